This design comes from an exercise in tuning for small area, a short achievable clock period and few clock cycles on the open sky130 flow, not from production work.
In this exercise RTL edits were held to simulation tests only and were not proved equivalent to the original.
The runs stand in the order in which they began. Some may have run side by side, so a run need not build on the results above it, and the first need not be the original design.
Some runs may be left out. An edit can pass the tests and still lose a function that they never use.
No activity file was given, so power comes from the tool's default toggle rates.

File: design/flow/run.sh
#!/bin/bash
# synth_recipe.tcl (not shown) runs the flow's synth.tcl, then flattens the netlist and writes it again
# the make line also repeats each setting of config.mk as NAME=value (left out here)
make -C /OpenROAD-flow-scripts/flow DESIGN_CONFIG=/design/flow/config.mk WORK_HOME=/design/flow/orfs CLKGATE_MAP_FILE= SYNTH_SCRIPT=/design/flow/synth_recipe.tcl finish
File: design/flow/config.mk
export PLATFORM = sky130hd
export DESIGN_NAME = cpuTop
export DESIGN_NICKNAME = cpuTop
export VERILOG_FILES = /design/flow/design.v
export SDC_FILE = /design/flow/constraint.sdc
export NUM_CORES = 4
export LEC_CHECK = 0
export CAP_MARGIN = 20
export CORE_MARGIN = 2
export CORE_UTILIZATION = 40
export PLACE_DENSITY = 0.6
export SLEW_MARGIN = 20
File: design/flow/design.v
`timescale 1ns/1ps
`default_nettype none
package isaPkg;
    typedef enum logic [1:0] {
        aluReg  = 2'b00,
        aluImm  = 2'b01,
        branch  = 2'b10,
        special = 2'b11
    } instrClass;
    typedef enum logic [3:0] {
        opAdd  = 4'd0,
        opSub  = 4'd1,
        opAnd  = 4'd2,
        opOr   = 4'd3,
        opXor  = 4'd4,
        opNot  = 4'd5,
        opShl  = 4'd6,
        opSra  = 4'd7,
        opSrl  = 4'd8,
        opPass = 4'd9
    } aluOp;
    typedef enum logic [1:0] {
        condAlways      = 2'b00,
        condNegative    = 2'b01,
        condNonNegative = 2'b10,
        condZero        = 2'b11
    } branchCond;
    typedef enum logic [3:0] {
        kindLoad  = 4'b1100,
        kindStore = 4'b1101,
        kindOut   = 4'b1111
    } specialKind;
    typedef struct packed {
        instrClass                      cls;
        aluOp                           op;
        logic [4-1:0] rs;
        logic [4-1:0] rt;
        logic [4-1:0] rd;
        logic [14-1:0]      imm;
    } aluFields;
    typedef struct packed {
        instrClass                      cls;
        logic [1:0]                     kind;
        logic [1:0]                     variant;
        logic [4-1:0] rs;
        logic [4-1:0] rt;
        logic [4-1:0] rd;
        logic [14-1:0]      imm;
    } ctlFields;
    typedef union packed {
        aluFields aluForm;
        ctlFields ctlForm;
    } instrWord;
endpackage
`default_nettype wire
`timescale 1ns/1ps
`default_nettype none
package ctrlPkg;
    typedef enum logic [2:0] {
        fetch     = 3'd0,
        decode    = 3'd1,
        execute   = 3'd2,
        memory    = 3'd3,
        writeback = 3'd4
    } cpuState;
    typedef enum logic {
        regA   = 1'b0,
        nextPc = 1'b1
    } operandA;
    typedef enum logic {
        regB      = 1'b0,
        immediate = 1'b1
    } operandB;
endpackage
`default_nettype wire
`timescale 1ns/1ps
`default_nettype none
module claAdder (
    input  logic [32-1:0] a,
    input  logic [32-1:0] b,
    input  logic                       carryIn,
    output logic [32-1:0] sum
);
    localparam int Groups = 32 / 4;
    logic [Groups-1:0] groupCarry;
    assign groupCarry[0] = carryIn;
    for (genvar g = 0; g < Groups; g++) begin : genGroup
        logic [3:0] p;
        logic [3:0] gen;
        logic [3:0] c;
        assign p = a[4*g +: 4] ^ b[4*g +: 4];
        assign gen = a[4*g +: 4] & b[4*g +: 4];
        assign c[0] = groupCarry[g];
        assign c[1] = gen[0] | (p[0] & c[0]);
        assign c[2] = gen[1] | (p[1] & gen[0]) | (p[1] & p[0] & c[0]);
        assign c[3] = gen[2] | (p[2] & gen[1]) | (p[2] & p[1] & gen[0])
                    | (p[2] & p[1] & p[0] & c[0]);
        assign sum[4*g +: 4] = p ^ c;
        if (g < Groups - 1) begin : genChain
            logic groupGen;
            logic groupProp;
            assign groupGen = gen[3] | (p[3] & gen[2]) | (p[3] & p[2] & gen[1])
                            | (p[3] & p[2] & p[1] & gen[0]);
            assign groupProp = &p;
            assign groupCarry[g+1] = groupGen | (groupProp & c[0]);
        end
    end
endmodule
`default_nettype wire
`timescale 1ns/1ps
`default_nettype none
module alu (
    input  isaPkg::aluOp               func,
    input  logic [32-1:0] opA,
    input  logic [32-1:0] opB,
    output logic [32-1:0] result
);
    logic                       isSub;
    logic [32-1:0] adderB;
    logic [32-1:0] adderSum;
    logic                       shiftOne;
    assign isSub = (func == isaPkg::opSub);
    assign adderB = isSub ? ~opB : opB;
    claAdder adder_i (
        .a      (opA),
        .b      (adderB),
        .carryIn(isSub),
        .sum    (adderSum)
    );
    assign shiftOne = opB[0];
    always_comb begin
        result = '0;
        case (func)
            isaPkg::opAdd,
            isaPkg::opSub:  result = adderSum;
            isaPkg::opAnd:  result = opA & opB;
            isaPkg::opOr:   result = opA | opB;
            isaPkg::opXor:  result = opA ^ opB;
            isaPkg::opNot:  result = ~opA;
            isaPkg::opShl:  result = shiftOne ? {opA[32-2:0], 1'b0} : opA;
            isaPkg::opSra: begin
                result = shiftOne ? {opA[32-1], opA[32-1:1]} : opA;
            end
            isaPkg::opSrl:  result = shiftOne ? {1'b0, opA[32-1:1]} : opA;
            isaPkg::opPass: result = opB;
            default:        result = '0;
        endcase
    end
endmodule
`default_nettype wire
`timescale 1ns/1ps
`default_nettype none
module regFile (
    input  logic                           clk,
    input  logic                           reset,
    input  logic [4-1:0] rsIdx,
    input  logic [4-1:0] rtIdx,
    input  logic [4-1:0] rdIdx,
    input  logic                           writeEn,
    input  logic [32-1:0]     writeData,
    output logic [32-1:0]     rsData,
    output logic [32-1:0]     rtData
);
    logic [32-1:0] regs [16];
    always_ff @(posedge clk) begin
        if (reset) begin
            for (int i = 0; i < 16; i++) begin
                regs[i] <= '0;
            end
        end else if (writeEn) begin
            regs[rdIdx] <= writeData;
        end
    end
    always_ff @(posedge clk) begin
        rsData <= regs[rsIdx];
        rtData <= regs[rtIdx];
    end
endmodule
`default_nettype wire
`timescale 1ns/1ps
`default_nettype none
module controlUnit (
    input  logic             clk,
    input  logic             reset,
    input  isaPkg::instrWord instr,
    input  logic             condMet,
    input  logic             wbAck,
    output logic             wbCyc,
    output logic             wbStb,
    output logic             wbWe,
    output logic             irLoad,
    output logic             abLoad,
    output logic             aluOutLoad,
    output logic             lmdLoad,
    output logic             regWrite,
    output logic             pcLoad,
    output logic             busUseAlu,
    output logic             outValid,
    output ctrlPkg::operandA selA,
    output ctrlPkg::operandB selB,
    output isaPkg::aluOp     aluFunc
);
    ctrlPkg::cpuState   state;
    logic [3:0]         kind;
    logic               isAluClass;
    logic               isBranch;
    logic               isSpecial;
    logic               isLoad;
    logic               isStore;
    logic               isOut;
    logic               busDone;
    assign kind = {instr.ctlForm.kind, instr.ctlForm.variant};
    assign isAluClass = (instr.aluForm.cls == isaPkg::aluReg)
                     || (instr.aluForm.cls == isaPkg::aluImm);
    assign isBranch = (instr.aluForm.cls == isaPkg::branch);
    assign isSpecial = (instr.aluForm.cls == isaPkg::special);
    assign isLoad = isSpecial && (kind == isaPkg::kindLoad);
    assign isStore = isSpecial && (kind == isaPkg::kindStore);
    assign isOut = isSpecial && (kind == isaPkg::kindOut);
    assign busDone = wbCyc && wbAck;
    assign wbStb = wbCyc;
    always_ff @(posedge clk) begin
        if (reset) begin
            state <= ctrlPkg::fetch;
            wbCyc <= 1'b0;
            wbWe <= 1'b0;
        end else begin
            case (state)
                ctrlPkg::fetch: begin
                    if (busDone) begin
                        wbCyc <= 1'b0;
                        state <= ctrlPkg::decode;
                    end else if (!wbCyc) begin
                        wbCyc <= 1'b1;
                    end
                end
                ctrlPkg::decode: begin
                    state <= ctrlPkg::execute;
                end
                ctrlPkg::execute: begin
                    if (isLoad || isStore) begin
                        wbCyc <= 1'b1;
                        wbWe <= isStore;
                        state <= ctrlPkg::memory;
                    end else begin
                        state <= ctrlPkg::writeback;
                    end
                end
                ctrlPkg::memory: begin
                    if (busDone) begin
                        wbCyc <= 1'b0;
                        wbWe <= 1'b0;
                        state <= ctrlPkg::writeback;
                    end
                end
                ctrlPkg::writeback: begin
                    wbCyc <= 1'b1;
                    state <= ctrlPkg::fetch;
                end
                default: begin
                    state <= ctrlPkg::fetch;
                end
            endcase
        end
    end
    assign irLoad = (state == ctrlPkg::fetch) && busDone;
    assign abLoad = (state == ctrlPkg::decode);
    assign aluOutLoad = (state == ctrlPkg::execute);
    assign lmdLoad = (state == ctrlPkg::memory) && busDone && isLoad;
    assign regWrite = (state == ctrlPkg::writeback) && (isAluClass || isLoad);
    assign pcLoad = (state == ctrlPkg::writeback);
    assign outValid = (state == ctrlPkg::writeback) && isOut;
    assign busUseAlu = (state == ctrlPkg::memory)
                    || ((state == ctrlPkg::writeback) && isBranch && condMet);
    always_comb begin
        selA = ctrlPkg::regA;
        selB = ctrlPkg::regB;
        aluFunc = isaPkg::opAdd;
        case (instr.aluForm.cls)
            isaPkg::aluReg: begin
                aluFunc = instr.aluForm.op;
            end
            isaPkg::aluImm: begin
                selB = ctrlPkg::immediate;
                aluFunc = instr.aluForm.op;
            end
            isaPkg::branch: begin
                selA = ctrlPkg::nextPc;
                selB = ctrlPkg::immediate;
            end
            default: begin
                if (isLoad || isStore) begin
                    selB = ctrlPkg::immediate;
                end
            end
        endcase
    end
endmodule
`default_nettype wire
`timescale 1ns/1ps
`default_nettype none
module datapath (
    input  logic                       clk,
    input  logic                       reset,
    input  logic                       irLoad,
    input  logic                       abLoad,
    input  logic                       aluOutLoad,
    input  logic                       lmdLoad,
    input  logic                       regWrite,
    input  logic                       pcLoad,
    input  logic                       busUseAlu,
    input  ctrlPkg::operandA           selA,
    input  ctrlPkg::operandB           selB,
    input  isaPkg::aluOp               aluFunc,
    input  logic [32-1:0] wbDatR,
    output isaPkg::instrWord           instr,
    output logic                       condMet,
    output logic [32-1:0] wbAdr,
    output logic [32-1:0] wbDatW,
    output logic [32-1:0] outData
);
    logic [32-1:0]     pc;
    logic [32-1:0]     npc;
    logic [32-1:0]     aReg;
    logic [32-1:0]     bReg;
    logic [32-1:0]     aluOut;
    logic [32-1:0]     lmd;
    logic                           useLmd;
    isaPkg::instrWord               fetched;
    logic [4-1:0] rsIdx;
    logic [4-1:0] rtIdx;
    logic [32-1:0]     rsData;
    logic [32-1:0]     rtData;
    logic [32-1:0]     immExt;
    logic [32-1:0]     aluA;
    logic [32-1:0]     aluB;
    logic [32-1:0]     aluResult;
    logic [32-1:0]     writeData;
    always_ff @(posedge clk) begin
        if (reset) begin
            pc <= 32'h0000_0000;
            useLmd <= 1'b0;
        end else begin
            if (pcLoad) begin
                pc <= busUseAlu ? aluOut : npc;
            end
            if (irLoad) begin
                useLmd <= 1'b0;
            end else if (lmdLoad) begin
                useLmd <= 1'b1;
            end
        end
    end
    always_ff @(posedge clk) begin
        if (irLoad) begin
            instr <= wbDatR;
            npc <= pc + 32'd4;
        end
        if (abLoad) begin
            aReg <= rsData;
            bReg <= rtData;
        end
        if (aluOutLoad) begin
            aluOut <= aluResult;
        end
        if (lmdLoad) begin
            lmd <= wbDatR;
        end
    end
    assign fetched = wbDatR;
    assign rsIdx = irLoad ? fetched.aluForm.rs : instr.aluForm.rs;
    assign rtIdx = irLoad ? fetched.aluForm.rt : instr.aluForm.rt;
    assign writeData = useLmd ? lmd : aluOut;
    regFile regFile_i (
        .clk      (clk),
        .reset    (reset),
        .rsIdx    (rsIdx),
        .rtIdx    (rtIdx),
        .rdIdx    (instr.aluForm.rd),
        .writeEn  (regWrite),
        .writeData(writeData),
        .rsData   (rsData),
        .rtData   (rtData)
    );
    assign immExt = {{(32 - 14){instr.aluForm.imm[14-1]}},
                     instr.aluForm.imm};
    assign aluA = (selA == ctrlPkg::nextPc) ? npc : aReg;
    assign aluB = (selB == ctrlPkg::immediate) ? immExt : bReg;
    alu alu_i (
        .func  (aluFunc),
        .opA   (aluA),
        .opB   (aluB),
        .result(aluResult)
    );
    always_comb begin
        case (instr.ctlForm.variant)
            isaPkg::condAlways:      condMet = 1'b1;
            isaPkg::condNegative:    condMet = aReg[32-1];
            isaPkg::condNonNegative: condMet = !aReg[32-1];
            default:                 condMet = (aReg == '0);
        endcase
    end
    assign wbAdr = busUseAlu ? aluOut : pc;
    assign wbDatW = bReg;
    assign outData = aluOut;
endmodule
`default_nettype wire
`timescale 1ns/1ps
`default_nettype none
module cpuTop (
    input  logic                       clk,
    input  logic                       reset,
    output logic [32-1:0] wbAdr,
    output logic [32-1:0] wbDatW,
    output logic                       wbWe,
    output logic                       wbCyc,
    output logic                       wbStb,
    input  logic [32-1:0] wbDatR,
    input  logic                       wbAck,
    output logic                       outValid,
    output logic [32-1:0] outData
);
    isaPkg::instrWord instr;
    logic             condMet;
    logic             irLoad;
    logic             abLoad;
    logic             aluOutLoad;
    logic             lmdLoad;
    logic             regWrite;
    logic             pcLoad;
    logic             busUseAlu;
    ctrlPkg::operandA selA;
    ctrlPkg::operandB selB;
    isaPkg::aluOp     aluFunc;
    controlUnit controlUnit_i (
        .clk       (clk),
        .reset     (reset),
        .instr     (instr),
        .condMet   (condMet),
        .wbAck     (wbAck),
        .wbCyc     (wbCyc),
        .wbStb     (wbStb),
        .wbWe      (wbWe),
        .irLoad    (irLoad),
        .abLoad    (abLoad),
        .aluOutLoad(aluOutLoad),
        .lmdLoad   (lmdLoad),
        .regWrite  (regWrite),
        .pcLoad    (pcLoad),
        .busUseAlu (busUseAlu),
        .outValid  (outValid),
        .selA      (selA),
        .selB      (selB),
        .aluFunc   (aluFunc)
    );
    datapath datapath_i (
        .clk       (clk),
        .reset     (reset),
        .irLoad    (irLoad),
        .abLoad    (abLoad),
        .aluOutLoad(aluOutLoad),
        .lmdLoad   (lmdLoad),
        .regWrite  (regWrite),
        .pcLoad    (pcLoad),
        .busUseAlu (busUseAlu),
        .selA      (selA),
        .selB      (selB),
        .aluFunc   (aluFunc),
        .wbDatR    (wbDatR),
        .instr     (instr),
        .condMet   (condMet),
        .wbAdr     (wbAdr),
        .wbDatW    (wbDatW),
        .outData   (outData)
    );
endmodule
`default_nettype wire
File: design/flow/constraint.sdc
create_clock -name core_clock -period 5.5 [get_ports {clk}]
set_input_delay 1.1000 -clock core_clock [delete_from_list [all_inputs] [get_ports {clk}]]
set_output_delay 1.1000 -clock core_clock [all_outputs]
set_load 0.01 [all_outputs]
==> results of run 1 <==
## cells by family after synthesis
| kind of cell | share of synthesized area [%] |
|---|---|
| xor+xnor | 1.588 |
| simple gates | 21.62 |
| flops | 54.60 |
| buf+inv | 4.205 |
| compound gates | 10.73 |
| fa+ha+maj | 3.336 |
| mux | 3.925 |
## power by group
| group | leakage (nW) | switching [mW] | internal (mW) |
|---|---|---|---|
| sequential | 7.90 | 0.201 | 6.98 |
| combinational | 8.91 | 1.68 | 0.874 |
| clock | 1.48 | 2.48 | 3.78 |
## how the worst max path moves through the flow
stage                         startpoint                     to  slack, ns
floorplan                          wbAck      datapath_i.lmd[0]       0.23
detailed placement  datapath_i.instr[31]  datapath_i.aluOut[29]      -0.12
finish               datapath_i.aReg[31]              wbAdr[10]       0.27
CTS                 datapath_i.instr[31]  datapath_i.aluOut[29]       0.11
global route        datapath_i.instr[31]  datapath_i.aluOut[29]       0.05
global placement    datapath_i.instr[31]  datapath_i.aluOut[29]       0.03
## cell type report
cell class | count | area (sq um) | area share, %
clock buffer | 115 | 2372 | 4.817
clock inverter | 43 | 644.4 | 1.308
inverter | 82 | 307.8 | 0.6250
multi-input combinational | 3153 | 17860 | 36.26
sequential | 806 | 23180 | 47.07
tap | 1391 | 1740 | 3.534
timing repair buffer | 330 | 3146 | 6.387
## what timing repair did
item / CTS / global route
endpoints found under the setup margin: 1 / 6
gates resized for setup: 2 / 15
cloned: 0 / 0
pin swaps: 0 / 1
setup buffers: 0 / 3
## synthesized netlist by cell type (all sizes together) (21+ instances only)
library cell	instances
edfxtp	704
nand3	277
nand2	1081
mux2i	120
a311oi	193
buf	102
clkbuf	265
ha	102
xor2	45
inv	82
and3	136
a21oi	118
o21ai	56
o22ai	29
o221ai	30
a211oi	38
nor2	583
o211ai	21
dfxtp	102
a31oi	66
xnor2	32
nand2b	23
mux2	41
## metrics by stage
step	instances	util (%)	TNS [ns]	total power, mW
floorplan	4408	-	0	8.769
global placement	5759	43.82	0	9.754
detailed placement	5759	43.82	-0.1166	9.782
CTS	5917	46.70	0	15.98
global route	5920	46.79	0	16.49
finish	5920	46.79	0	15.99
## metal layers
layer	vias to the layer above	part of all wire [%]	global-route usage (%)
li1	15810	-	-
met1	17360	40	38.14
met2	2134	45	44.11
met3	413	10	5.141
met4	4	4.5	12.59
met5	-	0.017	0
==> results.json, run 1 <==
{
  "hold_viol": 0,
  "rr_endpoint": "datapath_i.aluOut[29]",
  "fin_skew_ns": 0.03115,
  "cts_buffers": 84,
  "grt_pass1_vias": 33690,
  "reg2reg_depth": 18,
  "place_area_sq_mm": 0.04613,
  "maxSlewHeadroom_pct": 22.42,
  "synth_cells": 4408,
  "clk_path_buf_depth": 3,
  "finalMaxSlewViolations": 0,
  "worstPathCellList": "nor4_1 -> nand4_1 -> o41ai_1 -> a32oi_4 -> buf_4 -> mux2_2 -> clkdlybuf4s50_1",
  "dp_hpwl_microns": 94350,
  "start_util_pct": 40.34,
  "worstSetupStartpointType": "flop",
  "hold_depth": 0,
  "root_buffer": "clkbuf_16",
  "slowest_delay_ns": 0.70,
  "drc": 0,
  "r2r_start": "datapath_i.instr[31]",
  "grt_pass1_wl_microns": 227800,
  "ys_ff_latch": 806,
  "fp.dieArea_sq_mm": 0.1088,
  "yosysTopAreaCellShare_pct": 49.79,
  "finalSetupViolCount": 0,
  "drt_first_pass_iters": 8,
  "fp-row-count": 119,
  "drtIter0Drc": 4415,
  "vias": 35720,
  "min_period_over_period_pct": 95.03,
  "cts_hold_buf": 0,
  "synth_area_per_cell_sq_um": 9.633,
  "die_x_microns": 329.8,
  "path_clk_slew_ns": 0.07,
  "gp_congestion": 0.9161,
  "power.leakage_nw": 18.29,
  "grt-ovfl-total": 0,
  "hp-class": "flop to flop",
  "cp_slowest_cell": "o41ai_1",
  "worstMarginPinSlew_ns": 1.164,
  "ant_nets": 0,
  "regMostFlops": "datapath_i.regFile_i.regs",
  "ys_dominant_reg_cell": "edfxtp_1",
  "final_common_cell": "nand2_1",
  "wirelength_microns": 156000,
  "final_cell_area_sq_mm": 0.04925,
  "endpoint_kind": "primary output",
  "required_ns": 4.40,
  "synth_edf_count": 704,
  "dpl_worst_slack_ns": -0.1166,
  "antenna_found_initial": 3,
  "yosysWarnings": 4,
  "ios": 135,
  "grt_util_all_layers_pct": 28.17,
  "nNetsFinal": 4601,
  "cts_tree": "done",
  "portBuffers": 134,
  "antennaDiodeCount": 0,
  "syn-cell-area_sq_mm": 0.04246,
  "vias_per_cell": 6.034,
  "path_class": "flop to primary output",
  "synthArstFlopShare_pct": 0,
  "min_from": "datapath_i.regFile_i.rsData[3]",
  "cap_violations": 0,
  "ys_types": 68,
  "mostFrequentLayoutCells": "nand2_1, edfxtp_1, nor2_1",
  "clk_latency_ns": 0.66,
  "netlist_top_cells_area": "edfxtp_1, nand2_1, nor2_1",
  "fillers": 9579,
  "yosysSeqAreaShare_pct": 54.60,
  "fin_crit_ns": 5.227,
  "whs_endpoint": "datapath_i.aReg[3]",
  "arrival_ns": 4.13,
  "htree_num_levels": 3,
  "r2r_slack_ns": 0.34,
  "clock_sinks": 806,
  "setup_slack_ns": 0.2734,
  "cp_num_cells": 7,
  "wl_per_cell_microns": 26.35,
  "grt_setup_unrepaired": "no",
  "largest_reg_flops": 512,
  "clock.fmax_mhz": 191.3,
  "status": "complete, no violations",
  "fin_hold_ws_ns": 0.3990,
  "yosys.area.top_type": "edfxtp_1",
  "cp.buffers_inverters": 2,
  "crit_fanout": 46,
  "drive_above_1_share_pct": 9.715,
  "grt_start_max_net_pins": 114,
  "area_growth_syn_to_layout_pct": 15.99,
  "core_area_sq_mm": 0.1053,
  "crit_family": "buffers and inverters",
  "dieHeight_microns": 329.8,
  "power_density_mw_per_mm2": 324.7,
  "peakVddDrop_mv": 0.2806
}
Testbench counts, summed over its fixed seeds: cycles 29,183.
==> run 2: changes to the inputs <==
==> design/flow/design.v (replaced) <==
`timescale 1ns/1ps
`default_nettype none
package isaPkg;
    typedef enum logic [1:0] {
        aluReg  = 2'b00,
        aluImm  = 2'b01,
        branch  = 2'b10,
        special = 2'b11
    } instrClass;
    typedef enum logic [3:0] {
        opAdd  = 4'd0,
        opSub  = 4'd1,
        opAnd  = 4'd2,
        opOr   = 4'd3,
        opXor  = 4'd4,
        opNot  = 4'd5,
        opShl  = 4'd6,
        opSra  = 4'd7,
        opSrl  = 4'd8,
        opPass = 4'd9
    } aluOp;
    typedef enum logic [1:0] {
        condAlways      = 2'b00,
        condNegative    = 2'b01,
        condNonNegative = 2'b10,
        condZero        = 2'b11
    } branchCond;
    typedef enum logic [3:0] {
        kindLoad  = 4'b1100,
        kindStore = 4'b1101,
        kindOut   = 4'b1111
    } specialKind;
    typedef struct packed {
        instrClass                      cls;
        aluOp                           op;
        logic [4-1:0] rs;
        logic [4-1:0] rt;
        logic [4-1:0] rd;
        logic [14-1:0]      imm;
    } aluFields;
    typedef struct packed {
        instrClass                      cls;
        logic [1:0]                     kind;
        logic [1:0]                     variant;
        logic [4-1:0] rs;
        logic [4-1:0] rt;
        logic [4-1:0] rd;
        logic [14-1:0]      imm;
    } ctlFields;
    typedef union packed {
        aluFields aluForm;
        ctlFields ctlForm;
    } instrWord;
endpackage
`default_nettype wire
`timescale 1ns/1ps
`default_nettype none
package ctrlPkg;
    typedef enum logic [2:0] {
        fetch     = 3'd0,
        decode    = 3'd1,
        execute   = 3'd2,
        memory    = 3'd3,
        writeback = 3'd4
    } cpuState;
    typedef enum logic {
        regA   = 1'b0,
        nextPc = 1'b1
    } operandA;
    typedef enum logic {
        regB      = 1'b0,
        immediate = 1'b1
    } operandB;
endpackage
`default_nettype wire
`timescale 1ns/1ps
`default_nettype none
module claAdder (
    input  logic [32-1:0] a,
    input  logic [32-1:0] b,
    input  logic                       carryIn,
    output logic [32-1:0] sum
);
    localparam int W = 32;
    localparam int Levels = 5;   
    logic [W-1:0] p0;
    logic [W-1:0] gen [Levels+1];
    logic [W-1:0] prop [Levels+1];
    assign p0 = a ^ b;
    assign gen[0] = (a & b) | {{(W-1){1'b0}}, p0[0] & carryIn};
    assign prop[0] = p0;
    for (genvar l = 0; l < Levels; l++) begin : genLevel
        localparam int D = 1 << l;
        for (genvar i = 0; i < W; i++) begin : genBit
            if (i >= D) begin : genNode
                assign gen[l+1][i] = gen[l][i] | (prop[l][i] & gen[l][i-D]);
                assign prop[l+1][i] = prop[l][i] & prop[l][i-D];
            end else begin : genPass
                assign gen[l+1][i] = gen[l][i];
                assign prop[l+1][i] = prop[l][i];
            end
        end
    end
    assign sum = p0 ^ {gen[Levels][W-2:0], carryIn};
endmodule
`default_nettype wire
`timescale 1ns/1ps
`default_nettype none
module alu (
    input  isaPkg::aluOp               func,
    input  logic                       isSub,
    input  logic [32-1:0] opA,
    input  logic [32-1:0] opB,
    output logic [32-1:0] sum,
    output logic [32-1:0] result
);
    logic shiftOne;
    claAdder adder_i (
        .a      (opA),
        .b      (opB),
        .carryIn(isSub),
        .sum    (sum)
    );
    assign shiftOne = opB[0];
    always_comb begin
        result = '0;
        case (func)
            isaPkg::opAdd,
            isaPkg::opSub:  result = sum;
            isaPkg::opAnd:  result = opA & opB;
            isaPkg::opOr:   result = opA | opB;
            isaPkg::opXor:  result = opA ^ opB;
            isaPkg::opNot:  result = ~opA;
            isaPkg::opShl:  result = shiftOne ? {opA[32-2:0], 1'b0} : opA;
            isaPkg::opSra: begin
                result = shiftOne ? {opA[32-1], opA[32-1:1]} : opA;
            end
            isaPkg::opSrl:  result = shiftOne ? {1'b0, opA[32-1:1]} : opA;
            isaPkg::opPass: result = opB;
            default:        result = '0;
        endcase
    end
endmodule
`default_nettype wire
`timescale 1ns/1ps
`default_nettype none
module regFile (
    input  logic                           clk,
    input  logic                           reset,
    input  logic [4-1:0] rsIdx,
    input  logic [4-1:0] rtIdx,
    input  logic [4-1:0] rdIdx,
    input  logic                           writeEn,
    input  logic [32-1:0]     writeData,
    output logic [32-1:0]     rsData,
    output logic [32-1:0]     rtData
);
    logic [32-1:0] regs [16];
    logic [16-1:0]  written;
    always_ff @(posedge clk) begin
        if (reset) begin
            written <= '0;
        end else if (writeEn) begin
            written[rdIdx] <= 1'b1;
        end
    end
    always_ff @(posedge clk) begin
        if (writeEn) begin
            regs[rdIdx] <= writeData;
        end
    end
    assign rsData = written[rsIdx] ? regs[rsIdx] : '0;
    assign rtData = written[rtIdx] ? regs[rtIdx] : '0;
endmodule
`default_nettype wire
`timescale 1ns/1ps
`default_nettype none
`default_nettype wire
`timescale 1ns/1ps
`default_nettype none
`default_nettype wire
`timescale 1ns/1ps
`default_nettype none
module cpuTop (
    input  logic                       clk,
    input  logic                       reset,
    output logic [32-1:0] wbAdr,
    output logic [32-1:0] wbDatW,
    output logic                       wbWe,
    output logic                       wbCyc,
    output logic                       wbStb,
    input  logic [32-1:0] wbDatR,
    input  logic                       wbAck,
    output logic                       outValid,
    output logic [32-1:0] outData
);
    localparam int W = 32;
    logic [W-1:0] adr;
    logic         cyc;
    logic         we;
    logic         dreq;       
    logic         squash;     
    logic [W-1:0] oReg;       
    logic         outV;
    logic [W-1:0]     pc;     
    isaPkg::instrWord ir;
    logic [W-1:0]     aReg;
    logic [W-1:0]     opB;    
    logic             subOp;
    logic             fresh;  
    logic [1:0] cls;
    logic [3:0] kind;
    logic       isAluClass;
    logic       isBranch;
    logic       isSpecial;
    logic       isLoad;
    logic       isStore;
    logic       isOut;
    logic       isMem;
    logic       predTaken;
    assign cls = ir.aluForm.cls;
    assign kind = {ir.ctlForm.kind, ir.ctlForm.variant};
    assign isAluClass = !cls[1];
    assign isBranch = (cls == isaPkg::branch);
    assign isSpecial = (cls == isaPkg::special);
    assign isLoad = isSpecial && (kind == isaPkg::kindLoad);
    assign isStore = isSpecial && (kind == isaPkg::kindStore);
    assign isOut = isSpecial && (kind == isaPkg::kindOut);
    assign isMem = isSpecial && (kind[3:1] == 3'b110);
    assign predTaken = (ir.ctlForm.variant == isaPkg::condAlways)
                    || ir.aluForm.imm[14-1];
    logic [W-1:0] sum;
    logic [W-1:0] aluResult;
    alu alu_i (
        .func  (ir.aluForm.op),
        .isSub (subOp),
        .opA   (aReg),
        .opB   (opB),
        .sum   (sum),
        .result(aluResult)
    );
    logic condMet;
    always_comb begin
        case (ir.ctlForm.variant)
            isaPkg::condAlways:      condMet = 1'b1;
            isaPkg::condNegative:    condMet = aReg[W-1];
            isaPkg::condNonNegative: condMet = !aReg[W-1];
            default:                 condMet = (aReg == '0);
        endcase
    end
    logic         taken;
    logic [W-1:0] target;
    logic         redirect;    
    assign taken = isBranch && condMet;
    claAdder target_i (
        .a      (pc),
        .b      (opB),
        .carryIn(1'b0),
        .sum    (target)
    );
    assign redirect = fresh && isBranch && !predTaken && condMet;
    isaPkg::instrWord fetched;
    logic             fIsMem;
    logic             fIsBranch;
    logic             fPredTaken;
    logic             fUseImm;
    logic             fSub;
    logic [W-1:0]     fImm;
    assign fetched = wbDatR;
    assign fIsBranch = (fetched.aluForm.cls == isaPkg::branch);
    assign fIsMem = (fetched.aluForm.cls == isaPkg::special)
                 && (fetched.ctlForm.kind == 2'b11) && !fetched.ctlForm.variant[1];
    assign fPredTaken = fIsBranch && ((fetched.ctlForm.variant == isaPkg::condAlways)
                                      || fetched.aluForm.imm[14-1]);
    assign fUseImm = (fetched.aluForm.cls == isaPkg::aluImm) || fIsBranch || fIsMem;
    assign fSub = !fetched.aluForm.cls[1] && (fetched.aluForm.op == isaPkg::opSub);
    assign fImm = {{(W - 14){fetched.aluForm.imm[14-1]}},
                   fetched.aluForm.imm};
    logic         aluWrite;
    logic         loadAck;
    logic         memExec;
    logic [W-1:0] rsData;
    logic [W-1:0] rtData;
    logic [W-1:0] aNext;
    logic [W-1:0] bNext;
    assign aluWrite = fresh && isAluClass;
    assign loadAck = cyc && wbAck && dreq && !we;
    assign memExec = fresh && isMem;
    regFile regFile_i (
        .clk      (clk),
        .reset    (reset),
        .rsIdx    (fetched.aluForm.rs),
        .rtIdx    (memExec ? ir.aluForm.rt : fetched.aluForm.rt),
        .rdIdx    (ir.aluForm.rd),
        .writeEn  (aluWrite || loadAck),
        .writeData(aluWrite ? aluResult : wbDatR),
        .rsData   (rsData),
        .rtData   (rtData)
    );
    assign aNext = (aluWrite && ir.aluForm.rd == fetched.aluForm.rs) ? aluResult : rsData;
    assign bNext = (aluWrite && ir.aluForm.rd == fetched.aluForm.rt) ? aluResult : rtData;
    logic fetchAck;
    logic goodFetch;
    logic [W-1:0] adrNext4;
    assign fetchAck = cyc && wbAck && !dreq;
    assign goodFetch = fetchAck && !squash && !redirect;
    assign adrNext4 = adr + 32'd4;
    always_ff @(posedge clk) begin
        if (reset) begin
            adr <= 32'h0000_0000;
            cyc <= 1'b1;
            we <= 1'b0;
            dreq <= 1'b0;
            squash <= 1'b0;
            fresh <= 1'b0;
            outV <= 1'b0;
        end else begin
            fresh <= goodFetch;
            outV <= fresh && isOut;
            if (goodFetch) begin
                pc <= adrNext4;
                adr <= adrNext4;
                cyc <= !(fIsMem || fPredTaken);
            end else if (fetchAck) begin
                squash <= 1'b0;
                adr <= redirect ? target : pc;
            end else if (cyc && wbAck) begin
                dreq <= 1'b0;
                we <= 1'b0;
                adr <= pc;
            end else if (redirect) begin
                squash <= 1'b1;
                pc <= target;
            end else if (fresh && isMem) begin
                adr <= sum;
                cyc <= 1'b1;
                dreq <= 1'b1;
                we <= isStore;
            end else if (fresh && isBranch && predTaken) begin
                adr <= taken ? target : pc;
                cyc <= 1'b1;
            end
        end
    end
    always_ff @(posedge clk) begin
        if (fresh && isOut) begin
            oReg <= sum;
        end else if (memExec) begin
            oReg <= rtData;
        end
        if (goodFetch) begin
            ir <= fetched;
            aReg <= aNext;
            opB <= (fUseImm ? fImm : bNext) ^ {W{fSub}};
            subOp <= fSub;
        end
    end
    assign wbAdr = adr;
    assign wbCyc = cyc;
    assign wbStb = cyc;
    assign wbWe = we;
    assign wbDatW = oReg;
    assign outValid = outV;
    assign outData = oReg;
endmodule
`default_nettype wire
==> results.json, run 2 <==
{
  "required_ns": 5.96,
  "r2r_slack_ns": 1.10,
  "power_density_mw_per_mm2": 300.7,
  "yosysTopAreaCellShare_pct": 47.80,
  "worstMarginPinSlew_ns": 1.159,
  "ys_types": 85,
  "fp.dieArea_sq_mm": 0.1056,
  "grt_util_all_layers_pct": 25.16,
  "peakVddDrop_mv": 0.2402,
  "power.leakage_nw": 16.32,
  "grt_pass1_wl_microns": 202200,
  "dp_hpwl_microns": 93630,
  "arrival_ns": 4.86,
  "root_buffer": "clkbuf_16",
  "ant_nets": 0,
  "yosysMostFrequentCell": "nand2_1",
  "maxSlewHeadroom_pct": 22.30,
  "hold_viol": 0,
  "grt_start_max_net_pins": 65,
  "ys_dominant_reg_cell": "edfxtp_1",
  "clk_path_buf_depth": 3,
  "crit_top_cell": "o21ai_0",
  "drc": 0,
  "hold_depth": 2,
  "worstSetupStartpointType": "flop",
  "cap_violations": 0,
  "cts_buffers": 80,
  "largest_reg_flops": 512,
  "yosys.area.top_type": "edfxtp_1",
  "drive_above_1_share_pct": 13.68,
  "core_area_sq_mm": 0.1020,
  "endpoint_kind": "flop",
  "cts_resized": 0,
  "wl_per_cell_microns": 26.16,
  "reg2reg_depth": 11,
  "dp_cells": 5088,
  "synthArstFlopShare_pct": 0,
  "rr_endpoint": "regFile_i.regs[3][25]",
  "drt_first_pass_iters": 6,
  "fp-row-count": 117,
  "grt-ovfl-total": 0,
  "antenna_found_initial": 6,
  "yosysWarnings": 6,
  "r2r_start": "aReg[0]",
  "syn-cell-area_sq_mm": 0.04121,
  "path_clk_slew_ns": 0.06,
  "total_power_mw": 14.15,
  "worstPathCellList": "fa_1 -> a211oi_1 -> o211ai_1 -> nand4_1 -> a21oi_1 -> o21ai_0 -> o21ai_0 -> xnor2_1 -> a21boi_0 -> o21ai_0 -> buf_4",
  "startpoint": "aReg[0]",
  "drtIter0Drc": 4388,
  "synth_area_per_cell_sq_um": 11.02,
  "hp-class": "flop to flop",
  "dieHeight_microns": 325.0,
  "cts_tree": "done",
  "fin_skew_ns": 0.03850,
  "final_cells": 5238,
  "ys_ff_latch": 710,
  "crit_fanout": 16,
  "netlist_top_cells_area": "edfxtp_1, mux4_2, nand2_1",
  "synth_cells": 3740,
  "htree_num_levels": 3,
  "cts_hold_buf": 0,
  "area_growth_syn_to_layout_pct": 14.18,
  "clk_latency_ns": 0.66,
  "status": "complete, no violations",
  "regMostFlops": "regFile_i.regs",
  "nNetsFinal": 3944,
  "grt_setup_unrepaired": "no",
  "yosysSeqAreaShare_pct": 50.42,
  "cts_setup_buffers": 0,
  "path_class": "flop to flop",
  "vias": 32770,
  "fillers": 9274,
  "die_x_microns": 325.0,
  "tns_ns": 0,
  "synth_commonest_cells": "nand2_1, edfxtp_1, nor2_1",
  "ios": 135,
  "clock.fmax_mhz": 227.5,
  "fin_crit_ns": 4.396,
  "synth_edf_count": 656,
  "grt_pass1_vias": 30940,
  "finalSetupViolCount": 0,
  "endpoint": "regFile_i.regs[3][25]",
  "wirelength_microns": 137000,
  "finalMaxSlewViolations": 0,
  "cp_slowest_cell": "o21ai_0",
  "clock_sinks": 710,
  "start_util_pct": 40.39,
  "vias_per_cell": 6.257,
  "slowest_delay_ns": 0.65,
  "final_common_cell": "nand2_1",
  "portBuffers": 134,
  "final_util_pct": 46.12,
  "mostFrequentLayoutCells": "nand2_1, edfxtp_1, o21ai_0",
  "gp_congestion": 0.9104,
  "min_period_over_period_pct": 79.92
}
==> run 2: cell count changes in the layout (fill, tap and decap cells not counted), moves of 45 or more <==
cell and delta:
nor2_1 -403, nand2_1 -400, mux4_2 +169, o21ai_0 +132
nand3_1 -125, a311oi_1 -122, mux2i_1 -66, a21oi_1 +61
xnor2_1 +55, edfxtp_1 -48, dfxtp_1 -47, and3_1 -45
==> run 2: power breakdown <==
group | internal, mW | switching, mW
Sequential | 6.09 | 0.178
Combinational | 0.931 | 1.63
Clock | 3.03 | 2.29
==> run 2: worst min path at each step <==
stage,startpoint,end,slack [ns]
after global placement,regFile_i.written[5],regFile_i.written[5],0.48
after CTS,regFile_i.written[10],regFile_i.written[10],0.50
final,regFile_i.written[10],regFile_i.written[10],0.51
after floorplan,regFile_i.written[4],regFile_i.written[4],0.45
after detailed placement,regFile_i.written[10],regFile_i.written[10],0.48
after global routing,regFile_i.written[10],regFile_i.written[10],0.53
==> run 2: final cells by class <==
cell class / count / area [sq um] / area share, %
clock inverter: 52 / 476.7 / 1.013
sequential: 710 / 20780 / 44.16
timing repair buffer: 284 / 2699 / 5.735
inverter: 101 / 381.6 / 0.8110
clock buffer: 96 / 2105 / 4.472
multi-input combinational: 2625 / 18900 / 40.16
tap: 1368 / 1712 / 3.637
antenna: 2 / 5.005 / 0.01064
==> run 2: critical path: cells and delay by family, from the launching register on <==
kind	cells	cell delay, ns
adder cells (fa/ha/maj)	1	0.55
buffers and inverters	1	0.25
AND/OR/NAND/NOR	1	0.21
flip-flops	1	0.51
AO/OA/AOI/OAI	7	2.11
XOR/XNOR	1	0.56
==> run 2: cell families after synthesis <==
kind of cell	synth area share (%)
and+or+nand+nor	13.38
buffers and inverters	4.290
AOI/OAI and AO/OA	15.32
DFF	50.42
xor gates and xnor gates	2.529
muxes	10.76
adders and majority gates	3.303
==> run 2: metrics by stage <==
step                area, sq um  setup slack, ns  hold WS [ns]
detailed placement        44470           0.8880        0.4836
global placement          44470           0.9489        0.4792
global route              47050           0.9646        0.5309
floorplan                 41210           0.7029        0.4458
CTS                       47050            1.202        0.5045
finish                    47060            1.104        0.5068
==> run 2: layer usage <==
metal  track usage, %  wire (microns)  vias up
met5                0              40        -
met4            8.374            4343        6
met3            4.116           13500      285
met2            40.38           63430     1884
met1            34.76           55690    16150
li1                 -               -    14450
Testbench counts for the RTL of run 2, summed over its fixed seeds: cycles 13,615.
==> run 3: changes to the inputs <==
--- a/design/flow/config.mk
+++ b/design/flow/config.mk
@@ -5,8 +5,10 @@
 export SDC_FILE = /design/flow/constraint.sdc
 export NUM_CORES = 4
 export LEC_CHECK = 0
+export ABC_CLOCK_PERIOD_IN_PS = 2500
 export CAP_MARGIN = 20
 export CORE_MARGIN = 2
 export CORE_UTILIZATION = 40
 export PLACE_DENSITY = 0.6
+export SETUP_SLACK_MARGIN = 1.5
 export SLEW_MARGIN = 20
==> results.json, run 3 <==
{
  "cts_tree": "done",
  "syn-cell-area_sq_mm": 0.04121,
  "clk_path_buf_depth": 3,
  "clock_sinks": 710,
  "area_growth_syn_to_layout_pct": 15.10,
  "synth_area_per_cell_sq_um": 11.02,
  "drive_above_1_share_pct": 14.75,
  "vias_per_cell": 6.279,
  "peakVddDrop_mv": 0.2261,
  "fp-row-count": 117,
  "finalMaxSlewViolations": 0,
  "r2r_slack_ns": 1.57,
  "yosys.area.top_type": "edfxtp_1",
  "die_x_microns": 325.0,
  "netlist_top_cells_area": "edfxtp_1, mux4_2, nand2_1",
  "final_common_cell": "nand2_1",
  "core_area_sq_mm": 0.1020,
  "worstMarginPinSlew_ns": 1.109,
  "path_clk_slew_ns": 0.06,
  "fillers": 9261,
  "min_period_over_period_pct": 71.50,
  "ys_ff_latch": 710,
  "yosysMostFrequentCell": "nand2_1",
  "grt-ovfl-total": 0,
  "final_cell_area_sq_mm": 0.04744,
  "power.leakage_nw": 16.46,
  "drc": 0,
  "ant_nets": 0,
  "yosysTopAreaCellShare_pct": 47.80,
  "grt_util_all_layers_pct": 25.83,
  "dp_hpwl_microns": 92930,
  "maxSlewHeadroom_pct": 25.14,
  "largest_reg_flops": 512,
  "yosysWarnings": 6,
  "fin_crit_ns": 3.932,
  "clk_latency_ns": 0.66,
  "total_power_mw": 14.07,
  "status": "complete, no violations",
  "start_util_pct": 40.39,
  "reg2reg_depth": 11,
  "mostFrequentLayoutCells": "nand2_1, edfxtp_1, o21ai_0",
  "grt_start_max_net_pins": 89,
  "nNetsFinal": 3962,
  "cts_buffers": 80,
  "grt_pass1_wl_microns": 207100,
  "hp-class": "flop to flop",
  "drt_first_pass_iters": 6,
  "synth_commonest_cells": "nand2_1, edfxtp_1, nor2_1",
  "root_buffer": "clkbuf_16",
  "clock.fmax_mhz": 254.3,
  "wl_per_cell_microns": 26.70,
  "ios": 135,
  "grt_pass1_vias": 31220,
  "fp.dieArea_sq_mm": 0.1056,
  "fin_hold_ws_ns": 0.5073,
  "synth_edf_count": 656,
  "antenna_found_initial": 5,
  "worstSetupStartpointType": "input port",
  "yosysSeqAreaShare_pct": 50.42,
  "regMostFlops": "regFile_i.regs",
  "drtIter0Drc": 4584,
  "arrival_ns": 4.33,
  "htree_num_levels": 3,
  "fin_skew_ns": 0.03162,
  "tns_ns": 0,
  "hold_depth": 2,
  "ys_dominant_reg_cell": "edfxtp_1",
  "required_ns": 5.90,
  "finalSetupViolCount": 0,
  "path_class": "input port to flop",
  "power_density_mw_per_mm2": 296.6,
  "cap_violations": 0,
  "cts_hold_buf": 0,
  "ys_types": 85,
  "place_area_sq_mm": 0.04442,
  "endpoint_kind": "flop",
  "crit_fanout": 26,
  "wirelength_microns": 140300,
  "dieHeight_microns": 325.0,
  "synth_cells": 3740,
  "gp_congestion": 0.9259,
  "grt_setup_unrepaired": "yes",
  "synthArstFlopShare_pct": 0,
  "vias": 33000,
  "portBuffers": 134,
  "hold_viol": 0
}
==> run 3: layout make-up <==
cell class | instances | area [sq um] | area share, %
Clock inverter | 48 | 354.1 | 0.7464
Inverter | 101 | 382.9 | 0.8071
Sequential cell | 710 | 20780 | 43.81
Tap cell | 1368 | 1712 | 3.608
Multi-Input combinational cell | 2625 | 19160 | 40.40
Timing Repair Buffer | 302 | 2914 | 6.143
Antenna cell | 2 | 5.005 | 0.01055
Clock buffer | 99 | 2126 | 4.481
==> run 3: logic make-up (layout without fill, tap and decap cells) <==
kind of cell             Yosys count  count (layout)  share of synthesized area (%)
AND/OR/NAND/NOR                 1254            1254                          13.38
buffers and inverters            405             550                          4.290
flip-flops                       710             710                          50.42
adder cells (fa/ha/maj)          107             107                          3.303
XOR/XNOR                         119             119                          2.529
multiplexers                     229             229                          10.76
other                              0               2                              0
AO/OA/AOI/OAI                    916             916                          15.32
==> run 3: power by group <==
group | internal, mW | switching [mW]
Clock | 2.89 | 2.26
Combinational | 0.973 | 1.68
Sequential | 6.09 | 0.174
==> run 3: what timing repair did <==
item | CTS | global route
pin swaps | 3 | 11
cloned | 1 | 2
resized for setup | 16 | 46
setup buffers | 7 | 17
setup endpoints to repair | 348 | 278
==> run 3: metal layers <==
metal  global-route usage (%)  share of wire (%)  vias to the layer above  wire, microns
li1                         -                  -                    14470              -
met1                    35.77                 40                    16290          56600
met2                    40.98                 46                     1932          64350
met3                    4.525                 10                      303          14240
met4                    8.877                3.6                        6           5054
met5                        0              0.026                        -             37
==> run 3: path summary, 6_finish.rpt <==
check | startpoint | to
setup / recovery | wbDatR[18] | opB[30]
hold reg to reg | regFile_i.written[10] | regFile_i.written[10]
setup reg to reg | opB[15] | adr[31]
hold / removal | regFile_i.written[10] | regFile_i.written[10]
==> run 3: worst max-delay path: stages <==
cell             delay (ns)
clkdlybuf4s50_1        0.66
o31ai_4                0.15
buf_4                  0.17
nand2_4                0.27
mux2i_1                0.15
a221oi_2               0.25
o211a_1                0.21
clkbuf_8               0.36
inv_2                  0.15
or4_4                  0.58
o221ai_2               0.17
xnor2_1                0.09
==> run 3: metrics by stage <==
step                      setup WS [ns]  std cells  utilization, %
final                             1.568       5255           46.49
after global routing              1.478       5253           46.49
after CTS                         1.457       5234           46.12
after detailed placement         0.6619       5079           43.54
after global placement           0.7877       5079           43.54
after floorplan                   1.588       3740               -
==> run 4: changes to the inputs <==
--- a/design/flow/config.mk
+++ b/design/flow/config.mk
@@ -10,5 +10,4 @@
 export CORE_MARGIN = 2
 export CORE_UTILIZATION = 40
 export PLACE_DENSITY = 0.6
-export SETUP_SLACK_MARGIN = 1.5
 export SLEW_MARGIN = 20
==> results.json, run 4 <==
{
  "status": "complete, no violations",
  "grt_util_all_layers_pct": 25.16,
  "clk_latency_ns": 0.66,
  "yosysWarnings": 6,
  "cts_setup_buffers": 0,
  "root_buffer": "clkbuf_16",
  "synth_commonest_cells": "nand2_1, edfxtp_1, nor2_1",
  "die_x_microns": 325.0,
  "min_period_over_period_pct": 79.92,
  "hp-class": "flop to flop",
  "wirelength_microns": 137000,
  "drtIter0Drc": 4388,
  "synth_cells": 3740,
  "grt_pass1_wl_microns": 202200,
  "vias_per_cell": 6.257,
  "area_growth_syn_to_layout_pct": 14.18,
  "path_clk_slew_ns": 0.06,
  "grt-ovfl-total": 0,
  "cts_resized": 0,
  "wl_per_cell_microns": 26.16,
  "nNetsFinal": 3944,
  "antenna_found_initial": 6,
  "grt_start_max_net_pins": 65,
  "yosysTopAreaCellShare_pct": 47.80,
  "place_area_sq_mm": 0.04447,
  "synth_area_per_cell_sq_um": 11.02,
  "dp_cells": 5088,
  "dieHeight_microns": 325.0,
  "worstSetupStartpointType": "flop",
  "ys_ff_latch": 710,
  "fp.dieArea_sq_mm": 0.1056,
  "largest_reg_flops": 512,
  "yosys.area.top_type": "edfxtp_1",
  "hold_viol": 0,
  "crit_fanout": 16,
  "fin_skew_ns": 0.03850,
  "path_class": "flop to flop",
  "final_common_cell": "nand2_1",
  "core_area_sq_mm": 0.1020,
  "required_ns": 5.96,
  "drive_above_1_share_pct": 13.68,
  "netlist_top_cells_area": "edfxtp_1, mux4_2, nand2_1",
  "fin_hold_ws_ns": 0.5068,
  "gp_congestion": 0.9104,
  "mostFrequentLayoutCells": "nand2_1, edfxtp_1, o21ai_0",
  "finalMaxSlewViolations": 0,
  "power_density_mw_per_mm2": 300.7,
  "ios": 135,
  "portBuffers": 134,
  "final_cells": 5238,
  "grt_setup_unrepaired": "no",
  "htree_num_levels": 3,
  "clk_path_buf_depth": 3,
  "grt_pass1_vias": 30940,
  "tns_ns": 0,
  "maxSlewHeadroom_pct": 22.30,
  "peakVddDrop_mv": 0.2402,
  "drc": 0,
  "endpoint_kind": "flop",
  "clock_sinks": 710,
  "yosysSeqAreaShare_pct": 50.42,
  "dp_hpwl_microns": 93630,
  "finalSetupViolCount": 0,
  "worstMarginPinSlew_ns": 1.159,
  "cts_hold_buf": 0,
  "clock.fmax_mhz": 227.5,
  "fin_crit_ns": 4.396,
  "yosysMostFrequentCell": "nand2_1",
  "fp-row-count": 117,
  "vias": 32770,
  "synthArstFlopShare_pct": 0,
  "synth_edf_count": 656,
  "final_cell_area_sq_mm": 0.04706,
  "arrival_ns": 4.86,
  "start_util_pct": 40.39,
  "power.leakage_nw": 16.32,
  "cts_tree": "done",
  "ys_dominant_reg_cell": "edfxtp_1",
  "ant_nets": 0,
  "drt_first_pass_iters": 6,
  "regMostFlops": "regFile_i.regs",
  "cap_violations": 0,
  "ys_types": 85,
  "cts_buffers": 80,
  "syn-cell-area_sq_mm": 0.04121
}
run 4: cell counts after synthesis:
Identical to the previous run, type by type.
run 4: worst max-delay path, cell delays in order, from the launching register on:
cell	delay (ns)
edfxtp_1	0.51
fa_1	0.55
a211oi_1	0.32
o211ai_1	0.23
nand4_1	0.21
a21oi_1	0.18
o21ai_0	0.65
o21ai_0	0.20
xnor2_1	0.56
a21boi_0	0.29
o21ai_0	0.24
buf_4	0.25
run 4: path summary, 6_finish.rpt:
kind | from | to | slack (ns) | cells after the start
worst max-delay path | aReg[0] | regFile_i.regs[3][25] | 1.10 | 11
worst min-delay path | regFile_i.written[10] | regFile_i.written[10] | 0.51 | 2
worst max register to register | aReg[0] | regFile_i.regs[3][25] | 1.10 | 11
worst min register to register | regFile_i.written[10] | regFile_i.written[10] | 0.51 | 2
run 4: report_power, final:
| group | switching [mW] | leakage (nW) | total, mW | internal (mW) |
|---|---|---|---|---|
| registers | 0.178 | 6.47 | 6.27 | 6.09 |
| logic | 1.63 | 8.60 | 2.56 | 0.931 |
| clock network | 2.29 | 1.25 | 5.32 | 3.03 |
run 4: cells by family (layout without fill, tap and decap cells):
logic type                 Yosys count  in the layout  share of synthesized area [%]
DFF                                710            710                          50.42
AOI/OAI and AO/OA                  916            916                          15.32
xor gates and xnor gates           119            119                          2.529
adders and majority gates          107            107                          3.303
buffers and inverters              405            533                          4.290
other                                0              2                              0
muxes                              229            229                          10.76
and+or+nand+nor                   1254           1254                          13.38
run 4: routing by layer:
metal | global-route usage (%) | up-vias | part of all wire (%)
met2 | 40.38 | 1884 | 46
met5 | 0 | - | 0.029
li1 | - | 14450 | -
met3 | 4.116 | 285 | 9.8
met1 | 34.76 | 16150 | 41
met4 | 8.374 | 6 | 3.2
run 4: layout make-up:
type,instances,area [sq um]
diodes,2,5.005
clock buffers,96,2105
clock inverters,52,476.7
fillers,9274,54980
inverters,101,381.6
multi-input cells,2625,18900
flip-flops and latches,710,20780
well taps,1368,1712
repair buffers,284,2699
run 4: stage by stage:
stage | setup slack (ns) | total power [mW] | util (%)
2_1_floorplan | 0.7029 | 7.959 | -
3_3_place_gp | 0.9489 | 8.861 | 43.58
3_5_place_dp | 0.8880 | 8.877 | 43.58
4_1_cts | 1.202 | 14.15 | 46.11
5_1_grt | 0.9646 | 14.61 | 46.11
6_report | 1.104 | 14.15 | 46.12
==> run 5: changes to the inputs <==
--- a/design/flow/design.v
+++ b/design/flow/design.v
@@ -195,19 +195,26 @@
     output logic [32-1:0] outData
 );
     localparam int W = 32;
+    localparam int R = 4;
     logic [W-1:0] adr;
     logic         cyc;
     logic         we;
     logic         dreq;       
+    logic         dLoad;      
+    logic [R-1:0] dRd;        
     logic         squash;     
     logic [W-1:0] oReg;       
     logic         outV;
-    logic [W-1:0]     pc;     
+    logic [W-1:0]     pc;      
     isaPkg::instrWord ir;
-    logic [W-1:0]     aReg;
-    logic [W-1:0]     opB;    
+    logic             irValid;
+    logic             irWait;  
+    logic [W-1:0]     aReg;    
+    logic [W-1:0]     bReg;    
+    logic [W-1:0]     opB;     
+    logic             useImm;
     logic             subOp;
-    logic             fresh;  
+    logic             fresh;   
     logic [1:0] cls;
     logic [3:0] kind;
     logic       isAluClass;
@@ -248,50 +255,58 @@
             default:                 condMet = (aReg == '0);
         endcase
     end
-    logic         taken;
     logic [W-1:0] target;
-    logic         redirect;    
-    assign taken = isBranch && condMet;
     claAdder target_i (
         .a      (pc),
         .b      (opB),
         .carryIn(1'b0),
         .sum    (target)
     );
-    assign redirect = fresh && isBranch && !predTaken && condMet;
+    logic         mispredict;
+    logic [W-1:0] fixAdr;
+    assign mispredict = fresh && isBranch && (predTaken != condMet);
+    assign fixAdr = condMet ? target : pc;
     isaPkg::instrWord fetched;
-    logic             fIsMem;
     logic             fIsBranch;
     logic             fPredTaken;
     logic             fUseImm;
     logic             fSub;
     logic [W-1:0]     fImm;
+    logic [15:0]      fImmStep;
+    logic [W-1:0]     fTarget;
     assign fetched = wbDatR;
     assign fIsBranch = (fetched.aluForm.cls == isaPkg::branch);
-    assign fIsMem = (fetched.aluForm.cls == isaPkg::special)
-                 && (fetched.ctlForm.kind == 2'b11) && !fetched.ctlForm.variant[1];
     assign fPredTaken = fIsBranch && ((fetched.ctlForm.variant == isaPkg::condAlways)
                                       || fetched.aluForm.imm[14-1]);
-    assign fUseImm = (fetched.aluForm.cls == isaPkg::aluImm) || fIsBranch || fIsMem;
+    assign fUseImm = (fetched.aluForm.cls == isaPkg::aluImm) || fIsBranch
+                  || ((fetched.aluForm.cls == isaPkg::special)
+                      && (fetched.ctlForm.kind == 2'b11) && !fetched.ctlForm.variant[1]);
     assign fSub = !fetched.aluForm.cls[1] && (fetched.aluForm.op == isaPkg::opSub);
     assign fImm = {{(W - 14){fetched.aluForm.imm[14-1]}},
                    fetched.aluForm.imm};
+    assign fImmStep = {{2{fetched.aluForm.imm[14-1]}}, fetched.aluForm.imm} + 16'd4;
+    claAdder fTarget_i (
+        .a      (adr),
+        .b      ({{(W-16){fImmStep[15]}}, fImmStep}),
+        .carryIn(1'b0),
+        .sum    (fTarget)
+    );
     logic         aluWrite;
+    logic         dataAck;
     logic         loadAck;
-    logic         memExec;
     logic [W-1:0] rsData;
     logic [W-1:0] rtData;
     logic [W-1:0] aNext;
     logic [W-1:0] bNext;
     assign aluWrite = fresh && isAluClass;
-    assign loadAck = cyc && wbAck && dreq && !we;
-    assign memExec = fresh && isMem;
+    assign dataAck = cyc && wbAck && dreq;
+    assign loadAck = dataAck && dLoad;
     regFile regFile_i (
         .clk      (clk),
         .reset    (reset),
         .rsIdx    (fetched.aluForm.rs),
-        .rtIdx    (memExec ? ir.aluForm.rt : fetched.aluForm.rt),
-        .rdIdx    (ir.aluForm.rd),
+        .rtIdx    (fetched.aluForm.rt),
+        .rdIdx    (loadAck ? dRd : ir.aluForm.rd),
         .writeEn  (aluWrite || loadAck),
         .writeData(aluWrite ? aluResult : wbDatR),
         .rsData   (rsData),
@@ -299,11 +314,13 @@
     );
     assign aNext = (aluWrite && ir.aluForm.rd == fetched.aluForm.rs) ? aluResult : rsData;
     assign bNext = (aluWrite && ir.aluForm.rd == fetched.aluForm.rt) ? aluResult : rtData;
-    logic fetchAck;
-    logic goodFetch;
+    logic         fetchAck;
+    logic         goodFetch;
+    logic         memNext;    
     logic [W-1:0] adrNext4;
     assign fetchAck = cyc && wbAck && !dreq;
-    assign goodFetch = fetchAck && !squash && !redirect;
+    assign goodFetch = fetchAck && !squash && !mispredict;
+    assign memNext = irValid && !irWait && isMem;
     assign adrNext4 = adr + 32'd4;
     always_ff @(posedge clk) begin
         if (reset) begin
@@ -312,47 +329,65 @@
             we <= 1'b0;
             dreq <= 1'b0;
             squash <= 1'b0;
+            irValid <= 1'b0;
+            irWait <= 1'b0;
             fresh <= 1'b0;
             outV <= 1'b0;
         end else begin
-            fresh <= goodFetch;
+            fresh <= (goodFetch && !memNext) || (dataAck && irWait);
             outV <= fresh && isOut;
             if (goodFetch) begin
+                irValid <= 1'b1;
+                irWait <= memNext;
                 pc <= adrNext4;
-                adr <= adrNext4;
-                cyc <= !(fIsMem || fPredTaken);
+                if (memNext) begin
+                    adr <= sum;
+                    we <= isStore;
+                    dreq <= 1'b1;
+                end else begin
+                    adr <= fPredTaken ? fTarget : adrNext4;
+                end
             end else if (fetchAck) begin
                 squash <= 1'b0;
-                adr <= redirect ? target : pc;
-            end else if (cyc && wbAck) begin
+                adr <= mispredict ? fixAdr : pc;
+            end else if (dataAck) begin
                 dreq <= 1'b0;
                 we <= 1'b0;
-                adr <= pc;
-            end else if (redirect) begin
+                irWait <= 1'b0;
+                adr <= (isBranch && predTaken) ? target : pc;
+            end else if (mispredict) begin
                 squash <= 1'b1;
-                pc <= target;
-            end else if (fresh && isMem) begin
-                adr <= sum;
-                cyc <= 1'b1;
-                dreq <= 1'b1;
-                we <= isStore;
-            end else if (fresh && isBranch && predTaken) begin
-                adr <= taken ? target : pc;
-                cyc <= 1'b1;
+                pc <= fixAdr;
             end
         end
     end
     always_ff @(posedge clk) begin
         if (fresh && isOut) begin
             oReg <= sum;
-        end else if (memExec) begin
-            oReg <= rtData;
+        end else if (goodFetch && memNext) begin
+            oReg <= bReg;
+        end
+        if (goodFetch) begin
+            dLoad <= isLoad;
+            dRd <= ir.aluForm.rd;
         end
         if (goodFetch) begin
             ir <= fetched;
             aReg <= aNext;
+            bReg <= bNext;
             opB <= (fUseImm ? fImm : bNext) ^ {W{fSub}};
+            useImm <= fUseImm;
             subOp <= fSub;
+        end else if (loadAck) begin
+            if (ir.aluForm.rs == dRd) begin
+                aReg <= wbDatR;
+            end
+            if (ir.aluForm.rt == dRd) begin
+                bReg <= wbDatR;
+                if (!useImm) begin
+                    opB <= wbDatR ^ {W{subOp}};
+                end
+            end
         end
     end
     assign wbAdr = adr;
--- a/design/flow/config.mk
+++ b/design/flow/config.mk
@@ -5,9 +5,9 @@
 export SDC_FILE = /design/flow/constraint.sdc
 export NUM_CORES = 4
 export LEC_CHECK = 0
-export ABC_CLOCK_PERIOD_IN_PS = 2500
 export CAP_MARGIN = 20
 export CORE_MARGIN = 2
 export CORE_UTILIZATION = 40
 export PLACE_DENSITY = 0.6
+export SETUP_SLACK_MARGIN = 3.0
 export SLEW_MARGIN = 20
==> results.json, run 5 <==
{
  "drive_above_1_share_pct": 42.75,
  "largest_reg_flops": 512,
  "power_density_mw_per_mm2": 279.9,
  "synth_simple_gate_area_share_pct": 8.451,
  "synth_edf_count": 698,
  "area_growth_syn_to_layout_pct": 38.44,
  "root_buffer": "clkbuf_16",
  "grt-ovfl-total": 0,
  "sw_frac_of_total_pct": 30.01,
  "required_ns": 5.89,
  "drtIter0Drc": 5339,
  "drc": 0,
  "synth_adder_area_share_pct": 3.971,
  "syn-cell-area_sq_mm": 0.04518,
  "gp_congestion": 0.9569,
  "status": "complete, no violations",
  "core_area_sq_mm": 0.1122,
  "ys_ff_latch": 753,
  "finalSetupViolCount": 0,
  "yosys.area.top_type": "edfxtp_1",
  "multi_input_area_sq_mm": 0.02599,
  "crit_fanout": 5,
  "die_x_microns": 340.1,
  "cts_hold_buf": 0,
  "synthXorXnorAreaFrac_pct": 3.389,
  "grt_setup_unrepaired": "yes",
  "path_class": "flop to flop",
  "ys_dominant_reg_cell": "edfxtp_1",
  "fin_skew_ns": 0.04168,
  "yosysMostFrequentCell": "edfxtp_1",
  "finalMaxSlewViolations": 0,
  "fillers": 8678,
  "synth_cells": 3604,
  "min_period_over_period_pct": 68.26,
  "htree_num_levels": 3,
  "fin_crit_ns": 3.754,
  "worstSetupStartpointType": "flop",
  "peakVddDrop_mv": 0.2711,
  "arrival_ns": 4.14,
  "hp-class": "flop to flop",
  "clock_sinks": 753,
  "synth_compound_area_share_pct": 13.39,
  "synth_commonest_cells": "edfxtp_1, mux4_2, nor2_1",
  "pwr-share-seq_pct": 38.0,
  "dp_hpwl_microns": 100300,
  "p_int_mw": 12.25,
  "grt_util_all_layers_pct": 28.42,
  "synthArstFlopShare_pct": 0,
  "synth_area_per_cell_sq_um": 12.54,
  "netlist_top_cells_area": "edfxtp_1, mux4_2, ha_1",
  "vias_per_cell": 6.484,
  "fp-row-count": 123,
  "antenna_found_initial": 2,
  "vias": 37290,
  "grt_pass1_vias": 35120,
  "yosysTopAreaCellShare_pct": 46.39,
  "mostFrequentLayoutCells": "edfxtp_1, mux4_2, buf_4",
  "clk_latency_ns": 0.69,
  "yosysWarnings": 6,
  "power.leakage_nw": 22.42,
  "fin_hold_ws_ns": 0.4931,
  "wl_per_cell_microns": 30.95,
  "p_comb_share_pct": 27.1,
  "maxSlewHeadroom_pct": 15.29,
  "cts_buffers": 85,
  "portBuffers": 132,
  "total_power_mw": 17.51,
  "drt_first_pass_iters": 6,
  "yosysSeqAreaShare_pct": 48.83,
  "regMostFlops": "regFile_i.regs",
  "regArea_sq_mm": 0.02216,
  "ys_types": 104,
  "clk_path_buf_depth": 3,
  "synth_comb_area_leader": "multiplexers",
  "path_clk_slew_ns": 0.06,
  "tns_ns": 0,
  "nNetsFinal": 4362,
  "grt_start_max_net_pins": 77,
  "hold_viol": 0,
  "wirelength_microns": 178000,
  "p_clk_share_pct": 34.9,
  "ant_nets": 0,
  "start_util_pct": 40.27,
  "cts_tree": "done",
  "endpoint_kind": "flop",
  "ios": 135,
  "fp.dieArea_sq_mm": 0.1157,
  "dieHeight_microns": 340.1,
  "synthMuxAreaShare_pct": 18.13,
  "grt_pass1_wl_microns": 243500,
  "worstMarginPinSlew_ns": 1.271,
  "final_common_cell": "edfxtp_1",
  "r2r_slack_ns": 1.75,
  "cap_violations": 0,
  "p_switching_mw": 5.253,
  "clock.fmax_mhz": 266.4
}
-- run 5: cell count changes after synthesis, sizes merged, moves of 21 or more --
cell	previous run	this run
mux4	169	326
xor2	32	72
edfxtp	656	698
nand2	672	258
ha	104	137
a311o	24	3
and3	92	32
clkbuf	171	136
a311oi	71	14
a21oi	179	234
nor2	195	289
nand3	152	79
-- run 5: metal layers --
layer | part of all wire (%) | GRT usage (%) | up-vias | wire length, microns
met5 | 0 | 0 | - | 0
met4 | 7.2 | 16.05 | 0 | 12750
met3 | 10 | 4.457 | 617 | 18130
met2 | 47 | 45.78 | 2561 | 82780
met1 | 36 | 36.75 | 18750 | 64340
li1 | - | - | 15370 | -
-- run 5: power groups by stage --
| stage | Clock [mW] | Sequential, mW | Combinational [mW] |
|---|---|---|---|
| after floorplan | 0 | 6.71 | 2.16 |
| final | 6.11 | 6.65 | 4.75 |
| after detailed placement | 0 | 6.78 | 2.98 |
| after global placement | 0 | 6.78 | 2.97 |
| after CTS | 6.16 | 6.64 | 4.18 |
| after global routing | 6.38 | 6.66 | 4.93 |
-- run 5: worst paths after layout --
check        endpoint    start  cells after the start
max           opB[28]  aReg[0]                     15
min            irWait   irWait                      2
max reg2reg   opB[28]  aReg[0]                     15
min reg2reg    irWait   irWait                      2
-- run 5: per-stage QoR --
| step | instance area (sq um) | instances | setup WS (ns) | utilization, % |
|---|---|---|---|---|
| 2_1_floorplan | 47200 | 3605 | 1.582 | - |
| 3_3_place_gp | 49280 | 5055 | 0.3572 | 43.92 |
| 3_5_place_dp | 49280 | 5055 | 0.2807 | 43.92 |
| 4_1_cts | 59530 | 5608 | 1.898 | 53.06 |
| 5_1_grt | 62550 | 5751 | 1.655 | 55.76 |
| 6_report | 62550 | 5751 | 1.746 | 55.76 |
-- run 5: critical path, cell delays in order (launching register included) --
cell       delay, ns
edfxtp_1        0.39
inv_2           0.07
fa_2            0.41
fa_2            0.39
nor2b_4         0.13
o2111a_2        0.27
o21ai_4         0.09
a2111oi_4       0.29
buf_4           0.22
o2111ai_4       0.13
and4b_1         0.27
a311oi_4        0.28
buf_6           0.19
a21oi_1         0.11
nor2_1          0.16
a221oi_2        0.05
-- run 5: cells by family after synthesis --
group | after synthesis
xor gates and xnor gates | 174
AOI/OAI and AO/OA | 899
adders and majority gates | 141
and+or+nand+nor | 840
DFF | 753
muxes | 407
other | 1
buffers and inverters | 389
-- run 5: layout make-up --
cell class                      instances  share of cell area, %
Multi-Input combinational cell       2478                  41.55
Tap cell                             1500                  3.000
Timing Repair inverter                  1                0.03200
Clock buffer                           98                  3.562
Sequential cell                       753                  35.42
Inverter                              108                 0.7341
Timing Repair Buffer                  759                  14.53
Clock inverter                         53                  1.170
Antenna cell                            1               0.004000
-- run 5: repair_timing --
item	CTS	global route
cloned	51	25
setup endpoints to repair	1520	1384
gates resized for setup	909	355
setup buffers	351	117
pin swaps	237	199
Testbench counts for the RTL of run 5, summed over its fixed seeds: cycles 12,647.
==> run 6: changes to the inputs <==
--- a/design/flow/config.mk
+++ b/design/flow/config.mk
@@ -9,5 +9,5 @@
 export CORE_MARGIN = 2
 export CORE_UTILIZATION = 40
 export PLACE_DENSITY = 0.6
-export SETUP_SLACK_MARGIN = 3.0
+export SETUP_SLACK_MARGIN = 1.5
 export SLEW_MARGIN = 20
==> results.json, run 6 <==
{
  "grt_start_max_net_pins": 80,
  "dpl_worst_slack_ns": 0.3565,
  "regMostFlops": "regFile_i.regs",
  "worstMarginPinSlew_ns": 1.110,
  "gp_congestion": 0.9629,
  "fin_skew_ns": 0.01904,
  "finalSetupViolCount": 0,
  "final_common_cell": "edfxtp_1",
  "drtIter0Drc": 3980,
  "p_comb_share_pct": 19.7,
  "fp-row-count": 123,
  "cap_violations": 0,
  "yosysMostFrequentCell": "edfxtp_1",
  "yosysWarnings": 6,
  "setup_slack_ns": 1.542,
  "fillers": 9900,
  "clock_sinks": 753,
  "ant_nets": 0,
  "cts_tree": "done",
  "yosysSeqAreaShare_pct": 48.83,
  "drt_first_pass_iters": 5,
  "netlist_top_cells_area": "edfxtp_1, mux4_2, ha_1",
  "clk_latency_ns": 0.67,
  "portBuffers": 132,
  "drc": 0,
  "arrival_ns": 4.37,
  "status": "complete, no violations",
  "grt_pass1_vias": 31870,
  "wl_per_cell_microns": 28.05,
  "tns_ns": 0,
  "p_switching_mw": 4.432,
  "clock.fmax_mhz": 252.7,
  "root_buffer": "clkbuf_16",
  "sw_frac_of_total_pct": 28.76,
  "dieHeight_microns": 340.1,
  "finalMaxSlewViolations": 0,
  "hold_viol": 0,
  "ys_dominant_reg_cell": "edfxtp_1",
  "syn-cell-area_sq_mm": 0.04518,
  "cts_buffers": 83,
  "worstPathCellList": "inv_2 -> ha_1 -> nor2b_1 -> o2111ai_1 -> a31oi_4 -> a21oi_4 -> nor4_1 -> o31ai_2 -> a31oi_2 -> o21ai_1 -> mux2i_1 -> a211oi_1",
  "ys_ff_latch": 753,
  "path_class": "flop to flop",
  "total_power_mw": 15.41,
  "grt-ovfl-total": 0,
  "die_x_microns": 340.1,
  "cp.buffers_inverters": 1,
  "grt_util_all_layers_pct": 25.10,
  "crit_fanout": 7,
  "core_area_sq_mm": 0.1122,
  "peakVddDrop_mv": 0.2059,
  "fin_crit_ns": 3.958,
  "mostFrequentLayoutCells": "edfxtp_1, mux4_2, nor2_1",
  "pwr-share-seq_pct": 43.3,
  "ys_types": 104,
  "worstSetupStartpointType": "flop",
  "area_growth_syn_to_layout_pct": 15.18,
  "slowest_delay_ns": 0.54,
  "fp.dieArea_sq_mm": 0.1157,
  "required_ns": 5.91,
  "ios": 135,
  "hp-class": "flop to flop",
  "drive_above_1_share_pct": 21.69,
  "grt_setup_unrepaired": "yes",
  "antenna_found_initial": 8,
  "fin_hold_ws_ns": 0.4921,
  "grt_pass1_wl_microns": 217600,
  "power_density_mw_per_mm2": 296.1,
  "synth_area_per_cell_sq_um": 12.54,
  "power.leakage_nw": 18.00,
  "yosysTopAreaCellShare_pct": 46.39,
  "synth_cells": 3604,
  "yosys.area.top_type": "edfxtp_1",
  "p_int_mw": 10.98,
  "nNetsFinal": 3903,
  "maxSlewHeadroom_pct": 25.82,
  "wirelength_microns": 148500,
  "min_period_over_period_pct": 71.96,
  "synthArstFlopShare_pct": 0,
  "cp_slowest_cell": "nor4_1",
  "cts_hold_buf": 0,
  "regArea_sq_mm": 0.02206,
  "htree_num_levels": 3,
  "multi_input_area_sq_mm": 0.02198,
  "clk_path_buf_depth": 3,
  "vias": 33140,
  "largest_reg_flops": 512,
  "synth_edf_count": 698,
  "path_clk_slew_ns": 0.06,
  "vias_per_cell": 6.259,
  "dp_hpwl_microns": 102800,
  "crit_family": "compound AO/OA/AOI/OAI gates",
  "start_util_pct": 40.27,
  "endpoint_kind": "flop",
  "synth_commonest_cells": "edfxtp_1, mux4_2, nor2_1",
  "p_clk_share_pct": 37.0
}
[run 6: cell counts after synthesis]
Identical to the previous run, type by type.
[run 6: final cells by class]
class / count / area share (%)
diodes: 1 / 0.004808
clock buffers: 104 / 4.260
clock inverters: 48 / 1.031
inverters: 108 / 0.7910
multi-input cells: 2463 / 42.24
flip-flops and latches: 753 / 42.39
well taps: 1500 / 3.606
repair buffers: 318 / 5.676
[run 6: final timing paths]
kind,slack [ns],end,cells after the start,from
max,1.54,opB[27],12,opB[1]
min,0.49,irWait,2,irWait
max reg2reg,1.54,opB[27],12,opB[1]
min reg2reg,0.49,irWait,2,irWait
[run 6: kinds of logic after synthesis]
logic type | count (synthesis) | share of synthesized area (%)
compound gates | 899 | 13.39
simple gates | 840 | 8.452
flops | 753 | 48.83
mux | 407 | 18.13
buf+inv | 389 | 3.838
xor+xnor | 174 | 3.389
fa+ha+maj | 141 | 3.971
other cells | 1 | 0.008300
[run 6: per-layer routing]
layer	part of all wire, %	vias to the layer above	GRT usage, %	wire (microns)
li1	-	14420	-	-
met5	0.036	-	0	54
met2	47	1655	40.66	70180
met4	3.5	8	8.829	5182
met1	40	16800	34.20	59990
met3	8.8	266	4.206	13140
[run 6: worst register-to-register path, cell delays in order, from the launching register on]
cell       delay [ns]
edfxtp_1         0.52
inv_2            0.15
ha_1             0.32
nor2b_1          0.22
o2111ai_1        0.23
a31oi_4          0.36
a21oi_4          0.17
nor4_1           0.54
o31ai_2          0.15
a31oi_2          0.32
o21ai_1          0.18
mux2i_1          0.15
a211oi_1         0.39
[run 6: per-stage QoR]
stage | instance area (sq um) | utilization, % | std cells
6_report | 52040 | 46.39 | 5295
3_3_place_gp | 48660 | 43.37 | 5106
4_1_cts | 51680 | 46.06 | 5269
2_1_floorplan | 45290 | - | 3605
3_5_place_dp | 48660 | 43.37 | 5106
5_1_grt | 52040 | 46.39 | 5295
[run 6: power groups by stage]
stage | Sequential, mW | Clock, mW | Combinational (mW)
5_1_grt | 6.68 | 5.98 | 3.26
6_report | 6.67 | 5.71 | 3.04
2_1_floorplan | 6.71 | 0 | 1.92
3_5_place_dp | 6.78 | 0 | 2.88
3_3_place_gp | 6.78 | 0 | 2.87
4_1_cts | 6.66 | 5.79 | 2.93
[run 6: repair_timing]
item	4_1_cts	5_1_grt
hold endpoints to repair	0	0
setup buffers	11	23
resized for setup	45	46
pin swaps	14	21
endpoints found under the setup margin	180	171
gates cloned	0	1
==> run 7: changes to the inputs <==
--- a/design/flow/design.v
+++ b/design/flow/design.v
@@ -169,8 +169,20 @@
             regs[rdIdx] <= writeData;
         end
     end
-    assign rsData = written[rsIdx] ? regs[rsIdx] : '0;
-    assign rtData = written[rtIdx] ? regs[rtIdx] : '0;
+    logic [16-1:0] rsHot;
+    logic [16-1:0] rtHot;
+    always_comb begin
+        for (int i = 0; i < 16; i++) begin
+            rsHot[i] = written[i] && (rsIdx == i[4-1:0]);
+            rtHot[i] = written[i] && (rtIdx == i[4-1:0]);
+        end
+        rsData = '0;
+        rtData = '0;
+        for (int i = 0; i < 16; i++) begin
+            rsData = rsData | (regs[i] & {32{rsHot[i]}});
+            rtData = rtData | (regs[i] & {32{rtHot[i]}});
+        end
+    end
 endmodule
 `default_nettype wire
 `timescale 1ns/1ps
--- a/design/flow/config.mk
+++ b/design/flow/config.mk
@@ -11,3 +11,4 @@
 export PLACE_DENSITY = 0.6
 export SETUP_SLACK_MARGIN = 1.5
 export SLEW_MARGIN = 20
+export TNS_END_PERCENT = 100
==> results.json, run 7 <==
{
  "dieHeight_microns": 332.8,
  "grt_util_all_layers_pct": 29.35,
  "drt_first_pass_iters": 8,
  "worstSetupStartpointType": "flop",
  "yosysSeqAreaShare_pct": 51.03,
  "htree_num_levels": 3,
  "clock.fmax_mhz": 249.9,
  "final_common_cell": "edfxtp_1",
  "cp.buffers_inverters": 2,
  "wl_per_cell_microns": 29.97,
  "grt_pass1_vias": 35070,
  "ant_nets": 0,
  "crit_family": "compound AO/OA/AOI/OAI gates",
  "drc": 0,
  "gp_congestion": 0.9250,
  "peakVddDrop_mv": 0.2327,
  "worstPathCellList": "inv_1 -> fa_1 -> inv_1 -> fa_1 -> a21o_1 -> a22o_1 -> o221ai_4 -> a21oi_4 -> a211oi_4 -> xnor2_2 -> a21oi_2 -> mux2_2 -> mux2_4 -> a2111oi_4",
  "hp-class": "flop to flop",
  "yosysTopAreaCellShare_pct": 48.48,
  "finalMaxSlewViolations": 0,
  "r2r_slack_ns": 1.50,
  "fin_crit_ns": 4.001,
  "cts_buffers": 83,
  "start_util_pct": 40.33,
  "synth_commonest_cells": "edfxtp_1, nand2_1, a22oi_1",
  "antenna_found_initial": 2,
  "power.leakage_nw": 18.19,
  "rr_endpoint": "opB[22]",
  "multi_input_area_sq_mm": 0.01999,
  "grt_setup_unrepaired": "yes",
  "root_buffer": "clkbuf_16",
  "total_power_mw": 14.82,
  "yosysWarnings": 6,
  "clk_path_buf_depth": 3,
  "dpl_worst_slack_ns": 0.1511,
  "synth_area_per_cell_sq_um": 10.61,
  "r2r_start": "aReg[0]",
  "netlist_top_cells_area": "edfxtp_1, a22oi_1, ha_1",
  "grt_pass1_wl_microns": 242000,
  "antennaDiodeCount": 0,
  "cap_violations": 0,
  "whs_endpoint": "irValid",
  "regMostFlops": "regFile_i.regs",
  "drive_above_1_share_pct": 12.82,
  "hold_viol": 0,
  "power_density_mw_per_mm2": 295.4,
  "arrival_ns": 4.48,
  "maxSlewHeadroom_pct": 20.88,
  "mostFrequentLayoutCells": "edfxtp_1, nand2_1, a22oi_1",
  "synth_cells": 4074,
  "ys_types": 98,
  "die_x_microns": 332.8,
  "grt-ovfl-total": 0,
  "ys_dominant_reg_cell": "edfxtp_1",
  "synth_edf_count": 698,
  "synthArstFlopShare_pct": 0,
  "cp_slowest_cell": "fa_1",
  "ios": 135,
  "place_area_sq_mm": 0.04654,
  "fp-row-count": 120,
  "required_ns": 5.98,
  "cts_tree": "done",
  "worstMarginPinSlew_ns": 1.187,
  "nNetsFinal": 4334,
  "fillers": 9803,
  "portBuffers": 132,
  "min_period_over_period_pct": 72.75,
  "reg2reg_depth": 14,
  "endpoint_kind": "flop",
  "core_area_sq_mm": 0.1072,
  "largest_reg_flops": 512,
  "finalSetupViolCount": 0,
  "path_clk_slew_ns": 0.07,
  "grt_start_max_net_pins": 118,
  "wirelength_microns": 168800,
  "vias_per_cell": 6.606,
  "clock_sinks": 753,
  "vias": 37200,
  "clk_latency_ns": 0.70,
  "fp.dieArea_sq_mm": 0.1107,
  "yosysMostFrequentCell": "edfxtp_1",
  "slowest_delay_ns": 0.44,
  "dp_cells": 5436,
  "dp_hpwl_microns": 110600,
  "final_cell_area_sq_mm": 0.05017,
  "regArea_sq_mm": 0.02206,
  "syn-cell-area_sq_mm": 0.04323,
  "tns_ns": 0,
  "crit_fanout": 4,
  "setup_slack_ns": 1.499,
  "ys_ff_latch": 753,
  "hold_depth": 2,
  "yosys.area.top_type": "edfxtp_1",
  "area_growth_syn_to_layout_pct": 16.05,
  "status": "complete, no violations",
  "fin_skew_ns": 0.03750,
  "drtIter0Drc": 5971,
  "final_cells": 5632,
  "path_class": "flop to flop",
  "min_from": "irValid"
}
## run 7: cell count changes after synthesis, moves of 22 or more
cell and change:
mux4_2 -325, nand4_1 +34, nor4_1 +25, clkbuf_1 +89
a22oi_1 +263, nor2_1 -22, nand2_1 +149, a22o_1 +124
a221oi_1 +124, o21ai_0 +56, and3_1 +26, a31oi_1 -29
## run 7: cell families after synthesis
family	synth area share, %
flops	51.03
buf+inv	4.347
mux	2.576
compound gates	22.92
simple gates	11.52
fa+ha+maj	4.092
xor+xnor	3.505
other cells	0.008674
## run 7: cell type report
type | count | area share (%)
Sequential cell | 753 | 43.97
Multi-Input combinational cell | 2878 | 39.84
Timing Repair Buffer | 340 | 6.227
Clock buffer | 100 | 4.267
Tap cell | 1403 | 3.499
Clock inverter | 54 | 1.402
Inverter | 104 | 0.7980
## run 7: worst min-delay path: cells and delay by family, from the launching register on
| family | cells | cell delay (ns) |
|---|---|---|
| flip-flops | 1 | 0.33 |
| AND/OR/NAND/NOR | 2 | 0.12 |
## run 7: metrics by stage
stage	hold WS [ns]	util (%)
floorplan	0.4399	-
global placement	0.4583	43.41
detailed placement	0.4645	43.41
CTS	0.4788	46.47
global route	0.5326	46.80
finish	0.4745	46.80
## run 7: what timing repair did
action                     CTS  global route
pin swaps                   29            34
hold endpoints to repair     0             0
resized for setup           47            61
hold buffers                 0             0
setup buffers               28            14
setup endpoints to repair  151           139
## run 7: worst max-delay path by stage
| stage | startpoint | end | depth (start not counted) |
|---|---|---|---|
| after global routing | aReg[0] | opB[22] | 14 |
| after CTS | wbDatR[6] | adr[16] | 23 |
| final | aReg[0] | opB[22] | 14 |
| after detailed placement | wbDatR[3] | adr[30] | 16 |
| after global placement | wbDatR[3] | adr[30] | 16 |
| after floorplan | wbAck | regFile_i.regs[4][0] | 6 |
## run 7: report_power, final
part | total, mW | switching (mW) | internal (mW)
Combinational | 2.27 | 1.46 | 0.813
Sequential | 6.63 | 0.175 | 6.45
Clock | 5.93 | 2.53 | 3.39
## run 7: metal layers
layer / share of wire, % / vias up / track usage, %
met5: 0 / - / 0
met4: 5.5 / 0 / 15.07
met3: 11 / 547 / 5.661
met2: 46 / 2553 / 47.67
met1: 38 / 18080 / 37.27
li1: - / 16020 / -
Testbench counts for the RTL of run 7, summed over its fixed seeds: cycles 12,647.
==> run 8: changes to the inputs <==
--- a/design/flow/design.v
+++ b/design/flow/design.v
@@ -226,7 +226,12 @@
     logic [W-1:0]     opB;     
     logic             useImm;
     logic             subOp;
+    logic             fwdA;    
+    logic             fwdB;    
     logic             fresh;   
+    logic [W-1:0] res;
+    logic         resPend;
+    logic [R-1:0] resRd;
     logic [1:0] cls;
     logic [3:0] kind;
     logic       isAluClass;
@@ -248,13 +253,19 @@
     assign isMem = isSpecial && (kind[3:1] == 3'b110);
     assign predTaken = (ir.ctlForm.variant == isaPkg::condAlways)
                     || ir.aluForm.imm[14-1];
+    logic [W-1:0] opA;
+    logic [W-1:0] opBFwd;
+    logic [W-1:0] rtVal;
     logic [W-1:0] sum;
     logic [W-1:0] aluResult;
+    assign opA = fwdA ? res : aReg;
+    assign opBFwd = (fwdB && !useImm) ? (res ^ {W{subOp}}) : opB;
+    assign rtVal = fwdB ? res : bReg;
     alu alu_i (
         .func  (ir.aluForm.op),
         .isSub (subOp),
-        .opA   (aReg),
-        .opB   (opB),
+        .opA   (opA),
+        .opB   (opBFwd),
         .sum   (sum),
         .result(aluResult)
     );
@@ -262,9 +273,9 @@
     always_comb begin
         case (ir.ctlForm.variant)
             isaPkg::condAlways:      condMet = 1'b1;
-            isaPkg::condNegative:    condMet = aReg[W-1];
-            isaPkg::condNonNegative: condMet = !aReg[W-1];
-            default:                 condMet = (aReg == '0);
+            isaPkg::condNegative:    condMet = opA[W-1];
+            isaPkg::condNonNegative: condMet = !opA[W-1];
+            default:                 condMet = (opA == '0);
         endcase
     end
     logic [W-1:0] target;
@@ -274,18 +285,14 @@
         .carryIn(1'b0),
         .sum    (target)
     );
-    logic         mispredict;
-    logic [W-1:0] fixAdr;
-    assign mispredict = fresh && isBranch && (predTaken != condMet);
-    assign fixAdr = condMet ? target : pc;
+    logic redirect;
+    assign redirect = fresh && isBranch && !predTaken && condMet;
     isaPkg::instrWord fetched;
     logic             fIsBranch;
     logic             fPredTaken;
     logic             fUseImm;
     logic             fSub;
     logic [W-1:0]     fImm;
-    logic [15:0]      fImmStep;
-    logic [W-1:0]     fTarget;
     assign fetched = wbDatR;
     assign fIsBranch = (fetched.aluForm.cls == isaPkg::branch);
     assign fPredTaken = fIsBranch && ((fetched.ctlForm.variant == isaPkg::condAlways)
@@ -296,21 +303,14 @@
     assign fSub = !fetched.aluForm.cls[1] && (fetched.aluForm.op == isaPkg::opSub);
     assign fImm = {{(W - 14){fetched.aluForm.imm[14-1]}},
                    fetched.aluForm.imm};
-    assign fImmStep = {{2{fetched.aluForm.imm[14-1]}}, fetched.aluForm.imm} + 16'd4;
-    claAdder fTarget_i (
-        .a      (adr),
-        .b      ({{(W-16){fImmStep[15]}}, fImmStep}),
-        .carryIn(1'b0),
-        .sum    (fTarget)
-    );
-    logic         aluWrite;
+    logic         aluExec;
     logic         dataAck;
     logic         loadAck;
     logic [W-1:0] rsData;
     logic [W-1:0] rtData;
     logic [W-1:0] aNext;
     logic [W-1:0] bNext;
-    assign aluWrite = fresh && isAluClass;
+    assign aluExec = fresh && isAluClass;
     assign dataAck = cyc && wbAck && dreq;
     assign loadAck = dataAck && dLoad;
     regFile regFile_i (
@@ -318,20 +318,20 @@
         .reset    (reset),
         .rsIdx    (fetched.aluForm.rs),
         .rtIdx    (fetched.aluForm.rt),
-        .rdIdx    (loadAck ? dRd : ir.aluForm.rd),
-        .writeEn  (aluWrite || loadAck),
-        .writeData(aluWrite ? aluResult : wbDatR),
+        .rdIdx    (resPend ? resRd : dRd),
+        .writeEn  (resPend || loadAck),
+        .writeData(resPend ? res : wbDatR),
         .rsData   (rsData),
         .rtData   (rtData)
     );
-    assign aNext = (aluWrite && ir.aluForm.rd == fetched.aluForm.rs) ? aluResult : rsData;
-    assign bNext = (aluWrite && ir.aluForm.rd == fetched.aluForm.rt) ? aluResult : rtData;
+    assign aNext = (resPend && resRd == fetched.aluForm.rs) ? res : rsData;
+    assign bNext = (resPend && resRd == fetched.aluForm.rt) ? res : rtData;
     logic         fetchAck;
     logic         goodFetch;
     logic         memNext;    
     logic [W-1:0] adrNext4;
     assign fetchAck = cyc && wbAck && !dreq;
-    assign goodFetch = fetchAck && !squash && !mispredict;
+    assign goodFetch = fetchAck && !squash && !redirect;
     assign memNext = irValid && !irWait && isMem;
     assign adrNext4 = adr + 32'd4;
     always_ff @(posedge clk) begin
@@ -345,9 +345,11 @@
             irWait <= 1'b0;
             fresh <= 1'b0;
             outV <= 1'b0;
+            resPend <= 1'b0;
         end else begin
             fresh <= (goodFetch && !memNext) || (dataAck && irWait);
             outV <= fresh && isOut;
+            resPend <= aluExec;
             if (goodFetch) begin
                 irValid <= 1'b1;
                 irWait <= memNext;
@@ -357,27 +359,36 @@
                     we <= isStore;
                     dreq <= 1'b1;
                 end else begin
-                    adr <= fPredTaken ? fTarget : adrNext4;
+                    adr <= adrNext4;
+                    cyc <= !fPredTaken;
                 end
             end else if (fetchAck) begin
                 squash <= 1'b0;
-                adr <= mispredict ? fixAdr : pc;
+                adr <= redirect ? target : pc;
             end else if (dataAck) begin
                 dreq <= 1'b0;
                 we <= 1'b0;
                 irWait <= 1'b0;
-                adr <= (isBranch && predTaken) ? target : pc;
-            end else if (mispredict) begin
+                adr <= pc;
+                cyc <= !(isBranch && predTaken);
+            end else if (fresh && isBranch && predTaken) begin
+                adr <= condMet ? target : pc;
+                cyc <= 1'b1;
+            end else if (redirect) begin
                 squash <= 1'b1;
-                pc <= fixAdr;
+                pc <= target;
             end
         end
     end
     always_ff @(posedge clk) begin
+        if (aluExec) begin
+            res <= aluResult;
+            resRd <= ir.aluForm.rd;
+        end
         if (fresh && isOut) begin
             oReg <= sum;
         end else if (goodFetch && memNext) begin
-            oReg <= bReg;
+            oReg <= rtVal;
         end
         if (goodFetch) begin
             dLoad <= isLoad;
@@ -390,6 +401,8 @@
             opB <= (fUseImm ? fImm : bNext) ^ {W{fSub}};
             useImm <= fUseImm;
             subOp <= fSub;
+            fwdA <= aluExec && (ir.aluForm.rd == fetched.aluForm.rs);
+            fwdB <= aluExec && (ir.aluForm.rd == fetched.aluForm.rt);
         end else if (loadAck) begin
             if (ir.aluForm.rs == dRd) begin
                 aReg <= wbDatR;
==> results.json, run 8 <==
{
  "status": "complete, no violations",
  "yosys.area.top_type": "edfxtp_1",
  "setup_slack_ns": 1.535,
  "gp_congestion": 0.9561,
  "worstMarginPinSlew_ns": 1.088,
  "nNetsFinal": 4069,
  "dpl_worst_slack_ns": 0.7901,
  "wl_per_cell_microns": 30.71,
  "final_common_cell": "edfxtp_1",
  "fin_crit_ns": 3.965,
  "grt_pass1_vias": 33550,
  "yosysWarnings": 6,
  "finalSetupViolCount": 0,
  "synth_area_per_cell_sq_um": 11.10,
  "min_period_over_period_pct": 72.09,
  "largest_reg_flops": 512,
  "drt_first_pass_iters": 9,
  "regMostFlops": "regFile_i.regs",
  "synth_commonest_cells": "edfxtp_1, nand2_1, a22oi_1",
  "start_util_pct": 40.16,
  "startpoint": "subOp",
  "wirelength_microns": 165900,
  "cap_violations": 0,
  "yosysTopAreaCellShare_pct": 51.56,
  "clock.fmax_mhz": 252.2,
  "fp.dieArea_sq_mm": 0.1098,
  "crit_fanout": 5,
  "area_growth_syn_to_layout_pct": 15.35,
  "clk_latency_ns": 0.66,
  "finalMaxSlewViolations": 0,
  "root_buffer": "clkbuf_16",
  "htree_num_levels": 3,
  "cts_tree": "done",
  "core_area_sq_mm": 0.1068,
  "power_density_mw_per_mm2": 319.0,
  "hold_viol": 0,
  "ys_dominant_reg_cell": "edfxtp_1",
  "rr_endpoint": "res[26]",
  "r2r_slack_ns": 1.53,
  "total_power_mw": 15.77,
  "fin_skew_ns": 0.03433,
  "reg2reg_depth": 16,
  "cts_buffers": 85,
  "fin_hold_ws_ns": 0.4886,
  "drc": 0,
  "endpoint": "res[26]",
  "ant_nets": 0,
  "dieHeight_microns": 331.4,
  "portBuffers": 134,
  "ys_types": 84,
  "path_class": "flop to flop",
  "peakVddDrop_mv": 0.2188,
  "drtIter0Drc": 5529,
  "synthArstFlopShare_pct": 0,
  "yosysMostFrequentCell": "edfxtp_1",
  "clock_sinks": 793,
  "grt_setup_unrepaired": "yes",
  "mostFrequentLayoutCells": "edfxtp_1, nand2_1, a22oi_1",
  "synth_edf_count": 736,
  "vias_per_cell": 6.570,
  "die_x_microns": 331.4,
  "path_clk_slew_ns": 0.06,
  "endpoint_kind": "flop",
  "antenna_found_initial": 4,
  "netlist_top_cells_area": "edfxtp_1, a22oi_1, a221oi_1",
  "hp-class": "flop to flop",
  "grt_util_all_layers_pct": 29.08,
  "r2r_start": "subOp",
  "grt_pass1_wl_microns": 236300,
  "power.leakage_nw": 17.29,
  "worstSetupStartpointType": "flop",
  "clk_path_buf_depth": 3,
  "ios": 135,
  "maxSlewHeadroom_pct": 27.18,
  "dp_hpwl_microns": 110600,
  "arrival_ns": 4.38,
  "ys_ff_latch": 793,
  "fp-row-count": 120,
  "vias": 35500,
  "syn-cell-area_sq_mm": 0.04287,
  "grt-ovfl-total": 0,
  "tns_ns": 0,
  "synth_cells": 3861,
  "required_ns": 5.92,
  "grt_start_max_net_pins": 109,
  "drive_above_1_share_pct": 13.15,
  "yosysSeqAreaShare_pct": 54.22,
  "antennaDiodeCount": 0
}
[run 8: cell count changes after synthesis, sizes merged, moves of 15 or more]
cell / delta
o21ai: -66
nand2: -65
edfxtp: +38
ha: -32
o22ai: +28
and3: +27
xor2: +25
a21o: -21
nor2: -19
a31oi: +17
mux2: +16
nor4: -16
o21a: -15
[run 8: area by class of cell]
type / instances / area [sq um]
Fill cell: 9691 / 57300
Sequential cell: 793 / 23240
Multi-Input combinational cell: 2643 / 18370
Timing Repair Buffer: 310 / 2819
Clock buffer: 97 / 2215
Tap cell: 1403 / 1755
Clock inverter: 62 / 686.9
Inverter: 95 / 359.1
[run 8: how the worst min path moves through the flow]
stage / start / end / cells past startpoint / slack (ns)
6_report: irWait / fresh / 2 / 0.49
5_1_grt: irWait / fresh / 2 / 0.52
4_1_cts: irWait / fresh / 2 / 0.49
3_5_place_dp: irWait / fresh / 2 / 0.47
3_3_place_gp: irWait / fresh / 2 / 0.48
2_1_floorplan: regFile_i.written[10] / regFile_i.written[10] / 2 / 0.44
[run 8: metrics by stage]
stage | cells | util [%] | instance area [sq um]
6_report | 5403 | 46.32 | 49450
5_1_grt | 5403 | 46.32 | 49450
4_1_cts | 5390 | 45.98 | 49090
3_5_place_dp | 5218 | 43.00 | 45900
3_3_place_gp | 5218 | 43.00 | 45900
2_1_floorplan | 3861 | - | 42900
[run 8: timing repair]
action                                  CTS  global route
endpoints found under the setup margin  192            94
gates resized for setup                  32            64
cloned                                    1             0
setup buffers                            12            13
pin swaps                                 3            11
hold buffers                              0             0
[run 8: kinds of logic after synthesis]
logic type | Yosys count | synth area share [%]
adder cells (fa/ha/maj) | 106 | 3.146
AO/OA/AOI/OAI | 1257 | 20.73
buffers and inverters | 425 | 4.255
AND/OR/NAND/NOR | 958 | 10.48
XOR/XNOR | 192 | 3.923
multiplexers | 130 | 3.243
flip-flops | 793 | 54.22
[run 8: layer usage]
layer | vias to the layer above | GRT usage (%) | share of wire [%]
li1 | 15090 | - | -
met1 | 17250 | 37.06 | 38
met2 | 2535 | 45.88 | 45
met3 | 614 | 6.396 | 11
met4 | 4 | 16.45 | 6.3
met5 | - | 0 | 0.019
[run 8: worst max-delay path, cell delays in order (launching register included)]
cell and delay, ns:
edfxtp_1 0.53, buf_6 0.20, xnor2_1 0.27, nor2_1 0.09, a21oi_2 0.17, inv_1 0.07
ha_2 0.32, o21a_1 0.21, or2_1 0.24, a311oi_2 0.25, buf_4 0.18, o211ai_4 0.13
a31oi_4 0.31, nor2_1 0.10, a21o_1 0.20, xor2_1 0.18, a221o_1 0.31
[run 8: power breakdown]
| group | switching, mW | total, mW | internal (mW) |
|---|---|---|---|
| Combinational | 1.69 | 2.66 | 0.969 |
| Sequential | 0.236 | 7.08 | 6.84 |
| Clock | 2.51 | 6.03 | 3.52 |
| Total | 4.44 | 15.8 | 11.3 |
Testbench counts for the RTL of run 8, summed over its fixed seeds: cycles 12,827.
==> run 9: changes to the inputs <==
==> design/flow/design.v: back to that of run 7 <==
--- a/design/flow/config.mk
+++ b/design/flow/config.mk
@@ -8,6 +8,8 @@
 export CAP_MARGIN = 20
 export CORE_MARGIN = 2
 export CORE_UTILIZATION = 40
+export CTS_BUF_LIST = sky130_fd_sc_hd__clkbuf_8
+export CTS_CLUSTER_SIZE = 24
 export PLACE_DENSITY = 0.6
 export SETUP_SLACK_MARGIN = 1.5
 export SLEW_MARGIN = 20
==> results.json, run 9 <==
{
  "status": "complete, no violations",
  "antenna_found_initial": 7,
  "clk_path_buf_depth": 3,
  "hold_viol": 0,
  "power_density_mw_per_mm2": 284.7,
  "die_x_microns": 332.8,
  "crit_top_cell": "a211o_1",
  "required_ns": 6.21,
  "grt_pass1_vias": 35440,
  "syn-cell-area_sq_mm": 0.04323,
  "ys_ff_latch": 753,
  "fp-row-count": 120,
  "worstPathCellList": "buf_12 -> ha_2 -> inv_1 -> fa_1 -> nand2b_1 -> a211o_1 -> a211o_1 -> and4_2 -> or3_1 -> nand3_2 -> xor2_1 -> mux2i_1 -> o221ai_2 -> a211o_1",
  "cts_buffers": 133,
  "drc": 0,
  "nNetsFinal": 4372,
  "power.leakage_nw": 18.16,
  "grt_setup_unrepaired": "yes",
  "clock.fmax_mhz": 252.5,
  "finalMaxSlewViolations": 0,
  "tns_ns": 0,
  "mostFrequentLayoutCells": "edfxtp_1, nand2_1, a22oi_1",
  "vias_per_cell": 6.553,
  "drtIter0Drc": 5480,
  "worstMarginPinSlew_ns": 1.185,
  "cts_tree": "done",
  "fin_skew_ns": 0.04128,
  "gp_congestion": 0.9250,
  "cp.buffers_inverters": 2,
  "maxSlewHeadroom_pct": 21.03,
  "grt_pass1_wl_microns": 242800,
  "cp_num_cells": 14,
  "worstSetupStartpointType": "flop",
  "reg2reg_depth": 14,
  "hp-class": "flop to flop",
  "netlist_top_cells_area": "edfxtp_1, a22oi_1, ha_1",
  "ant_nets": 0,
  "fillers": 9919,
  "synth_area_per_cell_sq_um": 10.61,
  "setup_slack_ns": 1.540,
  "drive_above_1_share_pct": 13.31,
  "grt_start_max_net_pins": 118,
  "fin_crit_ns": 3.960,
  "arrival_ns": 4.67,
  "dp_hpwl_microns": 110600,
  "clk_latency_ns": 0.86,
  "drt_first_pass_iters": 6,
  "synth_edf_count": 698,
  "path_clk_slew_ns": 0.06,
  "min_period_over_period_pct": 72.00,
  "multi_input_area_sq_mm": 0.01995,
  "hold_depth": 2,
  "ys_types": 98,
  "root_buffer": "clkbuf_8",
  "fp.dieArea_sq_mm": 0.1107,
  "wirelength_microns": 169400,
  "endpoint_kind": "flop",
  "slowest_delay_ns": 0.41,
  "dieHeight_microns": 332.8,
  "wl_per_cell_microns": 29.65,
  "ys_dominant_reg_cell": "edfxtp_1",
  "portBuffers": 132,
  "yosysMostFrequentCell": "edfxtp_1",
  "htree_num_levels": 4,
  "cp_slowest_cell": "edfxtp_1",
  "final_common_cell": "edfxtp_1",
  "dpl_worst_slack_ns": 0.1511,
  "regMostFlops": "regFile_i.regs",
  "path_class": "flop to flop",
  "yosysTopAreaCellShare_pct": 48.48,
  "grt-ovfl-total": 0,
  "peakVddDrop_mv": 0.2289,
  "finalSetupViolCount": 0,
  "synth_commonest_cells": "edfxtp_1, nand2_1, a22oi_1",
  "clock_sinks": 753,
  "cts_hold_buf": 0,
  "synthArstFlopShare_pct": 0,
  "synth_cells": 4074,
  "area_growth_syn_to_layout_pct": 15.19,
  "largest_reg_flops": 512,
  "yosysWarnings": 6,
  "vias": 37430,
  "cap_violations": 0,
  "yosys.area.top_type": "edfxtp_1",
  "crit_fanout": 5,
  "start_util_pct": 40.33,
  "crit_family": "compound AO/OA/AOI/OAI gates",
  "yosysSeqAreaShare_pct": 51.03,
  "regArea_sq_mm": 0.02206,
  "grt_util_all_layers_pct": 29.53,
  "ios": 135,
  "core_area_sq_mm": 0.1072
}
[run 9: worst paths after layout]
kind / from / end / slack [ns]
worst max-delay path: opB[0] / adr[28] / 1.54
worst min-delay path: irValid / irValid / 0.47
worst max register to register: opB[0] / adr[28] / 1.54
worst min register to register: irValid / irValid / 0.47
[run 9: cell type report]
class                           count  area share [%]
Sequential cell                   753           44.30
Multi-Input combinational cell   2878           40.06
Timing Repair Buffer              328           6.040
Antenna cell                        4         0.02010
Inverter                          104          0.8040
Clock buffer                      140           3.869
Clock inverter                    101           1.384
Tap cell                         1403           3.525
[run 9: logic make-up (layout without fill, tap and decap cells)]
kind of cell,count (synthesis),count (layout),synth area share (%)
buffers and inverters,444,673,4.347
adders and majority gates,139,139,4.092
xor gates and xnor gates,173,173,3.505
DFF,753,753,51.03
other,1,6,0.008674
AOI/OAI and AO/OA,1389,1389,22.92
muxes,104,104,2.576
and+or+nand+nor,1071,1071,11.52
[run 9: per-stage QoR]
stage	hold slack, ns	cell area (sq um)	std cells	total power [mW]	util (%)
floorplan	0.4399	43320	4075	8.074	-
global placement	0.4583	46540	5436	8.827	43.41
detailed placement	0.4645	46540	5436	8.842	43.41
CTS	0.4774	49370	5687	14.08	46.05
global route	0.5328	49800	5710	14.63	46.45
finish	0.4730	49800	5711	14.18	46.45
[run 9: worst min-delay path, delay by kind of cell, from the launching register on]
family	cells	cell delay, ns
flip-flops	1	0.33
AND/OR/NAND/NOR	2	0.12
[run 9: report_power, final]
part           total, mW  internal (mW)  switching [mW]
logic               2.27          0.810            1.46
registers           6.63           6.45           0.175
clock network       5.28           2.76            2.53
[run 9: what timing repair did]
action	in CTS	in global routing
gates resized for setup	30	54
pin swaps	10	28
setup buffers	10	20
endpoints found under the setup margin	167	159
[run 9: metal layers]
| metal | GRT usage [%] | routed length (microns) |
|---|---|---|
| met2 | 48.11 | 78460 |
| met5 | 0 | 63 |
| met4 | 14.99 | 9125 |
| met1 | 37.03 | 64320 |
| met3 | 6.337 | 17390 |
Testbench counts for the RTL of run 9, summed over its fixed seeds: cycles 12,647.
==> run 10: changes to the inputs <==
--- a/design/flow/design.v
+++ b/design/flow/design.v
@@ -208,6 +208,7 @@
 );
     localparam int W = 32;
     localparam int R = 4;
+    localparam int P = 10;
     logic [W-1:0] adr;
     logic         cyc;
     logic         we;
@@ -217,7 +218,7 @@
     logic         squash;     
     logic [W-1:0] oReg;       
     logic         outV;
-    logic [W-1:0]     pc;      
+    logic [P-1:0]     pc;      
     isaPkg::instrWord ir;
     logic             irValid;
     logic             irWait;  
@@ -226,7 +227,12 @@
     logic [W-1:0]     opB;     
     logic             useImm;
     logic             subOp;
+    logic             fwdA;    
+    logic             fwdB;    
     logic             fresh;   
+    logic [W-1:0] res;
+    logic         resPend;
+    logic [R-1:0] resRd;
     logic [1:0] cls;
     logic [3:0] kind;
     logic       isAluClass;
@@ -248,13 +254,19 @@
     assign isMem = isSpecial && (kind[3:1] == 3'b110);
     assign predTaken = (ir.ctlForm.variant == isaPkg::condAlways)
                     || ir.aluForm.imm[14-1];
+    logic [W-1:0] opA;
+    logic [W-1:0] opBFwd;
+    logic [W-1:0] rtVal;
     logic [W-1:0] sum;
     logic [W-1:0] aluResult;
+    assign opA = fwdA ? res : aReg;
+    assign opBFwd = (fwdB && !useImm) ? (res ^ {W{subOp}}) : opB;
+    assign rtVal = fwdB ? res : bReg;
     alu alu_i (
         .func  (ir.aluForm.op),
         .isSub (subOp),
-        .opA   (aReg),
-        .opB   (opB),
+        .opA   (opA),
+        .opB   (opBFwd),
         .sum   (sum),
         .result(aluResult)
     );
@@ -262,30 +274,21 @@
     always_comb begin
         case (ir.ctlForm.variant)
             isaPkg::condAlways:      condMet = 1'b1;
-            isaPkg::condNegative:    condMet = aReg[W-1];
-            isaPkg::condNonNegative: condMet = !aReg[W-1];
-            default:                 condMet = (aReg == '0);
+            isaPkg::condNegative:    condMet = opA[W-1];
+            isaPkg::condNonNegative: condMet = !opA[W-1];
+            default:                 condMet = (opA == '0);
         endcase
     end
-    logic [W-1:0] target;
-    claAdder target_i (
-        .a      (pc),
-        .b      (opB),
-        .carryIn(1'b0),
-        .sum    (target)
-    );
-    logic         mispredict;
-    logic [W-1:0] fixAdr;
-    assign mispredict = fresh && isBranch && (predTaken != condMet);
-    assign fixAdr = condMet ? target : pc;
+    logic [P-1:0] target;
+    assign target = pc + opB[P-1:0];
+    logic redirect;
+    assign redirect = fresh && isBranch && !predTaken && condMet;
     isaPkg::instrWord fetched;
     logic             fIsBranch;
     logic             fPredTaken;
     logic             fUseImm;
     logic             fSub;
     logic [W-1:0]     fImm;
-    logic [15:0]      fImmStep;
-    logic [W-1:0]     fTarget;
     assign fetched = wbDatR;
     assign fIsBranch = (fetched.aluForm.cls == isaPkg::branch);
     assign fPredTaken = fIsBranch && ((fetched.ctlForm.variant == isaPkg::condAlways)
@@ -296,21 +299,14 @@
     assign fSub = !fetched.aluForm.cls[1] && (fetched.aluForm.op == isaPkg::opSub);
     assign fImm = {{(W - 14){fetched.aluForm.imm[14-1]}},
                    fetched.aluForm.imm};
-    assign fImmStep = {{2{fetched.aluForm.imm[14-1]}}, fetched.aluForm.imm} + 16'd4;
-    claAdder fTarget_i (
-        .a      (adr),
-        .b      ({{(W-16){fImmStep[15]}}, fImmStep}),
-        .carryIn(1'b0),
-        .sum    (fTarget)
-    );
-    logic         aluWrite;
+    logic         aluExec;
     logic         dataAck;
     logic         loadAck;
     logic [W-1:0] rsData;
     logic [W-1:0] rtData;
     logic [W-1:0] aNext;
     logic [W-1:0] bNext;
-    assign aluWrite = fresh && isAluClass;
+    assign aluExec = fresh && isAluClass;
     assign dataAck = cyc && wbAck && dreq;
     assign loadAck = dataAck && dLoad;
     regFile regFile_i (
@@ -318,22 +314,22 @@
         .reset    (reset),
         .rsIdx    (fetched.aluForm.rs),
         .rtIdx    (fetched.aluForm.rt),
-        .rdIdx    (loadAck ? dRd : ir.aluForm.rd),
-        .writeEn  (aluWrite || loadAck),
-        .writeData(aluWrite ? aluResult : wbDatR),
+        .rdIdx    (resPend ? resRd : dRd),
+        .writeEn  (resPend || loadAck),
+        .writeData(resPend ? res : wbDatR),
         .rsData   (rsData),
         .rtData   (rtData)
     );
-    assign aNext = (aluWrite && ir.aluForm.rd == fetched.aluForm.rs) ? aluResult : rsData;
-    assign bNext = (aluWrite && ir.aluForm.rd == fetched.aluForm.rt) ? aluResult : rtData;
+    assign aNext = (resPend && resRd == fetched.aluForm.rs) ? res : rsData;
+    assign bNext = (resPend && resRd == fetched.aluForm.rt) ? res : rtData;
     logic         fetchAck;
     logic         goodFetch;
     logic         memNext;    
-    logic [W-1:0] adrNext4;
+    logic [P-1:0] adrNext4;
     assign fetchAck = cyc && wbAck && !dreq;
-    assign goodFetch = fetchAck && !squash && !mispredict;
+    assign goodFetch = fetchAck && !squash && !redirect;
     assign memNext = irValid && !irWait && isMem;
-    assign adrNext4 = adr + 32'd4;
+    assign adrNext4 = adr[P-1:0] + P'(32'd4);
     always_ff @(posedge clk) begin
         if (reset) begin
             adr <= 32'h0000_0000;
@@ -345,9 +341,11 @@
             irWait <= 1'b0;
             fresh <= 1'b0;
             outV <= 1'b0;
+            resPend <= 1'b0;
         end else begin
             fresh <= (goodFetch && !memNext) || (dataAck && irWait);
             outV <= fresh && isOut;
+            resPend <= aluExec;
             if (goodFetch) begin
                 irValid <= 1'b1;
                 irWait <= memNext;
@@ -357,27 +355,36 @@
                     we <= isStore;
                     dreq <= 1'b1;
                 end else begin
-                    adr <= fPredTaken ? fTarget : adrNext4;
+                    adr <= W'(adrNext4);
+                    cyc <= !fPredTaken;
                 end
             end else if (fetchAck) begin
                 squash <= 1'b0;
-                adr <= mispredict ? fixAdr : pc;
+                adr <= W'(redirect ? target : pc);
             end else if (dataAck) begin
                 dreq <= 1'b0;
                 we <= 1'b0;
                 irWait <= 1'b0;
-                adr <= (isBranch && predTaken) ? target : pc;
-            end else if (mispredict) begin
+                adr <= W'(pc);
+                cyc <= !(isBranch && predTaken);
+            end else if (fresh && isBranch && predTaken) begin
+                adr <= W'(condMet ? target : pc);
+                cyc <= 1'b1;
+            end else if (redirect) begin
                 squash <= 1'b1;
-                pc <= fixAdr;
+                pc <= target;
             end
         end
     end
     always_ff @(posedge clk) begin
+        if (aluExec) begin
+            res <= aluResult;
+            resRd <= ir.aluForm.rd;
+        end
         if (fresh && isOut) begin
             oReg <= sum;
         end else if (goodFetch && memNext) begin
-            oReg <= bReg;
+            oReg <= rtVal;
         end
         if (goodFetch) begin
             dLoad <= isLoad;
@@ -390,6 +397,8 @@
             opB <= (fUseImm ? fImm : bNext) ^ {W{fSub}};
             useImm <= fUseImm;
             subOp <= fSub;
+            fwdA <= aluExec && (ir.aluForm.rd == fetched.aluForm.rs);
+            fwdB <= aluExec && (ir.aluForm.rd == fetched.aluForm.rt);
         end else if (loadAck) begin
             if (ir.aluForm.rs == dRd) begin
                 aReg <= wbDatR;
--- a/design/flow/config.mk
+++ b/design/flow/config.mk
@@ -11,6 +11,6 @@
 export CTS_BUF_LIST = sky130_fd_sc_hd__clkbuf_8
 export CTS_CLUSTER_SIZE = 24
 export PLACE_DENSITY = 0.6
-export SETUP_SLACK_MARGIN = 1.5
+export SETUP_SLACK_MARGIN = 2.5
 export SLEW_MARGIN = 20
 export TNS_END_PERCENT = 100
==> results.json, run 10 <==
{
  "regMostFlops": "regFile_i.regs",
  "path_clk_slew_ns": 0.06,
  "fp-row-count": 116,
  "portBuffers": 134,
  "ios": 135,
  "yosysWarnings": 6,
  "cts_buffers": 135,
  "ys_dominant_reg_cell": "edfxtp_1",
  "fp.dieArea_sq_mm": 0.1041,
  "grt_pass1_vias": 34260,
  "dp_cells": 4880,
  "hp-class": "flop to flop",
  "grt_pass1_wl_microns": 258800,
  "syn-cell-area_sq_mm": 0.04061,
  "mostFrequentLayoutCells": "edfxtp_1, and3_1, buf_4",
  "r2r_slack_ns": 1.80,
  "yosys.area.top_type": "edfxtp_1",
  "nNetsFinal": 4040,
  "wirelength_microns": 193300,
  "cts_hold_buf": 0,
  "regArea_sq_mm": 0.02259,
  "fillers": 8406,
  "grt_setup_unrepaired": "yes",
  "dpl_worst_slack_ns": 0.7602,
  "grt-ovfl-total": 0,
  "place_area_sq_mm": 0.04428,
  "endpoint_kind": "flop",
  "finalSetupViolCount": 0,
  "core_area_sq_mm": 0.1004,
  "finalMaxSlewViolations": 0,
  "cap_violations": 0,
  "gp_congestion": 0.9631,
  "final_cell_area_sq_mm": 0.05334,
  "dp_hpwl_microns": 112100,
  "synth_edf_count": 714,
  "multi_input_area_sq_mm": 0.01972,
  "clock_sinks": 771,
  "clock.fmax_mhz": 270.2,
  "worstMarginPinSlew_ns": 1.249,
  "power_density_mw_per_mm2": 275.7,
  "start_util_pct": 40.43,
  "startpoint": "subOp",
  "path_class": "flop to flop",
  "antenna_found_initial": 13,
  "reg2reg_depth": 15,
  "vias_per_cell": 6.909,
  "fin_hold_ws_ns": 0.4817,
  "vias": 37190,
  "yosysMostFrequentCell": "edfxtp_1",
  "drc": 0,
  "synth_area_per_cell_sq_um": 11.47,
  "fin_skew_ns": 0.05609,
  "largest_reg_flops": 512,
  "ys_types": 82,
  "synth_commonest_cells": "edfxtp_1, and3_1, nand2_1",
  "ys_ff_latch": 771,
  "tns_ns": 0,
  "cts_tree": "done",
  "total_power_mw": 14.71,
  "final_common_cell": "edfxtp_1",
  "grt_util_all_layers_pct": 35.14,
  "drtIter0Drc": 6645,
  "clk_latency_ns": 0.85,
  "root_buffer": "clkbuf_8",
  "power.leakage_nw": 19.38,
  "final_cells": 5383,
  "htree_num_levels": 4,
  "maxSlewHeadroom_pct": 16.71,
  "required_ns": 6.00,
  "rr_endpoint": "res[24]",
  "synth_cells": 3539,
  "worstSetupStartpointType": "flop",
  "fin_crit_ns": 3.701,
  "arrival_ns": 4.20,
  "wl_per_cell_microns": 35.91,
  "netlist_top_cells_area": "edfxtp_1, and3_1, a22oi_1",
  "ant_nets": 0,
  "clk_path_buf_depth": 3,
  "yosysTopAreaCellShare_pct": 52.80,
  "setup_slack_ns": 1.799,
  "grt_start_max_net_pins": 68,
  "endpoint": "res[24]",
  "dieHeight_microns": 322.6,
  "hold_viol": 0,
  "yosysSeqAreaShare_pct": 55.61,
  "final_util_pct": 53.11,
  "synthArstFlopShare_pct": 0,
  "r2r_start": "subOp",
  "crit_fanout": 5,
  "drt_first_pass_iters": 12,
  "status": "complete, no violations",
  "die_x_microns": 322.6,
  "drive_above_1_share_pct": 28.99,
  "min_period_over_period_pct": 67.29,
  "area_growth_syn_to_layout_pct": 31.36,
  "peakVddDrop_mv": 0.2392
}
==> run 10: critical path, stage by stage, from the launching register on <==
cell and delay (ns):
edfxtp_1 0.42, buf_6 0.17, buf_6 0.14, xnor2_4 0.15
nor2_4 0.06, a21oi_4 0.16, inv_2 0.07, fa_2 0.44
a211oi_4 0.25, o211ai_1 0.20, a32oi_2 0.35, o211ai_1 0.19
a21o_1 0.21, o21a_1 0.24, xnor2_2 0.17, o221ai_1 0.14
==> run 10: kinds of logic after synthesis <==
| group | after synthesis | share of synthesized area (%) |
|---|---|---|
| compound gates | 1017 | 18.09 |
| simple gates | 962 | 12.23 |
| flops | 771 | 55.61 |
| buf+inv | 414 | 4.428 |
| mux | 159 | 4.156 |
| xor+xnor | 132 | 2.847 |
| fa+ha+maj | 84 | 2.644 |
==> run 10: how the worst min path moves through the flow <==
stage / from / slack, ns / to / cells past startpoint
after global placement: adr[23] / 0.45 / adr[23] / 2
after detailed placement: adr[23] / 0.45 / adr[23] / 2
after CTS: adr[23] / 0.46 / adr[23] / 2
after global routing: adr[14] / 0.51 / adr[14] / 2
final: adr[23] / 0.48 / adr[23] / 2
after floorplan: irValid / 0.45 / irValid / 2
==> run 10: metal layers <==
| metal | GRT usage [%] | share of wire [%] |
|---|---|---|
| met3 | 12.99 | 15 |
| met4 | 25.60 | 9.5 |
| met2 | 51.89 | 42 |
| met5 | 0.6481 | 0.096 |
| met1 | 42.04 | 34 |
==> run 10: cell type report <==
class | instances | share of cell area (%)
Timing Repair Buffer | 560 | 12.04
Timing Repair inverter | 1 | 0.03049
Clock inverter | 83 | 0.8045
Clock buffer | 152 | 3.922
Antenna cell | 7 | 0.03284
Inverter | 90 | 0.6943
Multi-Input combinational cell | 2362 | 36.96
Sequential cell | 771 | 42.34
Tap cell | 1357 | 3.183
==> run 10: what timing repair did <==
item,CTS,global route
resized for setup,520,400
setup buffers,132,82
cloned,34,13
pin swaps,102,123
endpoints found under the setup margin,867,803
==> run 10: report_power, final <==
group          internal, mW  leakage (nW)  switching, mW  total (mW)
Clock                  2.62          1.44           2.52        5.14
Combinational          1.19          10.9           1.62        2.82
Sequential             6.58          7.02          0.168        6.75
Testbench counts for the RTL of run 10, summed over its fixed seeds: cycles 12,827.
==> run 11: changes to the inputs <==
--- a/design/flow/config.mk
+++ b/design/flow/config.mk
@@ -11,6 +11,6 @@
 export CTS_BUF_LIST = sky130_fd_sc_hd__clkbuf_8
 export CTS_CLUSTER_SIZE = 24
 export PLACE_DENSITY = 0.6
-export SETUP_SLACK_MARGIN = 2.5
+export SETUP_SLACK_MARGIN = 2.0
 export SLEW_MARGIN = 20
 export TNS_END_PERCENT = 100
==> results.json, run 11 <==
{
  "min_period_over_period_pct": 67.80,
  "synth_adder_area_share_pct": 2.644,
  "clock.fmax_mhz": 268.2,
  "status": "complete, no violations",
  "htree_num_levels": 4,
  "synth_compound_area_share_pct": 18.09,
  "yosys.area.top_type": "edfxtp_1",
  "regMostFlops": "regFile_i.regs",
  "yosysSeqAreaShare_pct": 55.61,
  "synthMuxAreaShare_pct": 4.156,
  "drt_first_pass_iters": 6,
  "synth_edf_count": 714,
  "cts_buffers": 138,
  "nNetsFinal": 3864,
  "worstSetupStartpointType": "flop",
  "synth_simple_gate_area_share_pct": 12.23,
  "fin_crit_ns": 3.729,
  "gp_congestion": 0.9759,
  "cts_hold_buf": 0,
  "synth_cells": 3539,
  "drive_above_1_share_pct": 18.80,
  "ys_types": 82,
  "ys_dominant_reg_cell": "edfxtp_1",
  "met2_length_microns": 77070,
  "maxSlewHeadroom_pct": 18.65,
  "vias_per_cell": 6.675,
  "antenna_found_initial": 12,
  "hp-class": "flop to flop",
  "largest_reg_flops": 512,
  "grt_pass1_vias": 32680,
  "fin_hold_ws_ns": 0.4599,
  "synth_area_per_cell_sq_um": 11.47,
  "cap_violations": 0,
  "required_ns": 6.01,
  "cp_slowest_cell": "fa_2",
  "synthArstFlopShare_pct": 0,
  "route.met3.wl_microns": 23600,
  "fin_skew_ns": 0.03857,
  "fp-row-count": 116,
  "yosysWarnings": 6,
  "synth_comb_area_leader": "compound AO/OA/AOI/OAI gates",
  "met1_length_microns": 63630,
  "drtIter0Drc": 5637,
  "yosysTopAreaCellShare_pct": 52.80,
  "synth_commonest_cells": "edfxtp_1, and3_1, nand2_1",
  "ios": 135,
  "wirelength_microns": 177200,
  "area_growth_syn_to_layout_pct": 19.98,
  "syn-cell-area_sq_mm": 0.04061,
  "hold_viol": 0,
  "yosysMostFrequentCell": "edfxtp_1",
  "fp.dieArea_sq_mm": 0.1041,
  "total_power_mw": 14.39,
  "grt_pass1_wl_microns": 245700,
  "finalSetupViolCount": 0,
  "clock_sinks": 771,
  "fillers": 9008,
  "wl_per_cell_microns": 33.92,
  "slowest_delay_ns": 0.39,
  "netlist_top_cells_area": "edfxtp_1, and3_1, a22oi_1",
  "root_buffer": "clkbuf_8",
  "power_density_mw_per_mm2": 295.3,
  "die_x_microns": 322.6,
  "core_area_sq_mm": 0.1004,
  "worstMarginPinSlew_ns": 1.219,
  "grt_util_all_layers_pct": 33.23,
  "mostFrequentLayoutCells": "edfxtp_1, and3_1, nand2_1",
  "dp_hpwl_microns": 112600,
  "synthXorXnorAreaFrac_pct": 2.847,
  "clk_path_buf_depth": 3,
  "ant_nets": 0,
  "peakVddDrop_mv": 0.1793,
  "grt_start_max_net_pins": 49,
  "power.leakage_nw": 17.46,
  "grt-ovfl-total": 0,
  "vias": 34870,
  "path_class": "flop to flop",
  "drc": 0,
  "tns_ns": 0,
  "arrival_ns": 4.24,
  "final_common_cell": "edfxtp_1",
  "endpoint_kind": "flop",
  "finalMaxSlewViolations": 0,
  "dieHeight_microns": 322.6,
  "grt_setup_unrepaired": "yes",
  "portBuffers": 134,
  "start_util_pct": 40.43,
  "worstPathCellList": "buf_6 -> buf_12 -> mux2i_4 -> fa_2 -> inv_2 -> fa_2 -> a211oi_4 -> o211ai_1 -> a32oi_2 -> o211ai_1 -> buf_4 -> a211oi_2 -> xor2_1 -> o221ai_1",
  "ys_ff_latch": 771,
  "crit_fanout": 4,
  "cts_tree": "done",
  "clk_latency_ns": 0.85,
  "top_layer": "met5",
  "path_clk_slew_ns": 0.07
}
==> run 11: cell types whose count changed in the layout (fill, tap and decap cells not counted), sizes merged, moves of 2 or more <==
cell           previous run  this run
clkdlybuf4s15             5         1
buf                     419       251
dlygate4sd2               5         1
clkdlybuf4s50           121       126
clkinv                   33        47
diode                     7        16
bufinv                    2        10
clkbuf                  162       149
nand2                   273       267
dlymetal6s2s              0         2
inv                     133       129
bufbuf                    0         4
==> run 11: worst max-delay path, delay by kind of cell (launching register included) <==
family          cells  cell delay, ns
buf+inv             4            0.51
mux                 1            0.29
xor+xnor            1            0.24
compound gates      6            1.33
flops               1            0.34
fa+ha+maj           2            0.66
==> run 11: path summary, 6_finish.rpt <==
kind | startpoint | slack [ns] | endpoint | cells past startpoint
max | fwdA | 1.77 | res[28] | 14
min reg2reg | adr[23] | 0.46 | adr[23] | 2
min | adr[23] | 0.46 | adr[23] | 2
max reg2reg | fwdA | 1.77 | res[28] | 14
==> run 11: power breakdown <==
| part | leakage (nW) | internal, mW | switching (mW) | total (mW) |
|---|---|---|---|---|
| clock | 1.53 | 2.96 | 2.61 | 5.57 |
| sequential | 7.02 | 6.58 | 0.146 | 6.73 |
| combinational | 8.91 | 0.789 | 1.30 | 2.09 |
==> run 11: layer usage <==
layer / track usage, % / vias up
met2: 50.95 / 2944
met5: 0 / -
met3: 10.07 / 799
met4: 20.14 / 12
met1: 41.25 / 16840
li1: - / 14280
==> run 11: area by class of cell <==
cell class	instances	area [sq um]	area share (%)
clock buffers	145	1996	4.096
well taps	1357	1698	3.485
flip-flops and latches	771	22580	46.35
diodes	16	40.04	0.08218
multi-input cells	2355	17560	36.05
clock inverters	101	792.0	1.626
inverters	90	342.8	0.7036
repair buffers	389	3707	7.609
==> run 11: kinds of logic after synthesis <==
kind of cell    Yosys count
compound gates         1017
xor+xnor                132
fa+ha+maj                84
buf+inv                 414
flops                   771
mux                     159
simple gates            962
==> run 11: stage by stage <==
stage	cell area, sq um	instances	utilization (%)	setup slack (ns)
2_1_floorplan	40670	3539	-	1.828
3_3_place_gp	43960	4881	43.77	0.7357
3_5_place_dp	43970	4881	43.77	0.6694
4_1_cts	47840	5172	47.63	1.832
5_1_grt	48690	5212	48.48	1.689
6_report	48720	5224	48.51	1.771
==> run 11: timing repair <==
| item | in CTS | in global routing |
|---|---|---|
| cloned | 5 | 1 |
| setup endpoints to repair | 292 | 131 |
| setup buffers | 40 | 35 |
| gates resized for setup | 160 | 119 |
| pin swaps | 35 | 39 |
==> run 12: changes to the inputs <==
--- a/design/flow/design.v
+++ b/design/flow/design.v
@@ -224,7 +224,6 @@
     logic             irWait;  
     logic [W-1:0]     aReg;    
     logic [W-1:0]     bReg;    
-    logic [W-1:0]     opB;     
     logic             useImm;
     logic             subOp;
     logic             fwdA;    
@@ -259,9 +258,11 @@
     logic [W-1:0] rtVal;
     logic [W-1:0] sum;
     logic [W-1:0] aluResult;
+    logic [W-1:0] immExt;
+    assign immExt = {{(W - 14){ir.aluForm.imm[14-1]}}, ir.aluForm.imm};
     assign opA = fwdA ? res : aReg;
-    assign opBFwd = (fwdB && !useImm) ? (res ^ {W{subOp}}) : opB;
     assign rtVal = fwdB ? res : bReg;
+    assign opBFwd = (useImm ? immExt : rtVal) ^ {W{subOp}};
     alu alu_i (
         .func  (ir.aluForm.op),
         .isSub (subOp),
@@ -280,15 +281,16 @@
         endcase
     end
     logic [P-1:0] target;
-    assign target = pc + opB[P-1:0];
-    logic redirect;
-    assign redirect = fresh && isBranch && !predTaken && condMet;
+    assign target = pc + immExt[P-1:0];
+    logic         redirect;
+    logic [P-1:0] fixAdr;
+    assign redirect = fresh && isBranch && (predTaken != condMet);
+    assign fixAdr = condMet ? target : pc;
     isaPkg::instrWord fetched;
     logic             fIsBranch;
     logic             fPredTaken;
     logic             fUseImm;
     logic             fSub;
-    logic [W-1:0]     fImm;
     assign fetched = wbDatR;
     assign fIsBranch = (fetched.aluForm.cls == isaPkg::branch);
     assign fPredTaken = fIsBranch && ((fetched.ctlForm.variant == isaPkg::condAlways)
@@ -297,8 +299,8 @@
                   || ((fetched.aluForm.cls == isaPkg::special)
                       && (fetched.ctlForm.kind == 2'b11) && !fetched.ctlForm.variant[1]);
     assign fSub = !fetched.aluForm.cls[1] && (fetched.aluForm.op == isaPkg::opSub);
-    assign fImm = {{(W - 14){fetched.aluForm.imm[14-1]}},
-                   fetched.aluForm.imm};
+    logic [P-1:0] fTarget;
+    assign fTarget = adr[P-1:0] + (fetched.aluForm.imm[P-1:0] + P'(32'd4));
     logic         aluExec;
     logic         dataAck;
     logic         loadAck;
@@ -346,8 +348,10 @@
             fresh <= (goodFetch && !memNext) || (dataAck && irWait);
             outV <= fresh && isOut;
             resPend <= aluExec;
+            if (fetchAck) begin
+                irValid <= goodFetch;
+            end
             if (goodFetch) begin
-                irValid <= 1'b1;
                 irWait <= memNext;
                 pc <= adrNext4;
                 if (memNext) begin
@@ -355,24 +359,19 @@
                     we <= isStore;
                     dreq <= 1'b1;
                 end else begin
-                    adr <= W'(adrNext4);
-                    cyc <= !fPredTaken;
+                    adr <= W'(fPredTaken ? fTarget : adrNext4);
                 end
             end else if (fetchAck) begin
                 squash <= 1'b0;
-                adr <= W'(redirect ? target : pc);
+                adr <= W'(redirect ? fixAdr : pc);
             end else if (dataAck) begin
                 dreq <= 1'b0;
                 we <= 1'b0;
                 irWait <= 1'b0;
-                adr <= W'(pc);
-                cyc <= !(isBranch && predTaken);
-            end else if (fresh && isBranch && predTaken) begin
-                adr <= W'(condMet ? target : pc);
-                cyc <= 1'b1;
+                adr <= W'((isBranch && predTaken) ? target : pc);
             end else if (redirect) begin
                 squash <= 1'b1;
-                pc <= target;
+                pc <= fixAdr;
             end
         end
     end
@@ -383,18 +382,15 @@
         end
         if (fresh && isOut) begin
             oReg <= sum;
-        end else if (goodFetch && memNext) begin
+        end else if (fetchAck && memNext) begin
             oReg <= rtVal;
         end
-        if (goodFetch) begin
+        if (fetchAck) begin
             dLoad <= isLoad;
             dRd <= ir.aluForm.rd;
-        end
-        if (goodFetch) begin
             ir <= fetched;
             aReg <= aNext;
             bReg <= bNext;
-            opB <= (fUseImm ? fImm : bNext) ^ {W{fSub}};
             useImm <= fUseImm;
             subOp <= fSub;
             fwdA <= aluExec && (ir.aluForm.rd == fetched.aluForm.rs);
@@ -405,9 +401,6 @@
             end
             if (ir.aluForm.rt == dRd) begin
                 bReg <= wbDatR;
-                if (!useImm) begin
-                    opB <= wbDatR ^ {W{subOp}};
-                end
             end
         end
     end
==> results.json, run 12 <==
{
  "grt_util_all_layers_pct": 29.28,
  "portBuffers": 132,
  "start_util_pct": 40.41,
  "tns_ns": 0,
  "fillers": 8385,
  "mostFrequentLayoutCells": "edfxtp_1, a22oi_1, buf_4",
  "path_class": "flop to flop",
  "min_period_over_period_pct": 70.32,
  "yosysWarnings": 6,
  "clk_latency_ns": 0.82,
  "fin_hold_ws_ns": 0.4508,
  "yosys.area.top_type": "edfxtp_1",
  "ys_types": 74,
  "cts_tree": "done",
  "ys_ff_latch": 751,
  "cts_hold_buf": 0,
  "grt_pass1_vias": 30350,
  "ios": 135,
  "synth_adder_area_share_pct": 3.345,
  "cp_slowest_cell": "edfxtp_1",
  "arrival_ns": 4.38,
  "finalSetupViolCount": 0,
  "syn-cell-area_sq_mm": 0.03845,
  "synth_compound_area_share_pct": 20.23,
  "hp-class": "flop to flop",
  "htree_num_levels": 4,
  "crit_fanout": 6,
  "antenna_found_initial": 5,
  "wirelength_microns": 148600,
  "worstPathCellList": "buf_12 -> buf_12 -> mux2_4 -> mux2i_1 -> xor2_1 -> inv_1 -> ha_4 -> buf_4 -> and4_4 -> nand3_2 -> a21o_1 -> a21oi_4 -> o21ai_4 -> o31ai_4 -> nor4_2 -> nor3_4 -> o221ai_1",
  "fp.dieArea_sq_mm": 0.09863,
  "yosysTopAreaCellShare_pct": 54.27,
  "regMostFlops": "regFile_i.regs",
  "worstMarginPinSlew_ns": 1.094,
  "dp_hpwl_microns": 92510,
  "power.leakage_nw": 16.35,
  "dieHeight_microns": 314.1,
  "crit_top_cell": "buf_12",
  "endpoint_kind": "flop",
  "synthMuxAreaShare_pct": 4.578,
  "clk_path_buf_depth": 3,
  "fin_skew_ns": 0.07317,
  "synth_commonest_cells": "edfxtp_1, a22oi_1, clkbuf_1",
  "grt_setup_unrepaired": "yes",
  "grt-ovfl-total": 0,
  "netlist_top_cells_area": "edfxtp_1, a22oi_1, a221oi_1",
  "peakVddDrop_mv": 0.1579,
  "path_clk_slew_ns": 0.06,
  "drive_above_1_share_pct": 20.90,
  "finalMaxSlewViolations": 0,
  "clock_sinks": 751,
  "synth_simple_gate_area_share_pct": 8.027,
  "vias_per_cell": 6.553,
  "ys_dominant_reg_cell": "edfxtp_1",
  "synth_cells": 3232,
  "yosysSeqAreaShare_pct": 57.19,
  "grt_pass1_wl_microns": 211700,
  "synthXorXnorAreaFrac_pct": 2.551,
  "cap_violations": 0,
  "hold_viol": 0,
  "nNetsFinal": 3593,
  "synth_area_per_cell_sq_um": 11.90,
  "fin_crit_ns": 3.867,
  "area_growth_syn_to_layout_pct": 20.66,
  "die_x_microns": 314.1,
  "root_buffer": "clkbuf_8",
  "required_ns": 6.01,
  "maxSlewHeadroom_pct": 27.03,
  "gp_congestion": 0.9277,
  "core_area_sq_mm": 0.09515,
  "drtIter0Drc": 4806,
  "synth_comb_area_leader": "compound AO/OA/AOI/OAI gates",
  "drt_first_pass_iters": 7,
  "ant_nets": 0,
  "slowest_delay_ns": 0.42,
  "power_density_mw_per_mm2": 294.3,
  "wl_per_cell_microns": 30.83,
  "status": "complete, no violations",
  "final_common_cell": "edfxtp_1",
  "yosysMostFrequentCell": "edfxtp_1",
  "fp-row-count": 113,
  "synthArstFlopShare_pct": 0,
  "cts_buffers": 132,
  "drc": 0,
  "grt_start_max_net_pins": 100,
  "vias": 31580,
  "clock.fmax_mhz": 258.6,
  "worstSetupStartpointType": "flop",
  "largest_reg_flops": 512,
  "synth_edf_count": 695
}
==> run 12: critical path, delay by kind of cell (launching register included) <==
family,cells,cell delay [ns]
and+or+nand+nor,4,0.61
muxes,2,0.47
DFF,1,0.42
buffers and inverters,4,0.54
adders and majority gates,1,0.30
xor gates and xnor gates,1,0.22
AOI/OAI and AO/OA,5,0.98
==> run 12: metrics by stage <==
| step | setup slack, ns | util [%] | instance area [sq um] | total power [mW] | instances |
|---|---|---|---|---|---|
| global placement | 1.045 | 43.39 | 41290 | 8.203 | 4438 |
| finish | 1.633 | 48.76 | 46400 | 13.66 | 4819 |
| detailed placement | 1.035 | 43.45 | 41340 | 8.209 | 4440 |
| global route | 1.508 | 48.76 | 46390 | 14.13 | 4817 |
| floorplan | 1.525 | - | 38620 | 7.664 | 3233 |
| CTS | 1.720 | 47.87 | 45550 | 13.42 | 4777 |
==> run 12: logic make-up after synthesis <==
| kind of cell | after synthesis |
|---|---|
| multiplexers | 165 |
| other | 1 |
| flip-flops | 751 |
| XOR/XNOR | 112 |
| adder cells (fa/ha/maj) | 101 |
| AO/OA/AOI/OAI | 1077 |
| buffers and inverters | 379 |
| AND/OR/NAND/NOR | 646 |
==> run 12: report_power, final <==
part / switching [mW] / internal, mW
Combinational: 1.37 / 1.07
Clock: 2.36 / 2.39
Sequential: 0.0981 / 6.37
Total: 3.82 / 9.83
==> run 12: area by class of cell <==
cell class | instances | area [sq um] | area share, %
Clock buffer | 139 | 1913 | 4.123
Clock inverter | 89 | 430.4 | 0.9277
Sequential cell | 751 | 21990 | 47.40
Multi-Input combinational cell | 2103 | 16600 | 35.79
Timing Repair Buffer | 378 | 3521 | 7.588
Tap cell | 1265 | 1583 | 3.411
Antenna cell | 3 | 7.507 | 0.01618
Inverter | 91 | 346.6 | 0.7470
==> run 12: path summary, 6_finish.rpt <==
kind              cells past startpoint     from  slack, ns       to
setup / recovery                     17     fwdB       1.63  res[30]
hold / removal                        2  adr[27]       0.45  adr[27]
hold reg to reg                       2  adr[27]       0.45  adr[27]
setup reg to reg                     17     fwdB       1.63  res[30]
==> run 12: per-layer routing <==
layer  routed length (microns)  vias to the layer above  GRT usage (%)
met3                     18170                      548          7.978
li1                          -                    13210              -
met2                     66370                     2382          45.73
met4                      8203                        0          14.22
met1                     55810                    15440          37.62
met5                         0                        -              0
==> run 12: repair_timing <==
item | 4_1_cts | 5_1_grt
resized for setup | 205 | 115
setup endpoints to repair | 107 | 129
cloned | 2 | 0
setup buffers | 107 | 38
pin swaps | 85 | 56
endpoints found under the hold margin | 0 | 0
Testbench counts for the RTL of run 12, summed over its fixed seeds: cycles 12,647.
==> run 13: changes to the inputs <==
==> design/flow/config.mk (replaced) <==
export PLATFORM = sky130hd
export DESIGN_NAME = cpuTop
export DESIGN_NICKNAME = cpuTop
export VERILOG_FILES = /design/flow/design.v
export SDC_FILE = /design/flow/constraint.sdc
export NUM_CORES = 4
export LEC_CHECK = 0
export CAP_MARGIN = 20
export CORE_MARGIN = 2
export CORE_UTILIZATION = 55
export PLACE_DENSITY = 0.7
export SETUP_SLACK_MARGIN = 2.0
export SLEW_MARGIN = 20
export TNS_END_PERCENT = 100
==> results.json, run 13 <==
{
  "gp_congestion": 1.014,
  "cts_tree": "done",
  "p_clk_share_pct": 38.4,
  "crit_fanout": 6,
  "maxSlewHeadroom_pct": 31.55,
  "portBuffers": 132,
  "worstSetupStartpointType": "flop",
  "power.leakage_nw": 16.67,
  "wl_per_cell_microns": 32.58,
  "hold_depth": 2,
  "p_comb_share_pct": 16.4,
  "finalMaxSlewViolations": 0,
  "p_switching_mw": 3.815,
  "wirelength_microns": 145400,
  "place_area_sq_mm": 0.04113,
  "endpoint_kind": "flop",
  "core_area_sq_mm": 0.06895,
  "ant_nets": 0,
  "fin_hold_ws_ns": 0.4581,
  "grt_pass1_vias": 30430,
  "vias": 32290,
  "yosysSeqAreaShare_pct": 57.19,
  "status": "complete, no violations",
  "p_int_mw": 10.49,
  "setup_slack_ns": 1.586,
  "grt_pass1_wl_microns": 204900,
  "peakVddDrop_mv": 0.2908,
  "drtIter0Drc": 5487,
  "ys_ff_latch": 751,
  "final_common_cell": "edfxtp_1",
  "hp-class": "flop to flop",
  "fp-row-count": 96,
  "reg2reg_depth": 16,
  "grt-ovfl-total": 0,
  "start_util_pct": 55.77,
  "synth_cells": 3232,
  "fin_crit_ns": 3.914,
  "dp_hpwl_microns": 90080,
  "antennaDiodeCount": 0,
  "mostFrequentLayoutCells": "edfxtp_1, buf_4, a22oi_1",
  "path_class": "flop to flop",
  "cap_violations": 0,
  "tns_ns": 0,
  "fp.dieArea_sq_mm": 0.07205,
  "netlist_top_cells_area": "edfxtp_1, a22oi_1, a221oi_1",
  "dieHeight_microns": 268.4,
  "ys_dominant_reg_cell": "edfxtp_1",
  "min_from": "adr[21]",
  "ys_types": 74,
  "synth_edf_count": 695,
  "r2r_slack_ns": 1.59,
  "fin_skew_ns": 0.04345,
  "clock_sinks": 751,
  "hold_viol": 0,
  "drt_first_pass_iters": 10,
  "whs_endpoint": "adr[21]",
  "antenna_found_initial": 4,
  "grt_setup_unrepaired": "yes",
  "grt_util_all_layers_pct": 39.31,
  "path_clk_slew_ns": 0.06,
  "synthArstFlopShare_pct": 0,
  "clk_latency_ns": 0.68,
  "min_period_over_period_pct": 71.16,
  "yosys.area.top_type": "edfxtp_1",
  "finalSetupViolCount": 0,
  "final_cell_area_sq_mm": 0.04668,
  "syn-cell-area_sq_mm": 0.03845,
  "synth_area_per_cell_sq_um": 11.90,
  "area_growth_syn_to_layout_pct": 21.38,
  "vias_per_cell": 7.234,
  "root_buffer": "clkbuf_16",
  "yosysWarnings": 6,
  "clk_path_buf_depth": 3,
  "largest_reg_flops": 512,
  "sw_frac_of_total_pct": 26.67,
  "pwr-share-seq_pct": 45.2,
  "rr_endpoint": "res[30]",
  "grt_start_max_net_pins": 99,
  "drive_above_1_share_pct": 20.97,
  "cts_hold_buf": 0,
  "synth_commonest_cells": "edfxtp_1, a22oi_1, clkbuf_1",
  "arrival_ns": 4.27,
  "worstMarginPinSlew_ns": 1.023,
  "nNetsFinal": 3605,
  "htree_num_levels": 3,
  "r2r_start": "fwdB",
  "required_ns": 5.86,
  "clock.fmax_mhz": 255.5,
  "regMostFlops": "regFile_i.regs",
  "drc": 0,
  "cts_buffers": 78,
  "die_x_microns": 268.4,
  "yosysMostFrequentCell": "edfxtp_1",
  "dpl_worst_slack_ns": 0.8424,
  "power_density_mw_per_mm2": 306.4,
  "ios": 135,
  "yosysTopAreaCellShare_pct": 54.27
}
run 13: changes by cell type in the layout (fill, tap and decap cells not counted), moves of 6 or more:
cell | before | now
a21oi_2 | 13 | 20
and3_1 | 4 | 24
and3_4 | 21 | 2
buf_12 | 13 | 30
buf_4 | 205 | 258
bufinv_16 | 1 | 9
clkbuf_1 | 0 | 14
clkbuf_16 | 0 | 80
clkbuf_2 | 0 | 6
clkbuf_8 | 139 | 1
clkdlybuf4s50_1 | 129 | 120
clkinv_1 | 24 | 11
clkinv_2 | 17 | 10
inv_1 | 126 | 86
run 13: area by class of cell:
| cell class | instances | area, sq um |
|---|---|---|
| fillers | 4951 | 22270 |
| clock buffers | 93 | 2018 |
| inverters | 91 | 344.1 |
| flip-flops and latches | 751 | 21990 |
| repair buffers | 444 | 4150 |
| multi-input cells | 2103 | 16350 |
| clock inverters | 51 | 655.6 |
| well taps | 931 | 1165 |
run 13: metal layers:
| metal | up-vias | GRT usage, % | share of wire [%] |
|---|---|---|---|
| met1 | 15400 | 49.58 | 34 |
| met4 | 2 | 21.98 | 6.9 |
| met2 | 2951 | 61.08 | 44 |
| met5 | - | 0 | 0.0083 |
| li1 | 13210 | - | - |
| met3 | 730 | 11.48 | 14 |
run 13: cells by family (layout without fill, tap and decap cells):
kind of cell / count (synthesis) / in the layout / synth area share, %
mux: 165 / 165 / 4.578
other cells: 1 / 2 / 0.009752
flops: 751 / 751 / 57.19
fa+ha+maj: 101 / 101 / 3.345
simple gates: 646 / 646 / 8.027
xor+xnor: 112 / 112 / 2.551
buf+inv: 379 / 679 / 4.067
compound gates: 1077 / 1077 / 20.23
run 13: worst max path at each step:
stage	startpoint	to	cells after the start
floorplan	wbAck	aReg[0]	2
global placement	wbDatR[22]	aReg[11]	11
detailed placement	useImm	res[30]	14
CTS	fwdB	res[30]	16
global route	fwdB	oReg[23]	17
finish	fwdB	res[30]	16
run 13: per-stage QoR:
step / utilization, % / power (mW) / std cells
2_1_floorplan: - / 7.664 / 3233
3_3_place_gp: 59.64 / 8.168 / 4122
3_5_place_dp: 59.65 / 8.190 / 4122
4_1_cts: 66.00 / 13.99 / 4393
5_1_grt: 67.70 / 14.67 / 4464
6_report: 67.70 / 14.30 / 4464
run 13: repair_timing:
action                                  4_1_cts  5_1_grt
hold endpoints to repair                      0        0
endpoints found under the setup margin      233      234
cloned                                        0        4
gates resized for setup                     156      146
setup buffers                               127       66
pin swaps                                    57       84
run 13: critical path, cell delays in order, from the launching register on:
cell	delay, ns
edfxtp_1	0.48
buf_4	0.18
buf_6	0.12
mux2_4	0.32
mux2i_4	0.18
xor2_2	0.23
inv_2	0.09
ha_4	0.32
buf_4	0.13
o2111ai_4	0.12
a21o_1	0.26
a21oi_4	0.20
o21ai_4	0.11
o31ai_4	0.39
nor4_4	0.08
nor3_4	0.27
o221ai_2	0.13
run 13: power by group through the flow:
stage	logic, mW	registers [mW]	clock network, mW
after floorplan	1.13	6.54	0
after global routing	2.47	6.47	5.73
final	2.35	6.47	5.49
after CTS	2.01	6.47	5.51
after global placement	1.58	6.59	0
after detailed placement	1.60	6.59	0
==> run 14: changes to the inputs <==
--- a/design/flow/design.v
+++ b/design/flow/design.v
@@ -224,10 +224,12 @@
     logic             irWait;  
     logic [W-1:0]     aReg;    
     logic [W-1:0]     bReg;    
+    logic [W-1:0]     opB;     
     logic             useImm;
     logic             subOp;
     logic             fwdA;    
     logic             fwdB;    
+    logic             fwdOpB;  
     logic             fresh;   
     logic [W-1:0] res;
     logic         resPend;
@@ -262,7 +264,7 @@
     assign immExt = {{(W - 14){ir.aluForm.imm[14-1]}}, ir.aluForm.imm};
     assign opA = fwdA ? res : aReg;
     assign rtVal = fwdB ? res : bReg;
-    assign opBFwd = (useImm ? immExt : rtVal) ^ {W{subOp}};
+    assign opBFwd = fwdOpB ? (res ^ {W{subOp}}) : opB;
     alu alu_i (
         .func  (ir.aluForm.op),
         .isSub (subOp),
@@ -290,6 +292,7 @@
     logic             fIsBranch;
     logic             fPredTaken;
     logic             fUseImm;
+    logic [W-1:0]     fImm;
     logic             fSub;
     assign fetched = wbDatR;
     assign fIsBranch = (fetched.aluForm.cls == isaPkg::branch);
@@ -299,6 +302,8 @@
                   || ((fetched.aluForm.cls == isaPkg::special)
                       && (fetched.ctlForm.kind == 2'b11) && !fetched.ctlForm.variant[1]);
     assign fSub = !fetched.aluForm.cls[1] && (fetched.aluForm.op == isaPkg::opSub);
+    assign fImm = {{(W - 14){fetched.aluForm.imm[14-1]}},
+                   fetched.aluForm.imm};
     logic [P-1:0] fTarget;
     assign fTarget = adr[P-1:0] + (fetched.aluForm.imm[P-1:0] + P'(32'd4));
     logic         aluExec;
@@ -391,16 +396,21 @@
             ir <= fetched;
             aReg <= aNext;
             bReg <= bNext;
+            opB <= (fUseImm ? fImm : bNext) ^ {W{fSub}};
             useImm <= fUseImm;
             subOp <= fSub;
             fwdA <= aluExec && (ir.aluForm.rd == fetched.aluForm.rs);
             fwdB <= aluExec && (ir.aluForm.rd == fetched.aluForm.rt);
+            fwdOpB <= aluExec && (ir.aluForm.rd == fetched.aluForm.rt) && !fUseImm;
         end else if (loadAck) begin
             if (ir.aluForm.rs == dRd) begin
                 aReg <= wbDatR;
             end
             if (ir.aluForm.rt == dRd) begin
                 bReg <= wbDatR;
+                if (!useImm) begin
+                    opB <= wbDatR ^ {W{subOp}};
+                end
             end
         end
     end
--- a/design/flow/config.mk
+++ b/design/flow/config.mk
@@ -7,8 +7,10 @@
 export LEC_CHECK = 0
 export CAP_MARGIN = 20
 export CORE_MARGIN = 2
-export CORE_UTILIZATION = 55
-export PLACE_DENSITY = 0.7
+export CORE_UTILIZATION = 40
+export CTS_BUF_LIST = sky130_fd_sc_hd__clkbuf_8
+export CTS_CLUSTER_SIZE = 24
+export PLACE_DENSITY = 0.6
 export SETUP_SLACK_MARGIN = 2.0
 export SLEW_MARGIN = 20
 export TNS_END_PERCENT = 100
==> results.json, run 14 <==
{
  "status": "complete, no violations",
  "final_util_pct": 48.45,
  "cts_buffers": 137,
  "ys_dominant_reg_cell": "edfxtp_1",
  "vias": 33760,
  "portBuffers": 132,
  "cts_hold_buf": 0,
  "yosysSeqAreaShare_pct": 56.62,
  "cts_tree": "done",
  "wirelength_microns": 162100,
  "synthArstFlopShare_pct": 0,
  "largest_reg_flops": 512,
  "peakVddDrop_mv": 0.2268,
  "nNetsFinal": 3825,
  "worstSetupStartpointType": "flop",
  "path_class": "flop to flop",
  "syn-cell-area_sq_mm": 0.04043,
  "drtIter0Drc": 5618,
  "fp-row-count": 116,
  "required_ns": 6.06,
  "grt_setup_unrepaired": "yes",
  "core_area_sq_mm": 0.1001,
  "synth_edf_count": 725,
  "antenna_found_initial": 4,
  "maxSlewHeadroom_pct": 38.83,
  "fillers": 8803,
  "setup_slack_ns": 1.712,
  "synth_cells": 3493,
  "grt_pass1_wl_microns": 223300,
  "drc": 0,
  "ys_types": 79,
  "synth_area_per_cell_sq_um": 11.58,
  "yosysMostFrequentCell": "edfxtp_1",
  "power.leakage_nw": 16.80,
  "netlist_top_cells_area": "edfxtp_1, a22oi_1, a221oi_1",
  "grt_util_all_layers_pct": 29.79,
  "yosysTopAreaCellShare_pct": 53.84,
  "worstPathCellList": "buf_12 -> buf_4 -> mux2i_4 -> inv_2 -> fa_2 -> a211oi_2 -> o21bai_2 -> a221oi_2 -> buf_4 -> o21bai_4 -> a21o_1 -> a21o_1 -> a311oi_2 -> xor2_2 -> o221ai_2",
  "gp_congestion": 0.9295,
  "total_power_mw": 14.10,
  "vias_per_cell": 6.624,
  "root_buffer": "clkbuf_8",
  "clock.fmax_mhz": 264.0,
  "yosys.area.top_type": "edfxtp_1",
  "dp_hpwl_microns": 98520,
  "ys_ff_latch": 781,
  "crit_fanout": 5,
  "drt_first_pass_iters": 8,
  "ios": 135,
  "die_x_microns": 321.9,
  "dpl_worst_slack_ns": 0.9625,
  "cp_slowest_cell": "edfxtp_1",
  "fp.dieArea_sq_mm": 0.1036,
  "finalSetupViolCount": 0,
  "endpoint_kind": "flop",
  "crit_family": "compound AO/OA/AOI/OAI gates",
  "hp-class": "flop to flop",
  "cap_violations": 0,
  "synth_commonest_cells": "edfxtp_1, a22oi_1, nand2_1",
  "min_period_over_period_pct": 68.86,
  "hold_viol": 0,
  "ant_nets": 0,
  "worstMarginPinSlew_ns": 0.9165,
  "regMostFlops": "regFile_i.regs",
  "arrival_ns": 4.35,
  "finalMaxSlewViolations": 0,
  "fin_skew_ns": 0.04263,
  "path_clk_slew_ns": 0.07,
  "clock_sinks": 781,
  "fin_crit_ns": 3.788,
  "dieHeight_microns": 321.9,
  "clk_path_buf_depth": 3,
  "start_util_pct": 40.37,
  "cp.buffers_inverters": 4,
  "yosysWarnings": 6,
  "wl_per_cell_microns": 31.81,
  "htree_num_levels": 4,
  "grt_pass1_vias": 31190,
  "grt-ovfl-total": 0,
  "slowest_delay_ns": 0.45,
  "area_growth_syn_to_layout_pct": 20.01,
  "clk_latency_ns": 0.85,
  "tns_ns": 0,
  "final_common_cell": "edfxtp_1",
  "grt_start_max_net_pins": 76,
  "drive_above_1_share_pct": 18.94,
  "mostFrequentLayoutCells": "edfxtp_1, a22oi_1, nand2_1",
  "power_density_mw_per_mm2": 290.7
}
-- run 14: tightest hold or removal path: cells and delay by family (launching register included) --
| kind | cells | cell delay (ns) |
|---|---|---|
| flops | 1 | 0.32 |
| simple gates | 1 | 0.08 |
| compound gates | 1 | 0.05 |
-- run 14: timing repair --
item / 4_1_cts / 5_1_grt
pin swaps: 25 / 49
gates cloned: 3 / 8
endpoints found under the setup margin: 100 / 138
setup buffers: 60 / 38
gates resized for setup: 168 / 158
-- run 14: final cells by class --
type                            instances  area (sq um)  share of cell area (%)
Timing Repair Buffer                  355          3425                   7.057
Clock buffer                          147          2023                   4.169
Antenna cell                            2         5.005                 0.01031
Tap cell                             1298          1624                   3.347
Inverter                              100         375.4                  0.7735
Multi-Input combinational cell       2313         17550                   36.16
Clock inverter                        101         631.9                   1.302
Sequential cell                       781         22890                   47.18
-- run 14: where the power goes --
group	internal, mW	switching, mW
combinational	0.786	1.21
sequential	6.65	0.120
clock	2.77	2.57
total	10.2	3.90
-- run 14: metal layers --
layer	up-vias	track usage, %	wire length [microns]
met1	16410	38.86	59930
met3	627	7.583	20250
li1	14050	-	-
met4	2	17.02	11210
met5	-	0	19
met2	2678	45.04	70710
-- run 14: kinds of logic after synthesis --
family                   share of synthesized area, %
flip-flops                                      56.62
adder cells (fa/ha/maj)                         3.231
buffers and inverters                           4.252
XOR/XNOR                                        3.033
other                                        0.009274
AO/OA/AOI/OAI                                   19.88
multiplexers                                    4.014
AND/OR/NAND/NOR                                 8.961
-- run 14: stage by stage --
stage,area [sq um],hold slack (ns),cells
6_report,48530,0.4848,5097
5_1_grt,48520,0.5110,5096
4_1_cts,47400,0.4687,5049
3_5_place_dp,43400,0.4603,4738
3_3_place_gp,43340,0.4623,4736
2_1_floorplan,40570,0.4423,3494
-- run 14: path summary, 6_finish.rpt --
kind	startpoint	endpoint	slack, ns	depth (start not counted)
worst max register to register	fwdA	res[24]	1.71	15
worst max-delay path	fwdA	res[24]	1.71	15
worst min-delay path	adr[30]	adr[30]	0.48	2
worst min register to register	adr[30]	adr[30]	0.48	2
Testbench counts for the RTL of run 14, summed over its fixed seeds: cycles 12,647.
==> run 15: changes to the inputs <==
--- a/design/flow/design.v
+++ b/design/flow/design.v
@@ -224,12 +224,10 @@
     logic             irWait;  
     logic [W-1:0]     aReg;    
     logic [W-1:0]     bReg;    
-    logic [W-1:0]     opB;     
     logic             useImm;
     logic             subOp;
     logic             fwdA;    
     logic             fwdB;    
-    logic             fwdOpB;  
     logic             fresh;   
     logic [W-1:0] res;
     logic         resPend;
@@ -264,7 +262,7 @@
     assign immExt = {{(W - 14){ir.aluForm.imm[14-1]}}, ir.aluForm.imm};
     assign opA = fwdA ? res : aReg;
     assign rtVal = fwdB ? res : bReg;
-    assign opBFwd = fwdOpB ? (res ^ {W{subOp}}) : opB;
+    assign opBFwd = (useImm ? immExt : rtVal) ^ {W{subOp}};
     alu alu_i (
         .func  (ir.aluForm.op),
         .isSub (subOp),
@@ -292,7 +290,6 @@
     logic             fIsBranch;
     logic             fPredTaken;
     logic             fUseImm;
-    logic [W-1:0]     fImm;
     logic             fSub;
     assign fetched = wbDatR;
     assign fIsBranch = (fetched.aluForm.cls == isaPkg::branch);
@@ -302,8 +299,6 @@
                   || ((fetched.aluForm.cls == isaPkg::special)
                       && (fetched.ctlForm.kind == 2'b11) && !fetched.ctlForm.variant[1]);
     assign fSub = !fetched.aluForm.cls[1] && (fetched.aluForm.op == isaPkg::opSub);
-    assign fImm = {{(W - 14){fetched.aluForm.imm[14-1]}},
-                   fetched.aluForm.imm};
     logic [P-1:0] fTarget;
     assign fTarget = adr[P-1:0] + (fetched.aluForm.imm[P-1:0] + P'(32'd4));
     logic         aluExec;
@@ -396,21 +391,16 @@
             ir <= fetched;
             aReg <= aNext;
             bReg <= bNext;
-            opB <= (fUseImm ? fImm : bNext) ^ {W{fSub}};
             useImm <= fUseImm;
             subOp <= fSub;
             fwdA <= aluExec && (ir.aluForm.rd == fetched.aluForm.rs);
             fwdB <= aluExec && (ir.aluForm.rd == fetched.aluForm.rt);
-            fwdOpB <= aluExec && (ir.aluForm.rd == fetched.aluForm.rt) && !fUseImm;
         end else if (loadAck) begin
             if (ir.aluForm.rs == dRd) begin
                 aReg <= wbDatR;
             end
             if (ir.aluForm.rt == dRd) begin
                 bReg <= wbDatR;
-                if (!useImm) begin
-                    opB <= wbDatR ^ {W{subOp}};
-                end
             end
         end
     end
--- a/design/flow/config.mk
+++ b/design/flow/config.mk
@@ -8,8 +8,6 @@
 export CAP_MARGIN = 20
 export CORE_MARGIN = 2
 export CORE_UTILIZATION = 40
-export CTS_BUF_LIST = sky130_fd_sc_hd__clkbuf_8
-export CTS_CLUSTER_SIZE = 24
 export PLACE_DENSITY = 0.6
 export SETUP_SLACK_MARGIN = 2.0
 export SLEW_MARGIN = 20
==> results.json, run 15 <==
{
  "ys_ff_latch": 751,
  "worstMarginPinSlew_ns": 1.052,
  "final_common_cell": "edfxtp_1",
  "slowest_delay_ns": 0.41,
  "clock_sinks": 751,
  "synth_area_per_cell_sq_um": 11.90,
  "wirelength_microns": 147400,
  "synth_commonest_cells": "edfxtp_1, a22oi_1, clkbuf_1",
  "path_clk_slew_ns": 0.06,
  "grt_start_max_net_pins": 100,
  "crit_fanout": 6,
  "fin_hold_ws_ns": 0.4507,
  "clk_path_buf_depth": 3,
  "yosysSeqAreaShare_pct": 57.19,
  "hp-class": "flop to flop",
  "status": "complete, no violations",
  "worstPathCellList": "buf_12 -> buf_12 -> buf_16 -> mux2_4 -> o21ai_4 -> xor2_2 -> inv_2 -> ha_4 -> and4_4 -> nand3_2 -> a21o_1 -> a21oi_4 -> o21ai_4 -> o31ai_4 -> nor4_2 -> nor3_2 -> o221ai_1",
  "finalMaxSlewViolations": 0,
  "reg2reg_depth": 17,
  "p_switching_mw": 3.850,
  "mostFrequentLayoutCells": "edfxtp_1, a22oi_1, buf_4",
  "cp_slowest_cell": "edfxtp_1",
  "yosysWarnings": 6,
  "portBuffers": 132,
  "ant_nets": 0,
  "cap_violations": 0,
  "syn-cell-area_sq_mm": 0.03845,
  "clk_latency_ns": 0.67,
  "arrival_ns": 4.18,
  "grt-ovfl-total": 0,
  "drt_first_pass_iters": 6,
  "fin_skew_ns": 0.03590,
  "vias": 31150,
  "dp_hpwl_microns": 92510,
  "nNetsFinal": 3529,
  "wl_per_cell_microns": 31.19,
  "fp-row-count": 113,
  "yosysMostFrequentCell": "edfxtp_1",
  "worstSetupStartpointType": "flop",
  "peakVddDrop_mv": 0.2611,
  "sw_frac_of_total_pct": 26.77,
  "synth_edf_count": 695,
  "area_growth_syn_to_layout_pct": 21.15,
  "fillers": 8316,
  "grt_util_all_layers_pct": 29.00,
  "dieHeight_microns": 314.1,
  "pwr-share-seq_pct": 45.0,
  "rr_endpoint": "res[30]",
  "cp.buffers_inverters": 4,
  "ys_dominant_reg_cell": "edfxtp_1",
  "crit_family": "compound AO/OA/AOI/OAI gates",
  "r2r_start": "fwdB",
  "drtIter0Drc": 4573,
  "root_buffer": "clkbuf_16",
  "yosys.area.top_type": "edfxtp_1",
  "synth_cells": 3232,
  "gp_congestion": 0.9277,
  "tns_ns": 0,
  "fp.dieArea_sq_mm": 0.09863,
  "finalSetupViolCount": 0,
  "hold_viol": 0,
  "ys_types": 74,
  "drc": 0,
  "min_period_over_period_pct": 69.48,
  "yosysTopAreaCellShare_pct": 54.27,
  "fin_crit_ns": 3.821,
  "htree_num_levels": 3,
  "whs_endpoint": "adr[27]",
  "largest_reg_flops": 512,
  "cts_tree": "done",
  "hold_depth": 2,
  "regMostFlops": "regFile_i.regs",
  "grt_pass1_vias": 29700,
  "p_comb_share_pct": 16.2,
  "antenna_found_initial": 5,
  "synthArstFlopShare_pct": 0,
  "power.leakage_nw": 16.20,
  "path_class": "flop to flop",
  "cts_hold_buf": 0,
  "drive_above_1_share_pct": 19.73,
  "min_from": "adr[27]",
  "cts_buffers": 81,
  "power_density_mw_per_mm2": 308.7,
  "vias_per_cell": 6.590,
  "grt_pass1_wl_microns": 209700,
  "die_x_microns": 314.1,
  "p_int_mw": 10.53,
  "p_clk_share_pct": 38.8,
  "grt_setup_unrepaired": "yes",
  "clock.fmax_mhz": 261.7,
  "netlist_top_cells_area": "edfxtp_1, a22oi_1, a221oi_1",
  "maxSlewHeadroom_pct": 29.89,
  "endpoint_kind": "flop",
  "start_util_pct": 40.41,
  "ios": 135,
  "core_area_sq_mm": 0.09515,
  "required_ns": 5.86,
  "r2r_slack_ns": 1.68
}
## run 15: final cells by class
cell class | count | area [sq um] | share of cell area [%]
antenna | 1 | 2.502 | 0.005371
clock buffer | 105 | 2137 | 4.587
clock inverter | 46 | 544.3 | 1.168
inverter | 91 | 346.6 | 0.7439
multi-input combinational | 2103 | 16560 | 35.56
sequential | 751 | 21990 | 47.21
tap | 1265 | 1583 | 3.397
timing repair buffer | 365 | 3417 | 7.335
## run 15: worst max-delay path by stage
stage	slack, ns	to	cells past startpoint	startpoint
2_1_floorplan	1.53	aReg[0]	2	wbAck
3_3_place_gp	1.05	adr[9]	13	wbDatR[1]
3_5_place_dp	1.03	adr[9]	13	wbDatR[1]
4_1_cts	1.73	oReg[29]	16	fwdB
5_1_grt	1.55	res[30]	17	fwdB
6_report	1.68	res[30]	17	fwdB
## run 15: power by group through the flow
stage	combinational, mW	sequential (mW)	clock (mW)
floorplan	1.13	6.54	0
global placement	1.61	6.59	0
detailed placement	1.62	6.59	0
CTS	2.10	6.47	5.62
global route	2.47	6.47	5.83
finish	2.33	6.47	5.59
## run 15: layer usage
metal | global-route usage (%) | up-vias | routed length [microns]
li1 | - | 13090 | -
met1 | 37.69 | 15220 | 55970
met2 | 45.62 | 2306 | 66390
met3 | 6.917 | 532 | 17020
met5 | 0 | - | 10
met4 | 13.98 | 2 | 8054
## run 15: worst register-to-register path: cells and delay by family (launching register included)
kind,cells,cell delay (ns)
XOR/XNOR,1,0.21
buffers and inverters,4,0.52
AO/OA/AOI/OAI,6,1.18
flip-flops,1,0.41
multiplexers,1,0.32
AND/OR/NAND/NOR,4,0.61
adder cells (fa/ha/maj),1,0.28
## run 15: kinds of logic (layout without fill, tap and decap cells)
family          Yosys count  in the layout  synth area share, %
simple gates            646            646                8.027
flops                   751            751                57.19
other cells               1              3             0.009752
compound gates         1077           1077                20.23
xor+xnor                112            112                2.551
buf+inv                 379            607                4.067
fa+ha+maj               101            101                3.345
mux                     165            165                4.578
## run 15: through the flow
stage | instance area, sq um | power (mW) | utilization, % | instances | setup slack (ns)
after floorplan | 38620 | 7.664 | - | 3233 | 1.525
after global placement | 41290 | 8.203 | 43.39 | 4438 | 1.045
after detailed placement | 41340 | 8.209 | 43.45 | 4440 | 1.035
after CTS | 45810 | 14.19 | 48.14 | 4687 | 1.727
after global routing | 46580 | 14.78 | 48.96 | 4726 | 1.549
final | 46590 | 14.38 | 48.96 | 4727 | 1.679
## run 15: timing repair
item	CTS	global route
setup buffers	95	37
endpoints found under the setup margin	122	211
pin swaps	84	57
gates resized for setup	209	105
cloned	1	1
Testbench counts for the RTL of run 15, summed over its fixed seeds: cycles 12,647.
==> run 16: changes to the inputs <==
--- a/design/flow/config.mk
+++ b/design/flow/config.mk
@@ -5,6 +5,7 @@
 export SDC_FILE = /design/flow/constraint.sdc
 export NUM_CORES = 4
 export LEC_CHECK = 0
+export ABC_AREA = 1
 export CAP_MARGIN = 20
 export CORE_MARGIN = 2
 export CORE_UTILIZATION = 40
==> results.json, run 16 <==
{
  "synth_edf_count": 695,
  "grt_use_met2_pct": 50.59,
  "cts_buffers": 83,
  "ant_nets": 0,
  "grtUsageMet1_pct": 40.74,
  "synth_area_per_cell_sq_um": 9.624,
  "dp_hpwl_microns": 111500,
  "cap_violations": 0,
  "setup_slack_ns": 2.015,
  "yosysSeqAreaShare_pct": 55.50,
  "maxSlewHeadroom_pct": 25.08,
  "arrival_ns": 3.85,
  "cts_hold_buf": 0,
  "multi_input_area_sq_mm": 0.01624,
  "required_ns": 5.86,
  "ios": 135,
  "grt_setup_unrepaired": "yes",
  "ys_ff_latch": 751,
  "yosys.area.top_type": "edfxtp_1",
  "hp-class": "flop to flop",
  "fillers": 8934,
  "power_density_mw_per_mm2": 296.2,
  "gp_congestion": 0.9881,
  "fp-row-count": 115,
  "htree_num_levels": 3,
  "root_buffer": "clkbuf_16",
  "hold_viol": 0,
  "mostFrequentLayoutCells": "nand2_1, edfxtp_1, inv_1",
  "grt_pass1_wl_microns": 241500,
  "drive_above_1_share_pct": 17.47,
  "ys_dominant_reg_cell": "edfxtp_1",
  "p_comb_share_pct": 15.6,
  "grt-ovfl-total": 0,
  "path_class": "input port to flop",
  "area_growth_syn_to_layout_pct": 23.45,
  "antenna_found_initial": 6,
  "netlist_top_cells_area": "edfxtp_1, nand2_1, inv_1",
  "grt_util_all_layers_pct": 33.01,
  "wl_per_cell_microns": 30.35,
  "clock_sinks": 751,
  "crit_fanout": 11,
  "nNetsFinal": 4550,
  "vias_per_cell": 6.304,
  "fin_skew_ns": 0.05480,
  "core_area_sq_mm": 0.09828,
  "start_util_pct": 40.32,
  "top_usage_layer": "met2",
  "largest_reg_flops": 512,
  "grt_start_max_net_pins": 180,
  "min_period_over_period_pct": 63.37,
  "worstPathCellList": "clkdlybuf4s50_1 -> nor2_1 -> nand3_1 -> clkinvlp_4 -> buf_4 -> a221oi_1 -> nand2_1 -> nor4_1 -> o22ai_1",
  "use_met3_pct": 10.15,
  "yosysMostFrequentCell": "nand2_1",
  "sw_frac_of_total_pct": 28.00,
  "dieHeight_microns": 318.7,
  "p_switching_mw": 4.058,
  "reg2reg_depth": 23,
  "cts_tree": "done",
  "die_x_microns": 318.7,
  "fin_crit_ns": 3.485,
  "wirelength_microns": 175300,
  "hold_depth": 2,
  "synth_commonest_cells": "nand2_1, edfxtp_1, inv_1",
  "synth_cells": 4117,
  "regArea_sq_mm": 0.02199,
  "ys_types": 57,
  "final_common_cell": "nand2_1",
  "yosysTopAreaCellShare_pct": 52.67,
  "grt_pass1_vias": 33410,
  "pwr-share-seq_pct": 44.5,
  "worstMarginPinSlew_ns": 1.123,
  "synthArstFlopShare_pct": 0,
  "peakVddDrop_mv": 0.2681,
  "clk_latency_ns": 0.69,
  "drt_first_pass_iters": 7,
  "clk_path_buf_depth": 3,
  "regMostFlops": "regFile_i.regs",
  "endpoint_kind": "flop",
  "drc": 0,
  "vias": 36400,
  "clock.fmax_mhz": 286.9,
  "path_clk_slew_ns": 0.06,
  "drtIter0Drc": 6127,
  "finalMaxSlewViolations": 0,
  "p_clk_share_pct": 39.9,
  "dpl_worst_slack_ns": 0.8104,
  "worstSetupStartpointType": "input port",
  "cp_slowest_cell": "clkdlybuf4s50_1",
  "yosysWarnings": 6,
  "p_int_mw": 10.43,
  "slowest_delay_ns": 0.65,
  "finalSetupViolCount": 0,
  "portBuffers": 132,
  "tns_ns": 0,
  "fp.dieArea_sq_mm": 0.1016,
  "syn-cell-area_sq_mm": 0.03962,
  "status": "complete, no violations",
  "power.leakage_nw": 18.55
}
run 16: changes by cell type in the layout (fill, tap and decap cells not counted), moves of 42 or more:
cell       delta
nand2_1     +573
inv_1       +415
o22ai_1     +223
a22oi_1     -210
a22o_1      -140
o21ai_0     +134
nand3_1      +99
mux2_2       -71
mux2i_1      -66
buf_4        +63
nand2_2      +49
o2111ai_1    +47
nand4_1      -42
run 16: final cells by class:
cell class              count  area share [%]
diodes                      4         0.02047
clock buffers             101           4.446
clock inverters            53           1.251
inverters                 562           4.559
multi-input cells        2576           33.21
flip-flops and latches    751           44.96
well taps                1287           3.292
repair buffers            435           8.094
repair inverters            5          0.1637
run 16: power by group through the flow:
stage	combinational, mW	clock [mW]	sequential [mW]
3_5_place_dp	1.68	0	6.57
6_report	2.26	5.78	6.45
5_1_grt	2.40	6.02	6.45
2_1_floorplan	1.06	0	6.53
4_1_cts	1.79	5.80	6.45
3_3_place_gp	1.68	0	6.57
run 16: metal layers:
layer	share of wire, %	vias to the layer above	routed length (microns)
met5	0.026	-	45
met4	7.8	6	13740
met3	14	834	23780
met2	43	3023	75940
met1	35	17210	61750
li1	-	15320	-
run 16: cell families after synthesis:
kind of cell / synth area share [%]
AO/OA/AOI/OAI: 17.42
XOR/XNOR: 2.034
adder cells (fa/ha/maj): 3.246
buffers and inverters: 8.046
flip-flops: 55.50
multiplexers: 0.05053
other: 0.009465
AND/OR/NAND/NOR: 13.69
run 16: path summary, 6_finish.rpt:
kind | end | from | slack (ns)
max | bReg[28] | wbDatR[19] | 2.01
min | adr[11] | adr[11] | 0.46
max reg2reg | res[24] | fwdB | 2.02
min reg2reg | adr[11] | adr[11] | 0.46
run 16: worst max-delay path, delay by kind of cell:
kind	cells	cell delay, ns
buffers and inverters	3	1.42
and+or+nand+nor	4	0.92
AOI/OAI and AO/OA	2	0.39
run 16: through the flow:
step                hold slack [ns]  instances  area [sq um]  total power [mW]  util [%]
floorplan                    0.4405       4118         39650             7.588         -
global placement             0.4496       5483         43060             8.246     43.81
detailed placement           0.4541       5483         43060             8.249     43.81
CTS                          0.4619       5680         46730             14.04     47.55
global route                 0.4869       5771         48900             14.87     49.76
finish                       0.4626       5774         48910             14.49     49.77
run 16: repair_timing:
action	CTS	global route
setup endpoints to repair	192	405
pin swaps	5	64
gates resized for setup	144	334
cloned	2	5
setup buffers	41	84
==> run 17: changes to the inputs <==
==> design/flow/config.mk (replaced) <==
export PLATFORM = sky130hd
export DESIGN_NAME = cpuTop
export DESIGN_NICKNAME = cpuTop
export VERILOG_FILES = /design/flow/design.v
export SDC_FILE = /design/flow/constraint.sdc
export NUM_CORES = 4
export LEC_CHECK = 0
export CAP_MARGIN = 20
export CORE_MARGIN = 2
export CORE_UTILIZATION = 40
export PLACE_DENSITY = 0.6
export SETUP_SLACK_MARGIN = 1.6
export SLEW_MARGIN = 20
export TNS_END_PERCENT = 100
==> results.json, run 17 <==
{
  "synth_simple_gate_area_share_pct": 8.027,
  "die_x_microns": 314.1,
  "drt_first_pass_iters": 8,
  "synth_commonest_cells": "edfxtp_1, a22oi_1, clkbuf_1",
  "fp.dieArea_sq_mm": 0.09863,
  "drc": 0,
  "yosysWarnings": 6,
  "ys_ff_latch": 751,
  "yosys.area.top_type": "edfxtp_1",
  "grt_setup_unrepaired": "yes",
  "total_power_mw": 14.20,
  "required_ns": 5.97,
  "antenna_found_initial": 0,
  "cts_hold_buf": 0,
  "path_clk_slew_ns": 0.07,
  "ant_nets": 0,
  "crit_fanout": 26,
  "hold_depth": 2,
  "area_growth_syn_to_layout_pct": 17.00,
  "reg2reg_depth": 17,
  "grt-ovfl-total": 0,
  "vias": 30850,
  "core_area_sq_mm": 0.09515,
  "whs_endpoint": "adr[21]",
  "tns_ns": 0,
  "multi_input_area_sq_mm": 0.01565,
  "min_period_over_period_pct": 70.59,
  "rr_endpoint": "oReg[23]",
  "fp-row-count": 113,
  "worstSetupStartpointType": "input port",
  "clock.fmax_mhz": 257.6,
  "hp-class": "flop to flop",
  "grt_start_max_net_pins": 105,
  "ys_types": 74,
  "synthMuxAreaShare_pct": 4.578,
  "antennaDiodeCount": 0,
  "synthArstFlopShare_pct": 0,
  "start_util_pct": 40.41,
  "fillers": 8455,
  "cts_buffers": 82,
  "largest_reg_flops": 512,
  "grt_pass1_vias": 29410,
  "root_buffer": "clkbuf_16",
  "clk_latency_ns": 0.67,
  "finalSetupViolCount": 0,
  "htree_num_levels": 3,
  "yosysSeqAreaShare_pct": 57.19,
  "yosysTopAreaCellShare_pct": 54.27,
  "final_cell_area_sq_mm": 0.04499,
  "clock_sinks": 751,
  "arrival_ns": 4.35,
  "endpoint_kind": "flop",
  "fin_crit_ns": 3.882,
  "setup_slack_ns": 1.618,
  "maxSlewHeadroom_pct": 23.01,
  "fin_skew_ns": 0.03338,
  "final_common_cell": "edfxtp_1",
  "cts_tree": "done",
  "synth_compound_area_share_pct": 20.23,
  "vias_per_cell": 6.650,
  "drive_above_1_share_pct": 14.85,
  "min_from": "adr[21]",
  "ios": 135,
  "hold_viol": 0,
  "dieHeight_microns": 314.1,
  "synth_cells": 3232,
  "grt_pass1_wl_microns": 208500,
  "netlist_top_cells_area": "edfxtp_1, a22oi_1, a221oi_1",
  "finalMaxSlewViolations": 0,
  "r2r_slack_ns": 1.65,
  "yosysMostFrequentCell": "edfxtp_1",
  "mostFrequentLayoutCells": "edfxtp_1, a22oi_1, o21ai_0",
  "path_class": "input port to flop",
  "synth_edf_count": 695,
  "cap_violations": 0,
  "clk_path_buf_depth": 3,
  "gp_congestion": 0.9508,
  "worstMarginPinSlew_ns": 1.155,
  "dp_hpwl_microns": 93040,
  "synth_comb_area_leader": "compound AO/OA/AOI/OAI gates",
  "synthXorXnorAreaFrac_pct": 2.551,
  "ys_dominant_reg_cell": "edfxtp_1",
  "drtIter0Drc": 5106,
  "wirelength_microns": 146800,
  "synth_adder_area_share_pct": 3.345,
  "place_area_sq_mm": 0.04131,
  "status": "complete, no violations",
  "regArea_sq_mm": 0.02199,
  "r2r_start": "fwdB",
  "grt_util_all_layers_pct": 28.87,
  "portBuffers": 132,
  "dpl_worst_slack_ns": 0.8242,
  "peakVddDrop_mv": 0.2588,
  "syn-cell-area_sq_mm": 0.03845,
  "wl_per_cell_microns": 31.63,
  "synth_area_per_cell_sq_um": 11.90,
  "power_density_mw_per_mm2": 315.7,
  "power.leakage_nw": 15.66,
  "regMostFlops": "regFile_i.regs",
  "nNetsFinal": 3444
}
-- run 17: cell count changes after synthesis, moves of 98 or more --
cell	delta
a22oi_1	+211
o21ai_0	-157
nand2_1	-622
nand3_1	-98
a22o_1	+140
inv_1	-457
o22ai_1	-222
-- run 17: final cells by class --
type	instances	area share, %
clock buffers	95	4.717
inverters	91	0.7592
repair buffers	279	5.762
flip-flops and latches	751	48.88
clock inverters	55	1.580
well taps	1265	3.518
multi-input cells	2103	34.78
-- run 17: what timing repair did --
item                                    4_1_cts  5_1_grt
endpoints found under the setup margin       61       55
gates cloned                                  1        0
setup buffers                                17       17
pin swaps                                    10        9
resized for setup                            39       80
-- run 17: critical path: stages --
cell	delay, ns
clkdlybuf4s50_1	0.83
nor2b_1	0.31
and3_2	1.01
buf_4	0.34
a22oi_1	0.09
nand4_1	0.14
nor2_1	0.11
nand2_1	0.08
o21ai_0	0.10
o21ai_0	0.22
-- run 17: worst max path at each step --
| stage | startpoint | end | slack, ns | cells after the start |
|---|---|---|---|---|
| 2_1_floorplan | wbAck | aReg[0] | 1.53 | 2 |
| 3_3_place_gp | fwdB | res[30] | 0.95 | 16 |
| 3_5_place_dp | fwdB | res[30] | 0.82 | 16 |
| 4_1_cts | fwdB | res[30] | 1.58 | 17 |
| 5_1_grt | fwdB | oReg[31] | 1.52 | 16 |
| 6_report | wbDatR[24] | aReg[18] | 1.62 | 10 |
-- run 17: cells by family after synthesis --
| logic type | after synthesis |
|---|---|
| fa+ha+maj | 101 |
| flops | 751 |
| other cells | 1 |
| compound gates | 1077 |
| xor+xnor | 112 |
| buf+inv | 379 |
| mux | 165 |
| simple gates | 646 |
-- run 17: through the flow --
| stage | std cells | hold WS (ns) | utilization [%] |
|---|---|---|---|
| finish | 4639 | 0.4589 | 47.28 |
| global placement | 4451 | 0.4492 | 43.38 |
| CTS | 4620 | 0.4657 | 46.72 |
| global route | 4639 | 0.5041 | 47.28 |
| detailed placement | 4452 | 0.4520 | 43.41 |
| floorplan | 3233 | 0.4363 | - |
-- run 17: report_power, final --
part           switching [mW]  total [mW]  internal (mW)
Combinational            1.16        1.88          0.714
Clock                    2.40        5.85           3.45
Sequential             0.0997        6.47           6.37
Total                    3.67        14.2           10.5
-- run 17: layer usage --
layer,wire length (microns),global-route usage [%],vias to the layer above
met1,56360,38.72,15090
met5,0,0.1451,-
met4,7658,13.54,0
met2,64420,44.07,2393
li1,-,-,12880
met3,18320,7.042,485
==> run 18: changes to the inputs <==
--- a/design/flow/design.v
+++ b/design/flow/design.v
@@ -226,12 +226,7 @@
     logic [W-1:0]     bReg;    
     logic             useImm;
     logic             subOp;
-    logic             fwdA;    
-    logic             fwdB;    
     logic             fresh;   
-    logic [W-1:0] res;
-    logic         resPend;
-    logic [R-1:0] resRd;
     logic [1:0] cls;
     logic [3:0] kind;
     logic       isAluClass;
@@ -260,8 +255,8 @@
     logic [W-1:0] aluResult;
     logic [W-1:0] immExt;
     assign immExt = {{(W - 14){ir.aluForm.imm[14-1]}}, ir.aluForm.imm};
-    assign opA = fwdA ? res : aReg;
-    assign rtVal = fwdB ? res : bReg;
+    assign opA = aReg;
+    assign rtVal = bReg;
     assign opBFwd = (useImm ? immExt : rtVal) ^ {W{subOp}};
     alu alu_i (
         .func  (ir.aluForm.op),
@@ -316,14 +311,14 @@
         .reset    (reset),
         .rsIdx    (fetched.aluForm.rs),
         .rtIdx    (fetched.aluForm.rt),
-        .rdIdx    (resPend ? resRd : dRd),
-        .writeEn  (resPend || loadAck),
-        .writeData(resPend ? res : wbDatR),
+        .rdIdx    (dreq ? dRd : ir.aluForm.rd),
+        .writeEn  (aluExec || loadAck),
+        .writeData(dreq ? wbDatR : aluResult),
         .rsData   (rsData),
         .rtData   (rtData)
     );
-    assign aNext = (resPend && resRd == fetched.aluForm.rs) ? res : rsData;
-    assign bNext = (resPend && resRd == fetched.aluForm.rt) ? res : rtData;
+    assign aNext = (aluExec && ir.aluForm.rd == fetched.aluForm.rs) ? aluResult : rsData;
+    assign bNext = (aluExec && ir.aluForm.rd == fetched.aluForm.rt) ? aluResult : rtData;
     logic         fetchAck;
     logic         goodFetch;
     logic         memNext;    
@@ -343,11 +338,9 @@
             irWait <= 1'b0;
             fresh <= 1'b0;
             outV <= 1'b0;
-            resPend <= 1'b0;
         end else begin
             fresh <= (goodFetch && !memNext) || (dataAck && irWait);
             outV <= fresh && isOut;
-            resPend <= aluExec;
             if (fetchAck) begin
                 irValid <= goodFetch;
             end
@@ -376,10 +369,6 @@
         end
     end
     always_ff @(posedge clk) begin
-        if (aluExec) begin
-            res <= aluResult;
-            resRd <= ir.aluForm.rd;
-        end
         if (fresh && isOut) begin
             oReg <= sum;
         end else if (fetchAck && memNext) begin
@@ -393,8 +382,6 @@
             bReg <= bNext;
             useImm <= fUseImm;
             subOp <= fSub;
-            fwdA <= aluExec && (ir.aluForm.rd == fetched.aluForm.rs);
-            fwdB <= aluExec && (ir.aluForm.rd == fetched.aluForm.rt);
         end else if (loadAck) begin
             if (ir.aluForm.rs == dRd) begin
                 aReg <= wbDatR;
==> results.json, run 18 <==
{
  "drive_above_1_share_pct": 19.04,
  "die_x_microns": 306.4,
  "yosysMostFrequentCell": "edfxtp_1",
  "final_cell_area_sq_mm": 0.04495,
  "vias": 31450,
  "netlist_top_cells_area": "edfxtp_1, a221oi_1, a22o_1",
  "synth_commonest_cells": "edfxtp_1, a221oi_1, a22o_1",
  "fin_skew_ns": 0.03470,
  "peakVddDrop_mv": 0.2356,
  "dpl_worst_slack_ns": 0.6936,
  "root_buffer": "clkbuf_16",
  "dieHeight_microns": 306.4,
  "largest_reg_flops": 512,
  "status": "complete, no violations",
  "worstSetupStartpointType": "flop",
  "wirelength_microns": 153100,
  "ys_dominant_reg_cell": "edfxtp_1",
  "cap_violations": 0,
  "maxSlewHeadroom_pct": 27.84,
  "fp.dieArea_sq_mm": 0.09390,
  "slowest_delay_ns": 0.52,
  "yosysTopAreaCellShare_pct": 53.93,
  "hold_viol": 0,
  "final_util_pct": 49.79,
  "grt_start_max_net_pins": 56,
  "portBuffers": 132,
  "path_class": "flop to flop",
  "wl_per_cell_microns": 34.11,
  "area_growth_syn_to_layout_pct": 22.86,
  "yosysWarnings": 6,
  "htree_num_levels": 3,
  "grt_util_all_layers_pct": 31.17,
  "start_util_pct": 40.52,
  "dp_hpwl_microns": 98130,
  "drtIter0Drc": 5403,
  "min_period_over_period_pct": 73.17,
  "worstPathCellList": "buf_4 -> xor2_1 -> buf_4 -> ha_4 -> and2_4 -> nand3_4 -> a2111oi_4 -> a21oi_4 -> buf_6 -> o31ai_4 -> xor2_2 -> a221o_2 -> mux2_4",
  "power.leakage_nw": 15.72,
  "crit_family": "compound AO/OA/AOI/OAI gates",
  "yosysSeqAreaShare_pct": 56.94,
  "tns_ns": 0,
  "finalSetupViolCount": 0,
  "grt_setup_unrepaired": "yes",
  "ant_nets": 0,
  "top_layer": "met5",
  "clock.fmax_mhz": 248.5,
  "synth_area_per_cell_sq_um": 11.88,
  "crit_fanout": 9,
  "antenna_found_initial": 9,
  "synth_cells": 3079,
  "required_ns": 5.86,
  "power_density_mw_per_mm2": 316.3,
  "synth_edf_count": 657,
  "drc": 0,
  "grt_pass1_wl_microns": 213500,
  "core_area_sq_mm": 0.09029,
  "vias_per_cell": 7.005,
  "clock_sinks": 712,
  "ios": 135,
  "route.met3.wl_microns": 18640,
  "cts_tree": "done",
  "met2_length_microns": 67960,
  "yosys.area.top_type": "edfxtp_1",
  "arrival_ns": 4.39,
  "fin_crit_ns": 4.025,
  "ys_types": 73,
  "crit_top_cell": "buf_4",
  "regMostFlops": "regFile_i.regs",
  "endpoint_kind": "flop",
  "cts_hold_buf": 0,
  "hp-class": "flop to flop",
  "drt_first_pass_iters": 7,
  "met1_length_microns": 56990,
  "gp_congestion": 0.9692,
  "fp-row-count": 110,
  "grt_pass1_vias": 29770,
  "place_area_sq_mm": 0.03977,
  "cp.buffers_inverters": 3,
  "ys_ff_latch": 712,
  "setup_slack_ns": 1.475,
  "clk_path_buf_depth": 3,
  "grt-ovfl-total": 0,
  "finalMaxSlewViolations": 0,
  "cts_buffers": 77,
  "path_clk_slew_ns": 0.06,
  "synthArstFlopShare_pct": 0,
  "total_power_mw": 14.22,
  "syn-cell-area_sq_mm": 0.03659,
  "mostFrequentLayoutCells": "edfxtp_1, a22o_1, a221oi_1",
  "final_common_cell": "edfxtp_1",
  "cp_slowest_cell": "edfxtp_1",
  "nNetsFinal": 3385,
  "worstMarginPinSlew_ns": 1.082,
  "clk_latency_ns": 0.64
}
-- run 18: cell count changes in the layout (fill, tap and decap cells not counted), moves of 19 or more --
cell | before | now
o21ai_0 | 192 | 128
nand2_1 | 181 | 129
mux2i_1 | 73 | 26
mux2_2 | 82 | 37
a221oi_1 | 180 | 239
xor2_1 | 41 | 18
a22oi_1 | 240 | 102
buf_12 | 7 | 26
a22o_1 | 152 | 240
buf_4 | 131 | 186
and3_1 | 4 | 30
edfxtp_1 | 695 | 657
-- run 18: tightest hold or removal path: stages (launching register included) --
cell	delay (ns)
dfxtp_1	0.33
nand2_1	0.05
o21ai_0	0.06
-- run 18: path summary, 6_finish.rpt --
kind,from,to,slack (ns),depth (start not counted)
setup / recovery,subOp,regFile_i.regs[6][21],1.48,13
setup reg to reg,subOp,regFile_i.regs[6][21],1.48,13
hold reg to reg,adr[30],adr[30],0.47,2
hold / removal,adr[30],adr[30],0.47,2
-- run 18: repair_timing --
item / CTS / global route
setup buffers: 37 / 40
cloned: 3 / 6
endpoints found under the setup margin: 562 / 482
pin swaps: 30 / 50
gates resized for setup: 148 / 166
-- run 18: cell families (layout without fill, tap and decap cells) --
kind of cell,count (synthesis),in the layout,synth area share (%)
flops,712,712,56.94
fa+ha+maj,101,101,3.516
buf+inv,393,617,4.412
other cells,1,7,0.01025
xor+xnor,103,103,2.466
compound gates,1111,1111,22.72
simple gates,574,575,7.490
mux,84,87,2.456
-- run 18: metal layers --
metal / GRT usage [%] / vias up
li1: - / 12650
met1: 40.06 / 15360
met2: 48.92 / 2755
met3: 7.562 / 673
met4: 16.17 / 10
met5: 0 / -
-- run 18: final cells by class --
cell class | count | area, sq um
timing repair buffer | 372 | 3661
clock inverter | 45 | 613.1
clock buffer | 93 | 2018
inverter | 107 | 402.9
fill | 7762 | 45340
tap | 1176 | 1471
sequential | 712 | 20830
multi-input combinational | 1979 | 15940
antenna | 5 | 12.51
-- run 18: where the power goes --
| part | internal, mW | leakage [nW] | switching, mW |
|---|---|---|---|
| sequential | 6.18 | 6.55 | 0.116 |
| combinational | 0.968 | 7.90 | 1.48 |
| clock | 3.21 | 1.28 | 2.27 |
-- run 18: metrics by stage --
| stage | hold WS [ns] | instances |
|---|---|---|
| finish | 0.4745 | 4489 |
| detailed placement | 0.4705 | 4257 |
| global placement | 0.4511 | 4257 |
| CTS | 0.4790 | 4435 |
| floorplan | 0.4337 | 3080 |
| global route | 0.4969 | 4484 |
Testbench counts for the RTL of run 18, summed over its fixed seeds: cycles 12,647.
==> run 19: changes to the inputs <==
--- a/design/flow/config.mk
+++ b/design/flow/config.mk
@@ -5,10 +5,11 @@
 export SDC_FILE = /design/flow/constraint.sdc
 export NUM_CORES = 4
 export LEC_CHECK = 0
+export ABC_AREA = 1
 export CAP_MARGIN = 20
 export CORE_MARGIN = 2
 export CORE_UTILIZATION = 40
 export PLACE_DENSITY = 0.6
-export SETUP_SLACK_MARGIN = 1.6
+export SETUP_SLACK_MARGIN = 2.4
 export SLEW_MARGIN = 20
 export TNS_END_PERCENT = 100
==> results.json, run 19 <==
{
  "largest_reg_flops": 512,
  "drive_above_1_share_pct": 21.36,
  "clock_sinks": 712,
  "portBuffers": 132,
  "grt-ovfl-total": 0,
  "path_clk_slew_ns": 0.07,
  "ys_dominant_reg_cell": "edfxtp_1",
  "arrival_ns": 4.00,
  "yosysTopAreaCellShare_pct": 51.37,
  "htree_num_levels": 3,
  "gp_congestion": 1.003,
  "grt_start_max_net_pins": 60,
  "fin_skew_ns": 0.03376,
  "cts_hold_buf": 0,
  "grt_pass1_vias": 33280,
  "start_util_pct": 40.42,
  "regMostFlops": "regFile_i.regs",
  "fp.dieArea_sq_mm": 0.09851,
  "nNetsFinal": 4651,
  "cap_violations": 0,
  "ys_types": 60,
  "core_area_sq_mm": 0.09501,
  "fp-row-count": 113,
  "synth_cells": 4172,
  "final_cell_area_sq_mm": 0.04898,
  "fin_crit_ns": 3.502,
  "antenna_found_initial": 6,
  "mostFrequentLayoutCells": "nand2_1, edfxtp_1, inv_1",
  "yosys.area.top_type": "edfxtp_1",
  "clock.fmax_mhz": 285.6,
  "r2r_slack_ns": 2.00,
  "dp_hpwl_microns": 108000,
  "clk_latency_ns": 0.66,
  "path_class": "flop to flop",
  "vias": 35590,
  "dieHeight_microns": 313.9,
  "r2r_start": "useImm",
  "place_area_sq_mm": 0.04177,
  "drtIter0Drc": 5216,
  "yosysSeqAreaShare_pct": 54.24,
  "synth_area_per_cell_sq_um": 9.205,
  "met1_length_microns": 58450,
  "hold_depth": 2,
  "cts_buffers": 77,
  "vias_per_cell": 6.094,
  "finalSetupViolCount": 0,
  "grt_pass1_wl_microns": 233200,
  "reg2reg_depth": 18,
  "ios": 135,
  "netlist_top_cells_area": "edfxtp_1, nand2_1, inv_1",
  "yosysWarnings": 6,
  "top_layer": "met5",
  "required_ns": 6.00,
  "power.leakage_nw": 18.91,
  "min_from": "adr[16]",
  "tns_ns": 0,
  "synth_edf_count": 657,
  "power_density_mw_per_mm2": 295.1,
  "final_common_cell": "nand2_1",
  "hp-class": "flop to flop",
  "die_x_microns": 313.9,
  "synthArstFlopShare_pct": 0,
  "worstMarginPinSlew_ns": 1.075,
  "multi_input_area_sq_mm": 0.01733,
  "maxSlewHeadroom_pct": 28.10,
  "fillers": 8521,
  "ant_nets": 0,
  "wl_per_cell_microns": 28.49,
  "grt_util_all_layers_pct": 32.76,
  "met2_length_microns": 71500,
  "status": "complete, no violations",
  "grt_setup_unrepaired": "yes",
  "whs_endpoint": "adr[16]",
  "clk_path_buf_depth": 3,
  "area_growth_syn_to_layout_pct": 27.54,
  "ys_ff_latch": 712,
  "cts_tree": "done",
  "root_buffer": "clkbuf_16",
  "synth_commonest_cells": "nand2_1, edfxtp_1, inv_1",
  "regArea_sq_mm": 0.02083,
  "rr_endpoint": "regFile_i.regs[5][24]",
  "min_period_over_period_pct": 63.67,
  "finalMaxSlewViolations": 0,
  "hold_viol": 0,
  "fin_hold_ws_ns": 0.4630,
  "wirelength_microns": 166400,
  "syn-cell-area_sq_mm": 0.03840,
  "crit_fanout": 8,
  "endpoint_kind": "flop",
  "total_power_mw": 14.46,
  "drc": 0,
  "route.met3.wl_microns": 22670,
  "drt_first_pass_iters": 9,
  "peakVddDrop_mv": 0.2096,
  "worstSetupStartpointType": "flop",
  "yosysMostFrequentCell": "nand2_1"
}
run 19: cell count changes after synthesis, sizes merged, moves of 53 or more:
cell,before,now
nand2,135,941
inv,105,532
a22o,240,12
o22ai,27,209
a221oi,248,71
nand3,38,187
clkbuf,226,79
nor2,191,332
o21ai,149,242
buf,60,124
a22oi,102,42
xnor2,75,21
a21oi,138,191
run 19: metal layers:
metal	vias up	track usage (%)
met4	4	20.30
met1	16820	40.21
met5	-	0
met3	714	9.599
met2	2757	50.81
li1	15290	-
run 19: worst max path at each step:
stage / from / endpoint / slack [ns] / depth (start not counted)
3_3_place_gp: subOp / regFile_i.regs[2][25] / 0.98 / 16
4_1_cts: useImm / regFile_i.regs[15][25] / 2.12 / 18
6_report: useImm / regFile_i.regs[5][24] / 2.00 / 18
3_5_place_dp: wbDatR[19] / bReg[7] / 0.91 / 12
2_1_floorplan: wbAck / aReg[0] / 1.96 / 5
5_1_grt: useImm / regFile_i.regs[15][20] / 1.93 / 18
run 19: cell type report:
type	instances	share of cell area, %
Timing Repair inverter	2	0.05620
Clock inverter	40	1.096
Clock buffer	97	4.212
Antenna cell	2	0.01022
Sequential cell	712	42.53
Timing Repair Buffer	459	9.165
Inverter	537	4.314
Tap cell	1265	3.231
Multi-Input combinational cell	2726	35.38
run 19: critical path, cell delays in order (launching register included):
cell and delay (ns):
edfxtp_1 0.48, buf_6 0.21, clkinv_8 0.12, buf_8 0.16, a21oi_4 0.13, or2_4 0.15
nand2_4 0.05, ha_4 0.32, nand2_4 0.10, nor2_4 0.13, nand2_2 0.10, nor4_4 0.15
nand2_2 0.11, nand4_1 0.16, nand2_4 0.08, o21ai_4 0.25, nand2_4 0.14, o21ai_4 0.25
buf_8 0.22
run 19: where the power goes:
group | switching [mW] | total (mW) | internal [mW]
clock network | 2.23 | 5.46 | 3.23
registers | 0.104 | 6.27 | 6.17
logic | 1.72 | 2.73 | 1.01
run 19: metrics by stage:
stage | utilization [%] | setup slack (ns) | cells
final | 51.55 | 1.998 | 5840
after global routing | 51.55 | 1.926 | 5839
after CTS | 49.85 | 2.118 | 5776
after detailed placement | 43.96 | 0.9137 | 5515
after global placement | 43.94 | 0.9754 | 5514
after floorplan | - | 1.963 | 4173
run 19: logic make-up (layout without fill, tap and decap cells):
| logic type | count (synthesis) | in the layout | share of synthesized area (%) |
|---|---|---|---|
| AND/OR/NAND/NOR | 1622 | 1625 | 17.82 |
| AO/OA/AOI/OAI | 923 | 925 | 14.99 |
| buffers and inverters | 740 | 1135 | 7.881 |
| flip-flops | 712 | 712 | 54.24 |
| adder cells (fa/ha/maj) | 101 | 101 | 3.349 |
| XOR/XNOR | 72 | 72 | 1.681 |
| other | 1 | 4 | 0.009765 |
| multiplexers | 1 | 1 | 0.02606 |
run 19: what timing repair did:
item,CTS,global route
setup endpoints to repair,1159,1094
setup buffers,113,57
pin swaps,68,75
gates resized for setup,441,279
gates cloned,11,4
==> run 20: changes to the inputs <==
==> design/flow/flow/run.sh (new file) <==
#!/bin/bash
# The standard layout (standard.sh, standard synthesis included),
# with the port buffers made from buf_2 cells instead of the flow's default
# choice: every input and output port still gets its own buffer.
set -o pipefail
cp standard.sh standard_sh.log
export BUFFER_PORTS_ARGS="-buffer_cell sky130_fd_sc_hd__buf_2"
bash standard.sh > standard.log 2>&1
==> design/flow/standard.sh (new file) <==
#!/bin/bash
# synth_recipe.tcl (not shown) runs the flow's synth.tcl, then flattens the netlist and writes it again
# the make line also repeats each setting of config.mk as NAME=value (left out here)
make -C /OpenROAD-flow-scripts/flow DESIGN_CONFIG=/design/flow/config.mk WORK_HOME=/design/flow/orfs CLKGATE_MAP_FILE= SYNTH_SCRIPT=/design/flow/synth_recipe.tcl "${@:-finish}"
--- a/design/flow/config.mk
+++ b/design/flow/config.mk
@@ -10,6 +10,6 @@
 export CORE_MARGIN = 2
 export CORE_UTILIZATION = 40
 export PLACE_DENSITY = 0.6
-export SETUP_SLACK_MARGIN = 2.4
+export SETUP_SLACK_MARGIN = 2.0
 export SLEW_MARGIN = 20
 export TNS_END_PERCENT = 100
removed: design/flow/run.sh
==> results.json, run 20 <==
{
  "clock_sinks": 712,
  "fp-row-count": 113,
  "power.leakage_nw": 18.02,
  "maxSlewHeadroom_pct": 27.95,
  "antenna_found_initial": 5,
  "dp_hpwl_microns": 110900,
  "synthXorXnorAreaFrac_pct": 1.681,
  "finalSetupViolCount": 0,
  "portBuffers": 132,
  "drtIter0Drc": 5529,
  "cap_violations": 0,
  "grt_start_max_net_pins": 73,
  "fin_crit_ns": 3.737,
  "core_area_sq_mm": 0.09501,
  "power_density_mw_per_mm2": 305.5,
  "synth_cells": 4172,
  "synth_area_per_cell_sq_um": 9.205,
  "synth_compound_area_share_pct": 14.99,
  "status": "complete, no violations",
  "synth_adder_area_share_pct": 3.349,
  "drc": 0,
  "grt_setup_unrepaired": "yes",
  "worstMarginPinSlew_ns": 1.081,
  "wirelength_microns": 165200,
  "yosysSeqAreaShare_pct": 54.24,
  "syn-cell-area_sq_mm": 0.03840,
  "synthMuxAreaShare_pct": 0.02606,
  "cts_buffers": 79,
  "min_from": "adr[14]",
  "crit_fanout": 17,
  "ys_dominant_reg_cell": "edfxtp_1",
  "area_growth_syn_to_layout_pct": 18.79,
  "ys_ff_latch": 712,
  "clk_path_buf_depth": 3,
  "worstSetupStartpointType": "input port",
  "required_ns": 5.85,
  "nNetsFinal": 4536,
  "regMostFlops": "regFile_i.regs",
  "fin_skew_ns": 0.03293,
  "finalMaxSlewViolations": 0,
  "grt_pass1_vias": 32090,
  "path_clk_slew_ns": 0.07,
  "yosysTopAreaCellShare_pct": 51.37,
  "endpoint_kind": "flop",
  "startpoint": "wbDatR[20]",
  "die_x_microns": 313.9,
  "final_common_cell": "nand2_1",
  "path_class": "input port to flop",
  "vias_per_cell": 6.108,
  "synth_simple_gate_area_share_pct": 17.82,
  "vias": 35010,
  "grt_pass1_wl_microns": 227800,
  "clk_latency_ns": 0.66,
  "yosysMostFrequentCell": "nand2_1",
  "synth_edf_count": 657,
  "final_cell_area_sq_mm": 0.04562,
  "ios": 135,
  "cts_hold_buf": 0,
  "start_util_pct": 40.42,
  "gp_congestion": 0.9824,
  "tns_ns": 0,
  "cts_tree": "done",
  "min_period_over_period_pct": 67.95,
  "hp-class": "flop to flop",
  "root_buffer": "clkbuf_16",
  "place_area_sq_mm": 0.04097,
  "drt_first_pass_iters": 6,
  "yosysWarnings": 6,
  "yosys.area.top_type": "edfxtp_1",
  "drive_above_1_share_pct": 17.63,
  "r2r_start": "useImm",
  "synth_commonest_cells": "nand2_1, edfxtp_1, inv_1",
  "arrival_ns": 4.08,
  "grt_util_all_layers_pct": 32.23,
  "grt-ovfl-total": 0,
  "wl_per_cell_microns": 28.81,
  "fillers": 8955,
  "peakVddDrop_mv": 0.2157,
  "ys_types": 60,
  "clock.fmax_mhz": 267.6,
  "ant_nets": 0,
  "htree_num_levels": 3,
  "dieHeight_microns": 313.9,
  "synthArstFlopShare_pct": 0,
  "fp.dieArea_sq_mm": 0.09851,
  "largest_reg_flops": 512,
  "mostFrequentLayoutCells": "nand2_1, edfxtp_1, inv_1",
  "synth_comb_area_leader": "simple AND/OR/NAND/NOR gates",
  "netlist_top_cells_area": "edfxtp_1, nand2_1, inv_1",
  "hold_viol": 0
}
==> run 20: cell types whose count changed in the layout (fill, tap and decap cells not counted), moves of 14 or more <==
cell	previous run	this run
a21oi_1	149	167
a21oi_2	35	19
buf_12	30	8
buf_2	2	132
buf_4	232	185
buf_6	45	17
clkdlybuf4s50_1	116	0
inv_1	454	484
nand2_1	829	888
nand2_2	67	39
nand2_4	41	14
nand3_1	137	163
nand3_2	38	22
o21ai_0	151	165
==> run 20: path summary, 6_finish.rpt <==
kind,to,slack (ns),cells after the start
worst min register to register,adr[14],0.46,2
worst min-delay path,adr[14],0.46,2
worst max-delay path,bReg[25],1.76,10
worst max register to register,regFile_i.regs[14][18],1.99,19
==> run 20: logic make-up after synthesis <==
| family | Yosys count |
|---|---|
| multiplexers | 1 |
| flip-flops | 712 |
| adder cells (fa/ha/maj) | 101 |
| AND/OR/NAND/NOR | 1622 |
| XOR/XNOR | 72 |
| AO/OA/AOI/OAI | 923 |
| other | 1 |
| buffers and inverters | 740 |
==> run 20: area by class of cell <==
| type | count | area, sq um | share of cell area [%] |
|---|---|---|---|
| tap | 1265 | 1583 | 3.470 |
| timing repair buffer | 345 | 2469 | 5.411 |
| multi-input combinational | 2725 | 16080 | 35.24 |
| inverter | 537 | 2036 | 4.462 |
| clock buffer | 97 | 2127 | 4.663 |
| sequential | 712 | 20830 | 45.66 |
| clock inverter | 48 | 488.0 | 1.070 |
| antenna | 3 | 7.507 | 0.01646 |
==> run 20: worst max-delay path, stage by stage <==
cell and delay (ns):
buf_2 0.21, inv_2 0.12, nand2_1 0.10, inv_2 0.07, nand3_2 0.46, clkinv_2 0.62
a221oi_1 0.45, nand3_1 0.13, o21ai_0 0.55, o21ai_1 0.24
==> run 20: layer usage <==
layer | vias up | GRT usage, % | wire length (microns)
li1 | 15060 | - | -
met2 | 2678 | 49.21 | 71130
met3 | 614 | 9.269 | 23170
met4 | 4 | 18.95 | 11740
met1 | 16660 | 40.74 | 59090
met5 | - | 0 | 32
==> run 20: power breakdown <==
group	total (mW)	internal, mW	switching [mW]
Combinational	2.26	0.731	1.52
Clock	5.42	3.10	2.32
Sequential	6.26	6.17	0.0967
Total	13.9	10.0	3.94
==> run 20: timing repair <==
action / in CTS / in global routing
setup buffers: 19 / 41
resized for setup: 110 / 224
gates cloned: 3 / 8
endpoints found under the setup margin: 501 / 735
endpoints found under the hold margin: 0 / 0
pin swaps: 19 / 32
==> run 20: per-stage QoR <==
stage / cells / setup slack, ns / power (mW) / hold slack [ns] / util (%)
detailed placement: 5513 / 1.084 / 8.101 / 0.4529 / 43.13
global route: 5729 / 1.822 / 14.32 / 0.4757 / 48.01
global placement: 5512 / 1.132 / 8.098 / 0.4499 / 43.10
floorplan: 4173 / 1.840 / 7.386 / 0.4440 / -
finish: 5732 / 1.763 / 13.94 / 0.4590 / 48.01
CTS: 5680 / 1.925 / 13.59 / 0.4620 / 46.55
==> run 21: changes to the inputs <==
--- a/design/flow/design.v
+++ b/design/flow/design.v
@@ -227,6 +227,9 @@
     logic             useImm;
     logic             subOp;
     logic             fresh;   
+    logic [W-1:0] res;
+    logic         resPend;
+    logic [R-1:0] resRd;
     logic [1:0] cls;
     logic [3:0] kind;
     logic       isAluClass;
@@ -311,14 +314,16 @@
         .reset    (reset),
         .rsIdx    (fetched.aluForm.rs),
         .rtIdx    (fetched.aluForm.rt),
-        .rdIdx    (dreq ? dRd : ir.aluForm.rd),
-        .writeEn  (aluExec || loadAck),
-        .writeData(dreq ? wbDatR : aluResult),
+        .rdIdx    (resPend ? resRd : dRd),
+        .writeEn  (resPend || loadAck),
+        .writeData(resPend ? res : wbDatR),
         .rsData   (rsData),
         .rtData   (rtData)
     );
-    assign aNext = (aluExec && ir.aluForm.rd == fetched.aluForm.rs) ? aluResult : rsData;
-    assign bNext = (aluExec && ir.aluForm.rd == fetched.aluForm.rt) ? aluResult : rtData;
+    assign aNext = (aluExec && ir.aluForm.rd == fetched.aluForm.rs) ? aluResult
+                 : (resPend && resRd == fetched.aluForm.rs) ? res : rsData;
+    assign bNext = (aluExec && ir.aluForm.rd == fetched.aluForm.rt) ? aluResult
+                 : (resPend && resRd == fetched.aluForm.rt) ? res : rtData;
     logic         fetchAck;
     logic         goodFetch;
     logic         memNext;    
@@ -338,9 +343,11 @@
             irWait <= 1'b0;
             fresh <= 1'b0;
             outV <= 1'b0;
+            resPend <= 1'b0;
         end else begin
             fresh <= (goodFetch && !memNext) || (dataAck && irWait);
             outV <= fresh && isOut;
+            resPend <= aluExec;
             if (fetchAck) begin
                 irValid <= goodFetch;
             end
@@ -369,6 +376,10 @@
         end
     end
     always_ff @(posedge clk) begin
+        if (aluExec) begin
+            res <= aluResult;
+            resRd <= ir.aluForm.rd;
+        end
         if (fresh && isOut) begin
             oReg <= sum;
         end else if (fetchAck && memNext) begin
==> design/flow/run.sh (new file) <==
#!/bin/bash
# synth_recipe.tcl (not shown) runs the flow's synth.tcl, then flattens the netlist and writes it again
# the make line also repeats each setting of config.mk as NAME=value (left out here)
make -C /OpenROAD-flow-scripts/flow DESIGN_CONFIG=/design/flow/config.mk WORK_HOME=/design/flow/orfs CLKGATE_MAP_FILE= SYNTH_SCRIPT=/design/flow/synth_recipe.tcl finish
removed: design/flow/flow/run.sh
removed: design/flow/standard.sh
==> results.json, run 21 <==
{
  "die_x_microns": 323.3,
  "ys_dominant_reg_cell": "edfxtp_1",
  "fin_crit_ns": 3.442,
  "hold_viol": 0,
  "yosysSeqAreaShare_pct": 53.77,
  "final_cells": 6192,
  "mostFrequentLayoutCells": "nand2_1, edfxtp_1, inv_1",
  "synth_area_per_cell_sq_um": 8.956,
  "finalSetupViolCount": 0,
  "nNetsFinal": 4887,
  "synthMuxAreaShare_pct": 0,
  "place_area_sq_mm": 0.04385,
  "vias": 36890,
  "yosysMostFrequentCell": "nand2_1",
  "path_class": "input port to flop",
  "status": "complete, no violations",
  "cts_tree": "done",
  "start_util_pct": 40.21,
  "grt_start_max_net_pins": 63,
  "required_ns": 5.81,
  "yosys.area.top_type": "edfxtp_1",
  "synth_simple_gate_area_share_pct": 17.80,
  "antenna_found_initial": 9,
  "wl_per_cell_microns": 28.45,
  "synth_adder_area_share_pct": 3.153,
  "root_buffer": "clkbuf_16",
  "area_growth_syn_to_layout_pct": 19.11,
  "yosysTopAreaCellShare_pct": 51.02,
  "maxSlewHeadroom_pct": 31.24,
  "grt_setup_unrepaired": "yes",
  "drt_first_pass_iters": 8,
  "netlist_top_cells_area": "edfxtp_1, nand2_1, inv_1",
  "core_area_sq_mm": 0.1014,
  "vias_per_cell": 5.957,
  "gp_congestion": 0.9811,
  "cap_violations": 0,
  "wirelength_microns": 176200,
  "fp-row-count": 117,
  "worstSetupStartpointType": "input port",
  "grt-ovfl-total": 0,
  "fillers": 9649,
  "fin_skew_ns": 0.03595,
  "min_period_over_period_pct": 62.59,
  "largest_reg_flops": 512,
  "grt_pass1_vias": 34270,
  "dp_hpwl_microns": 118100,
  "endpoint_kind": "flop",
  "ant_nets": 0,
  "synthArstFlopShare_pct": 0,
  "drc": 0,
  "synth_edf_count": 693,
  "grt_util_all_layers_pct": 33.10,
  "syn-cell-area_sq_mm": 0.04079,
  "total_power_mw": 14.26,
  "fp.dieArea_sq_mm": 0.1045,
  "clk_path_buf_depth": 3,
  "final_common_cell": "nand2_1",
  "power_density_mw_per_mm2": 293.6,
  "dieHeight_microns": 323.3,
  "portBuffers": 132,
  "dp_cells": 5957,
  "synthXorXnorAreaFrac_pct": 1.417,
  "power.leakage_nw": 19.47,
  "regMostFlops": "regFile_i.regs",
  "yosysWarnings": 6,
  "clock_sinks": 749,
  "tns_ns": 0,
  "peakVddDrop_mv": 0.1941,
  "clk_latency_ns": 0.67,
  "synth_compound_area_share_pct": 14.93,
  "cts_hold_buf": 0,
  "setup_slack_ns": 2.058,
  "drtIter0Drc": 5188,
  "crit_fanout": 17,
  "finalMaxSlewViolations": 0,
  "dpl_worst_slack_ns": 0.7847,
  "arrival_ns": 3.76,
  "ys_types": 59,
  "path_clk_slew_ns": 0.07,
  "final_cell_area_sq_mm": 0.04858,
  "clock.fmax_mhz": 290.5,
  "synth_cells": 4554,
  "worstMarginPinSlew_ns": 1.027,
  "synth_commonest_cells": "nand2_1, edfxtp_1, inv_1",
  "cts_buffers": 83,
  "synth_comb_area_leader": "simple AND/OR/NAND/NOR gates",
  "drive_above_1_share_pct": 12.86,
  "hp-class": "flop to flop",
  "ys_ff_latch": 749,
  "htree_num_levels": 3,
  "ios": 135,
  "grt_pass1_wl_microns": 247300
}
==> run 21: cell count changes after synthesis, moves of 18 or more <==
cell	before	now
nand3_1	180	233
a221oi_1	71	17
a31oi_1	21	3
o21ai_0	193	245
o22ai_1	209	376
nor2_1	321	429
edfxtp_1	657	693
nand4_1	73	46
inv_1	494	633
==> run 21: path summary, 6_finish.rpt <==
kind                     endpoint  cells after the start  slack, ns  startpoint
max          regFile_i.regs[1][0]                      8       2.06       wbAck
min                       adr[17]                      2       0.46     adr[17]
max reg2reg               bReg[3]                     14       2.08      useImm
min reg2reg               adr[17]                      2       0.46     adr[17]
==> run 21: per-stage QoR <==
step,utilization (%),hold WS [ns]
floorplan,-,0.4443
CTS,46.63,0.4633
detailed placement,43.22,0.4547
global route,47.88,0.4860
finish,47.89,0.4628
global placement,43.21,0.4527
==> run 21: final cells by class <==
| cell class | count | area (sq um) | area share (%) |
|---|---|---|---|
| flip-flops and latches | 749 | 21930 | 45.14 |
| repair buffers | 325 | 3074 | 6.328 |
| diodes | 4 | 10.01 | 0.02060 |
| multi-input cells | 2921 | 16380 | 33.71 |
| clock inverters | 59 | 684.4 | 1.409 |
| clock buffers | 95 | 2205 | 4.538 |
| inverters | 669 | 2580 | 5.310 |
| repair inverters | 2 | 10.01 | 0.02060 |
| well taps | 1368 | 1712 | 3.523 |
==> run 21: metal layers <==
metal | share of wire, % | vias up | track usage [%]
li1 | - | 16110 | -
met1 | 37 | 17460 | 42.98
met2 | 44 | 2727 | 51.15
met3 | 13 | 577 | 8.333
met4 | 6.0 | 6 | 16.99
met5 | 0.016 | - | 0
==> run 21: cell families after synthesis <==
kind of cell | after synthesis
and+or+nand+nor | 1731
AOI/OAI and AO/OA | 1020
buffers and inverters | 886
adders and majority gates | 101
xor gates and xnor gates | 66
other | 1
DFF | 749
==> run 21: what timing repair did <==
action | in CTS | in global routing
gates resized for setup | 79 | 212
endpoints found under the hold margin | 0 | 0
cloned | 3 | 0
pin swaps | 12 | 37
setup endpoints to repair | 670 | 113
setup buffers | 33 | 40
==> run 21: report_power, final <==
group | switching, mW | total [mW] | internal [mW]
registers | 0.112 | 6.47 | 6.35
clock network | 2.49 | 5.96 | 3.47
logic | 1.27 | 1.84 | 0.572
==> run 21: worst max-delay path, cell delays in order <==
cell and delay [ns]:
dlygate4sd2_1 0.58, nand2_1 0.20, inv_1 0.24, nand2_2 0.29, nand2_1 0.29, nand2_1 0.30, nor2_4 0.30, buf_4 0.43
Testbench counts for the RTL of run 21, summed over its fixed seeds: cycles 12,647.
==> run 22: changes to the inputs <==
--- a/design/flow/design.v
+++ b/design/flow/design.v
@@ -226,6 +226,8 @@
     logic [W-1:0]     bReg;    
     logic             useImm;
     logic             subOp;
+    logic             fwdA;    
+    logic             fwdB;    
     logic             fresh;   
     logic [W-1:0] res;
     logic         resPend;
@@ -258,8 +260,8 @@
     logic [W-1:0] aluResult;
     logic [W-1:0] immExt;
     assign immExt = {{(W - 14){ir.aluForm.imm[14-1]}}, ir.aluForm.imm};
-    assign opA = aReg;
-    assign rtVal = bReg;
+    assign opA = fwdA ? res : aReg;
+    assign rtVal = fwdB ? res : bReg;
     assign opBFwd = (useImm ? immExt : rtVal) ^ {W{subOp}};
     alu alu_i (
         .func  (ir.aluForm.op),
@@ -320,10 +322,8 @@
         .rsData   (rsData),
         .rtData   (rtData)
     );
-    assign aNext = (aluExec && ir.aluForm.rd == fetched.aluForm.rs) ? aluResult
-                 : (resPend && resRd == fetched.aluForm.rs) ? res : rsData;
-    assign bNext = (aluExec && ir.aluForm.rd == fetched.aluForm.rt) ? aluResult
-                 : (resPend && resRd == fetched.aluForm.rt) ? res : rtData;
+    assign aNext = (resPend && resRd == fetched.aluForm.rs) ? res : rsData;
+    assign bNext = (resPend && resRd == fetched.aluForm.rt) ? res : rtData;
     logic         fetchAck;
     logic         goodFetch;
     logic         memNext;    
@@ -393,6 +393,8 @@
             bReg <= bNext;
             useImm <= fUseImm;
             subOp <= fSub;
+            fwdA <= aluExec && (ir.aluForm.rd == fetched.aluForm.rs);
+            fwdB <= aluExec && (ir.aluForm.rd == fetched.aluForm.rt);
         end else if (loadAck) begin
             if (ir.aluForm.rs == dRd) begin
                 aReg <= wbDatR;
==> design/flow/flow/run.sh (new file) <==
#!/bin/bash
# The standard layout (standard.sh, standard synthesis included),
# with the port buffers made from buf_2 cells instead of the flow's default
# choice: every input and output port still gets its own buffer.
set -o pipefail
cp standard.sh standard_sh.log
export BUFFER_PORTS_ARGS="-buffer_cell sky130_fd_sc_hd__buf_2"
bash standard.sh > standard.log 2>&1
==> design/flow/standard.sh (new file) <==
#!/bin/bash
# synth_recipe.tcl (not shown) runs the flow's synth.tcl, then flattens the netlist and writes it again
# the make line also repeats each setting of config.mk as NAME=value (left out here)
make -C /OpenROAD-flow-scripts/flow DESIGN_CONFIG=/design/flow/config.mk WORK_HOME=/design/flow/orfs CLKGATE_MAP_FILE= SYNTH_SCRIPT=/design/flow/synth_recipe.tcl "${@:-finish}"
--- a/design/flow/config.mk
+++ b/design/flow/config.mk
@@ -10,6 +10,6 @@
 export CORE_MARGIN = 2
 export CORE_UTILIZATION = 40
 export PLACE_DENSITY = 0.6
-export SETUP_SLACK_MARGIN = 2.0
+export SETUP_SLACK_MARGIN = 2.4
 export SLEW_MARGIN = 20
 export TNS_END_PERCENT = 100
removed: design/flow/run.sh
==> results.json, run 22 <==
{
  "final_common_cell": "nand2_1",
  "core_area_sq_mm": 0.09828,
  "yosysTopAreaCellShare_pct": 52.67,
  "fp.dieArea_sq_mm": 0.1016,
  "path_class": "flop to flop",
  "yosysMostFrequentCell": "nand2_1",
  "slowest_delay_ns": 0.41,
  "worstSetupStartpointType": "flop",
  "hold_depth": 2,
  "min_from": "adr[11]",
  "power_density_mw_per_mm2": 293.6,
  "ys_ff_latch": 751,
  "start_util_pct": 40.32,
  "finalMaxSlewViolations": 0,
  "wirelength_microns": 178700,
  "nNetsFinal": 4650,
  "power.leakage_nw": 19.29,
  "clock_sinks": 751,
  "fin_crit_ns": 3.442,
  "clk_path_buf_depth": 3,
  "whs_endpoint": "adr[11]",
  "vias_per_cell": 6.329,
  "path_clk_slew_ns": 0.06,
  "clock.fmax_mhz": 290.5,
  "synth_edf_count": 695,
  "r2r_slack_ns": 2.06,
  "root_buffer": "clkbuf_16",
  "die_x_microns": 318.7,
  "fillers": 8703,
  "grt_pass1_vias": 34070,
  "cp_slowest_cell": "edfxtp_1",
  "crit_family": "simple AND/OR/NAND/NOR gates",
  "worstMarginPinSlew_ns": 1.233,
  "hold_viol": 0,
  "hp-class": "flop to flop",
  "min_period_over_period_pct": 62.59,
  "r2r_start": "fwdB",
  "drc": 0,
  "vias": 37110,
  "cts_tree": "done",
  "rr_endpoint": "res[24]",
  "peakVddDrop_mv": 0.2545,
  "synth_commonest_cells": "nand2_1, edfxtp_1, inv_1",
  "netlist_top_cells_area": "edfxtp_1, nand2_1, inv_1",
  "ant_nets": 0,
  "clk_latency_ns": 0.69,
  "cap_violations": 0,
  "synthArstFlopShare_pct": 0,
  "worstPathCellList": "buf_6 -> buf_12 -> inv_16 -> nand2_2 -> o21ai_4 -> inv_2 -> o21ai_4 -> xor2_2 -> inv_2 -> ha_4 -> nand2_8 -> nor2_4 -> inv_2 -> nor2_4 -> nand2_4 -> nand2_4 -> nor2_4 -> o21ai_2 -> xor2_1 -> inv_1 -> nand2_1 -> o2111ai_2",
  "ys_dominant_reg_cell": "edfxtp_1",
  "drive_above_1_share_pct": 24.57,
  "endpoint_kind": "flop",
  "syn-cell-area_sq_mm": 0.03962,
  "yosysSeqAreaShare_pct": 55.50,
  "crit_fanout": 7,
  "tns_ns": 0,
  "ys_types": 57,
  "synth_area_per_cell_sq_um": 9.624,
  "grt_pass1_wl_microns": 245600,
  "drtIter0Drc": 6437,
  "cp.buffers_inverters": 7,
  "dp_hpwl_microns": 113400,
  "gp_congestion": 1.023,
  "fin_skew_ns": 0.04868,
  "drt_first_pass_iters": 14,
  "dieHeight_microns": 318.7,
  "cts_hold_buf": 0,
  "mostFrequentLayoutCells": "nand2_1, edfxtp_1, inv_1",
  "antenna_found_initial": 4,
  "portBuffers": 132,
  "largest_reg_flops": 512,
  "grt_start_max_net_pins": 101,
  "ios": 135,
  "total_power_mw": 14.70,
  "status": "complete, no violations",
  "synth_cells": 4117,
  "fp-row-count": 115,
  "yosysWarnings": 6,
  "cts_buffers": 82,
  "finalSetupViolCount": 0,
  "wl_per_cell_microns": 30.48,
  "yosys.area.top_type": "edfxtp_1",
  "required_ns": 5.86,
  "maxSlewHeadroom_pct": 17.72,
  "final_cells": 5863,
  "reg2reg_depth": 22,
  "grt_util_all_layers_pct": 33.49,
  "grt_setup_unrepaired": "yes",
  "regMostFlops": "regFile_i.regs",
  "arrival_ns": 3.81,
  "dp_cells": 5479,
  "htree_num_levels": 3,
  "grt-ovfl-total": 0,
  "area_growth_syn_to_layout_pct": 26.39
}
[run 22: repair_timing]
action | 4_1_cts | 5_1_grt
endpoints found under the hold margin | 0 | 0
setup buffers | 118 | 107
setup endpoints to repair | 357 | 485
pin swaps | 49 | 121
resized for setup | 336 | 377
gates cloned | 8 | 5
[run 22: worst max-delay path by stage]
stage	from	end	slack [ns]	cells past startpoint
after floorplan	wbAck	regFile_i.regs[4][0]	1.84	7
after global placement	fwdB	oReg[22]	1.01	18
after detailed placement	fwdB	res[22]	1.09	18
after CTS	fwdB	res[24]	2.19	22
after global routing	fwdB	res[24]	1.98	22
final	fwdB	res[24]	2.06	22
[run 22: per-stage QoR]
step,utilization (%),setup slack [ns],hold WS (ns),area [sq um]
6_report,50.96,2.058,0.4643,50080
5_1_grt,50.95,1.979,0.4821,50070
4_1_cts,48.42,2.187,0.4617,47590
3_5_place_dp,43.18,1.091,0.4519,42440
3_3_place_gp,43.17,1.015,0.4489,42420
2_1_floorplan,-,1.836,0.4405,39730
[run 22: area by class of cell]
type                            instances  area [sq um]  area share [%]
Antenna cell                            2         5.005        0.009994
Clock buffer                          100          2130           4.253
Clock inverter                         44         503.0           1.004
Inverter                              562          2280           4.552
Multi-Input combinational cell       2576         17110           34.17
Sequential cell                       751         21990           43.92
Tap cell                             1287          1610           3.216
Timing Repair Buffer                  533          4340           8.668
Timing Repair inverter                  8         103.9          0.2074
[run 22: cells by family (layout without fill, tap and decap cells)]
family | after synthesis | count (layout) | share of synthesized area (%)
compound gates | 1081 | 1081 | 17.42
xor+xnor | 92 | 92 | 2.034
fa+ha+maj | 101 | 101 | 3.246
buf+inv | 793 | 1247 | 8.046
flops | 751 | 751 | 55.50
mux | 2 | 2 | 0.05053
other cells | 1 | 4 | 0.009465
simple gates | 1296 | 1298 | 13.69
[run 22: routing by layer]
metal	track usage [%]	share of wire, %	vias to the layer above
met5	0	0.039	-
met4	19.81	7.6	6
met3	10.61	14	853
met2	51.58	43	3210
met1	41.24	35	17520
li1	-	-	15520
[run 22: worst register-to-register path: stages (launching register included)]
cell and delay, ns:
edfxtp_1 0.41, buf_6 0.16, buf_12 0.14, inv_16 0.08, nand2_2 0.08, o21ai_4 0.07, inv_2 0.07, o21ai_4 0.18
xor2_2 0.21, inv_2 0.07, ha_4 0.35, nand2_8 0.09, nor2_4 0.15, inv_2 0.07, nor2_4 0.14, nand2_4 0.07
nand2_4 0.08, nor2_4 0.04, o21ai_2 0.20, xor2_1 0.20, inv_1 0.08, nand2_1 0.07, o2111ai_2 0.12
[run 22: power by group]
| group | switching, mW | total [mW] | internal (mW) | leakage (nW) |
|---|---|---|---|---|
| Clock | 2.46 | 5.57 | 3.11 | 1.28 |
| Combinational | 1.66 | 2.68 | 1.02 | 11.2 |
| Sequential | 0.0848 | 6.45 | 6.37 | 6.84 |
Testbench counts for the RTL of run 22, summed over its fixed seeds: cycles 12,647.
==> run 23: changes to the inputs <==
--- a/design/flow/design.v
+++ b/design/flow/design.v
@@ -226,8 +226,6 @@
     logic [W-1:0]     bReg;    
     logic             useImm;
     logic             subOp;
-    logic             fwdA;    
-    logic             fwdB;    
     logic             fresh;   
     logic [W-1:0] res;
     logic         resPend;
@@ -260,8 +258,8 @@
     logic [W-1:0] aluResult;
     logic [W-1:0] immExt;
     assign immExt = {{(W - 14){ir.aluForm.imm[14-1]}}, ir.aluForm.imm};
-    assign opA = fwdA ? res : aReg;
-    assign rtVal = fwdB ? res : bReg;
+    assign opA = aReg;
+    assign rtVal = bReg;
     assign opBFwd = (useImm ? immExt : rtVal) ^ {W{subOp}};
     alu alu_i (
         .func  (ir.aluForm.op),
@@ -322,8 +320,10 @@
         .rsData   (rsData),
         .rtData   (rtData)
     );
-    assign aNext = (resPend && resRd == fetched.aluForm.rs) ? res : rsData;
-    assign bNext = (resPend && resRd == fetched.aluForm.rt) ? res : rtData;
+    assign aNext = (aluExec && ir.aluForm.rd == fetched.aluForm.rs) ? aluResult
+                 : (resPend && resRd == fetched.aluForm.rs) ? res : rsData;
+    assign bNext = (aluExec && ir.aluForm.rd == fetched.aluForm.rt) ? aluResult
+                 : (resPend && resRd == fetched.aluForm.rt) ? res : rtData;
     logic         fetchAck;
     logic         goodFetch;
     logic         memNext;    
@@ -393,8 +393,6 @@
             bReg <= bNext;
             useImm <= fUseImm;
             subOp <= fSub;
-            fwdA <= aluExec && (ir.aluForm.rd == fetched.aluForm.rs);
-            fwdB <= aluExec && (ir.aluForm.rd == fetched.aluForm.rt);
         end else if (loadAck) begin
             if (ir.aluForm.rs == dRd) begin
                 aReg <= wbDatR;
==> design/flow/run.sh (new file) <==
#!/bin/bash
# synth_recipe.tcl (not shown) runs the flow's synth.tcl, then flattens the netlist and writes it again
# the make line also repeats each setting of config.mk as NAME=value (left out here)
make -C /OpenROAD-flow-scripts/flow DESIGN_CONFIG=/design/flow/config.mk WORK_HOME=/design/flow/orfs CLKGATE_MAP_FILE= SYNTH_SCRIPT=/design/flow/synth_recipe.tcl finish
removed: design/flow/flow/run.sh
removed: design/flow/standard.sh
==> results.json, run 23 <==
{
  "cts_hold_buf": 0,
  "synth_commonest_cells": "nand2_1, edfxtp_1, inv_1",
  "peakVddDrop_mv": 0.1940,
  "core_area_sq_mm": 0.1014,
  "final_common_cell": "nand2_1",
  "hold_viol": 0,
  "worstMarginPinSlew_ns": 1.024,
  "tns_ns": 0,
  "rr_endpoint": "aReg[21]",
  "nNetsFinal": 5003,
  "yosysMostFrequentCell": "nand2_1",
  "place_area_sq_mm": 0.04386,
  "final_cell_area_sq_mm": 0.05178,
  "min_from": "adr[23]",
  "ios": 135,
  "ys_dominant_reg_cell": "edfxtp_1",
  "maxSlewHeadroom_pct": 31.49,
  "power_density_mw_per_mm2": 285.3,
  "yosys.area.top_type": "edfxtp_1",
  "fp.dieArea_sq_mm": 0.1045,
  "drive_above_1_share_pct": 20.80,
  "reg2reg_depth": 19,
  "startpoint": "useImm",
  "synth_edf_count": 693,
  "synthArstFlopShare_pct": 0,
  "status": "complete, no violations",
  "antenna_found_initial": 3,
  "grt_pass1_vias": 35150,
  "gp_congestion": 0.9947,
  "fin_skew_ns": 0.01843,
  "grt-ovfl-total": 0,
  "drc": 0,
  "endpoint": "aReg[21]",
  "wirelength_microns": 182300,
  "ys_ff_latch": 749,
  "arrival_ns": 3.81,
  "dpl_worst_slack_ns": 0.8567,
  "r2r_slack_ns": 2.09,
  "largest_reg_flops": 512,
  "crit_fanout": 8,
  "r2r_start": "useImm",
  "vias": 38140,
  "dp_hpwl_microns": 119200,
  "area_growth_syn_to_layout_pct": 26.94,
  "finalSetupViolCount": 0,
  "yosysTopAreaCellShare_pct": 51.02,
  "worstSetupStartpointType": "flop",
  "clk_path_buf_depth": 3,
  "fin_crit_ns": 3.407,
  "clock_sinks": 749,
  "required_ns": 5.91,
  "min_period_over_period_pct": 61.95,
  "drtIter0Drc": 5375,
  "grt_setup_unrepaired": "yes",
  "cts_tree": "done",
  "path_class": "flop to flop",
  "power.leakage_nw": 20.47,
  "synth_area_per_cell_sq_um": 8.956,
  "grt_start_max_net_pins": 64,
  "setup_slack_ns": 2.093,
  "path_clk_slew_ns": 0.06,
  "endpoint_kind": "flop",
  "vias_per_cell": 6.050,
  "wl_per_cell_microns": 28.93,
  "yosysSeqAreaShare_pct": 53.77,
  "synth_cells": 4554,
  "grt_pass1_wl_microns": 253100,
  "portBuffers": 132,
  "root_buffer": "clkbuf_16",
  "syn-cell-area_sq_mm": 0.04079,
  "grt_util_all_layers_pct": 33.83,
  "mostFrequentLayoutCells": "nand2_1, edfxtp_1, inv_1",
  "ant_nets": 0,
  "cap_violations": 0,
  "die_x_microns": 323.3,
  "yosysWarnings": 6,
  "cts_buffers": 83,
  "fp-row-count": 117,
  "finalMaxSlewViolations": 0,
  "netlist_top_cells_area": "edfxtp_1, nand2_1, inv_1",
  "clock.fmax_mhz": 293.5,
  "hp-class": "flop to flop",
  "regMostFlops": "regFile_i.regs",
  "drt_first_pass_iters": 6,
  "clk_latency_ns": 0.67,
  "ys_types": 59,
  "dieHeight_microns": 323.3,
  "htree_num_levels": 3,
  "start_util_pct": 40.21
}
## run 23: cell types whose count changed after synthesis, moves of 76 or more
| cell | delta |
|---|---|
| buf_2 | +76 |
| o22ai_1 | +143 |
| nand2_1 | +119 |
| nand3_1 | +85 |
| o21ai_0 | -121 |
| inv_1 | +86 |
| clkbuf_1 | -104 |
| a221oi_1 | -156 |
| nor2_1 | +223 |
## run 23: logic make-up (layout without fill, tap and decap cells)
| family | Yosys count | count (layout) | share of synthesized area, % |
|---|---|---|---|
| AOI/OAI and AO/OA | 1020 | 1020 | 14.93 |
| xor gates and xnor gates | 66 | 66 | 1.417 |
| adders and majority gates | 101 | 101 | 3.153 |
| buffers and inverters | 886 | 1263 | 8.924 |
| DFF | 749 | 749 | 53.77 |
| other | 1 | 4 | 0.009194 |
| and+or+nand+nor | 1731 | 1732 | 17.80 |
## run 23: worst min-delay path by stage
stage | end | slack [ns] | cells past startpoint
2_1_floorplan | regFile_i.written[8] | 0.44 | 2
3_3_place_gp | adr[16] | 0.45 | 2
3_5_place_dp | adr[31] | 0.46 | 2
4_1_cts | adr[31] | 0.46 | 2
5_1_grt | adr[13] | 0.48 | 2
6_report | adr[23] | 0.46 | 2
## run 23: layout make-up
type / instances / area (sq um)
inverters: 669 / 2631
multi-input cells: 2921 / 18430
clock inverters: 48 / 558.0
repair buffers: 437 / 4257
fillers: 9314 / 49670
clock buffers: 103 / 2183
diodes: 2 / 5.005
repair inverters: 6 / 68.82
well taps: 1368 / 1712
flip-flops and latches: 749 / 21930
## run 23: repair_timing
item / in CTS / in global routing
setup endpoints to repair: 727 / 609
gates cloned: 8 / 0
gates resized for setup: 450 / 432
pin swaps: 77 / 155
setup buffers: 95 / 90
## run 23: metrics by stage
| stage | utilization [%] | cells | power, mW | hold slack (ns) |
|---|---|---|---|---|
| floorplan | - | 4555 | 7.523 | 0.4443 |
| global placement | 43.22 | 5956 | 8.118 | 0.4515 |
| detailed placement | 43.23 | 5957 | 8.124 | 0.4564 |
| CTS | 48.53 | 6211 | 14.21 | 0.4650 |
| global route | 51.03 | 6301 | 15.18 | 0.4780 |
| finish | 51.04 | 6303 | 14.77 | 0.4617 |
## run 23: per-layer routing
metal | GRT usage, % | vias to the layer above | wire length (microns)
met3 | 8.709 | 710 | 22370
met1 | 43.01 | 18120 | 67670
met4 | 20.26 | 4 | 13050
met5 | 0 | - | 30
li1 | - | 16340 | -
met2 | 51.89 | 2961 | 79210
## run 23: worst max-delay path: stages (launching register included)
cell	delay (ns)
edfxtp_1	0.47
buf_6	0.17
buf_12	0.14
buf_12	0.15
nand2_2	0.07
nand2_2	0.08
xor2_4	0.17
ha_4	0.35
nand2_2	0.13
nor2_2	0.27
nand2_1	0.12
nor2_1	0.15
nand2_1	0.08
o211ai_1	0.11
buf_4	0.20
nand2_4	0.07
nand3_2	0.09
nand2_2	0.11
o21ai_1	0.15
nand2_1	0.07
## run 23: report_power, final
part           leakage (nW)  internal [mW]  switching (mW)
logic                  12.3          0.954            1.60
clock network          1.32           3.31            2.44
registers              6.82           6.35           0.115
total                  20.5           10.6            4.15
Testbench counts for the RTL of run 23, summed over its fixed seeds: cycles 12,647.
==> run 24: changes to the inputs <==
==> design/flow/flow/run.sh (new file) <==
#!/bin/bash
# The standard layout (standard.sh, standard synthesis included),
# with the port buffers made from buf_2 cells instead of the flow's default
# choice: every input and output port still gets its own buffer.
set -o pipefail
cp standard.sh standard_sh.log
export BUFFER_PORTS_ARGS="-buffer_cell sky130_fd_sc_hd__buf_2"
bash standard.sh > standard.log 2>&1
==> design/flow/standard.sh (new file) <==
#!/bin/bash
# synth_recipe.tcl (not shown) runs the flow's synth.tcl, then flattens the netlist and writes it again
# the make line also repeats each setting of config.mk as NAME=value (left out here)
make -C /OpenROAD-flow-scripts/flow DESIGN_CONFIG=/design/flow/config.mk WORK_HOME=/design/flow/orfs CLKGATE_MAP_FILE= SYNTH_SCRIPT=/design/flow/synth_recipe.tcl "${@:-finish}"
--- a/design/flow/config.mk
+++ b/design/flow/config.mk
@@ -10,6 +10,6 @@
 export CORE_MARGIN = 2
 export CORE_UTILIZATION = 40
 export PLACE_DENSITY = 0.6
-export SETUP_SLACK_MARGIN = 2.4
+export SETUP_SLACK_MARGIN = 2.0
 export SLEW_MARGIN = 20
 export TNS_END_PERCENT = 100
removed: design/flow/run.sh
==> results.json, run 24 <==
{
  "status": "complete, no violations",
  "clock_sinks": 749,
  "syn-cell-area_sq_mm": 0.04079,
  "grt_util_all_layers_pct": 32.97,
  "cp_slowest_cell": "clkinvlp_4",
  "ys_ff_latch": 749,
  "tns_ns": 0,
  "ys_dominant_reg_cell": "edfxtp_1",
  "ant_nets": 0,
  "cap_violations": 0,
  "r2r_slack_ns": 1.98,
  "power_density_mw_per_mm2": 298.2,
  "ys_types": 59,
  "fp.dieArea_sq_mm": 0.1045,
  "yosysSeqAreaShare_pct": 53.77,
  "antenna_found_initial": 7,
  "synthArstFlopShare_pct": 0,
  "clk_path_buf_depth": 3,
  "grt-ovfl-total": 0,
  "drive_above_1_share_pct": 13.46,
  "yosys.area.top_type": "edfxtp_1",
  "hold_viol": 0,
  "reg2reg_depth": 10,
  "finalMaxSlewViolations": 0,
  "final_common_cell": "nand2_1",
  "vias": 37130,
  "setup_slack_ns": 1.959,
  "cts_buffers": 83,
  "path_clk_slew_ns": 0.07,
  "crit_top_cell": "nand3_1",
  "vias_per_cell": 6.032,
  "regMostFlops": "regFile_i.regs",
  "fin_skew_ns": 0.03641,
  "portBuffers": 132,
  "drt_first_pass_iters": 7,
  "slowest_delay_ns": 0.58,
  "endpoint_kind": "flop",
  "fp-row-count": 117,
  "core_area_sq_mm": 0.1014,
  "grt_start_max_net_pins": 60,
  "clock.fmax_mhz": 282.4,
  "yosysWarnings": 6,
  "min_from": "adr[15]",
  "worstPathCellList": "buf_2 -> inv_2 -> nor2_2 -> nand3_1 -> buf_4 -> clkinvlp_4 -> a221oi_1 -> nand3_1 -> o21ai_0 -> nand2_1 -> nand3_1 -> nand2_1",
  "cts_hold_buf": 0,
  "fin_crit_ns": 3.541,
  "largest_reg_flops": 512,
  "required_ns": 5.94,
  "synth_cells": 4554,
  "ios": 135,
  "cts_tree": "done",
  "yosysTopAreaCellShare_pct": 51.02,
  "nNetsFinal": 4852,
  "grt_pass1_vias": 33900,
  "root_buffer": "clkbuf_16",
  "total_power_mw": 14.00,
  "area_growth_syn_to_layout_pct": 15.14,
  "worstSetupStartpointType": "input port",
  "grt_pass1_wl_microns": 246800,
  "arrival_ns": 3.98,
  "finalSetupViolCount": 0,
  "synth_edf_count": 693,
  "rr_endpoint": "bReg[11]",
  "grt_setup_unrepaired": "yes",
  "wirelength_microns": 176800,
  "netlist_top_cells_area": "edfxtp_1, nand2_1, inv_1",
  "yosysMostFrequentCell": "nand2_1",
  "drtIter0Drc": 6249,
  "crit_fanout": 13,
  "power.leakage_nw": 19.23,
  "wl_per_cell_microns": 28.72,
  "start_util_pct": 40.21,
  "dieHeight_microns": 323.3,
  "r2r_start": "ir[29]",
  "hold_depth": 2,
  "synth_commonest_cells": "nand2_1, edfxtp_1, inv_1",
  "mostFrequentLayoutCells": "nand2_1, edfxtp_1, inv_1",
  "dp_hpwl_microns": 119600,
  "min_period_over_period_pct": 64.39,
  "whs_endpoint": "adr[15]",
  "fillers": 9763,
  "hp-class": "flop to flop",
  "htree_num_levels": 3,
  "gp_congestion": 1.039,
  "clk_latency_ns": 0.69,
  "synth_area_per_cell_sq_um": 8.956,
  "die_x_microns": 323.3,
  "drc": 0,
  "peakVddDrop_mv": 0.2844,
  "maxSlewHeadroom_pct": 10.64,
  "path_class": "input port to flop",
  "worstMarginPinSlew_ns": 1.339,
  "dpl_worst_slack_ns": 1.256
}
run 24: cell count changes in the layout (fill, tap and decap cells not counted), moves of 50 or more:
| cell | previous run | this run |
|---|---|---|
| buf_4 | 215 | 149 |
| clkdlybuf4s50_1 | 118 | 0 |
| nand2_2 | 78 | 27 |
| nand2_1 | 797 | 902 |
| buf_2 | 6 | 132 |
| nand2_4 | 52 | 2 |
run 24: power breakdown:
part / switching (mW) / total [mW] / internal, mW
Clock: 2.46 / 5.78 / 3.32
Combinational: 1.25 / 1.76 / 0.511
Sequential: 0.109 / 6.46 / 6.35
run 24: cells by family (layout without fill, tap and decap cells):
family	count (synthesis)	count (layout)	share of synthesized area (%)
buffers and inverters	886	1114	8.924
DFF	749	749	53.77
AOI/OAI and AO/OA	1020	1020	14.93
and+or+nand+nor	1731	1732	17.80
other	1	6	0.009194
xor gates and xnor gates	66	66	1.417
adders and majority gates	101	101	3.153
run 24: through the flow:
step | instances | cell area [sq um] | hold slack, ns | util (%)
floorplan | 4555 | 40850 | 0.4443 | -
global placement | 5946 | 43100 | 0.4490 | 42.48
detailed placement | 5946 | 43100 | 0.4541 | 42.48
CTS | 6107 | 46050 | 0.4629 | 45.39
global route | 6153 | 46960 | 0.4736 | 46.28
finish | 6156 | 46960 | 0.4624 | 46.29
run 24: worst max path at each step:
stage | from | endpoint | slack, ns | cells after the start
after global placement | wbAck | regFile_i.regs[14][24] | 1.22 | 8
after CTS | useImm | bReg[25] | 1.98 | 17
after detailed placement | wbAck | regFile_i.regs[14][24] | 1.26 | 8
final | wbDatR[23] | aReg[17] | 1.96 | 12
after floorplan | wbAck | aReg[0] | 1.56 | 5
after global routing | ir[29] | bReg[11] | 1.90 | 10
run 24: layout make-up:
type / count / area [sq um] / area share [%]
Clock inverter: 47 / 546.8 / 1.164
Sequential cell: 749 / 21930 / 46.70
Timing Repair inverter: 2 / 13.76 / 0.02931
Multi-Input combinational cell: 2921 / 16020 / 34.11
Clock buffer: 106 / 2236 / 4.761
Timing Repair Buffer: 290 / 1942 / 4.135
Antenna cell: 4 / 10.01 / 0.02131
Tap cell: 1368 / 1712 / 3.645
Inverter: 669 / 2552 / 5.435
run 24: timing repair:
action | in CTS | in global routing
endpoints found under the setup margin | 167 | 263
resized for setup | 26 | 134
cloned | 1 | 2
pin swaps | 5 | 28
setup buffers | 7 | 43
run 24: critical path, delay by kind of cell:
kind                   cells  cell delay [ns]
AOI/OAI and AO/OA          2             0.76
buffers and inverters      4             1.33
and+or+nand+nor            6             0.77
run 24: layer usage:
layer / vias up / track usage (%) / wire, microns
met5: - / 0 / 33
met4: 4 / 15.37 / 10430
met3: 644 / 10.02 / 24450
met2: 2867 / 49.37 / 74880
met1: 17600 / 43.62 / 66990
li1: 16020 / - / -
==> run 25: changes to the inputs <==
==> design/flow/run.sh (new file) <==
#!/bin/bash
# synth_recipe.tcl (not shown) runs the flow's synth.tcl, then flattens the netlist and writes it again
# the make line also repeats each setting of config.mk as NAME=value (left out here)
make -C /OpenROAD-flow-scripts/flow DESIGN_CONFIG=/design/flow/config.mk WORK_HOME=/design/flow/orfs CLKGATE_MAP_FILE= SYNTH_SCRIPT=/design/flow/synth_recipe.tcl finish
--- a/design/flow/config.mk
+++ b/design/flow/config.mk
@@ -6,10 +6,9 @@
 export NUM_CORES = 4
 export LEC_CHECK = 0
 export ABC_AREA = 1
-export CAP_MARGIN = 20
+export CAP_MARGIN = 10
 export CORE_MARGIN = 2
 export CORE_UTILIZATION = 40
 export PLACE_DENSITY = 0.6
 export SETUP_SLACK_MARGIN = 2.0
-export SLEW_MARGIN = 20
-export TNS_END_PERCENT = 100
+export SLEW_MARGIN = 10
removed: design/flow/flow/run.sh
removed: design/flow/standard.sh
==> results.json, run 25 <==
{
  "drt_first_pass_iters": 8,
  "finalSetupViolCount": 0,
  "gp_congestion": 0.9811,
  "vias": 36790,
  "tns_ns": 0,
  "p_comb_share_pct": 12.8,
  "maxSlewHeadroom_pct": 24.72,
  "core_area_sq_mm": 0.1014,
  "dp_hpwl_microns": 118000,
  "ys_ff_latch": 749,
  "drtIter0Drc": 5614,
  "final_cell_area_sq_mm": 0.04816,
  "synthArstFlopShare_pct": 0,
  "wirelength_microns": 174900,
  "clk_path_buf_depth": 3,
  "yosysTopAreaCellShare_pct": 51.02,
  "grt-ovfl-total": 0,
  "synth_edf_count": 693,
  "antenna_found_initial": 10,
  "hp-class": "flop to flop",
  "p_int_mw": 10.06,
  "fp.dieArea_sq_mm": 0.1045,
  "power_density_mw_per_mm2": 288.0,
  "power.leakage_nw": 19.28,
  "cts_hold_buf": 0,
  "min_period_over_period_pct": 65.48,
  "start_util_pct": 40.21,
  "drive_above_1_share_pct": 11.71,
  "yosysMostFrequentCell": "nand2_1",
  "yosysSeqAreaShare_pct": 53.77,
  "cap_violations": 0,
  "final_common_cell": "nand2_1",
  "sw_frac_of_total_pct": 27.46,
  "grt_pass1_vias": 34230,
  "cp_slowest_cell": "clkdlybuf4s50_1",
  "clock.fmax_mhz": 277.7,
  "vias_per_cell": 5.954,
  "grt_setup_unrepaired": "yes",
  "cts_buffers": 82,
  "syn-cell-area_sq_mm": 0.04079,
  "crit_top_cell": "nand2_1",
  "synth_cells": 4554,
  "p_switching_mw": 3.809,
  "ys_dominant_reg_cell": "edfxtp_1",
  "status": "complete, no violations",
  "drc": 0,
  "ant_nets": 0,
  "fin_skew_ns": 0.03818,
  "worstPathCellList": "clkdlybuf4s50_1 -> inv_2 -> o22ai_1 -> nor2_1 -> nand3b_1 -> clkinv_1 -> nor3_1 -> nand2_1 -> o21ai_0 -> nand2_1 -> nand3_1 -> nand2_1",
  "synth_commonest_cells": "nand2_1, edfxtp_1, inv_1",
  "hold_viol": 0,
  "worstSetupStartpointType": "input port",
  "ys_types": 59,
  "fin_crit_ns": 3.602,
  "crit_fanout": 7,
  "grt_util_all_layers_pct": 32.78,
  "netlist_top_cells_area": "edfxtp_1, nand2_1, inv_1",
  "clock_sinks": 749,
  "yosys.area.top_type": "edfxtp_1",
  "synth_area_per_cell_sq_um": 8.956,
  "grt_start_max_net_pins": 63,
  "p_clk_share_pct": 40.6,
  "largest_reg_flops": 512,
  "die_x_microns": 323.3,
  "peakVddDrop_mv": 0.2200,
  "required_ns": 5.92,
  "pwr-share-seq_pct": 46.6,
  "dieHeight_microns": 323.3,
  "area_growth_syn_to_layout_pct": 18.07,
  "nNetsFinal": 4878,
  "fp-row-count": 117,
  "htree_num_levels": 3,
  "wl_per_cell_microns": 28.31,
  "path_clk_slew_ns": 0.06,
  "mostFrequentLayoutCells": "nand2_1, edfxtp_1, inv_1",
  "arrival_ns": 4.03,
  "fillers": 9637,
  "portBuffers": 132,
  "place_area_sq_mm": 0.04385,
  "r2r_slack_ns": 2.04,
  "regMostFlops": "regFile_i.regs",
  "grt_pass1_wl_microns": 244700,
  "endpoint_kind": "flop",
  "finalMaxSlewViolations": 0,
  "ios": 135,
  "slowest_delay_ns": 0.71,
  "root_buffer": "clkbuf_16",
  "path_class": "input port to flop",
  "yosysWarnings": 6,
  "cts_tree": "done",
  "clk_latency_ns": 0.69,
  "worstMarginPinSlew_ns": 1.125
}
==> run 25: cell types whose count changed in the layout (fill, tap and decap cells not counted), moves of 9 or more <==
cell,change
inv_1,-9
o22ai_1,-17
o22ai_2,+17
buf_2,-131
buf_4,-9
buf_6,+25
clkinvlp_4,+10
buf_12,+9
clkdlybuf4s50_1,+123
==> run 25: cell families after synthesis <==
family | count (synthesis) | share of synthesized area [%]
XOR/XNOR | 66 | 1.417
buffers and inverters | 886 | 8.924
flip-flops | 749 | 53.77
other | 1 | 0.009194
adder cells (fa/ha/maj) | 101 | 3.153
AND/OR/NAND/NOR | 1731 | 17.80
AO/OA/AOI/OAI | 1020 | 14.93
==> run 25: worst paths after layout <==
path	from	to	cells after the start
worst min register to register	adr[16]	adr[16]	2
worst min-delay path	adr[16]	adr[16]	2
worst max register to register	useImm	aReg[20]	15
worst max-delay path	wbDatR[22]	aReg[3]	12
==> run 25: critical path: cells and delay by family <==
| kind | cells | cell delay, ns |
|---|---|---|
| buffers and inverters | 3 | 1.44 |
| and+or+nand+nor | 7 | 1.10 |
| AOI/OAI and AO/OA | 2 | 0.35 |
==> run 25: cell type report <==
cell class / count / area [sq um] / area share (%)
Sequential cell: 749 / 21930 / 45.54
Multi-Input combinational cell: 2921 / 16190 / 33.62
Timing Repair Buffer: 317 / 3020 / 6.272
Inverter: 669 / 2582 / 5.363
Clock buffer: 98 / 2132 / 4.427
Tap cell: 1368 / 1712 / 3.554
Clock inverter: 52 / 564.3 / 1.172
Timing Repair inverter: 2 / 15.01 / 0.03118
Antenna cell: 3 / 7.507 / 0.01559
==> run 25: repair_timing <==
item / in CTS / in global routing
setup buffers: 30 / 36
resized for setup: 70 / 170
pin swaps: 12 / 15
setup endpoints to repair: 670 / 94
gates cloned: 2 / 1
==> run 25: per-stage QoR <==
step	cells	setup slack (ns)	power (mW)	util (%)	hold slack [ns]
finish	6179	1.898	13.87	47.47	0.4629
global route	6176	1.923	14.27	47.46	0.4863
CTS	6139	2.003	13.74	46.38	0.4648
detailed placement	5957	0.7889	8.144	43.23	0.4561
global placement	5956	0.5292	8.146	43.21	0.4527
floorplan	4555	1.558	7.521	-	0.4443
==> run 25: layer usage <==
metal	track usage (%)	wire length [microns]	up-vias
li1	-	-	16090
met4	16.00	10140	8
met1	42.04	65780	17440
met2	50.88	76430	2691
met3	9.241	22510	562
met5	0	54	-
==> run 25: power by group through the flow <==
stage	Sequential [mW]	Combinational, mW	Clock, mW
after floorplan	6.52	0.996	0
after global placement	6.58	1.56	0
after detailed placement	6.58	1.56	0
after CTS	6.46	1.61	5.67
after global routing	6.47	1.91	5.89
final	6.47	1.77	5.63
==> run 26: changes to the inputs <==
--- a/design/flow/design.v
+++ b/design/flow/design.v
@@ -227,6 +227,8 @@
     logic             useImm;
     logic             subOp;
     logic             fresh;   
+    logic             fixA;    
+    logic             fixB;    
     logic [W-1:0] res;
     logic         resPend;
     logic [R-1:0] resRd;
@@ -388,16 +390,18 @@
         if (fetchAck) begin
             dLoad <= isLoad;
             dRd <= ir.aluForm.rd;
+            fixA <= (fetched.aluForm.rs == ir.aluForm.rd);
+            fixB <= (fetched.aluForm.rt == ir.aluForm.rd);
             ir <= fetched;
             aReg <= aNext;
             bReg <= bNext;
             useImm <= fUseImm;
             subOp <= fSub;
         end else if (loadAck) begin
-            if (ir.aluForm.rs == dRd) begin
+            if (fixA) begin
                 aReg <= wbDatR;
             end
-            if (ir.aluForm.rt == dRd) begin
+            if (fixB) begin
                 bReg <= wbDatR;
             end
         end
--- a/design/flow/config.mk
+++ b/design/flow/config.mk
@@ -6,9 +6,10 @@
 export NUM_CORES = 4
 export LEC_CHECK = 0
 export ABC_AREA = 1
-export CAP_MARGIN = 10
+export CAP_MARGIN = 20
 export CORE_MARGIN = 2
 export CORE_UTILIZATION = 40
 export PLACE_DENSITY = 0.6
 export SETUP_SLACK_MARGIN = 2.0
-export SLEW_MARGIN = 10
+export SLEW_MARGIN = 20
+export TNS_END_PERCENT = 100
==> results.json, run 26 <==
{
  "mostFrequentLayoutCells": "nand2_1, edfxtp_1, inv_1",
  "cts_buffers": 84,
  "drive_above_1_share_pct": 12.01,
  "nNetsFinal": 4831,
  "synth_cells": 4511,
  "startpoint": "useImm",
  "syn-cell-area_sq_mm": 0.04034,
  "clk_latency_ns": 0.69,
  "wl_per_cell_microns": 30.06,
  "dpl_worst_slack_ns": 0.9050,
  "antenna_found_initial": 6,
  "tns_ns": 0,
  "required_ns": 5.94,
  "yosysTopAreaCellShare_pct": 51.14,
  "area_growth_syn_to_layout_pct": 19.03,
  "peakVddDrop_mv": 0.1940,
  "path_clk_slew_ns": 0.06,
  "synthMuxAreaShare_pct": 0,
  "path_class": "flop to flop",
  "arrival_ns": 3.98,
  "synth_edf_count": 687,
  "synth_simple_gate_area_share_pct": 17.61,
  "min_period_over_period_pct": 64.45,
  "start_util_pct": 40.34,
  "power_density_mw_per_mm2": 298.1,
  "fin_crit_ns": 3.545,
  "drt_first_pass_iters": 7,
  "ys_ff_latch": 743,
  "synthXorXnorAreaFrac_pct": 1.411,
  "synth_comb_area_leader": "simple AND/OR/NAND/NOR gates",
  "clock.fmax_mhz": 282.1,
  "vias": 37040,
  "die_x_microns": 321.6,
  "worstSetupStartpointType": "flop",
  "vias_per_cell": 6.104,
  "synthArstFlopShare_pct": 0,
  "worstMarginPinSlew_ns": 1.116,
  "fp-row-count": 116,
  "cts_tree": "done",
  "yosysMostFrequentCell": "nand2_1",
  "core_area_sq_mm": 0.1000,
  "finalMaxSlewViolations": 0,
  "grt_start_max_net_pins": 58,
  "clock_sinks": 743,
  "hp-class": "flop to flop",
  "crit_fanout": 5,
  "wirelength_microns": 182400,
  "portBuffers": 132,
  "gp_congestion": 0.9974,
  "r2r_slack_ns": 1.96,
  "grt_pass1_vias": 34380,
  "drc": 0,
  "final_common_cell": "nand2_1",
  "ys_types": 55,
  "ios": 135,
  "clk_path_buf_depth": 3,
  "ant_nets": 0,
  "largest_reg_flops": 512,
  "yosys.area.top_type": "edfxtp_1",
  "finalSetupViolCount": 0,
  "yosysWarnings": 6,
  "root_buffer": "clkbuf_16",
  "synth_area_per_cell_sq_um": 8.943,
  "reg2reg_depth": 14,
  "power.leakage_nw": 19.28,
  "synth_compound_area_share_pct": 15.18,
  "dieHeight_microns": 321.6,
  "synth_adder_area_share_pct": 3.188,
  "htree_num_levels": 3,
  "rr_endpoint": "bReg[26]",
  "endpoint_kind": "flop",
  "maxSlewHeadroom_pct": 25.51,
  "synth_commonest_cells": "nand2_1, edfxtp_1, inv_1",
  "drtIter0Drc": 5839,
  "setup_slack_ns": 1.955,
  "yosysSeqAreaShare_pct": 53.91,
  "netlist_top_cells_area": "edfxtp_1, nand2_1, inv_1",
  "grt_setup_unrepaired": "yes",
  "grt-ovfl-total": 0,
  "endpoint": "bReg[26]",
  "dp_hpwl_microns": 121200,
  "cts_hold_buf": 0,
  "hold_viol": 0,
  "grt_pass1_wl_microns": 252400,
  "r2r_start": "useImm",
  "fp.dieArea_sq_mm": 0.1034,
  "regMostFlops": "regFile_i.regs",
  "status": "complete, no violations",
  "grt_util_all_layers_pct": 34.31,
  "fin_skew_ns": 0.04269,
  "ys_dominant_reg_cell": "edfxtp_1",
  "cap_violations": 0
}
run 26: cell types whose count changed after synthesis, sizes merged, moves of 14 or more:
cell    change
clkbuf     +42
buf        -41
o22ai      -37
inv        -23
a22oi      +22
a21oi      -17
nor2       -14
run 26: cell families after synthesis:
logic type               Yosys count
flip-flops                       743
adder cells (fa/ha/maj)          101
other                              1
AND/OR/NAND/NOR                 1715
AO/OA/AOI/OAI                   1014
buffers and inverters            872
XOR/XNOR                          65
run 26: layout make-up:
class	count	area (sq um)
multi-input combinational	2897	16140
tap	1298	1624
timing repair inverter	1	7.507
antenna	6	15.01
clock inverter	60	778.2
timing repair buffer	314	2997
inverter	654	2525
fill	9445	51980
sequential	743	21750
clock buffer	95	2185
run 26: critical path, stage by stage (launching register included):
cell,delay (ns)
edfxtp_1,0.48
buf_4,0.21
buf_2,0.17
o21ai_0,0.21
xor2_1,0.30
ha_2,0.38
inv_1,0.08
o21ai_0,0.17
a21oi_1,0.22
a21boi_1,0.26
nand4_1,0.24
nand3_4,0.18
nand2_4,0.12
o21ai_0,0.20
nand2_1,0.07
run 26: power breakdown:
| part | total (mW) | switching [mW] | internal (mW) |
|---|---|---|---|
| combinational | 1.77 | 1.24 | 0.538 |
| sequential | 6.41 | 0.116 | 6.30 |
| clock | 6.13 | 2.50 | 3.63 |
run 26: worst min-delay path by stage:
stage                          from              endpoint  slack [ns]  cells after the start
2_1_floorplan  regFile_i.written[4]  regFile_i.written[4]        0.44                      2
3_3_place_gp                adr[10]               adr[10]        0.45                      2
3_5_place_dp                adr[17]               adr[17]        0.45                      2
4_1_cts                     adr[17]               adr[17]        0.46                      2
5_1_grt                     adr[17]               adr[17]        0.48                      2
6_report                    adr[17]               adr[17]        0.46                      2
run 26: routing by layer:
metal	vias up	track usage [%]	wire (microns)
met1	17600	44.47	68430
met5	-	0	0
li1	15960	-	-
met3	630	9.356	24270
met4	0	18.33	11790
met2	2844	52.26	77910
run 26: what timing repair did:
item / CTS / global route
gates cloned: 1 / 2
pin swaps: 7 / 29
gates resized for setup: 98 / 188
setup buffers: 13 / 32
setup endpoints to repair: 494 / 269
run 26: stage by stage:
step / instances / power (mW) / instance area (sq um) / hold WS, ns / util [%]
after floorplan: 4512 / 7.412 / 40350 / 0.4443 / -
after global placement: 5858 / 8.055 / 43540 / 0.4525 / 43.54
after detailed placement: 5858 / 8.056 / 43540 / 0.4549 / 43.54
after CTS: 6027 / 14.16 / 46980 / 0.4636 / 46.97
after global routing: 6062 / 14.70 / 48010 / 0.4817 / 48.01
final: 6068 / 14.31 / 48020 / 0.4611 / 48.02
Testbench counts for the RTL of run 26, summed over its fixed seeds: cycles 12,647.
==> run 27: changes to the inputs <==
--- a/design/flow/design.v
+++ b/design/flow/design.v
@@ -227,8 +227,6 @@
     logic             useImm;
     logic             subOp;
     logic             fresh;   
-    logic             fixA;    
-    logic             fixB;    
     logic [W-1:0] res;
     logic         resPend;
     logic [R-1:0] resRd;
@@ -390,18 +388,16 @@
         if (fetchAck) begin
             dLoad <= isLoad;
             dRd <= ir.aluForm.rd;
-            fixA <= (fetched.aluForm.rs == ir.aluForm.rd);
-            fixB <= (fetched.aluForm.rt == ir.aluForm.rd);
             ir <= fetched;
             aReg <= aNext;
             bReg <= bNext;
             useImm <= fUseImm;
             subOp <= fSub;
         end else if (loadAck) begin
-            if (fixA) begin
+            if (ir.aluForm.rs == dRd) begin
                 aReg <= wbDatR;
             end
-            if (fixB) begin
+            if (ir.aluForm.rt == dRd) begin
                 bReg <= wbDatR;
             end
         end
--- a/design/flow/config.mk
+++ b/design/flow/config.mk
@@ -8,8 +8,8 @@
 export ABC_AREA = 1
 export CAP_MARGIN = 20
 export CORE_MARGIN = 2
-export CORE_UTILIZATION = 40
-export PLACE_DENSITY = 0.6
+export CORE_UTILIZATION = 50
+export PLACE_DENSITY = 0.7
 export SETUP_SLACK_MARGIN = 2.0
 export SLEW_MARGIN = 20
 export TNS_END_PERCENT = 100
==> results.json, run 27 <==
{
  "status": "complete, no violations",
  "netlist_top_cells_area": "edfxtp_1, nand2_1, inv_1",
  "fin_skew_ns": 0.05758,
  "path_class": "input port to flop",
  "drtIter0Drc": 6695,
  "finalMaxSlewViolations": 0,
  "yosysWarnings": 6,
  "required_ns": 5.88,
  "synthArstFlopShare_pct": 0,
  "htree_num_levels": 3,
  "cap_violations": 0,
  "power_density_mw_per_mm2": 291.6,
  "finalSetupViolCount": 0,
  "ios": 135,
  "final_util_pct": 59.26,
  "synth_area_per_cell_sq_um": 8.956,
  "die_x_microns": 289.6,
  "endpoint_kind": "flop",
  "clock.fmax_mhz": 281.5,
  "worstPathCellList": "dlygate4sd2_1 -> nor2_1 -> nand3_1 -> buf_4 -> o22ai_1 -> a211oi_1 -> nand3_1 -> o22ai_1 -> nand2_1 -> nand2_1 -> o21ai_1",
  "area_growth_syn_to_layout_pct": 17.21,
  "portBuffers": 132,
  "final_common_cell": "nand2_1",
  "vias": 37770,
  "grt-ovfl-total": 0,
  "dieHeight_microns": 289.6,
  "cts_tree": "done",
  "ys_ff_latch": 749,
  "tns_ns": 0,
  "path_clk_slew_ns": 0.06,
  "dp_cells": 5651,
  "cts_buffers": 84,
  "crit_family": "buffers and inverters",
  "grt_util_all_layers_pct": 40.07,
  "hp-class": "flop to flop",
  "total_power_mw": 13.94,
  "ant_nets": 0,
  "grt_start_max_net_pins": 69,
  "ys_dominant_reg_cell": "edfxtp_1",
  "vias_per_cell": 6.421,
  "slowest_delay_ns": 0.56,
  "start_util_pct": 50.56,
  "dp_hpwl_microns": 118000,
  "clk_path_buf_depth": 3,
  "peakVddDrop_mv": 0.2691,
  "grt_setup_unrepaired": "yes",
  "yosysMostFrequentCell": "nand2_1",
  "fin_hold_ws_ns": 0.4611,
  "syn-cell-area_sq_mm": 0.04079,
  "worstMarginPinSlew_ns": 1.067,
  "power.leakage_nw": 19.42,
  "synth_edf_count": 693,
  "regMostFlops": "regFile_i.regs",
  "ys_types": 59,
  "cp.buffers_inverters": 2,
  "fp-row-count": 104,
  "gp_congestion": 1.020,
  "grt_pass1_wl_microns": 240600,
  "drive_above_1_share_pct": 11.92,
  "fin_crit_ns": 3.552,
  "core_area_sq_mm": 0.08068,
  "grt_pass1_vias": 34570,
  "root_buffer": "clkbuf_16",
  "largest_reg_flops": 512,
  "synth_cells": 4554,
  "wl_per_cell_microns": 29.30,
  "drt_first_pass_iters": 9,
  "antenna_found_initial": 4,
  "clk_latency_ns": 0.68,
  "maxSlewHeadroom_pct": 28.58,
  "yosysTopAreaCellShare_pct": 51.02,
  "hold_viol": 0,
  "cp_slowest_cell": "o22ai_1",
  "fp.dieArea_sq_mm": 0.08388,
  "nNetsFinal": 4885,
  "worstSetupStartpointType": "input port",
  "yosys.area.top_type": "edfxtp_1",
  "arrival_ns": 3.94,
  "synth_commonest_cells": "nand2_1, edfxtp_1, inv_1",
  "clock_sinks": 749,
  "wirelength_microns": 172400,
  "min_period_over_period_pct": 64.59,
  "drc": 0,
  "yosysSeqAreaShare_pct": 53.77,
  "crit_fanout": 19,
  "mostFrequentLayoutCells": "nand2_1, edfxtp_1, inv_1",
  "final_cells": 5882
}
## run 27: cell type report
type                            count  area, sq um
Multi-Input combinational cell   2921        16210
Tap cell                         1060         1326
Clock inverter                     57        561.8
Sequential cell                   749        21930
Timing Repair Buffer              324         2998
Inverter                          669         2576
Fill cell                        7059        32870
Clock buffer                       97         2192
Antenna cell                        5        12.51
## run 27: power breakdown
| group | internal [mW] | leakage, nW | switching (mW) |
|---|---|---|---|
| clock | 3.18 | 1.34 | 2.48 |
| combinational | 0.545 | 11.3 | 1.27 |
| sequential | 6.35 | 6.82 | 0.111 |
| total | 10.1 | 19.4 | 3.87 |
## run 27: timing repair
item / in CTS / in global routing
hold buffers: 0 / 0
pin swaps: 11 / 23
cloned: 1 / 0
resized for setup: 70 / 160
endpoints found under the setup margin: 609 / 231
setup buffers: 35 / 35
## run 27: logic make-up after synthesis
kind of cell,synth area share [%]
DFF,53.77
other,0.009194
AOI/OAI and AO/OA,14.93
buffers and inverters,8.924
xor gates and xnor gates,1.417
and+or+nand+nor,17.80
adders and majority gates,3.153
## run 27: worst paths after layout
kind | from | to | slack, ns | cells past startpoint
worst max-delay path | wbDatR[19] | bReg[0] | 1.95 | 11
worst min-delay path | adr[26] | adr[26] | 0.46 | 2
worst max register to register | useImm | aReg[20] | 2.08 | 16
worst min register to register | adr[26] | adr[26] | 0.46 | 2
## run 27: layer usage
layer  share of wire (%)  vias to the layer above  track usage, %
met5              0.0052                        -          0.1136
met4                 7.7                        2           24.22
met3                  15                      787           11.26
met2                  42                     3426           59.69
li1                    -                    16090               -
met1                  36                    17460           52.10
## run 27: worst register-to-register path: cells and delay by family, from the launching register on
kind / cells / cell delay (ns)
buffers and inverters: 4 / 0.52
and+or+nand+nor: 6 / 0.96
DFF: 1 / 0.42
AOI/OAI and AO/OA: 4 / 0.75
xor gates and xnor gates: 1 / 0.23
adders and majority gates: 1 / 0.25
## run 27: per-stage QoR
| step | worst slack, ns | instance area, sq um |
|---|---|---|
| 3_5_place_dp | 0.7897 | 43550 |
| 6_report | 1.948 | 47810 |
| 2_1_floorplan | 1.558 | 40850 |
| 3_3_place_gp | 0.8385 | 43550 |
| 5_1_grt | 1.933 | 47800 |
| 4_1_cts | 1.977 | 46900 |
Testbench counts for the RTL of run 27, summed over its fixed seeds: cycles 12,647.
==> run 28: changes to the inputs <==
--- a/design/flow/config.mk
+++ b/design/flow/config.mk
@@ -8,8 +8,8 @@
 export ABC_AREA = 1
 export CAP_MARGIN = 20
 export CORE_MARGIN = 2
-export CORE_UTILIZATION = 50
-export PLACE_DENSITY = 0.7
-export SETUP_SLACK_MARGIN = 2.0
+export CORE_UTILIZATION = 40
+export PLACE_DENSITY = 0.6
+export SETUP_SLACK_MARGIN = 1.8
 export SLEW_MARGIN = 20
 export TNS_END_PERCENT = 100
==> results.json, run 28 <==
{
  "antenna_found_initial": 4,
  "clk_latency_ns": 0.69,
  "root_buffer": "clkbuf_16",
  "cts_buffers": 86,
  "ios": 135,
  "portBuffers": 132,
  "route.met3.wl_microns": 23080,
  "yosysWarnings": 6,
  "fp.dieArea_sq_mm": 0.1045,
  "place_area_sq_mm": 0.04404,
  "finalMaxSlewViolations": 0,
  "fin_hold_ws_ns": 0.4628,
  "grt_setup_unrepaired": "yes",
  "clk_path_buf_depth": 3,
  "status": "complete, no violations",
  "wl_per_cell_microns": 29.42,
  "netlist_top_cells_area": "edfxtp_1, nand2_1, inv_1",
  "top_layer": "met5",
  "final_common_cell": "nand2_1",
  "synth_comb_area_leader": "simple AND/OR/NAND/NOR gates",
  "synthXorXnorAreaFrac_pct": 1.417,
  "fp-row-count": 117,
  "yosysMostFrequentCell": "nand2_1",
  "synth_adder_area_share_pct": 3.153,
  "hold_depth": 2,
  "grt_util_all_layers_pct": 33.94,
  "ys_ff_latch": 749,
  "die_x_microns": 323.3,
  "power.leakage_nw": 19.21,
  "drive_above_1_share_pct": 10.03,
  "crit_fanout": 17,
  "start_util_pct": 40.21,
  "fin_crit_ns": 3.792,
  "required_ns": 5.92,
  "vias": 37180,
  "ant_nets": 0,
  "maxSlewHeadroom_pct": 20.89,
  "mostFrequentLayoutCells": "nand2_1, edfxtp_1, inv_1",
  "peakVddDrop_mv": 0.2452,
  "endpoint_kind": "flop",
  "core_area_sq_mm": 0.1014,
  "yosysSeqAreaShare_pct": 53.77,
  "power_density_mw_per_mm2": 297.7,
  "synth_cells": 4554,
  "regMostFlops": "regFile_i.regs",
  "hp-class": "flop to flop",
  "tns_ns": 0,
  "setup_slack_ns": 1.708,
  "synthMuxAreaShare_pct": 0,
  "final_cell_area_sq_mm": 0.04765,
  "grt_pass1_wl_microns": 252700,
  "gp_congestion": 1.030,
  "yosysTopAreaCellShare_pct": 51.02,
  "dpl_worst_slack_ns": 1.042,
  "worstMarginPinSlew_ns": 1.185,
  "wirelength_microns": 181200,
  "drt_first_pass_iters": 9,
  "ys_dominant_reg_cell": "edfxtp_1",
  "slowest_delay_ns": 0.73,
  "worstSetupStartpointType": "input port",
  "yosys.area.top_type": "edfxtp_1",
  "synth_simple_gate_area_share_pct": 17.80,
  "path_class": "input port to flop",
  "grt_pass1_vias": 34520,
  "met1_length_microns": 67600,
  "clock_sinks": 749,
  "arrival_ns": 4.21,
  "synth_commonest_cells": "nand2_1, edfxtp_1, inv_1",
  "min_period_over_period_pct": 68.94,
  "synthArstFlopShare_pct": 0,
  "grt-ovfl-total": 0,
  "crit_top_cell": "nand3_1",
  "drtIter0Drc": 5353,
  "synth_area_per_cell_sq_um": 8.956,
  "vias_per_cell": 6.037,
  "reg2reg_depth": 14,
  "ys_types": 59,
  "total_power_mw": 14.19,
  "clock.fmax_mhz": 263.7,
  "cp_slowest_cell": "clkdlybuf4s50_1",
  "path_clk_slew_ns": 0.06,
  "synth_compound_area_share_pct": 14.93,
  "dieHeight_microns": 323.3,
  "htree_num_levels": 3,
  "area_growth_syn_to_layout_pct": 16.83,
  "fin_skew_ns": 0.03455,
  "nNetsFinal": 4852,
  "largest_reg_flops": 512,
  "cts_tree": "done",
  "dp_hpwl_microns": 121600,
  "worstPathCellList": "clkdlybuf4s50_1 -> nor2_1 -> nand3_1 -> buf_4 -> buf_4 -> o22ai_1 -> a211oi_1 -> nand3_1 -> o21ai_1 -> nand2_1 -> nand3_1 -> nand2_1",
  "grt_start_max_net_pins": 65,
  "met2_length_microns": 78640,
  "cap_violations": 0,
  "hold_viol": 0,
  "syn-cell-area_sq_mm": 0.04079,
  "synth_edf_count": 693,
  "finalSetupViolCount": 0,
  "drc": 0
}
-- run 28: cell counts after synthesis --
No cell type changed its count.
-- run 28: final timing paths --
kind         startpoint       end  slack (ns)
max          wbDatR[20]  bReg[20]        1.71
min             adr[18]   adr[18]        0.46
max reg2reg      useImm  aReg[31]        1.80
min reg2reg     adr[18]   adr[18]        0.46
-- run 28: routing by layer --
metal | GRT usage (%) | up-vias
met4 | 18.59 | 4
met2 | 52.12 | 2804
met1 | 43.68 | 17640
met3 | 8.872 | 698
li1 | - | 16040
met5 | 0 | -
-- run 28: where the power goes --
part	switching (mW)	internal (mW)	leakage, nW
Clock	2.56	3.41	1.39
Combinational	1.23	0.504	11.0
Sequential	0.120	6.35	6.82
-- run 28: worst max-delay path: cells and delay by family --
family | cells | cell delay, ns
compound gates | 3 | 0.69
simple gates | 6 | 0.92
buf+inv | 3 | 1.48
-- run 28: layout make-up --
class,count,area (sq um)
diodes,6,15.01
clock buffers,104,2282
clock inverters,53,598.1
fillers,9653,53790
inverters,669,2534
multi-input cells,2921,15850
flip-flops and latches,749,21930
well taps,1368,1712
repair buffers,289,2735
-- run 28: logic make-up (layout without fill, tap and decap cells) --
kind of cell    count (synthesis)  count (layout)
compound gates               1020            1020
xor+xnor                       66              66
fa+ha+maj                     101             101
buf+inv                       886            1115
flops                         749             749
other cells                     1               8
simple gates                 1731            1732
-- run 28: repair_timing --
action / in CTS / in global routing
setup endpoints to repair: 95 / 350
resized for setup: 24 / 99
hold buffers: 0 / 0
gates cloned: 0 / 1
setup buffers: 6 / 14
pin swaps: 3 / 6
-- run 28: through the flow --
step | utilization (%) | std cells
after floorplan | - | 4555
after global placement | 43.41 | 5974
after detailed placement | 43.41 | 5974
after CTS | 46.40 | 6137
after global routing | 46.96 | 6155
final | 46.97 | 6159

[static timing again, ports no longer ideal]
The results above use ideal ports. As a check the final layouts listed here were re-extracted and re-timed, cells and wires unchanged. Step 1 sets driving cells, clkbuf_16 on the clock port and buf_2 on the other inputs (assumed; they add their load-dependent delay and slew). Step 2 times the ports against the registers' clock, not the clock port: input delays grow and output delays shrink by t, the midpoint of the rising clock arrivals with the driver on. a / b / c = ideal ports / drivers / drivers and shift; a / b = the first two.
| run | shift t [ns] | slack for setup (ns) | clock arrival spread, ns | worst register clock-pin slew, ns | worst slew at a driven data input, ns |
|---|---|---|---|---|---|
| run 1 | 0.723 | 0.273 / 0.192 / 0.338 | 0.036 / 0.036 | 0.07 / 0.07 | 0.06 |
| run 2 | 0.719 | 1.104 / 1.104 / 0.673 | 0.038 / 0.038 | 0.07 / 0.07 | 0.15 |
| run 3 | 0.718 | 1.568 / 1.477 / 0.759 | 0.033 / 0.033 | 0.07 / 0.07 | 0.16 |
| run 4 | 0.719 | 1.104 / 1.104 / 0.673 | 0.038 / 0.038 | 0.07 / 0.07 | 0.15 |
| run 5 | 0.736 | 1.746 / 1.746 / 1.042 | 0.042 / 0.041 | 0.07 / 0.07 | 0.19 |
| run 6 | 0.734 | 1.542 / 1.542 / 0.881 | 0.020 / 0.020 | 0.07 / 0.07 | 0.13 |
| run 7 | 0.750 | 1.499 / 1.499 / 0.820 | 0.037 / 0.038 | 0.07 / 0.07 | 0.09 |
| run 8 | 0.718 | 1.535 / 1.535 / 0.921 | 0.035 / 0.035 | 0.07 / 0.07 | 0.05 |
| run 9 | 0.901 | 1.540 / 1.537 / 0.637 | 0.047 / 0.047 | 0.07 / 0.07 | 0.08 |
| run 10 | 0.889 | 1.799 / 1.799 / 1.124 | 0.065 / 0.065 | 0.07 / 0.07 | 0.04 |
| run 11 | 0.899 | 1.771 / 1.771 / 1.091 | 0.051 / 0.052 | 0.07 / 0.07 | 0.04 |
| run 12 | 0.849 | 1.633 / 1.633 / 1.148 | 0.073 / 0.074 | 0.07 / 0.07 | 0.06 |
| run 13 | 0.718 | 1.586 / 1.586 / 1.225 | 0.053 / 0.053 | 0.07 / 0.07 | 0.04 |
| run 14 | 0.897 | 1.712 / 1.712 / 1.252 | 0.045 / 0.045 | 0.07 / 0.07 | 0.05 |
| run 15 | 0.718 | 1.679 / 1.679 / 1.375 | 0.039 / 0.038 | 0.07 / 0.07 | 0.06 |
| run 16 | 0.742 | 2.015 / 2.019 / 1.319 | 0.055 / 0.055 | 0.07 / 0.07 | 0.06 |
| run 17 | 0.715 | 1.618 / 1.651 / 0.942 | 0.034 / 0.034 | 0.07 / 0.07 | 0.04 |
| run 18 | 0.692 | 1.475 / 1.475 / 0.955 | 0.035 / 0.035 | 0.07 / 0.07 | 0.11 |
| run 19 | 0.718 | 1.998 / 1.998 / 1.571 | 0.034 / 0.035 | 0.07 / 0.07 | 0.10 |
| run 20 | 0.717 | 1.763 / 1.808 / 1.091 | 0.034 / 0.034 | 0.08 / 0.08 | 0.12 |
| run 21 | 0.719 | 2.058 / 2.062 / 1.343 | 0.038 / 0.038 | 0.07 / 0.07 | 0.22 |
| run 22 | 0.731 | 2.058 / 2.058 / 1.664 | 0.049 / 0.050 | 0.08 / 0.08 | 0.05 |
| run 23 | 0.732 | 2.093 / 2.093 / 1.477 | 0.019 / 0.020 | 0.07 / 0.07 | 0.20 |
| run 24 | 0.752 | 1.959 / 1.878 / 1.127 | 0.041 / 0.041 | 0.07 / 0.07 | 0.21 |
| run 25 | 0.750 | 1.898 / 1.853 / 1.103 | 0.039 / 0.038 | 0.07 / 0.07 | 0.23 |
| run 26 | 0.738 | 1.955 / 1.955 / 1.337 | 0.044 / 0.044 | 0.07 / 0.07 | 0.13 |
| run 27 | 0.725 | 1.948 / 1.895 / 1.170 | 0.059 / 0.058 | 0.07 / 0.07 | 0.17 |
| run 28 | 0.747 | 1.708 / 1.717 / 0.970 | 0.036 / 0.036 | 0.07 / 0.07 | 0.17 |
After both steps every run listed still meets setup and hold. The setup slack of run 9, which loses most, moves by -0.003 ns with the drivers and by -0.903 ns with both steps.
